Background: an optimization exercise with open tools, aiming at small area. Do not read the settings as production practice.
The RTL was checked by simulation tests, not by an equivalence proof against the original design.
Runs are listed by start time; runs that overlapped did not see each other's results, and the first one shown may already differ from the original design.
The series may have gaps, and a smaller design here may also do less where the tests do not look.
Power and IR drop assume default switching activity. The clock port is modelled as an ideal driver; clocking choices that lean on that would not hold on a real chip.

**constraint.sdc**
```tcl
create_clock -name core_clock -period 6.0 [get_ports {clk}]
set_input_delay 1.2000 -clock core_clock [delete_from_list [all_inputs] [get_ports {clk}]]
set_output_delay 1.2000 -clock core_clock [all_outputs]
set_load 0.01 [all_outputs]
```
**config.mk**
```make
export PLATFORM = sky130hd
export DESIGN_NAME = load_input_buffer
export DESIGN_NICKNAME = load_input_buffer
export VERILOG_FILES = /design/flow/design.v
export SDC_FILE = /design/flow/constraint.sdc
export NUM_CORES = 4
export LEC_CHECK = 0
export CAP_MARGIN = 20
export CORE_MARGIN = 2
export CORE_UTILIZATION = 40
export SLEW_MARGIN = 20
export SYNTH_HIERARCHICAL = 1
export SYNTH_MINIMUM_KEEP_SIZE = 0
```
**design.v**
```verilog
module load_input_buffer #(
  parameter int IN_W       = 8,
  parameter int IMG_BITS   = 784,
  parameter int RD_W       = 1,
  parameter int DOUBLE_BUF = 1,
  localparam int WORDS     = IMG_BITS / IN_W,
  localparam int RDEPTH    = IMG_BITS / RD_W,
  localparam int RA_W      = (RDEPTH > 1) ? $clog2(RDEPTH) : 1,
  localparam int WC_W      = (WORDS > 1) ? $clog2(WORDS) : 1
) (
  input  logic            clk,
  input  logic            rst,
  input  logic            trigger,
  input  logic [IN_W-1:0] data,
  input  logic [RA_W-1:0] addr,
  output logic [RD_W-1:0] q,
  output logic            ready,
  input  logic            release_i,
  output logic            loading,
  output logic            drop,
  output logic [WC_W-1:0] wr_cnt
);
  localparam int WB = IMG_BITS - IN_W;             
  localparam logic [WC_W-1:0] LAST_CNT = WC_W'(WORDS - 1);
  logic [WB-1:0]       w_q;        
  logic [IN_W-1:0]     l_q;        
  logic [IMG_BITS-1:0] r_q;        
  logic                r_full_q;   
  logic                w_full_q;   
  logic [WC_W-1:0]     cnt_q;
  logic                drop_q;
  logic [RD_W-1:0]     q_q;
  logic wr_ok, last, rel, shift, done, to_r, to_l, ld_r;
  assign wr_ok = trigger & ~w_full_q;
  assign last  = (cnt_q == LAST_CNT);
  assign rel   = release_i & r_full_q;
  assign shift = wr_ok & ~last;
  assign done  = wr_ok & last;
  assign to_r  = done & (~r_full_q | rel);
  assign to_l  = done & r_full_q & ~rel;
  assign ld_r  = to_r | (rel & w_full_q);
  always_ff @(posedge clk) begin
    if (rst) begin
      cnt_q    <= '0;
      r_full_q <= 1'b0;
      w_full_q <= 1'b0;
      drop_q   <= 1'b0;
    end else begin
      if (done)       cnt_q <= '0;
      else if (shift) cnt_q <= cnt_q + 1'b1;
      r_full_q <= ld_r | (r_full_q & ~rel);
      w_full_q <= to_l | (w_full_q & ~rel);
      drop_q   <= trigger & w_full_q;
    end
  end
  logic p_q;
  logic [IN_W-1:0] dx;
  assign dx = data ^ {IN_W{p_q}};
  always_ff @(posedge clk) begin
    if (rst) p_q <= 1'b0;
    else     p_q <= ~p_q;
  end
  logic shift_n, to_l_n, ld_r_n;
  assign shift_n = ~shift;
  assign to_l_n  = ~to_l;
  assign ld_r_n  = ~ld_r;
  logic [WB-1:0]       w_d;
  logic [IN_W-1:0]     l_d;
  logic [IMG_BITS-1:0] r_d, r_src;
  logic [WB-1:0]       w_src;
  assign w_src = {dx, w_q[WB-1:IN_W]};
  assign r_src = {(w_full_q ? l_q : dx), w_q};
  for (genvar i = 0; i < WB; i++) begin : g_w
    lib_hold_mux u_m (.s(shift), .s_n(shift_n), .a(w_q[i]), .b(w_src[i]), .y(w_d[i]));
  end
  for (genvar i = 0; i < IN_W; i++) begin : g_l
    lib_hold_mux u_m (.s(to_l), .s_n(to_l_n), .a(l_q[i]), .b(dx[i]), .y(l_d[i]));
  end
  for (genvar i = 0; i < IMG_BITS; i++) begin : g_r
    lib_hold_mux u_m (.s(ld_r), .s_n(ld_r_n), .a(r_q[i]), .b(r_src[i]), .y(r_d[i]));
  end
  always_ff @(posedge clk) begin
    w_q <= w_d;
    l_q <= l_d;
    r_q <= r_d;
  end
  always_ff @(posedge clk) begin
    if (rst)                              q_q <= '0;
    else if (addr < RA_W'(RDEPTH))        q_q <= r_q[addr] ^ p_q;
    else                                  q_q <= '0;
  end
  assign q       = q_q;
  assign ready   = r_full_q;
  assign drop    = drop_q;
  assign wr_cnt  = cnt_q;
  assign loading = (cnt_q != '0);
endmodule
module lib_hold_mux (
  input  logic s,
  input  logic s_n,
  input  logic a,
  input  logic b,
  output logic y
);
  assign y = ~((s | a) & (s_n | b));
endmodule
```
**run.sh**
```bash
#!/bin/bash
# synth_recipe.tcl (not shown) runs the flow's synth.tcl, then flattens the netlist and writes it again
# the make line also repeats each setting of config.mk as NAME=value (left out here)
make -C /OpenROAD-flow-scripts/flow DESIGN_CONFIG=/design/flow/config.mk WORK_HOME=/design/flow/orfs CLKGATE_MAP_FILE= SYNTH_SCRIPT=/design/flow/synth_recipe.tcl finish
```
==> results of run 1 <==
power groups by stage:
stage               clock (mW)  combinational [mW]  sequential [mW]
floorplan                    0                1.26             12.4
global placement             0                1.54             12.7
detailed placement           0                1.58             12.7
CTS                       10.4                1.59             12.5
global route              10.9                1.73             12.6
finish                    10.3                1.60             12.5
worst max-delay path, cell delays in order:
cell      delay (ns)
buf_8           0.57
and2_0          1.04
buf_4           0.33
a221oi_1        0.10
nor3_1          0.22
o31a_1          0.20
o21ai_0         0.15
a211oi_1        0.64
nor3_1          0.15
mux2i_1         0.15
sequential cells by signal, summed over array words and instances, names as in the netlist:
signal / cells
q_q: 1
drop_q: 1
l_q: 8
r_full_q: 1
w_full_q: 1
w_q: 776
r_q: 784
cnt_q: 7
p_q: 1
how the worst max path moves through the flow:
| stage | start | end | slack [ns] |
|---|---|---|---|
| 2_1_floorplan | trigger | r_q[0] | -16.79 |
| 3_3_place_gp | addr[1] | q_q | 1.24 |
| 3_5_place_dp | addr[1] | q_q | 1.15 |
| 4_1_cts | addr[1] | q_q | 1.97 |
| 5_1_grt | addr[1] | q_q | 1.80 |
| 6_report | addr[1] | q_q | 1.79 |
layout by cell type (no fill, tap or decap), drive strengths merged, types with 6 or more instances in the layout:
master / synthesis / final
a211oi: 12 / 12
a21oi: 20 / 20
a221o: 12 / 12
a221oi: 17 / 17
a22oi: 15 / 15
buf: 44 / 68
bufinv: 0 / 13
clkbuf: 34 / 230
clkdlybuf4s50: 0 / 28
clkinv: 1 / 39
dfxtp: 1580 / 1580
inv: 8 / 15
mux2: 13 / 13
mux2i: 92 / 92
mux4: 163 / 163
nand2: 32 / 32
nand2b: 9 / 9
nand3: 11 / 11
nor2: 37 / 37
nor2b: 17 / 17
nor3: 20 / 20
o211ai: 6 / 6
o21ai: 22 / 22
o22ai: 1573 / 1573
xor2: 11 / 11
per-layer routing:
metal	part of all wire, %	vias up	track usage [%]
li1	-	16200	-
met1	45	17600	27.1
met2	46	814	30.6
met3	5.3	209	4.05
met4	2.8	4	7.07
met5	0.021	-	0
cells by family after synthesis:
family          synth area share (%)
flops                           65.0
xor+xnor                       0.252
compound gates                  22.3
simple gates                    1.56
fa+ha+maj                     0.0772
buf+inv                         1.03
mux                             9.74
per-module statistics from Yosys (local to each module, per instance):
module / cell area, sq um / cells
lib_hold_mux: 6.26 / 1
load_input_buffer: 38800 / 2249
stage by stage:
stage	total power [mW]	hold slack, ns
3_5_place_dp	14.3	0.441
5_1_grt	25.3	0.462
3_3_place_gp	14.2	0.434
2_1_floorplan	13.7	0.426
6_report	24.3	0.447
4_1_cts	24.5	0.451
layout make-up:
type                            count  area, sq um  area share, %
Sequential cell                  1580        31600           55.5
Multi-Input combinational cell   2150        16600           29.0
Clock buffer                      230         4710           8.26
Tap cell                         1612         2020           3.54
Timing Repair Buffer               96         1170           2.05
Clock inverter                     61          865           1.52
Inverter                            9         48.8         0.0856
Antenna cell                        2         5.00        0.00878
==> results.py, run 1 <==
metrics = {
    "outcome": {
        "outcome": "timing/DRC/antenna clean",
    },
    "power_and_ir_drop": {
        "leakage_nw": 20.9,
        "p_per_area_mw_per_mm2": 427,
        "p_switching_mw": 5.79,
        "swShare_pct": 23.8,
        "vdd_ir_drop_max_v": 0.000306,
        "p_int_mw": 18.6,
        "clkPwrFrac_pct": 42.2,
        "seq_power_share_pct": 51.3,
        "comb_power_share_pct": 6.6,
    },
    "placed_design": {
        "port_buffers": 32,
        "numPlacedInstances": 5447,
        "placed_area_sq_mm": 0.0514,
        "gp_congestion": 0.769,
        "dp_slack_ns": 1.15,
        "dp_hpwl_mm": 73.0,
    },
    "yosys": {
        "yosysMostFrequentCell": "dfxtp_1",
        "netlist_instances": 3817,
        "synth_edf_count": 0,
        "synthDistinctLibCells": 59,
        "synth_nets": 3842,
        "postSynthAreaPerCell_sq_um": 12.7,
        "ys_top_cells_by_count": "dfxtp_1 (1580), o22ai_1 (1573), mux4_2 (163), mux2i_1 (92), nor2_1 (37)",
        "ys_async_sr_fraction_pct": 0,
        "synthesis.area_sq_mm": 0.0487,
        "yosys.area.top_type": "dfxtp_1",
        "yosys-top-cells-area": "dfxtp_1 (65%), o22ai_1 (20%), mux4_2 (7.5%)",
        "synth_seq_area_share_pct": 65.0,
        "synth-seq-cells": 1580,
        "synth_warnings": 7,
        "synthDominantCellAreaShare_pct": 65.0,
        "ys.flop_type": "dfxtp_1",
    },
    "finish": {
        "final_layout_size_suffix_gt1_share_pct": 12.7,
        "layout-area-overhead-vs-synth_pct": 17.1,
        "layout.cells.non_filler": 5740,
        "final.fill_count": 10900,
        "final_area_sq_mm": 0.0570,
        "final_util_pct": 47.4,
        "final_nets": 4020,
    },
    "timing": {
        "rsz0062_at_grt": "no",
        "finClkSkew_ns": 0.0264,
        "worst_pin_slew_ns": 1.30,
        "fin_crit_ns": 4.21,
        "setup_viol": 0,
        "timing.final.hold_violations": 0,
        "slew_viol_final": 0,
        "finalCritPeriodShare_pct": 70.2,
        "setup_slack_ns": 1.79,
        "slew_headroom_pct": 13.5,
        "fmax_mhz": 237,
        "fin_setup_tns_ns": 0,
    },
    "detailed_routing": {
        "drtIter0Drc": 2540,
        "drt_wl_total_mm": 126,
        "antenna_left": 0,
        "via_count": 34900,
        "drc_errors": 0,
        "wl_per_cell_um": 22.0,
        "firstDrtPassIters": 5,
        "via_per_inst": 6.08,
    },
    "cts": {
        "hold_buffers": 0,
        "cts_max_path_buffers": 3,
        "clock-root-buffer": "clkbuf_16",
        "cts_htree_levels": 4,
        "post-cts-setup-buffer-count": 0,
        "clk_latency_ns": 0.76,
        "clk_pin_slew_ns": 0.06,
        "cts_tree": "built",
        "cts_buffers": 158,
        "cts_sinks": 1580,
        "cts.repair.resized": 0,
    },
    "worst_hold_path": {
        "worstHoldEndpoint": "r_q[417]",
        "hold_class": "reg2reg",
        "min-delay-start": "r_q[417]",
        "holdPathStages": 1,
    },
    "grt": {
        "grt_pass1_wl_mm": 199,
        "overflow": 0,
        "first_global_vias": 34200,
        "grt_max_degree": 222,
        "grtUsageTotal_pct": 19.7,
        "antenna_found_initial": 2,
    },
    "die": {
        "ioPinCount": 33,
        "rows": 127,
        "die_w_um": 353,
        "initial_core_util_pct": 40.4,
        "die_y_um": 353,
        "core_area_sq_mm": 0.120,
        "dieArea_sq_mm": 0.124,
    },
    "setup_path": {
        "reg2reg_to": "r_q[202]",
        "worstReg2RegStart": "w_full_q",
        "setup.worst_path.end_class": "flop",
        "crit_required_ns": 6.64,
        "reg2reg_slack_ns": 2.40,
        "path_class": "in2reg",
        "worstPathArrival_ns": 4.85,
        "reg2reg_depth": 7,
        "startpoint_type": "input port",
        "crit_fanout": 78,
    },
    "job": {
        "maxCapViolations": 0,
    },
}
==> inputs of run 2 (changes only) <==
--- a/design.v
+++ b/design.v
@@ -71,23 +71,43 @@
   assign w_src = {dx, w_q[WB-1:IN_W]};
   assign r_src = {(w_full_q ? l_q : dx), w_q};
   for (genvar i = 0; i < WB; i++) begin : g_w
-    lib_hold_mux u_m (.s(shift), .s_n(shift_n), .a(w_q[i]), .b(w_src[i]), .y(w_d[i]));
+    lib_oai22 u_m (.a1(shift), .a2(w_q[i]), .b1(shift_n), .b2(w_src[i]), .y(w_d[i]));
   end
   for (genvar i = 0; i < IN_W; i++) begin : g_l
-    lib_hold_mux u_m (.s(to_l), .s_n(to_l_n), .a(l_q[i]), .b(dx[i]), .y(l_d[i]));
+    lib_oai22 u_m (.a1(to_l), .a2(l_q[i]), .b1(to_l_n), .b2(dx[i]), .y(l_d[i]));
   end
   for (genvar i = 0; i < IMG_BITS; i++) begin : g_r
-    lib_hold_mux u_m (.s(ld_r), .s_n(ld_r_n), .a(r_q[i]), .b(r_src[i]), .y(r_d[i]));
+    lib_oai22 u_m (.a1(ld_r), .a2(r_q[i]), .b1(ld_r_n), .b2(r_src[i]), .y(r_d[i]));
   end
   always_ff @(posedge clk) begin
     w_q <= w_d;
     l_q <= l_d;
     r_q <= r_d;
   end
+  localparam int NCOL = 32;
+  localparam int NROW = (IMG_BITS + NCOL - 1) / NCOL;    
+  logic [NCOL-1:0] col_n;
+  logic [NROW-1:0] row_n, term;
+  logic            valid, rd_inv;
+  for (genvar c = 0; c < NCOL; c++) begin : g_col
+    assign col_n[c] = ~(addr[4:0] == 5'(c));
+  end
+  for (genvar r = 0; r < NROW; r++) begin : g_row
+    assign row_n[r] = ~(addr[RA_W-1:5] == (RA_W-5)'(r));
+  end
+  for (genvar r = 0; r < NROW; r++) begin : g_rd
+    localparam int NB = (IMG_BITS - r*NCOL < NCOL) ? IMG_BITS - r*NCOL : NCOL;   
+    if (NB == NCOL) begin : g_f
+      lib_rd_row #(.N(NCOL)) u_r (.col_n(col_n), .bits(r_q[r*NCOL +: NCOL]), .row_n(row_n[r]), .y(term[r]));
+    end else begin : g_h
+      lib_rd_row #(.N(NB)) u_r (.col_n(col_n[NB-1:0]), .bits(r_q[r*NCOL +: NB]), .row_n(row_n[r]), .y(term[r]));
+    end
+  end
+  assign valid  = (addr < RA_W'(RDEPTH));
+  assign rd_inv = |term;
   always_ff @(posedge clk) begin
-    if (rst)                              q_q <= '0;
-    else if (addr < RA_W'(RDEPTH))        q_q <= r_q[addr] ^ p_q;
-    else                                  q_q <= '0;
+    if (rst) q_q <= '0;
+    else     q_q <= valid & ~(rd_inv ^ p_q);
   end
   assign q       = q_q;
   assign ready   = r_full_q;
@@ -95,12 +115,22 @@
   assign wr_cnt  = cnt_q;
   assign loading = (cnt_q != '0);
 endmodule
-module lib_hold_mux (
-  input  logic s,
-  input  logic s_n,
-  input  logic a,
-  input  logic b,
+module lib_oai22 (
+  input  logic a1,
+  input  logic a2,
+  input  logic b1,
+  input  logic b2,
   output logic y
 );
-  assign y = ~((s | a) & (s_n | b));
+  assign y = ~((a1 | a2) & (b1 | b2));
 endmodule
+module lib_rd_row #(
+  parameter int N = 32
+) (
+  input  logic [N-1:0] col_n,
+  input  logic [N-1:0] bits,
+  input  logic         row_n,
+  output logic         y
+);
+  assign y = ~row_n & |(~col_n & ~bits);
+endmodule
==> run 2 against run 1 <==
Worst hold slack lost 0.0095 ns. Non-clock buffer count is 45 higher. Flip-flop and latch count did not move. Synthesized cell count increased by 0.47%. Clock skew grew 0.013 ns. Sequential power is 4% lower. Power fell by 5.8%. Worst setup slack worse by 0.54 ns. Largest power group unchanged.
==> results.py, run 2 <==
metrics = {
    "finish": {
        "top_regs": "r_q (784), w_q (776), l_q (8)",
        "final_layout_size_suffix_gt1_share_pct": 9.54,
        "layout-area-overhead-vs-synth_pct": 19.1,
        "antenna_cells": 0,
        "final_nets": 4152,
        "regMostFlops": "r_q",
        "final_cell_mix": "o22ai_1 (1958), dfxtp_1 (1577), clkbuf_16 (160)",
        "final_common_cell": "o22ai_1",
        "largest_reg_flops": 784,
        "final_area_sq_mm": 0.0544,
        "final.fill_count": 10500,
    },
    "yosys": {
        "muxShareOfSynthArea_pct": 0.219,
        "synth_compound_area_share_pct": 27.5,
        "synth-seq-cells": 1580,
        "synth_adder_area_share_pct": 0.0821,
        "synthDominantCellAreaShare_pct": 69.2,
        "ys.flop_type": "dfxtp_1",
        "synth_seq_area_share_pct": 69.2,
        "ys_async_sr_fraction_pct": 0,
        "ys_top_cells_by_count": "o22ai_1 (1958), dfxtp_1 (1580), nor4_1 (101), nand2_1 (66), a41oi_1 (24)",
        "synth_nets": 3860,
        "postSynthAreaPerCell_sq_um": 11.9,
        "synth_xor_area_share_pct": 0.249,
        "synthesis.area_sq_mm": 0.0457,
        "synth-simple-area-share_pct": 2.68,
        "synth_edf_count": 0,
        "synth_comb_area_leader": "compound AO/OA/AOI/OAI gates",
        "yosysMostFrequentCell": "o22ai_1",
        "netlist_instances": 3835,
        "yosys.area.top_type": "dfxtp_1",
        "synth_warnings": 7,
        "synthDistinctLibCells": 44,
        "yosys-top-cells-area": "dfxtp_1 (69%), o22ai_1 (27%), nor4_1 (1.4%)",
    },
    "worst_hold_path": {
        "worstHoldEndpoint": "w_q[244]",
        "hold_class": "reg2reg",
        "min-delay-start": "w_q[252]",
        "holdPathStages": 1,
    },
    "power_and_ir_drop": {
        "p_switching_mw": 5.29,
        "p_per_area_mw_per_mm2": 422,
        "leakage_nw": 20.4,
        "seq_power_share_pct": 52.4,
        "comb_power_share_pct": 4.7,
        "clkPwrFrac_pct": 42.9,
        "power.total_mw": 22.9,
        "vdd_ir_drop_max_v": 0.000253,
        "swShare_pct": 23.1,
        "p_int_mw": 17.7,
    },
    "placed_design": {
        "dp_hpwl_mm": 94.2,
        "port_buffers": 32,
        "gp_congestion": 0.904,
        "placed_area_sq_mm": 0.0492,
    },
    "cts": {
        "cts_htree_levels": 4,
        "clk_latency_ns": 0.77,
        "cts_max_path_buffers": 3,
        "cts_sinks": 1580,
        "post-cts-setup-buffer-count": 0,
        "cts_buffers": 156,
        "clk_pin_slew_ns": 0.06,
        "cts.repair.resized": 0,
        "clock-root-buffer": "clkbuf_16",
        "hold_buffers": 0,
        "cts_tree": "built",
    },
    "die": {
        "ioPinCount": 33,
        "rows": 124,
        "die_y_um": 342,
        "core_area_sq_mm": 0.114,
        "dieArea_sq_mm": 0.117,
        "initial_core_util_pct": 40.2,
        "die_w_um": 342,
    },
    "grt": {
        "overflow": 0,
        "grtUsageTotal_pct": 24.9,
        "antenna_found_initial": 0,
        "grt_max_degree": 203,
        "grt_pass1_wl_mm": 224,
        "first_global_vias": 35000,
    },
    "timing": {
        "slew_headroom_pct": 19.1,
        "setup_viol": 0,
        "finalCritPeriodShare_pct": 79.2,
        "fin_setup_tns_ns": 0,
        "finClkSkew_ns": 0.0391,
        "fmax_mhz": 210,
        "worst_pin_slew_ns": 1.21,
        "slew_viol_final": 0,
        "rsz0062_at_grt": "no",
        "timing.final.hold_violations": 0,
        "hold_slack_ns": 0.437,
        "fin_crit_ns": 4.75,
    },
    "detailed_routing": {
        "drc_errors": 0,
        "drt_wl_total_mm": 151,
        "via_count": 37500,
        "antenna_left": 0,
        "drtIter0Drc": 4494,
        "firstDrtPassIters": 6,
        "via_per_inst": 6.51,
        "wl_per_cell_um": 26.3,
    },
    "setup_path": {
        "worstReg2RegStart": "w_full_q",
        "reg2reg_depth": 6,
        "reg2reg_slack_ns": 2.94,
        "reg2reg_to": "r_q[184]",
        "crit_fanout": 16,
        "path_class": "in2reg",
        "worstPathArrival_ns": 5.45,
        "startpoint_type": "input port",
        "setup.worst_path.end_class": "flop",
        "crit_required_ns": 6.70,
    },
    "job": {
        "maxCapViolations": 0,
    },
    "outcome": {
        "outcome": "timing/DRC/antenna clean",
    },
}
-- run 2: changes by cell type in the layout (fill, tap and decap cells not counted), moves of 15 or more --
| cell | delta |
|---|---|
| a21oi_1 | -16 |
| mux4_2 | -163 |
| o21ai_0 | -18 |
| nand2_2 | +32 |
| clkbuf_1 | +15 |
| a221oi_1 | -17 |
| a22oi_1 | -15 |
| mux2i_1 | -91 |
| nor4_1 | +98 |
| buf_4 | +42 |
| o22ai_1 | +385 |
| a41oi_1 | +21 |
| nor2_1 | -24 |
| nor3_1 | -16 |
-- run 2: cell type report --
cell class	count	area, sq um	area share (%)
sequential	1580	31600	58.1
multi-input combinational	2243	14200	26.0
clock buffer	238	4660	8.56
tap	1512	1890	3.48
timing repair buffer	141	1530	2.80
clock inverter	38	546	1.00
inverter	5	26.3	0.0483
-- run 2: stage by stage --
step,setup WS (ns),cells,utilization [%]
2_1_floorplan,-34.17,3835,-
3_3_place_gp,0.533,5481,43.2
3_5_place_dp,0.586,5481,43.2
4_1_cts,1.39,5757,47.8
5_1_grt,1.17,5757,47.8
6_report,1.25,5757,47.8
-- run 2: modules after synthesis (local to each module, per instance), excerpt --
module	cell area [sq um]	times used	cells inside	flip-flops and latches
lib_oai22	6.26	1568	1	0
load_input_buffer	32600	1	1751	1580
-- run 2: worst max-delay path by stage --
stage                  end      from  cells after the start
finish                 q_q   addr[0]                     11
global route           q_q   addr[4]                     11
CTS                    q_q   addr[4]                     11
detailed placement     q_q   addr[4]                     11
global placement       q_q   addr[4]                     11
floorplan           w_q[0]  cnt_q[4]                      4
-- run 2: cells by family after synthesis --
group,count (synthesis)
AOI/OAI and AO/OA,1996
DFF,1580
and+or+nand+nor,222
xor gates and xnor gates,13
buffers and inverters,12
muxes,9
adders and majority gates,3
-- run 2: per-layer routing --
layer	GRT usage [%]	wire length (um)	vias to the layer above
li1	-	-	16800
met1	35.2	65900	18500
met2	36.6	65400	1817
met3	5.81	13700	391
met4	10.1	6160	0
met5	0	0	-
-- run 2: power by group through the flow --
stage	sequential [mW]	clock (mW)	combinational (mW)
6_report	12.0	9.84	1.08
3_5_place_dp	12.2	0	1.06
3_3_place_gp	12.2	0	1.03
2_1_floorplan	12.0	0	0.863
4_1_cts	12.0	9.98	1.06
5_1_grt	12.1	10.4	1.17
-- run 2: critical path: stages --
cell	delay, ns
clkdlybuf4s50_1	0.63
and2_1	0.42
nand2_2	0.62
buf_4	0.38
o22ai_1	0.15
nor4_1	0.51
a41oi_1	0.38
nor4_1	0.27
nand4_1	0.30
or3_1	0.44
a21oi_1	0.15
==> inputs of run 3 (changes only) <==
--- a/config.mk
+++ b/config.mk
@@ -7,7 +7,8 @@
 export LEC_CHECK = 0
 export CAP_MARGIN = 20
 export CORE_MARGIN = 2
-export CORE_UTILIZATION = 40
+export CORE_UTILIZATION = 60
+export CTS_BUF_LIST = sky130_fd_sc_hd__clkbuf_4
 export SLEW_MARGIN = 20
 export SYNTH_HIERARCHICAL = 1
 export SYNTH_MINIMUM_KEEP_SIZE = 0
==> run 3 against run 2 <==
Flip-flop and latch count stayed put. Utilization is 23 points higher. Critical path depth down 1. Final cell count fell by 2.5%. Clock-buffer cell count is 319 higher. Combinational power hardly changed. Via count increased by 6.6%. Worst hold slack got worse by 0.051 ns. Clock power fell by 13%. Clock skew increased by 0.072 ns. Critical endpoint unchanged. Highest routed layer is now met5.
==> results.py, run 3 <==
metrics = {
    "yosys": {
        "synth_edf_count": 0,
        "yosysMostFrequentCell": "o22ai_1",
        "yosys.area.top_type": "dfxtp_1",
        "postSynthAreaPerCell_sq_um": 11.9,
        "netlist_instances": 3835,
        "synthesis.area_sq_mm": 0.0457,
        "ys_top_cells_by_count": "o22ai_1 (1958), dfxtp_1 (1580), nor4_1 (101), nand2_1 (66), a41oi_1 (24)",
        "synthDominantCellAreaShare_pct": 69.2,
        "synth_seq_area_share_pct": 69.2,
        "synth_nets": 3860,
        "ys.flop_type": "dfxtp_1",
        "ys_async_sr_fraction_pct": 0,
        "synthDistinctLibCells": 44,
        "yosys-top-cells-area": "dfxtp_1 (69%), o22ai_1 (27%), nor4_1 (1.4%)",
        "synth-seq-cells": 1580,
        "synth_warnings": 7,
    },
    "placed_design": {
        "port_buffers": 32,
        "gp_congestion": 0.961,
        "dp_hpwl_mm": 93.2,
    },
    "cts": {
        "post-cts-setup-buffer-count": 0,
        "cts.repair.resized": 0,
        "cts_sinks": 1580,
        "hold_buffers": 0,
        "cts_max_path_buffers": 4,
        "cts_htree_levels": 5,
        "clk_pin_slew_ns": 0.07,
        "clock-root-buffer": "clkbuf_4",
        "cts_tree": "built",
        "clk_latency_ns": 1.22,
        "cts_buffers": 387,
    },
    "finish": {
        "final.fill_count": 5705,
        "regMostFlops": "r_q",
        "layout-area-overhead-vs-synth_pct": 16.6,
        "final_cell_mix": "o22ai_1 (1958), dfxtp_1 (1577), clkbuf_4 (557)",
        "final_layout_size_suffix_gt1_share_pct": 16.1,
        "final_nets": 4397,
        "top_regs": "r_q (784), w_q (776), l_q (8)",
        "seqCellArea_sq_mm": 0.0316,
        "largest_reg_flops": 784,
        "multiInputGateArea_sq_mm": 0.0141,
        "final_common_cell": "o22ai_1",
    },
    "detailed_routing": {
        "via_count": 40000,
        "wl_per_cell_um": 27.1,
        "antenna_left": 0,
        "drc_errors": 0,
        "drtIter0Drc": 5395,
        "firstDrtPassIters": 8,
        "via_per_inst": 7.12,
        "drt_wl_total_mm": 152,
    },
    "power_and_ir_drop": {
        "seq_power_share_pct": 55.6,
        "vdd_ir_drop_max_v": 0.000259,
        "p_switching_mw": 5.38,
        "swShare_pct": 24.8,
        "p_per_area_mw_per_mm2": 407,
        "p_int_mw": 16.3,
        "comb_power_share_pct": 5.0,
        "clkPwrFrac_pct": 39.3,
        "power.total_mw": 21.7,
        "leakage_nw": 20.6,
    },
    "timing": {
        "timing.final.hold_violations": 0,
        "setup_viol": 0,
        "fin_setup_tns_ns": 0,
        "worst_pin_slew_ns": 1.40,
        "finClkSkew_ns": 0.111,
        "rsz0062_at_grt": "no",
        "finalCritPeriodShare_pct": 74.2,
        "fmax_mhz": 224,
        "slew_headroom_pct": 6.40,
        "fin_crit_ns": 4.45,
        "slew_viol_final": 0,
    },
    "die": {
        "initial_core_util_pct": 60.4,
        "rows": 101,
        "die_w_um": 280,
        "core_area_sq_mm": 0.0757,
        "ioPinCount": 33,
        "die_y_um": 280,
        "dieArea_sq_mm": 0.0784,
    },
    "setup_path": {
        "setup.worst_path.end_class": "flop",
        "worstPathArrival_ns": 5.51,
        "path_class": "in2reg",
        "crit_required_ns": 7.06,
        "startpoint_type": "input port",
        "crit_fanout": 12,
    },
    "outcome": {
        "outcome": "timing/DRC/antenna clean",
    },
    "grt": {
        "first_global_vias": 37500,
        "overflow": 0,
        "antenna_found_initial": 9,
        "grtUsageTotal_pct": 37.6,
        "grt_pass1_wl_mm": 227,
        "grt_max_degree": 236,
    },
    "job": {
        "maxCapViolations": 0,
    },
    "worst_hold_path": {
        "hold_class": "reg2reg",
    },
}
==> run 3: layout make-up <==
cell class / count / area share (%)
antenna: 5 / 0.0235
inverter: 5 / 0.0493
timing repair buffer: 155 / 2.99
multi-input combinational: 2243 / 26.5
tap: 978 / 2.30
clock inverter: 92 / 0.963
sequential: 1580 / 59.4
clock buffer: 557 / 7.85
==> run 3: layer usage <==
metal  track usage (%)  vias to the layer above  share of wire, %
met5                 0                        -             0.053
met4              16.7                       14               4.3
met3              11.3                      518                12
met2              53.5                     2624                42
met1              53.0                    19300                41
li1                  -                    17500                 -
==> run 3: worst paths after layout <==
path / end / depth (start not counted) / slack [ns] / startpoint
max reg2reg: w_q[489] / 7 / 2.35 / cnt_q[1]
min: r_q[341] / 1 / 0.39 / w_q[341]
min reg2reg: r_q[341] / 1 / 0.39 / w_q[341]
max: q_q / 10 / 1.55 / addr[3]
==> run 3: kinds of logic (layout without fill, tap and decap cells) <==
kind of cell	count (synthesis)	count (layout)	share of synthesized area, %
compound gates	1996	1996	27.5
xor+xnor	13	13	0.249
fa+ha+maj	3	3	0.0821
buf+inv	12	809	0.118
flops	1580	1580	69.2
mux	9	9	0.219
other cells	0	5	0
simple gates	222	222	2.68
==> run 3: power by group through the flow <==
stage	Sequential (mW)	Combinational (mW)	Clock [mW]
2_1_floorplan	12.0	0.863	0
5_1_grt	12.2	1.17	9.20
3_5_place_dp	12.3	1.06	0
6_report	12.1	1.09	8.54
3_3_place_gp	12.3	1.02	0
4_1_cts	12.1	1.07	8.65
==> run 3: worst max-delay path, cell delays in order <==
cell             delay, ns
clkdlybuf4s50_1       0.55
and3_1                0.32
nand2_1               0.77
o22ai_1               0.15
nor4_1                0.37
a41oi_1               0.19
nor4_1                1.00
nand4_1               0.36
or3_1                 0.43
a21oi_1               0.15
==> run 3: Yosys stat by module (local to each module, per instance), a selection <==
module / cell area (sq um) / times used / cells / flops+latches
lib_oai22: 6.26 / 1568 / 1 / 0
load_input_buffer: 32600 / 1 / 1751 / 1580
==> run 3: through the flow <==
stage	setup slack (ns)	hold WS, ns	cells	utilization (%)	area, sq um
global placement	0.740	0.436	4961	64.2	48600
floorplan	-34.17	0.426	3835	-	45700
global route	1.70	0.396	5614	70.4	53300
detailed placement	0.691	0.439	4961	64.2	48600
CTS	1.68	0.379	5610	70.4	53300
finish	1.55	0.386	5615	70.4	53300
==> inputs of run 4 (changes only) <==
--- a/config.mk
+++ b/config.mk
@@ -8,7 +8,9 @@
 export CAP_MARGIN = 20
 export CORE_MARGIN = 2
 export CORE_UTILIZATION = 60
-export CTS_BUF_LIST = sky130_fd_sc_hd__clkbuf_4
+export CTS_BUF_LIST = sky130_fd_sc_hd__clkbuf_16
+export CTS_CLUSTER_DIAMETER = 100
+export CTS_CLUSTER_SIZE = 25
 export SLEW_MARGIN = 20
 export SYNTH_HIERARCHICAL = 1
 export SYNTH_MINIMUM_KEEP_SIZE = 0
==> run 4 against run 3 <==
Sequential power about the same. Critical path type unchanged. Global-route usage fell by 1.2 points. Critical path depth unchanged. Largest power group unchanged. Power decreased by 14%.
==> results.py, run 4 <==
metrics = {
    "setup_path": {
        "cpMostUsedCell": "nor4_1",
        "worstReg2RegStart": "cnt_q[4]",
        "crit_family": "simple AND/OR/NAND/NOR gates",
        "path_class": "in2reg",
        "startpoint_type": "input port",
        "critical_path_buf_inv_count": 1,
        "reg2reg_slack_ns": 2.40,
        "crit_fanout": 12,
        "reg2reg_depth": 5,
        "crit_required_ns": 6.59,
        "setup.worst_path.end_class": "flop",
        "cp_cell_sequence": "clkdlybuf4s50_1 -> and2_1 -> nand2_1 -> o22ai_1 -> nor4_1 -> a41oi_1 -> nor4_1 -> nand4_1 -> or3_1 -> a21oi_1",
        "slowest_delay_ns": 0.98,
        "worstPathArrival_ns": 5.44,
        "reg2reg_to": "w_q[332]",
        "slowest_stage": "nor4_1",
        "cp_num_cells": 10,
    },
    "detailed_routing": {
        "antenna_left": 0,
        "drtIter0Drc": 5418,
        "wl_per_cell_um": 29.3,
        "drc_errors": 0,
        "via_count": 37700,
        "drt_wl_total_mm": 148,
        "via_per_inst": 7.48,
        "firstDrtPassIters": 8,
    },
    "grt": {
        "grtUsageTotal_pct": 36.5,
        "overflow": 0,
        "antenna_found_initial": 6,
        "gr-usage-met1_pct": 53.4,
        "busiest_layer": "met1",
        "first_global_vias": 34500,
        "grtUsageMet2_pct": 51.5,
        "use_met3_pct": 9.24,
        "grt_pass1_wl_mm": 220,
        "grt_max_degree": 236,
    },
    "cts": {
        "clock-root-buffer": "clkbuf_16",
        "cts_max_path_buffers": 3,
        "clk_latency_ns": 0.66,
        "cts_buffers": 73,
        "clk_pin_slew_ns": 0.10,
        "post-cts-setup-buffer-count": 0,
        "hold_buffers": 0,
        "cts.repair.resized": 0,
        "cts_htree_levels": 3,
        "cts_tree": "built",
        "cts_sinks": 1580,
    },
    "timing": {
        "hold_slack_ns": 0.448,
        "rsz0062_at_grt": "no",
        "finalCritPeriodShare_pct": 80.9,
        "fin_crit_ns": 4.85,
        "timing.final.hold_violations": 0,
        "slew_viol_final": 0,
        "finClkSkew_ns": 0.0196,
        "worst_pin_slew_ns": 1.26,
        "fmax_mhz": 206,
        "fin_setup_tns_ns": 0,
        "setup_viol": 0,
        "setup_slack_ns": 1.15,
        "slew_headroom_pct": 16.0,
    },
    "yosys": {
        "netlist_instances": 3835,
        "ys_top_cells_by_count": "o22ai_1 (1958), dfxtp_1 (1580), nor4_1 (101), nand2_1 (66), a41oi_1 (24)",
        "ys.flop_type": "dfxtp_1",
        "synth_warnings": 7,
        "synthDominantCellAreaShare_pct": 69.2,
        "synth_nets": 3860,
        "ys_async_sr_fraction_pct": 0,
        "synth_seq_area_share_pct": 69.2,
        "synth-seq-cells": 1580,
        "yosysMostFrequentCell": "o22ai_1",
        "yosys.area.top_type": "dfxtp_1",
        "synthesis.area_sq_mm": 0.0457,
        "synth_edf_count": 0,
        "synthDistinctLibCells": 44,
        "postSynthAreaPerCell_sq_um": 11.9,
        "yosys-top-cells-area": "dfxtp_1 (69%), o22ai_1 (27%), nor4_1 (1.4%)",
    },
    "power_and_ir_drop": {
        "seq_power_share_pct": 64.7,
        "swShare_pct": 24.0,
        "p_switching_mw": 4.48,
        "vdd_ir_drop_max_v": 0.000252,
        "p_int_mw": 14.2,
        "clkPwrFrac_pct": 29.4,
        "leakage_nw": 18.8,
        "p_per_area_mw_per_mm2": 369,
        "comb_power_share_pct": 5.8,
    },
    "placed_design": {
        "port_buffers": 32,
        "dp_slack_ns": 0.691,
        "dp_hpwl_mm": 93.2,
        "gp_congestion": 0.961,
    },
    "finish": {
        "regMostFlops": "r_q",
        "top_regs": "r_q (784), w_q (776), l_q (8)",
        "final_cell_mix": "o22ai_1 (1958), dfxtp_1 (1577), nor4_1 (101)",
        "final_nets": 4083,
        "largest_reg_flops": 784,
        "final_util_pct": 66.8,
        "antenna_cells": 0,
        "layout-area-overhead-vs-synth_pct": 10.5,
        "final_common_cell": "o22ai_1",
        "final_layout_size_suffix_gt1_share_pct": 6.11,
    },
    "die": {
        "core_area_sq_mm": 0.0757,
        "rows": 101,
        "die_w_um": 280,
        "dieArea_sq_mm": 0.0784,
        "die_y_um": 280,
        "ioPinCount": 33,
        "initial_core_util_pct": 60.4,
    },
    "worst_hold_path": {
        "hold_class": "reg2reg",
        "worstHoldEndpoint": "r_q[7]",
        "holdPathStages": 1,
        "min-delay-start": "w_q[7]",
    },
    "outcome": {
        "outcome": "timing/DRC/antenna clean",
    },
    "job": {
        "maxCapViolations": 0,
    },
}
[run 4: final cells by class]
cell class	instances	area, sq um
repair buffers	155	1590
clock inverters	3	45.0
inverters	5	26.3
multi-input cells	2243	14100
flip-flops and latches	1580	31600
clock buffers	76	1900
fillers	5846	25200
well taps	978	1220
[run 4: how the worst max path moves through the flow]
| stage | from | to | slack [ns] |
|---|---|---|---|
| after global placement | addr[4] | q_q | 0.74 |
| after detailed placement | addr[3] | q_q | 0.69 |
| after floorplan | cnt_q[4] | w_q[0] | -34.17 |
| after global routing | addr[3] | q_q | 1.29 |
| final | addr[4] | q_q | 1.15 |
| after CTS | addr[3] | q_q | 1.36 |
[run 4: cells by family after synthesis]
kind of cell / after synthesis / share of synthesized area [%]
buf+inv: 12 / 0.118
flops: 1580 / 69.2
mux: 9 / 0.219
compound gates: 1996 / 27.5
xor+xnor: 13 / 0.249
fa+ha+maj: 3 / 0.0821
simple gates: 222 / 2.68
[run 4: modules after synthesis, one instance, submodules excluded, excerpt]
module             cell area, sq um  copies in the design  flip-flops and latches
load_input_buffer             32600                     1                    1580
lib_oai22                      6.26                  1568                       0
[run 4: metal layers]
| metal | share of wire [%] | wire [um] |
|---|---|---|
| met3 | 11 | 16600 |
| met4 | 4.7 | 6950 |
| met2 | 42 | 61600 |
| met5 | 0.048 | 71 |
| met1 | 42 | 62700 |
[run 4: worst register-to-register path, stage by stage (launching register included)]
cell and delay, ns:
dfxtp_2 0.36, or3_4 0.43, o21ai_4 0.49, buf_12 0.61
buf_4 1.34, o22ai_1 0.22
[run 4: power groups by stage]
stage                     registers [mW]  logic (mW)  clock network, mW
after floorplan                     12.0       0.863                  0
after CTS                           12.0        1.07               5.51
after global placement              12.3        1.02                  0
after detailed placement            12.3        1.06                  0
final                               12.1        1.09               5.49
after global routing                12.2        1.17               5.88
[run 4: stage by stage]
stage	instances	area (sq um)	total power, mW
3_3_place_gp	4961	48600	13.3
2_1_floorplan	3835	45700	12.9
5_1_grt	5040	50500	19.2
3_5_place_dp	4961	48600	13.3
4_1_cts	5040	50500	18.6
6_report	5040	50500	18.6
==> inputs of run 5 (changes only) <==
==> config.mk (replaced) <==
export PLATFORM = sky130hd
export DESIGN_NAME = load_input_buffer
export DESIGN_NICKNAME = load_input_buffer
export VERILOG_FILES = /design/flow/design.v
export SDC_FILE = /design/flow/constraint.sdc
export NUM_CORES = 4
export LEC_CHECK = 0
export CAP_MARGIN = 0
export CORE_MARGIN = 2
export CORE_UTILIZATION = 60
export CTS_BUF_LIST = sky130_fd_sc_hd__clkbuf_16
export CTS_CLUSTER_DIAMETER = 80
export CTS_CLUSTER_SIZE = 30
export SLEW_MARGIN = 0
export SYNTH_HIERARCHICAL = 1
export SYNTH_MINIMUM_KEEP_SIZE = 0
==> run 5 against run 4 <==
Still clean. Critical path type unchanged. Clock power is 11% lower. Synthesized cell count unchanged. Wire length down 0.60%.
==> results.py, run 5 <==
metrics = {
    "finish": {
        "final_cell_mix": "o22ai_1 (1958), dfxtp_1 (1577), nor4_1 (101)",
        "regMostFlops": "r_q",
        "final_layout_size_suffix_gt1_share_pct": 5.75,
        "final.fill_count": 5885,
        "top_regs": "r_q (784), w_q (776), l_q (8)",
        "largest_reg_flops": 784,
        "final_nets": 4069,
        "final_common_cell": "o22ai_1",
        "layout-area-overhead-vs-synth_pct": 9.64,
    },
    "yosys": {
        "yosys-top-cells-area": "dfxtp_1 (69%), o22ai_1 (27%), nor4_1 (1.4%)",
        "ys_top_cells_by_count": "o22ai_1 (1958), dfxtp_1 (1580), nor4_1 (101), nand2_1 (66), a41oi_1 (24)",
        "postSynthAreaPerCell_sq_um": 11.9,
        "yosysMostFrequentCell": "o22ai_1",
        "synth_nets": 3860,
        "synthesis.area_sq_mm": 0.0457,
        "synth_compound_area_share_pct": 27.5,
        "synth_warnings": 7,
        "synth_seq_area_share_pct": 69.2,
        "netlist_instances": 3835,
        "synth-simple-area-share_pct": 2.68,
        "synth_xor_area_share_pct": 0.249,
        "synthDominantCellAreaShare_pct": 69.2,
        "synthDistinctLibCells": 44,
        "synth_comb_area_leader": "compound AO/OA/AOI/OAI gates",
        "synth_edf_count": 0,
        "yosys.area.top_type": "dfxtp_1",
        "ys.flop_type": "dfxtp_1",
        "ys_async_sr_fraction_pct": 0,
        "synth-seq-cells": 1580,
        "muxShareOfSynthArea_pct": 0.219,
        "synth_adder_area_share_pct": 0.0821,
    },
    "timing": {
        "finClkSkew_ns": 0.0293,
        "timing.final.hold_violations": 0,
        "finalCritPeriodShare_pct": 79.1,
        "fin_crit_ns": 4.75,
        "rsz0062_at_grt": "no",
        "slew_headroom_pct": 14.2,
        "fin_setup_tns_ns": 0,
        "worst_pin_slew_ns": 1.29,
        "setup_slack_ns": 1.25,
        "slew_viol_final": 0,
        "setup_viol": 0,
        "fmax_mhz": 211,
    },
    "cts": {
        "cts_max_path_buffers": 3,
        "clk_pin_slew_ns": 0.11,
        "cts_sinks": 1580,
        "clk_latency_ns": 0.69,
        "post-cts-setup-buffer-count": 0,
        "cts.repair.resized": 0,
        "cts_buffers": 59,
        "hold_buffers": 0,
        "clock-root-buffer": "clkbuf_16",
        "cts_htree_levels": 2,
        "cts_tree": "built",
    },
    "setup_path": {
        "worstPathArrival_ns": 5.38,
        "setup.worst_path.end_class": "flop",
        "crit_fanout": 12,
        "startpoint_type": "input port",
        "path_class": "in2reg",
        "crit_required_ns": 6.63,
    },
    "detailed_routing": {
        "antenna_left": 0,
        "drt_wl_total_mm": 147,
        "via_per_inst": 7.48,
        "via_count": 37600,
        "drc_errors": 0,
        "drtIter0Drc": 5670,
        "wl_per_cell_um": 29.2,
        "firstDrtPassIters": 9,
    },
    "placed_design": {
        "dp_hpwl_mm": 93.2,
        "dp_slack_ns": 0.691,
        "port_buffers": 32,
        "gp_congestion": 0.961,
    },
    "die": {
        "ioPinCount": 33,
        "die_w_um": 280,
        "die_y_um": 280,
        "core_area_sq_mm": 0.0757,
        "rows": 101,
        "dieArea_sq_mm": 0.0784,
        "initial_core_util_pct": 60.4,
    },
    "power_and_ir_drop": {
        "vdd_ir_drop_max_v": 0.000286,
        "leakage_nw": 18.6,
        "p_per_area_mw_per_mm2": 360,
    },
    "grt": {
        "grtUsageTotal_pct": 36.2,
        "grtUsageMet2_pct": 51.5,
        "first_global_vias": 34300,
        "grt_max_degree": 236,
        "busiest_layer": "met1",
        "use_met3_pct": 9.07,
        "antenna_found_initial": 6,
        "grt_pass1_wl_mm": 218,
        "gr-usage-met1_pct": 53.2,
        "overflow": 0,
    },
    "outcome": {
        "outcome": "timing/DRC/antenna clean",
    },
    "worst_hold_path": {
        "hold_class": "reg2reg",
    },
    "job": {
        "maxCapViolations": 0,
    },
}
-- run 5: cell counts after synthesis --
No cell type changed its count.
-- run 5: critical path: stages --
cell             delay [ns]
clkdlybuf4s50_1        0.56
and3_1                 0.31
nand2_1                0.76
o22ai_1                0.14
nor4_1                 0.34
a41oi_1                0.19
nor4_1                 0.96
nand4_1                0.35
or3_1                  0.42
a21oi_1                0.14
-- run 5: cell families (layout without fill, tap and decap cells) --
logic type | after synthesis | in the layout
XOR/XNOR | 13 | 13
adder cells (fa/ha/maj) | 3 | 3
AO/OA/AOI/OAI | 1996 | 1996
multiplexers | 9 | 9
flip-flops | 1580 | 1580
buffers and inverters | 12 | 226
AND/OR/NAND/NOR | 222 | 222
other | 0 | 1
-- run 5: final cells by class --
class | count | area (sq um) | area share (%)
Multi-Input combinational cell | 2243 | 14100 | 28.2
Tap cell | 978 | 1220 | 2.44
Sequential cell | 1580 | 31600 | 63.1
Clock inverter | 7 | 61.3 | 0.122
Antenna cell | 1 | 2.50 | 0.00499
Inverter | 5 | 26.3 | 0.0524
Timing Repair Buffer | 155 | 1590 | 3.18
Clock buffer | 59 | 1480 | 2.95
-- run 5: routing by layer --
layer,share of wire [%],wire [um]
met1,43,62800
met2,42,61300
met3,11,16500
met4,4.3,6350
met5,0.048,71
-- run 5: per-module statistics from Yosys (local to each module, per instance), a selection --
module / flip-flops and latches / times used / cell area [sq um] / cells inside
load_input_buffer: 1580 / 1 / 32600 / 1751
lib_oai22: 0 / 1568 / 6.26 / 1
-- run 5: per-stage QoR --
stage	hold WS, ns	utilization (%)	std cells	power, mW	instance area (sq um)
detailed placement	0.439	64.2	4961	13.3	48600
floorplan	0.426	-	3835	12.9	45700
finish	0.457	66.2	5028	18.0	50100
CTS	0.453	66.2	5027	18.0	50100
global placement	0.436	64.2	4961	13.3	48600
global route	0.476	66.2	5027	18.6	50100
-- run 5: worst paths after layout --
kind / endpoint / depth (start not counted) / startpoint / slack [ns]
max: q_q / 10 / addr[2] / 1.25
min: l_q[4] / 1 / l_q[4] / 0.46
max reg2reg: w_q[466] / 5 / cnt_q[4] / 2.36
min reg2reg: l_q[4] / 1 / l_q[4] / 0.46
-- run 5: power by group --
part / switching, mW / internal, mW / leakage, nW / total (mW)
Combinational: 0.525 / 0.564 / 3.94 / 1.09
Sequential: 0.754 / 11.3 / 13.9 / 12.1
Clock: 3.08 / 1.79 / 0.762 / 4.87
Total: 4.36 / 13.7 / 18.6 / 18.0
==> inputs of run 6 (changes only) <==
--- a/config.mk
+++ b/config.mk
@@ -11,6 +11,7 @@
 export CTS_BUF_LIST = sky130_fd_sc_hd__clkbuf_16
 export CTS_CLUSTER_DIAMETER = 80
 export CTS_CLUSTER_SIZE = 30
+export GPL_TIMING_DRIVEN = 0
 export SLEW_MARGIN = 0
 export SYNTH_HIERARCHICAL = 1
 export SYNTH_MINIMUM_KEEP_SIZE = 0
==> run 6 against run 5 <==
Now fails the layout checks on capacitance limit, slew limit. Clock power fell by 0.8%. Fmax fell by 13%. Flip-flop and latch count did not move. Non-clock buffer count fell by 19. Worst hold slack improved by 0.0016 ns. Design area rose by 2.1%. Utilization rose by 1.4 points. Final cell count fell by 0.42%. Clock skew fell by 0.0044 ns.
==> results.py, run 6 <==
metrics = {
    "setup_path": {
        "reg2reg_slack_ns": 2.06,
        "worstPathArrival_ns": 6.02,
        "crit_family": "simple AND/OR/NAND/NOR gates",
        "crit_fanout": 13,
        "startpoint_type": "input port",
        "path_class": "in2reg",
        "setup.worst_path.end_class": "flop",
        "slowest_delay_ns": 1.21,
        "reg2reg_depth": 12,
        "critPathLaunch": "addr[4]",
        "critical_path_buf_inv_count": 3,
        "crit_required_ns": 6.55,
        "reg2reg_to": "r_q[146]",
        "slowest_stage": "nor4_1",
        "worstReg2RegStart": "cnt_q[1]",
        "endpoint": "q_q",
        "cp_num_cells": 12,
        "cp_cell_sequence": "clkdlybuf4s50_1 -> nor2b_1 -> clkbuf_1 -> nand2_2 -> buf_12 -> o22ai_1 -> nor4_1 -> a41oi_1 -> nor4_1 -> nand3_1 -> or3_1 -> a21oi_1",
        "cpMostUsedCell": "nor4_1",
    },
    "grt": {
        "grtUsageMet2_pct": 50.7,
        "gr-usage-met1_pct": 48.9,
        "first_global_vias": 34400,
        "use_met3_pct": 5.30,
        "busiest_layer": "met2",
        "grtUsageTotal_pct": 33.4,
        "antenna_found_initial": 1,
        "overflow": 0,
        "grt_pass1_wl_mm": 205,
        "grt_max_degree": 170,
    },
    "cts": {
        "post-cts-setup-buffer-count": 0,
        "cts_sinks": 1580,
        "cts_buffers": 58,
        "cts_tree": "built",
        "clock-root-buffer": "clkbuf_16",
        "cts.repair.resized": 0,
        "clk_pin_slew_ns": 0.11,
        "cts_max_path_buffers": 3,
        "clk_latency_ns": 0.68,
        "cts_htree_levels": 2,
        "hold_buffers": 0,
    },
    "power_and_ir_drop": {
        "swShare_pct": 23.7,
        "clkPwrFrac_pct": 26.8,
        "comb_power_share_pct": 6.4,
        "vdd_ir_drop_max_v": 0.000330,
        "p_per_area_mw_per_mm2": 352,
        "leakage_nw": 19.0,
        "p_int_mw": 13.7,
        "power.total_mw": 18.0,
        "seq_power_share_pct": 66.8,
        "p_switching_mw": 4.27,
    },
    "die": {
        "dieArea_sq_mm": 0.0784,
        "rows": 101,
        "initial_core_util_pct": 60.4,
        "die_w_um": 280,
        "core_area_sq_mm": 0.0757,
        "ioPinCount": 33,
        "die_y_um": 280,
    },
    "yosys": {
        "ys.flop_type": "dfxtp_1",
        "synth_nets": 3860,
        "synth-seq-cells": 1580,
        "ys_async_sr_fraction_pct": 0,
        "postSynthAreaPerCell_sq_um": 11.9,
        "synth_warnings": 7,
        "synthesis.area_sq_mm": 0.0457,
        "netlist_instances": 3835,
        "yosys.area.top_type": "dfxtp_1",
        "ys_top_cells_by_count": "o22ai_1 (1958), dfxtp_1 (1580), nor4_1 (101), nand2_1 (66), a41oi_1 (24)",
        "synthDominantCellAreaShare_pct": 69.2,
        "synth_edf_count": 0,
        "synthDistinctLibCells": 44,
        "yosys-top-cells-area": "dfxtp_1 (69%), o22ai_1 (27%), nor4_1 (1.4%)",
        "yosysMostFrequentCell": "o22ai_1",
        "synth_seq_area_share_pct": 69.2,
    },
    "placed_design": {
        "dp_hpwl_mm": 84.7,
        "gp_congestion": 0.787,
        "port_buffers": 32,
    },
    "timing": {
        "slew_headroom_pct": -1.72,
        "setup_viol": 0,
        "worst_pin_slew_ns": 1.52,
        "finalCritPeriodShare_pct": 91.1,
        "fmax_mhz": 183,
        "fin_crit_ns": 5.47,
        "timing.final.hold_violations": 0,
        "finClkSkew_ns": 0.0249,
        "hold_slack_ns": 0.459,
        "fin_setup_tns_ns": 0,
        "slew_viol_final": 7,
        "rsz0062_at_grt": "no",
    },
    "finish": {
        "final_common_cell": "o22ai_1",
        "final_util_pct": 67.6,
        "final_cell_mix": "o22ai_1 (1958), dfxtp_1 (1577), nor4_1 (101)",
        "antenna_cells": 0,
        "layout-area-overhead-vs-synth_pct": 11.9,
        "largest_reg_flops": 784,
        "top_regs": "r_q (784), w_q (776), l_q (8)",
        "regMostFlops": "r_q",
        "final_layout_size_suffix_gt1_share_pct": 5.53,
        "final.fill_count": 5727,
        "seqCellArea_sq_mm": 0.0316,
        "final_nets": 4049,
        "multiInputGateArea_sq_mm": 0.0142,
    },
    "detailed_routing": {
        "firstDrtPassIters": 6,
        "antenna_left": 0,
        "via_per_inst": 7.32,
        "drt_wl_total_mm": 135,
        "drc_errors": 0,
        "drtIter0Drc": 4331,
        "wl_per_cell_um": 27.0,
        "via_count": 36700,
    },
    "job": {
        "maxCapViolations": 1,
    },
    "outcome": {
        "failed_checks": "capacitance limit, slew limit",
        "outcome": "finished with violations",
    },
    "worst_hold_path": {
        "min-delay-start": "l_q[6]",
        "hold_class": "reg2reg",
    },
}
-- run 6: kinds of logic after synthesis --
kind of cell    Yosys count  synth area share, %
compound gates         1996                 27.5
xor+xnor                 13                0.249
fa+ha+maj                 3               0.0821
buf+inv                  12                0.118
flops                  1580                 69.2
mux                       9                0.219
simple gates            222                 2.68
-- run 6: metal layers --
layer,routed length (um),vias to the layer above
met1,59500,18200
li1,-,16500
met4,4390,2
met3,11300,266
met5,13,-
met2,59900,1699
-- run 6: metrics by stage --
step / setup slack (ns) / std cells / area (sq um)
after floorplan: -34.17 / 3835 / 45700
after global placement: -80.22 / 4845 / 47300
after detailed placement: -0.0651 / 4942 / 49600
after CTS: 0.629 / 5007 / 51200
after global routing: 0.449 / 5007 / 51200
final: 0.532 / 5007 / 51200
-- run 6: cell type report --
cell class                 instances  area share, %
buffer                             7         0.0685
clock inverter                     4         0.0367
clock buffer                      61           2.98
timing repair buffer             129           4.99
tap                              978           2.39
inverter                           5         0.0513
sequential                      1580           61.8
multi-input combinational       2243           27.7
-- run 6: how the worst min path moves through the flow --
stage          slack (ns)  cells past startpoint       to
6_report             0.46                      1   l_q[6]
3_3_place_gp         0.43                      1   r_q[1]
3_5_place_dp         0.44                      1   r_q[6]
4_1_cts              0.46                      1   r_q[6]
2_1_floorplan        0.43                      1   r_q[1]
5_1_grt              0.47                      1  r_q[77]
-- run 6: worst reg2reg max path: cells and delay by family (launching register included) --
family	cells	cell delay [ns]
AND/OR/NAND/NOR	3	0.35
buffers and inverters	6	1.97
adder cells (fa/ha/maj)	1	0.20
flip-flops	1	0.43
AO/OA/AOI/OAI	2	0.87
-- run 6: power groups by stage --
stage / Clock (mW) / Sequential (mW) / Combinational [mW]
2_1_floorplan: 0 / 12.0 / 0.863
3_3_place_gp: 0 / 12.2 / 1.10
3_5_place_dp: 0 / 12.2 / 1.12
4_1_cts: 4.89 / 12.0 / 1.13
5_1_grt: 5.24 / 12.1 / 1.23
6_report: 4.83 / 12.0 / 1.15
-- run 6: per-module statistics from Yosys (local to each module, per instance), excerpt --
module / cells / flops+latches / area (sq um) / times used
lib_oai22: 1 / 0 / 6.26 / 1568
load_input_buffer: 1751 / 1580 / 32600 / 1
==> inputs of run 7 (changes only) <==
==> flow/run.sh (new file) <==
#!/bin/bash
set -euo pipefail
export BUFFER_PORTS_ARGS="-buffer_cell sky130_fd_sc_hd__buf_1"
export RECOVER_POWER=100
bash standard.sh > standard.log 2>&1
==> standard.sh (new file) <==
#!/bin/bash
# synth_recipe.tcl (not shown) runs the flow's synth.tcl, then flattens the netlist and writes it again
# the make line also repeats each setting of config.mk as NAME=value (left out here)
make -C /OpenROAD-flow-scripts/flow DESIGN_CONFIG=/design/flow/config.mk WORK_HOME=/design/flow/orfs CLKGATE_MAP_FILE= SYNTH_SCRIPT=/design/flow/synth_recipe.tcl "${@:-finish}"
--- a/config.mk
+++ b/config.mk
@@ -11,7 +11,6 @@
 export CTS_BUF_LIST = sky130_fd_sc_hd__clkbuf_16
 export CTS_CLUSTER_DIAMETER = 80
 export CTS_CLUSTER_SIZE = 30
-export GPL_TIMING_DRIVEN = 0
 export SLEW_MARGIN = 0
 export SYNTH_HIERARCHICAL = 1
 export SYNTH_MINIMUM_KEEP_SIZE = 0
removed: run.sh
==> run 7 against run 6 <==
The layout still fails its checks (capacitance limit, slew limit). Worst setup slack better by 0.40 ns. Utilization down 2.4 points. Clock-buffer cell count is the same. Die area unchanged. Fmax increased by 7.8%. Sequential power hardly changed. Combinational power fell by 7%. Flip-flop and latch count stayed put. Worst hold slack worse by 0.0030 ns. Sequential share of layout area is 2.2 points higher. Power grew 0.19%. Critical path depth is 7 lower.
==> results.py, run 7 <==
metrics = {
    "grt": {
        "first_global_vias": 34300,
        "grtUsageTotal_pct": 34.5,
        "antenna_found_initial": 3,
        "grt_max_degree": 210,
        "grt_pass1_wl_mm": 210,
        "overflow": 0,
    },
    "setup_path": {
        "crit_required_ns": 6.56,
        "worstPathArrival_ns": 5.63,
        "critical_path_buf_inv_count": 2,
        "path_class": "reg2reg",
        "crit_fanout": 127,
        "slowest_stage": "clkinvlp_4",
        "slowest_delay_ns": 2.03,
        "setup.worst_path.end_class": "flop",
        "crit_family": "buffers and inverters",
        "cp_cell_sequence": "or3_1 -> o21ai_0 -> clkinvlp_4 -> buf_2 -> o22ai_1",
        "startpoint_type": "flop",
    },
    "finish": {
        "seqCellArea_sq_mm": 0.0316,
        "largest_reg_flops": 784,
        "final_nets": 4021,
        "final_common_cell": "o22ai_1",
        "top_regs": "r_q (784), w_q (776), l_q (8)",
        "final_layout_size_suffix_gt1_share_pct": 4.18,
        "final.fill_count": 6000,
        "layout-area-overhead-vs-synth_pct": 7.99,
        "regMostFlops": "r_q",
        "multiInputGateArea_sq_mm": 0.0141,
        "final_cell_mix": "o22ai_1 (1958), dfxtp_1 (1580), nor4_1 (101)",
    },
    "job": {
        "maxCapViolations": 6,
    },
    "yosys": {
        "synthesis.area_sq_mm": 0.0457,
        "yosys.area.top_type": "dfxtp_1",
        "netlist_instances": 3835,
        "yosys-top-cells-area": "dfxtp_1 (69%), o22ai_1 (27%), nor4_1 (1.4%)",
        "synthDistinctLibCells": 44,
        "ys_top_cells_by_count": "o22ai_1 (1958), dfxtp_1 (1580), nor4_1 (101), nand2_1 (66), a41oi_1 (24)",
        "synth_edf_count": 0,
        "ys.flop_type": "dfxtp_1",
        "synth_seq_area_share_pct": 69.2,
        "synth-seq-cells": 1580,
        "synth_warnings": 7,
        "synthDominantCellAreaShare_pct": 69.2,
        "synth_nets": 3860,
        "postSynthAreaPerCell_sq_um": 11.9,
        "yosysMostFrequentCell": "o22ai_1",
        "ys_async_sr_fraction_pct": 0,
    },
    "detailed_routing": {
        "via_count": 37100,
        "drc_errors": 0,
        "via_per_inst": 7.45,
        "drt_wl_total_mm": 140,
        "antenna_left": 0,
        "wl_per_cell_um": 28.2,
        "firstDrtPassIters": 7,
        "drtIter0Drc": 4599,
    },
    "timing": {
        "worst_pin_slew_ns": 2.60,
        "setup_viol": 0,
        "setup_slack_ns": 0.930,
        "slew_headroom_pct": -73.3,
        "fin_setup_tns_ns": 0,
        "rsz0062_at_grt": "no",
        "slew_viol_final": 463,
        "finalCritPeriodShare_pct": 84.5,
        "finClkSkew_ns": 0.0312,
        "fin_crit_ns": 5.07,
        "fmax_mhz": 197,
        "timing.final.hold_violations": 0,
    },
    "outcome": {
        "failed_checks": "capacitance limit, slew limit",
        "outcome": "finished with violations",
    },
    "die": {
        "dieArea_sq_mm": 0.0784,
        "initial_core_util_pct": 60.4,
        "ioPinCount": 33,
        "die_y_um": 280,
        "core_area_sq_mm": 0.0757,
        "die_w_um": 280,
        "rows": 101,
    },
    "power_and_ir_drop": {
        "p_per_area_mw_per_mm2": 365,
        "leakage_nw": 18.2,
        "vdd_ir_drop_max_v": 0.000290,
    },
    "cts": {
        "clock-root-buffer": "clkbuf_16",
        "cts_buffers": 58,
        "cts_tree": "built",
        "post-cts-setup-buffer-count": 0,
        "cts_sinks": 1580,
        "cts_max_path_buffers": 3,
        "cts_htree_levels": 2,
        "cts.repair.resized": 0,
        "hold_buffers": 0,
        "clk_pin_slew_ns": 0.11,
        "clk_latency_ns": 0.68,
    },
    "placed_design": {
        "gp_congestion": 0.916,
        "port_buffers": 32,
        "dp_slack_ns": 0.620,
        "dp_hpwl_mm": 84.6,
    },
    "worst_hold_path": {
        "hold_class": "reg2reg",
    },
}
==> run 7: cell counts after synthesis <==
No cell type changed its count.
==> run 7: cell families after synthesis <==
logic type,synth area share (%)
muxes,0.219
xor gates and xnor gates,0.249
DFF,69.2
and+or+nand+nor,2.68
buffers and inverters,0.118
adders and majority gates,0.0821
AOI/OAI and AO/OA,27.5
==> run 7: metal layers <==
layer	up-vias	GRT usage, %	wire length, um
li1	16400	-	-
met1	18400	50.4	60300
met2	1963	50.9	60700
met3	375	7.19	14000
met4	4	11.9	5460
met5	-	0	26
==> run 7: through the flow <==
| step | hold slack [ns] | total power [mW] | instances | instance area [sq um] | utilization (%) |
|---|---|---|---|---|---|
| 2_1_floorplan | 0.426 | 12.9 | 3835 | 45700 | - |
| 3_3_place_gp | 0.433 | 13.3 | 4914 | 48000 | 63.4 |
| 3_5_place_dp | 0.443 | 13.3 | 4914 | 48000 | 63.4 |
| 4_1_cts | 0.458 | 18.0 | 4978 | 49500 | 65.4 |
| 5_1_grt | 0.471 | 18.6 | 4978 | 49400 | 65.2 |
| 6_report | 0.456 | 18.0 | 4979 | 49400 | 65.2 |
==> run 7: layout make-up <==
| type | instances | share of cell area, % |
|---|---|---|
| Tap cell | 978 | 2.48 |
| Clock buffer | 61 | 3.09 |
| Sequential cell | 1580 | 64.1 |
| Timing Repair Buffer | 108 | 1.74 |
| Antenna cell | 1 | 0.00507 |
| Inverter | 5 | 0.0456 |
| Multi-Input combinational cell | 2243 | 28.5 |
| Clock inverter | 3 | 0.0811 |
==> run 7: final timing paths <==
kind,startpoint,endpoint,slack (ns),depth (start not counted)
worst max register to register,cnt_q[4],w_q[349],0.93,5
worst min register to register,w_q[6],r_q[6],0.46,1
worst min-delay path,w_q[6],r_q[6],0.46,1
worst max-delay path,cnt_q[4],w_q[349],0.93,5
==> run 7: report_power, final <==
| part | switching, mW | internal (mW) |
|---|---|---|
| sequential | 0.752 | 11.3 |
| combinational | 0.530 | 0.543 |
| clock | 3.03 | 1.87 |
| total | 4.31 | 13.7 |
==> run 7: Yosys stat by module, one instance, submodules excluded, excerpt <==
module / area [sq um] / cells / flip-flops and latches
lib_oai22: 6.26 / 1 / 0
load_input_buffer: 32600 / 1751 / 1580
==> inputs of run 8 (changes only) <==
==> run.sh (new file) <==
#!/bin/bash
# synth_recipe.tcl (not shown) runs the flow's synth.tcl, then flattens the netlist and writes it again
# the make line also repeats each setting of config.mk as NAME=value (left out here)
make -C /OpenROAD-flow-scripts/flow DESIGN_CONFIG=/design/flow/config.mk WORK_HOME=/design/flow/orfs CLKGATE_MAP_FILE= SYNTH_SCRIPT=/design/flow/synth_recipe.tcl finish
--- a/config.mk
+++ b/config.mk
@@ -7,10 +7,10 @@
 export LEC_CHECK = 0
 export CAP_MARGIN = 0
 export CORE_MARGIN = 2
-export CORE_UTILIZATION = 60
+export CORE_UTILIZATION = 65
 export CTS_BUF_LIST = sky130_fd_sc_hd__clkbuf_16
-export CTS_CLUSTER_DIAMETER = 80
-export CTS_CLUSTER_SIZE = 30
+export CTS_CLUSTER_DIAMETER = 60
+export CTS_CLUSTER_SIZE = 36
 export SLEW_MARGIN = 0
 export SYNTH_HIERARCHICAL = 1
 export SYNTH_MINIMUM_KEEP_SIZE = 0
removed: flow/run.sh
removed: standard.sh
==> run 8 against run 7 <==
Now clean on timing, DRC and antenna. First-iteration DRC count grew 14%. Final cell count is 1.4% higher. Clock-buffer cell count up 16. Largest cell class unchanged. Flip-flop and latch count unchanged. Global-route usage grew 2.4 points. Power increased by 9.0%. Highest routed layer unchanged. Synthesized cell count unchanged. Via count grew 1.9%. Worst setup slack gained 0.39 ns. Sequential share of layout area decreased by 2.3 points.
==> results.py, run 8 <==
metrics = {
    "finish": {
        "final_layout_size_suffix_gt1_share_pct": 6.91,
        "top_regs": "r_q (784), w_q (776), l_q (8)",
        "final_nets": 4073,
        "regMostFlops": "r_q",
        "final_cell_mix": "o22ai_1 (1958), dfxtp_1 (1577), nor4_1 (101)",
        "layout-area-overhead-vs-synth_pct": 12.0,
        "largest_reg_flops": 784,
        "final_common_cell": "o22ai_1",
    },
    "setup_path": {
        "setup.worst_path.end_class": "flop",
        "cp_num_cells": 11,
        "reg2reg_slack_ns": 2.81,
        "crit_family": "simple AND/OR/NAND/NOR gates",
        "critical_path_buf_inv_count": 2,
        "crit_required_ns": 6.60,
        "crit_fanout": 19,
        "startpoint_type": "input port",
        "cp_cell_sequence": "clkdlybuf4s50_1 -> nor2_1 -> nand2_1 -> buf_4 -> o22ai_1 -> nor4_1 -> a41oi_1 -> nor4_1 -> nand4_1 -> or3_1 -> a21oi_1",
        "worstPathArrival_ns": 5.28,
        "slowest_delay_ns": 0.69,
        "reg2reg_to": "w_q[392]",
        "slowest_stage": "nor4_1",
        "worstReg2RegStart": "w_full_q",
        "reg2reg_depth": 5,
        "cpMostUsedCell": "nor4_1",
        "path_class": "in2reg",
    },
    "detailed_routing": {
        "wl_per_cell_um": 27.7,
        "via_count": 37800,
        "antenna_left": 0,
        "via_per_inst": 7.48,
        "drt_wl_total_mm": 140,
        "drtIter0Drc": 5224,
        "drc_errors": 0,
        "firstDrtPassIters": 8,
    },
    "timing": {
        "slew_viol_final": 0,
        "fmax_mhz": 214,
        "slew_headroom_pct": 26.2,
        "fin_crit_ns": 4.68,
        "timing.final.hold_violations": 0,
        "finClkSkew_ns": 0.0292,
        "fin_setup_tns_ns": 0,
        "setup_viol": 0,
        "finalCritPeriodShare_pct": 78.0,
        "worst_pin_slew_ns": 1.10,
        "rsz0062_at_grt": "no",
        "setup_slack_ns": 1.32,
    },
    "yosys": {
        "yosys.area.top_type": "dfxtp_1",
        "synth_adder_area_share_pct": 0.0821,
        "netlist_instances": 3835,
        "synth_xor_area_share_pct": 0.249,
        "synth_compound_area_share_pct": 27.5,
        "ys.flop_type": "dfxtp_1",
        "synth_comb_area_leader": "compound AO/OA/AOI/OAI gates",
        "ys_top_cells_by_count": "o22ai_1 (1958), dfxtp_1 (1580), nor4_1 (101), nand2_1 (66), a41oi_1 (24)",
        "synth_nets": 3860,
        "synth-seq-cells": 1580,
        "yosysMostFrequentCell": "o22ai_1",
        "synth_warnings": 7,
        "synthDominantCellAreaShare_pct": 69.2,
        "synthesis.area_sq_mm": 0.0457,
        "muxShareOfSynthArea_pct": 0.219,
        "postSynthAreaPerCell_sq_um": 11.9,
        "ys_async_sr_fraction_pct": 0,
        "synthDistinctLibCells": 44,
        "synth_seq_area_share_pct": 69.2,
        "yosys-top-cells-area": "dfxtp_1 (69%), o22ai_1 (27%), nor4_1 (1.4%)",
        "synth-simple-area-share_pct": 2.68,
        "synth_edf_count": 0,
    },
    "grt": {
        "grt_max_degree": 216,
        "grtUsageMet2_pct": 54.1,
        "overflow": 0,
        "grtUsageTotal_pct": 36.8,
        "first_global_vias": 34700,
        "gr-usage-met1_pct": 52.3,
        "antenna_found_initial": 6,
        "use_met3_pct": 9.23,
        "busiest_layer": "met2",
        "grt_pass1_wl_mm": 210,
    },
    "cts": {
        "cts_buffers": 72,
        "cts_tree": "built",
        "cts_htree_levels": 3,
        "cts_max_path_buffers": 3,
        "clock-root-buffer": "clkbuf_16",
        "cts_sinks": 1580,
        "post-cts-setup-buffer-count": 0,
        "clk_pin_slew_ns": 0.11,
        "cts.repair.resized": 0,
        "hold_buffers": 0,
        "clk_latency_ns": 0.68,
    },
    "placed_design": {
        "dp_hpwl_mm": 87.1,
        "gp_congestion": 0.988,
        "port_buffers": 32,
        "dp_slack_ns": 0.922,
    },
    "outcome": {
        "outcome": "timing/DRC/antenna clean",
    },
    "die": {
        "rows": 97,
        "dieArea_sq_mm": 0.0725,
        "die_y_um": 269,
        "die_w_um": 269,
        "initial_core_util_pct": 65.5,
        "core_area_sq_mm": 0.0698,
        "ioPinCount": 33,
    },
    "job": {
        "maxCapViolations": 0,
    },
    "worst_hold_path": {
        "min-delay-start": "w_q[4]",
        "worstHoldEndpoint": "r_q[4]",
        "hold_class": "reg2reg",
        "holdPathStages": 1,
    },
    "power_and_ir_drop": {
        "vdd_ir_drop_max_v": 0.000346,
        "p_per_area_mw_per_mm2": 384,
        "leakage_nw": 19.1,
    },
}
==> run 8: cell counts after synthesis <==
No cell type changed its count.
==> run 8: how the worst max path moves through the flow <==
| stage | startpoint | to | slack [ns] |
|---|---|---|---|
| floorplan | cnt_q[4] | w_q[0] | -34.17 |
| global placement | addr[4] | q_q | 1.0 |
| detailed placement | addr[2] | q_q | 0.92 |
| CTS | addr[4] | q_q | 1.59 |
| global route | addr[4] | q_q | 1.36 |
| finish | addr[4] | q_q | 1.32 |
==> run 8: per-stage QoR <==
stage               instances  hold WS, ns  utilization, %  total power [mW]  instance area, sq um
floorplan                3835        0.426               -              12.9                 45700
global placement         4914        0.435            69.3              13.2                 48400
detailed placement       4914        0.448            69.3              13.3                 48400
CTS                      5048        0.461            73.3              19.6                 51200
global route             5048        0.471            73.3              20.2                 51200
finish                   5051        0.459            73.4              19.7                 51200
==> run 8: worst reg2reg max path, delay by kind of cell, from the launching register on <==
| family | cells | cell delay (ns) |
|---|---|---|
| buffers and inverters | 2 | 1.67 |
| AO/OA/AOI/OAI | 2 | 0.42 |
| flip-flops | 1 | 0.68 |
| AND/OR/NAND/NOR | 1 | 0.26 |
==> run 8: logic make-up (layout without fill, tap and decap cells) <==
group	count (synthesis)	in the layout
mux	9	9
other cells	0	3
xor+xnor	13	13
simple gates	222	222
fa+ha+maj	3	3
flops	1580	1580
compound gates	1996	1996
buf+inv	12	285
==> run 8: area by class of cell <==
class	count	area, sq um
Sequential cell	1580	31600
Fill cell	4817	18600
Multi-Input combinational cell	2243	14100
Clock buffer	77	1930
Timing Repair Buffer	146	1450
Tap cell	940	1180
Clock inverter	57	862
Inverter	5	26.3
Antenna cell	3	7.51
==> run 8: per-module statistics from Yosys, one instance, submodules excluded, a selection <==
module             times used  cells
lib_oai22                1568      1
load_input_buffer           1   1751
==> run 8: power by group <==
| group | total (mW) | internal (mW) | switching (mW) |
|---|---|---|---|
| logic | 1.10 | 0.561 | 0.540 |
| clock network | 6.52 | 2.82 | 3.70 |
| registers | 12.0 | 11.3 | 0.721 |
| total | 19.7 | 14.7 | 4.96 |
==> run 8: metal layers <==
metal	routed length (um)	vias up
met2	60600	2264
met4	6520	10
li1	-	16600
met3	15700	473
met1	57300	18500
met5	50	-
==> inputs of run 9 (changes only) <==
==> flow/run.sh (new file) <==
#!/bin/bash
set -euo pipefail
export CTS_ARGS="-sink_clustering_enable -repair_clock_nets -dont_use_dummy_load -buf_list sky130_fd_sc_hd__clkbuf_16 -sink_clustering_size 30 -sink_clustering_max_diameter 80"
export BUFFER_PORTS_ARGS="-buffer_cell sky130_fd_sc_hd__buf_1"
bash standard.sh > standard.log 2>&1
==> standard.sh (new file) <==
#!/bin/bash
# synth_recipe.tcl (not shown) runs the flow's synth.tcl, then flattens the netlist and writes it again
# the make line also repeats each setting of config.mk as NAME=value (left out here)
make -C /OpenROAD-flow-scripts/flow DESIGN_CONFIG=/design/flow/config.mk WORK_HOME=/design/flow/orfs CLKGATE_MAP_FILE= SYNTH_SCRIPT=/design/flow/synth_recipe.tcl "${@:-finish}"
--- a/config.mk
+++ b/config.mk
@@ -7,10 +7,10 @@
 export LEC_CHECK = 0
 export CAP_MARGIN = 0
 export CORE_MARGIN = 2
-export CORE_UTILIZATION = 65
+export CORE_UTILIZATION = 60
 export CTS_BUF_LIST = sky130_fd_sc_hd__clkbuf_16
-export CTS_CLUSTER_DIAMETER = 60
-export CTS_CLUSTER_SIZE = 36
+export CTS_CLUSTER_DIAMETER = 80
+export CTS_CLUSTER_SIZE = 30
 export SLEW_MARGIN = 0
 export SYNTH_HIERARCHICAL = 1
 export SYNTH_MINIMUM_KEEP_SIZE = 0
removed: run.sh
==> run 9 against run 8 <==
Worst hold slack worse by 0.0024 ns. Global-route usage is 2.4 points lower. Sequential share of layout area is 2.2 points higher.
==> results.py, run 9 <==
metrics = {
    "setup_path": {
        "worstPathArrival_ns": 5.47,
        "reg2reg_to": "r_q[292]",
        "startpoint_type": "input port",
        "worstReg2RegStart": "w_full_q",
        "setup.worst_path.end_class": "flop",
        "crit_required_ns": 6.60,
        "reg2reg_depth": 5,
        "crit_fanout": 13,
        "path_class": "in2reg",
        "reg2reg_slack_ns": 2.78,
    },
    "yosys": {
        "yosysMostFrequentCell": "o22ai_1",
        "synth_edf_count": 0,
        "yosys-top-cells-area": "dfxtp_1 (69%), o22ai_1 (27%), nor4_1 (1.4%)",
        "netlist_instances": 3835,
        "synth_warnings": 7,
        "synthDominantCellAreaShare_pct": 69.2,
        "ys_top_cells_by_count": "o22ai_1 (1958), dfxtp_1 (1580), nor4_1 (101), nand2_1 (66), a41oi_1 (24)",
        "synth-seq-cells": 1580,
        "synthDistinctLibCells": 44,
        "ys.flop_type": "dfxtp_1",
        "synth_seq_area_share_pct": 69.2,
        "yosys.area.top_type": "dfxtp_1",
        "postSynthAreaPerCell_sq_um": 11.9,
        "synthesis.area_sq_mm": 0.0457,
        "synth_nets": 3860,
        "ys_async_sr_fraction_pct": 0,
    },
    "grt": {
        "antenna_found_initial": 4,
        "overflow": 0,
        "grt_max_degree": 210,
        "first_global_vias": 34200,
        "grtUsageTotal_pct": 34.4,
        "grt_pass1_wl_mm": 210,
    },
    "finish": {
        "final_layout_size_suffix_gt1_share_pct": 4.43,
        "final_common_cell": "o22ai_1",
        "regMostFlops": "r_q",
        "largest_reg_flops": 784,
        "final_cell_mix": "o22ai_1 (1958), dfxtp_1 (1577), nor4_1 (101)",
        "final.fill_count": 5971,
        "final_nets": 4021,
        "seqCellArea_sq_mm": 0.0316,
        "multiInputGateArea_sq_mm": 0.0141,
        "top_regs": "r_q (784), w_q (776), l_q (8)",
        "layout-area-overhead-vs-synth_pct": 8.09,
    },
    "worst_hold_path": {
        "holdPathStages": 1,
        "worstHoldEndpoint": "r_q[6]",
        "min-delay-start": "w_q[6]",
        "hold_class": "reg2reg",
    },
    "detailed_routing": {
        "drc_errors": 0,
        "drtIter0Drc": 4896,
        "via_count": 37000,
        "drt_wl_total_mm": 140,
        "firstDrtPassIters": 10,
        "antenna_left": 0,
        "wl_per_cell_um": 28.2,
        "via_per_inst": 7.45,
    },
    "timing": {
        "slew_headroom_pct": 11.0,
        "timing.final.hold_violations": 0,
        "rsz0062_at_grt": "no",
        "fin_crit_ns": 4.87,
        "slew_viol_final": 0,
        "finClkSkew_ns": 0.0340,
        "worst_pin_slew_ns": 1.32,
        "hold_slack_ns": 0.456,
        "setup_viol": 0,
        "fmax_mhz": 205,
        "fin_setup_tns_ns": 0,
        "finalCritPeriodShare_pct": 81.2,
    },
    "power_and_ir_drop": {
        "p_int_mw": 13.6,
        "p_per_area_mw_per_mm2": 362,
        "leakage_nw": 18.2,
        "clkPwrFrac_pct": 26.5,
        "seq_power_share_pct": 67.5,
        "swShare_pct": 23.9,
        "p_switching_mw": 4.27,
        "comb_power_share_pct": 6.0,
        "vdd_ir_drop_max_v": 0.000273,
    },
    "cts": {
        "cts_max_path_buffers": 3,
        "clk_pin_slew_ns": 0.11,
        "post-cts-setup-buffer-count": 0,
        "cts_sinks": 1580,
        "cts.repair.resized": 0,
        "hold_buffers": 0,
        "clock-root-buffer": "clkbuf_16",
        "cts_tree": "built",
        "cts_htree_levels": 2,
        "cts_buffers": 58,
        "clk_latency_ns": 0.68,
    },
    "job": {
        "maxCapViolations": 0,
    },
    "die": {
        "die_y_um": 280,
        "initial_core_util_pct": 60.4,
        "core_area_sq_mm": 0.0757,
        "rows": 101,
        "ioPinCount": 33,
        "die_w_um": 280,
        "dieArea_sq_mm": 0.0784,
    },
    "placed_design": {
        "dp_hpwl_mm": 84.6,
        "port_buffers": 32,
        "gp_congestion": 0.916,
    },
    "outcome": {
        "outcome": "timing/DRC/antenna clean",
    },
}
==> run 9: final cells by class <==
cell class                 instances  share of cell area, %
antenna                            1                0.00506
multi-input combinational       2243                   28.5
tap                              978                   2.48
clock buffer                      58                   2.94
sequential                      1580                   64.0
timing repair buffer             108                   1.98
inverter                           5                 0.0532
==> run 9: critical path: stages <==
cell and delay (ns):
buf_1 0.25, nor3_1 0.17, nand2_1 0.88, buf_4 0.45, o22ai_1 0.13, nor4_1 0.34, a41oi_1 0.21, nor4_1 0.86
nand4_1 0.39, or3_1 0.44, a21oi_1 0.14
==> run 9: metal layers <==
layer  part of all wire (%)  vias to the layer above  track usage [%]
met5                  0.016                        -                0
met4                    3.8                        4             11.5
met3                     10                      358             7.08
met2                     43                     1967             51.1
met1                     43                    18400             50.3
li1                       -                    16300                -
==> run 9: kinds of logic after synthesis <==
logic type                 synth area share (%)
muxes                                     0.219
DFF                                        69.2
buffers and inverters                     0.118
xor gates and xnor gates                  0.249
AOI/OAI and AO/OA                          27.5
adders and majority gates                0.0821
and+or+nand+nor                            2.68
==> run 9: how the worst max path moves through the flow <==
stage             start     end  slack, ns  cells past startpoint
2_1_floorplan  cnt_q[4]  w_q[0]     -34.17                      4
3_3_place_gp    addr[0]     q_q       0.68                     11
3_5_place_dp    addr[0]     q_q       0.62                     11
4_1_cts         addr[0]     q_q       1.34                     11
5_1_grt         addr[0]     q_q       1.13                     10
6_report        addr[2]     q_q       1.13                     11
==> run 9: stage by stage <==
| step | std cells | total power, mW | utilization [%] | worst slack [ns] | instance area, sq um |
|---|---|---|---|---|---|
| 3_3_place_gp | 4914 | 13.3 | 63.4 | 0.678 | 48000 |
| 2_1_floorplan | 3835 | 12.9 | - | -34.17 | 45700 |
| 3_5_place_dp | 4914 | 13.3 | 63.4 | 0.620 | 48000 |
| 4_1_cts | 4972 | 17.9 | 65.3 | 1.34 | 49400 |
| 6_report | 4973 | 17.9 | 65.3 | 1.13 | 49400 |
| 5_1_grt | 4972 | 18.5 | 65.3 | 1.13 | 49400 |
==> run 9: Yosys stat by module (local to each module, per instance), excerpt <==
module	cells inside	flops+latches	area, sq um
load_input_buffer	1751	1580	32600
lib_oai22	1	0	6.26
==> run 9: power groups by stage <==
stage          clock network (mW)  logic, mW  registers, mW
6_report                     4.73       1.07           12.1
3_5_place_dp                    0       1.04           12.3
2_1_floorplan                   0      0.863           12.0
4_1_cts                      4.79       1.05           12.0
3_3_place_gp                    0      0.997           12.3
5_1_grt                      5.15       1.15           12.2
==> inputs of run 10 (changes only) <==
--- a/design.v
+++ b/design.v
@@ -66,18 +66,24 @@
   assign ld_r_n  = ~ld_r;
   logic [WB-1:0]       w_d;
   logic [IN_W-1:0]     l_d;
-  logic [IMG_BITS-1:0] r_d, r_src;
+  logic [IMG_BITS-1:0] r_d;
+  logic [WB-1:0]       r_src;
   logic [WB-1:0]       w_src;
   assign w_src = {dx, w_q[WB-1:IN_W]};
-  assign r_src = {(w_full_q ? l_q : dx), w_q};
+  assign r_src = w_q;
   for (genvar i = 0; i < WB; i++) begin : g_w
     lib_oai22 u_m (.a1(shift), .a2(w_q[i]), .b1(shift_n), .b2(w_src[i]), .y(w_d[i]));
   end
   for (genvar i = 0; i < IN_W; i++) begin : g_l
     lib_oai22 u_m (.a1(to_l), .a2(l_q[i]), .b1(to_l_n), .b2(dx[i]), .y(l_d[i]));
   end
-  for (genvar i = 0; i < IMG_BITS; i++) begin : g_r
+  for (genvar i = 0; i < WB; i++) begin : g_r
     lib_oai22 u_m (.a1(ld_r), .a2(r_q[i]), .b1(ld_r_n), .b2(r_src[i]), .y(r_d[i]));
+  end
+  logic ld_l;
+  assign ld_l = rel & w_full_q;
+  for (genvar i = WB; i < IMG_BITS; i++) begin : g_rt
+    lib_aoi222 u_m (.a1(ld_r_n), .a2(r_q[i]), .b1(ld_l), .b2(l_q[i-WB]), .c1(to_r), .c2(dx[i-WB]), .y(r_d[i]));
   end
   always_ff @(posedge clk) begin
     w_q <= w_d;
@@ -134,3 +140,14 @@
 );
   assign y = ~row_n & |(~col_n & ~bits);
 endmodule
+module lib_aoi222 (
+  input  logic a1,
+  input  logic a2,
+  input  logic b1,
+  input  logic b2,
+  input  logic c1,
+  input  logic c2,
+  output logic y
+);
+  assign y = ~((a1 & a2) | (b1 & b2) | (c1 & c2));
+endmodule
==> run.sh (new file) <==
#!/bin/bash
# synth_recipe.tcl (not shown) runs the flow's synth.tcl, then flattens the netlist and writes it again
# the make line also repeats each setting of config.mk as NAME=value (left out here)
make -C /OpenROAD-flow-scripts/flow DESIGN_CONFIG=/design/flow/config.mk WORK_HOME=/design/flow/orfs CLKGATE_MAP_FILE= SYNTH_SCRIPT=/design/flow/synth_recipe.tcl finish
removed: flow/run.sh
removed: standard.sh
==> run 10 against run 9 <==
Via count shrank 0.54%. Synthesized cell count fell by 0.21%. Sequential share of layout area down 0.58 points. Worst setup slack gained 0.18 ns. Clock-buffer cell count rose by 3. Clock power up 4.9%. Combinational power grew 18%.
==> results.py, run 10 <==
metrics = {
    "die": {
        "initial_core_util_pct": 60.4,
        "core_area_sq_mm": 0.0756,
        "dieArea_sq_mm": 0.0783,
        "die_y_um": 280,
        "ioPinCount": 33,
        "rows": 101,
        "die_w_um": 280,
    },
    "timing": {
        "timing.final.hold_violations": 0,
        "fmax_mhz": 213,
        "setup_viol": 0,
        "worst_pin_slew_ns": 1.39,
        "slew_headroom_pct": 7.60,
        "fin_crit_ns": 4.69,
        "hold_slack_ns": 0.419,
        "rsz0062_at_grt": "no",
        "finClkSkew_ns": 0.0195,
        "finalCritPeriodShare_pct": 78.2,
        "slew_viol_final": 0,
        "fin_setup_tns_ns": 0,
    },
    "yosys": {
        "synth_adder_area_share_pct": 0.0822,
        "postSynthAreaPerCell_sq_um": 11.9,
        "synth_edf_count": 0,
        "synthDominantCellAreaShare_pct": 69.3,
        "synth_compound_area_share_pct": 27.6,
        "synthDistinctLibCells": 41,
        "synth_xor_area_share_pct": 0.249,
        "synth-seq-cells": 1580,
        "synth_comb_area_leader": "compound AO/OA/AOI/OAI gates",
        "muxShareOfSynthArea_pct": 0.0219,
        "synth_seq_area_share_pct": 69.3,
        "ys.flop_type": "dfxtp_1",
        "ys_top_cells_by_count": "o22ai_1 (1950), dfxtp_1 (1580), nor4_1 (101), nand2_1 (65), a41oi_1 (24)",
        "synthesis.area_sq_mm": 0.0456,
        "netlist_instances": 3827,
        "synth-simple-area-share_pct": 2.69,
        "ys_async_sr_fraction_pct": 0,
        "yosys-top-cells-area": "dfxtp_1 (69%), o22ai_1 (27%), nor4_1 (1.4%)",
        "yosys.area.top_type": "dfxtp_1",
        "yosysMostFrequentCell": "o22ai_1",
        "synth_warnings": 7,
        "synth_nets": 3852,
    },
    "cts": {
        "hold_buffers": 0,
        "post-cts-setup-buffer-count": 0,
        "clk_pin_slew_ns": 0.11,
        "cts_htree_levels": 2,
        "cts_buffers": 59,
        "clk_latency_ns": 0.67,
        "cts_max_path_buffers": 3,
        "cts.repair.resized": 0,
        "cts_sinks": 1580,
        "clock-root-buffer": "clkbuf_16",
        "cts_tree": "built",
    },
    "setup_path": {
        "crit_required_ns": 6.62,
        "worstPathArrival_ns": 5.31,
        "startpoint_type": "input port",
        "crit_fanout": 13,
        "path_class": "in2reg",
        "setup.worst_path.end_class": "flop",
        "reg2reg_slack_ns": 2.13,
    },
    "detailed_routing": {
        "drt_wl_total_mm": 139,
        "drc_errors": 0,
        "via_per_inst": 7.36,
        "antenna_left": 0,
        "wl_per_cell_um": 27.8,
        "drtIter0Drc": 4761,
        "firstDrtPassIters": 8,
        "via_count": 36800,
    },
    "worst_hold_path": {
        "hold_class": "reg2reg",
    },
    "placed_design": {
        "port_buffers": 32,
        "dp_hpwl_mm": 86.6,
        "gp_congestion": 0.953,
    },
    "grt": {
        "overflow": 0,
        "grt_pass1_wl_mm": 210,
        "grt_max_degree": 236,
        "first_global_vias": 34300,
        "antenna_found_initial": 6,
        "grtUsageTotal_pct": 34.4,
    },
    "job": {
        "maxCapViolations": 0,
    },
    "power_and_ir_drop": {
        "p_per_area_mw_per_mm2": 376,
        "vdd_ir_drop_max_v": 0.000304,
        "leakage_nw": 18.2,
    },
    "finish": {
        "final_layout_size_suffix_gt1_share_pct": 4.55,
        "largest_reg_flops": 784,
        "final_nets": 4039,
        "layout-area-overhead-vs-synth_pct": 9.24,
        "final_cell_mix": "o22ai_1 (1950), dfxtp_1 (1580), nor4_1 (101)",
        "top_regs": "r_q (784), w_q (776), l_q (8)",
        "regMostFlops": "r_q",
        "final_common_cell": "o22ai_1",
    },
    "outcome": {
        "outcome": "timing/DRC/antenna clean",
    },
}
## run 10: changes by cell type in the layout (fill, tap and decap cells not counted), sizes merged, moves of 2 or more
cell / delta
clkdlybuf4s50: +32
bufinv: +2
inv: +2
o22ai: -8
diode: +3
clkbuf: +3
clkinv: +5
buf: -8
mux2: -8
a222oi: +8
## run 10: kinds of logic after synthesis
kind of cell	count (synthesis)
buf+inv	12
simple gates	224
xor+xnor	13
mux	1
flops	1580
fa+ha+maj	3
compound gates	1994
## run 10: final timing paths
check	end	depth (start not counted)	from
min reg2reg	r_q[777]	1	l_q[1]
min	r_q[777]	1	l_q[1]
max reg2reg	w_q[350]	6	cnt_q[0]
max	q_q	11	addr[3]
## run 10: where the power goes
| group | switching [mW] | leakage, nW | internal (mW) |
|---|---|---|---|
| logic | 0.575 | 3.84 | 0.688 |
| registers | 0.935 | 13.6 | 11.6 |
| clock network | 3.03 | 0.805 | 1.93 |
## run 10: cell type report
cell class	instances	area [sq um]
Antenna cell	4	10.0
Clock buffer	61	1530
Clock inverter	8	104
Fill cell	5913	25700
Inverter	6	37.5
Multi-Input combinational cell	2235	14000
Sequential cell	1580	31600
Tap cell	978	1220
Timing Repair Buffer	132	1330
## run 10: worst max-delay path, stage by stage
cell	delay [ns]
clkdlybuf4s50_1	0.62
nor3b_1	0.15
nand2_1	0.67
buf_4	0.41
o22ai_1	0.13
nor4_1	0.31
a41oi_1	0.30
nor4_1	0.86
nand3_1	0.16
or3_1	0.35
a21oi_1	0.14
## run 10: metal layers
layer  global-route usage [%]  routed length [um]  vias up  share of wire [%]
li1                         -                   -    16500                  -
met1                     49.3               59100    18300                 42
met2                     52.7               62000     1768                 44
met3                     6.41               12800      316                9.2
met4                     11.7                5360        4                3.8
met5                        0                  26        -              0.019
## run 10: per-module statistics from Yosys, one instance, submodules excluded, excerpt
module,cells,area [sq um],flops+latches
lib_aoi222,1,10.0,0
lib_oai22,1,6.26,0
load_input_buffer,1743,32500,1580
## run 10: stage by stage
step	total power, mW	instance area, sq um	std cells	worst slack, ns	utilization, %
after floorplan	13.4	45700	3827	-36.14	-
after global placement	13.9	48200	4931	0.920	63.8
after detailed placement	14.0	48200	4931	0.854	63.8
after CTS	18.8	49900	5000	1.57	66.0
after global routing	19.4	49900	5003	1.37	66.0
final	18.7	49900	5004	1.31	66.0
==> inputs of run 11 (changes only) <==
==> flow/run.sh (new file) <==
#!/bin/bash
set -euo pipefail
export CTS_ARGS="-sink_clustering_enable -repair_clock_nets -dont_use_dummy_load -buf_list sky130_fd_sc_hd__clkbuf_16 -sink_clustering_size 30 -sink_clustering_max_diameter 80"
export BUFFER_PORTS_ARGS="-buffer_cell sky130_fd_sc_hd__buf_1"
bash standard.sh > standard.log 2>&1
==> standard.sh (new file) <==
#!/bin/bash
# synth_recipe.tcl (not shown) runs the flow's synth.tcl, then flattens the netlist and writes it again
# the make line also repeats each setting of config.mk as NAME=value (left out here)
make -C /OpenROAD-flow-scripts/flow DESIGN_CONFIG=/design/flow/config.mk WORK_HOME=/design/flow/orfs CLKGATE_MAP_FILE= SYNTH_SCRIPT=/design/flow/synth_recipe.tcl "${@:-finish}"
removed: run.sh
==> run 11 against run 10 <==
Register-to-register slack gained 0.02 ns. Combinational power is essentially flat. Power shrank 1.2%. Synthesized cell count is the same. Critical path depth is the same. Worst setup slack gained 0.14 ns. First-iteration DRC count shrank 5.0%. Via count shrank 0.25%. Final cell count shrank 0.54%. Global-route usage shrank 0.98 points. Critical endpoint unchanged. Largest power group unchanged.
==> results.py, run 11 <==
metrics = {
    "cts": {
        "post-cts-setup-buffer-count": 0,
        "clk_pin_slew_ns": 0.11,
        "cts.repair.resized": 0,
        "hold_buffers": 0,
        "cts_htree_levels": 2,
        "cts_buffers": 59,
        "clk_latency_ns": 0.68,
        "clock-root-buffer": "clkbuf_16",
        "cts_tree": "built",
        "cts_sinks": 1580,
        "cts_max_path_buffers": 3,
    },
    "timing": {
        "rsz0062_at_grt": "no",
        "slew_headroom_pct": 14.8,
        "fin_crit_ns": 4.55,
        "finalCritPeriodShare_pct": 75.8,
        "hold_slack_ns": 0.424,
        "worst_pin_slew_ns": 1.28,
        "fmax_mhz": 220,
        "slew_viol_final": 0,
        "setup_slack_ns": 1.45,
        "fin_setup_tns_ns": 0,
        "setup_viol": 0,
        "timing.final.hold_violations": 0,
        "finClkSkew_ns": 0.0341,
    },
    "detailed_routing": {
        "wl_per_cell_um": 27.4,
        "drt_wl_total_mm": 137,
        "antenna_left": 0,
        "drtIter0Drc": 4522,
        "via_count": 36700,
        "drc_errors": 0,
        "via_per_inst": 7.38,
        "firstDrtPassIters": 6,
    },
    "placed_design": {
        "port_buffers": 32,
        "dp_slack_ns": 0.833,
        "dp_hpwl_mm": 81.5,
        "gp_congestion": 0.928,
    },
    "setup_path": {
        "crit_fanout": 17,
        "critical_path_buf_inv_count": 2,
        "cp_cell_sequence": "buf_1 -> nor2b_1 -> nand2_1 -> buf_4 -> o22ai_1 -> nor4_1 -> a41oi_1 -> nor4_1 -> nand4_1 -> or3_1 -> a21oi_1",
        "cpMostUsedCell": "nor4_1",
        "reg2reg_slack_ns": 2.15,
        "setup.worst_path.end_class": "flop",
        "crit_required_ns": 6.62,
        "startpoint_type": "input port",
        "slowest_stage": "nor4_1",
        "slowest_delay_ns": 0.75,
        "worstPathArrival_ns": 5.16,
        "crit_family": "simple AND/OR/NAND/NOR gates",
        "path_class": "in2reg",
    },
    "yosys": {
        "synthDistinctLibCells": 41,
        "yosysMostFrequentCell": "o22ai_1",
        "yosys-top-cells-area": "dfxtp_1 (69%), o22ai_1 (27%), nor4_1 (1.4%)",
        "synth_nets": 3852,
        "ys_async_sr_fraction_pct": 0,
        "yosys.area.top_type": "dfxtp_1",
        "netlist_instances": 3827,
        "synth_warnings": 7,
        "synthesis.area_sq_mm": 0.0456,
        "synth_edf_count": 0,
        "postSynthAreaPerCell_sq_um": 11.9,
        "ys_top_cells_by_count": "o22ai_1 (1950), dfxtp_1 (1580), nor4_1 (101), nand2_1 (65), a41oi_1 (24)",
        "synthDominantCellAreaShare_pct": 69.3,
        "synth_seq_area_share_pct": 69.3,
        "ys.flop_type": "dfxtp_1",
        "synth-seq-cells": 1580,
    },
    "grt": {
        "overflow": 0,
        "grt_pass1_wl_mm": 205,
        "first_global_vias": 34300,
        "antenna_found_initial": 0,
        "grt_max_degree": 236,
        "grtUsageTotal_pct": 33.5,
    },
    "finish": {
        "final_nets": 4026,
        "layout-area-overhead-vs-synth_pct": 8.41,
        "final_util_pct": 65.5,
        "antenna_cells": 0,
        "regMostFlops": "r_q",
        "largest_reg_flops": 784,
        "seqCellArea_sq_mm": 0.0316,
        "final.fill_count": 5857,
        "top_regs": "r_q (784), w_q (776), l_q (8)",
        "final_layout_size_suffix_gt1_share_pct": 4.13,
        "final_common_cell": "o22ai_1",
        "final_cell_mix": "o22ai_1 (1950), dfxtp_1 (1580), nor4_1 (101)",
        "multiInputGateArea_sq_mm": 0.0140,
    },
    "power_and_ir_drop": {
        "vdd_ir_drop_max_v": 0.000287,
        "leakage_nw": 18.0,
        "p_per_area_mw_per_mm2": 374,
        "power.total_mw": 18.5,
    },
    "die": {
        "ioPinCount": 33,
        "die_w_um": 280,
        "dieArea_sq_mm": 0.0783,
        "initial_core_util_pct": 60.4,
        "die_y_um": 280,
        "core_area_sq_mm": 0.0756,
        "rows": 101,
    },
    "outcome": {
        "outcome": "timing/DRC/antenna clean",
    },
    "job": {
        "maxCapViolations": 0,
    },
    "worst_hold_path": {
        "hold_class": "reg2reg",
    },
}
==> run 11: cell count changes in the layout (fill, tap and decap cells not counted), moves of 3 or more <==
cell             delta
buf_1              +32
buf_4              -19
clkinv_2            -3
clkdlybuf4s50_1    -32
buf_12              +6
diode_2             -4
==> run 11: Yosys stat by module (local to each module, per instance), excerpt <==
module	flip-flops and latches	area [sq um]	cells inside
load_input_buffer	1580	32500	1743
lib_oai22	0	6.26	1
lib_aoi222	0	10.0	1
==> run 11: per-stage QoR <==
| step | std cells | instance area, sq um |
|---|---|---|
| after CTS | 4977 | 49500 |
| after floorplan | 3827 | 45700 |
| after global routing | 4977 | 49500 |
| final | 4977 | 49500 |
| after global placement | 4918 | 48000 |
| after detailed placement | 4918 | 48000 |
==> run 11: path summary, 6_finish.rpt <==
kind	from	end	cells after the start
worst min register to register	l_q[2]	r_q[778]	1
worst max register to register	cnt_q[0]	w_q[476]	6
worst max-delay path	addr[4]	q_q	11
worst min-delay path	l_q[2]	r_q[778]	1
==> run 11: power breakdown <==
part | switching [mW] | internal, mW | total, mW
logic | 0.575 | 0.673 | 1.25
clock network | 3.00 | 1.77 | 4.77
registers | 0.918 | 11.6 | 12.5
total | 4.49 | 14.0 | 18.5
==> run 11: per-layer routing <==
metal / track usage (%) / wire length, um / vias up
met2: 51.4 / 60600 / 1814
met1: 47.2 / 57200 / 18200
met3: 5.56 / 12400 / 382
met4: 13.6 / 6230 / 0
li1: - / - / 16400
met5: 0 / 0 / -
==> run 11: final cells by class <==
cell class,count,share of cell area (%)
sequential,1580,63.9
multi-input combinational,2235,28.3
clock buffer,59,2.98
tap,978,2.47
timing repair buffer,119,2.25
inverter,6,0.0758
==> run 11: cell families after synthesis <==
family | share of synthesized area [%]
simple gates | 2.69
mux | 0.0219
buf+inv | 0.110
fa+ha+maj | 0.0822
xor+xnor | 0.249
compound gates | 27.6
flops | 69.3
==> inputs of run 12 (changes only) <==
==> flow/run.sh (replaced) <==
#!/bin/bash
set -euo pipefail
export CTS_ARGS="-sink_clustering_enable -repair_clock_nets -dont_use_dummy_load -buf_list sky130_fd_sc_hd__clkbuf_16 -sink_clustering_size 34 -sink_clustering_max_diameter 70"
export BUFFER_PORTS_ARGS="-buffer_cell sky130_fd_sc_hd__buf_1"
bash standard.sh > standard.log 2>&1
--- a/config.mk
+++ b/config.mk
@@ -9,8 +9,8 @@
 export CORE_MARGIN = 2
 export CORE_UTILIZATION = 60
 export CTS_BUF_LIST = sky130_fd_sc_hd__clkbuf_16
-export CTS_CLUSTER_DIAMETER = 80
-export CTS_CLUSTER_SIZE = 30
+export CTS_CLUSTER_DIAMETER = 70
+export CTS_CLUSTER_SIZE = 34
 export SLEW_MARGIN = 0
 export SYNTH_HIERARCHICAL = 1
 export SYNTH_MINIMUM_KEEP_SIZE = 0
==> run 12 against run 11 <==
Wire length hardly changed. Critical endpoint unchanged. Critical path depth did not move. Clock-buffer cell count down 2.
==> results.py, run 12 <==
metrics = {
    "outcome": {
        "outcome": "timing/DRC/antenna clean",
    },
    "cts": {
        "cts_tree": "built",
        "clk_pin_slew_ns": 0.12,
        "cts_sinks": 1580,
        "cts_htree_levels": 2,
        "clock-root-buffer": "clkbuf_16",
        "cts_buffers": 57,
        "cts_max_path_buffers": 3,
        "cts.repair.resized": 0,
        "hold_buffers": 0,
        "post-cts-setup-buffer-count": 0,
        "clk_latency_ns": 0.70,
    },
    "yosys": {
        "yosys-top-cells-area": "dfxtp_1 (69%), o22ai_1 (27%), nor4_1 (1.4%)",
        "synthesis.area_sq_mm": 0.0456,
        "muxShareOfSynthArea_pct": 0.0219,
        "ys.flop_type": "dfxtp_1",
        "netlist_instances": 3827,
        "synth_nets": 3852,
        "synth_adder_area_share_pct": 0.0822,
        "synth-simple-area-share_pct": 2.69,
        "postSynthAreaPerCell_sq_um": 11.9,
        "synth_xor_area_share_pct": 0.249,
        "yosysMostFrequentCell": "o22ai_1",
        "yosys.area.top_type": "dfxtp_1",
        "synth_edf_count": 0,
        "synth-seq-cells": 1580,
        "synth_compound_area_share_pct": 27.6,
        "ys_async_sr_fraction_pct": 0,
        "synthDistinctLibCells": 41,
        "synth_seq_area_share_pct": 69.3,
        "synth_comb_area_leader": "compound AO/OA/AOI/OAI gates",
        "synth_warnings": 7,
        "synthDominantCellAreaShare_pct": 69.3,
        "ys_top_cells_by_count": "o22ai_1 (1950), dfxtp_1 (1580), nor4_1 (101), nand2_1 (65), a41oi_1 (24)",
    },
    "power_and_ir_drop": {
        "p_int_mw": 14.0,
        "vdd_ir_drop_max_v": 0.000283,
        "swShare_pct": 24.3,
        "p_switching_mw": 4.48,
        "seq_power_share_pct": 67.8,
        "p_per_area_mw_per_mm2": 373,
        "power.total_mw": 18.5,
        "clkPwrFrac_pct": 25.5,
        "leakage_nw": 18.0,
        "comb_power_share_pct": 6.8,
    },
    "placed_design": {
        "gp_congestion": 0.928,
        "port_buffers": 32,
        "placed_area_sq_mm": 0.0480,
        "dp_hpwl_mm": 81.5,
        "dp_slack_ns": 0.833,
        "numPlacedInstances": 4918,
    },
    "setup_path": {
        "critical_path_buf_inv_count": 2,
        "critPathLaunch": "addr[4]",
        "crit_family": "simple AND/OR/NAND/NOR gates",
        "path_class": "in2reg",
        "slowest_stage": "nor4_1",
        "startpoint_type": "input port",
        "cp_cell_sequence": "buf_1 -> nor2b_1 -> nand2_1 -> buf_4 -> o22ai_1 -> nor4_1 -> a41oi_1 -> nor4_1 -> nand4_1 -> or3_1 -> a21oi_1",
        "crit_fanout": 17,
        "worstReg2RegStart": "cnt_q[0]",
        "worstPathArrival_ns": 5.18,
        "slowest_delay_ns": 0.73,
        "crit_required_ns": 6.64,
        "setup.worst_path.end_class": "flop",
        "cpMostUsedCell": "nor4_1",
    },
    "grt": {
        "grtUsageTotal_pct": 33.4,
        "antenna_found_initial": 0,
        "first_global_vias": 34200,
        "grt_max_degree": 236,
        "grt_pass1_wl_mm": 205,
        "overflow": 0,
    },
    "worst_hold_path": {
        "min-delay-start": "l_q[2]",
        "hold_class": "reg2reg",
    },
    "die": {
        "ioPinCount": 33,
        "core_area_sq_mm": 0.0756,
        "die_y_um": 280,
        "initial_core_util_pct": 60.4,
        "rows": 101,
        "die_w_um": 280,
        "dieArea_sq_mm": 0.0783,
    },
    "timing": {
        "slew_headroom_pct": 22.3,
        "finClkSkew_ns": 0.0649,
        "fmax_mhz": 221,
        "finalCritPeriodShare_pct": 75.6,
        "worst_pin_slew_ns": 1.16,
        "setup_slack_ns": 1.46,
        "timing.final.hold_violations": 0,
        "fin_crit_ns": 4.54,
        "rsz0062_at_grt": "no",
        "fin_setup_tns_ns": 0,
        "slew_viol_final": 0,
        "setup_viol": 0,
    },
    "detailed_routing": {
        "firstDrtPassIters": 6,
        "via_count": 36800,
        "drtIter0Drc": 4295,
        "via_per_inst": 7.39,
        "drt_wl_total_mm": 137,
        "antenna_left": 0,
        "drc_errors": 0,
        "wl_per_cell_um": 27.4,
    },
    "finish": {
        "layout.cells.non_filler": 4975,
        "antenna_cells": 0,
        "final_layout_size_suffix_gt1_share_pct": 4.08,
        "final.fill_count": 5869,
        "final_common_cell": "o22ai_1",
        "final_nets": 4024,
        "layout-area-overhead-vs-synth_pct": 8.30,
        "final_cell_mix": "o22ai_1 (1950), dfxtp_1 (1580), nor4_1 (101)",
        "largest_reg_flops": 784,
        "final_area_sq_mm": 0.0494,
        "regMostFlops": "r_q",
        "top_regs": "r_q (784), w_q (776), l_q (8)",
    },
    "job": {
        "maxCapViolations": 0,
    },
}
==> run 12: per-module statistics from Yosys, one instance, submodules excluded, excerpt <==
module,times used,area (sq um),cells
lib_oai22,1560,6.26,1
lib_aoi222,8,10.0,1
load_input_buffer,1,32500,1743
==> run 12: metal layers <==
metal	vias to the layer above	global-route usage (%)	routed length, um	part of all wire [%]
li1	16400	-	-	-
met1	18200	47.3	57100	42
met2	1785	51.2	60700	44
met3	394	5.83	12400	9.1
met4	0	13.1	6280	4.6
met5	-	0	0	0
==> run 12: worst reg2reg max path: cells and delay by family, from the launching register on <==
kind | cells | cell delay, ns
AOI/OAI and AO/OA | 2 | 1.00
adders and majority gates | 1 | 0.19
buffers and inverters | 2 | 1.83
DFF | 1 | 0.47
and+or+nand+nor | 1 | 0.21
==> run 12: worst paths after layout <==
path	to	slack, ns	depth (start not counted)
setup / recovery	q_q	1.46	11
hold / removal	r_q[778]	0.43	1
setup reg to reg	w_q[402]	2.18	6
hold reg to reg	r_q[778]	0.43	1
==> run 12: logic make-up (layout without fill, tap and decap cells) <==
| kind of cell | count (synthesis) | after routing |
|---|---|---|
| xor+xnor | 13 | 13 |
| fa+ha+maj | 3 | 3 |
| simple gates | 224 | 224 |
| flops | 1580 | 1580 |
| compound gates | 1994 | 1994 |
| buf+inv | 12 | 182 |
| mux | 1 | 1 |
==> run 12: final cells by class <==
cell class	instances	area [sq um]	share of cell area, %
clock buffer	57	1430	2.89
inverter	6	37.5	0.0759
multi-input combinational	2235	14000	28.3
sequential	1580	31600	64.0
tap	978	1220	2.48
timing repair buffer	119	1110	2.25
==> run 12: power by group through the flow <==
stage | logic, mW | registers [mW] | clock network (mW)
6_report | 1.25 | 12.5 | 4.70
5_1_grt | 1.34 | 12.6 | 5.10
4_1_cts | 1.22 | 12.5 | 4.75
3_5_place_dp | 1.22 | 12.7 | 0
3_3_place_gp | 1.16 | 12.7 | 0
2_1_floorplan | 1.02 | 12.4 | 0
==> run 12: through the flow <==
stage                     hold slack [ns]  util [%]
final                               0.430      65.4
after global routing                0.431      65.4
after CTS                           0.424      65.4
after detailed placement            0.433      63.5
after global placement              0.428      63.5
after floorplan                     0.417         -
==> inputs of run 13 (changes only) <==
==> flow/run.sh (replaced) <==
#!/bin/bash
set -euo pipefail
export CTS_ARGS="-sink_clustering_enable -repair_clock_nets -dont_use_dummy_load -buf_list sky130_fd_sc_hd__clkbuf_16 -sink_clustering_size 30 -sink_clustering_max_diameter 80"
export BUFFER_PORTS_ARGS="-buffer_cell sky130_fd_sc_hd__buf_1"
bash standard.sh > standard.log 2>&1
--- a/config.mk
+++ b/config.mk
@@ -7,10 +7,11 @@
 export LEC_CHECK = 0
 export CAP_MARGIN = 0
 export CORE_MARGIN = 2
-export CORE_UTILIZATION = 60
+export CORE_UTILIZATION = 70
 export CTS_BUF_LIST = sky130_fd_sc_hd__clkbuf_16
-export CTS_CLUSTER_DIAMETER = 70
-export CTS_CLUSTER_SIZE = 34
+export CTS_CLUSTER_DIAMETER = 80
+export CTS_CLUSTER_SIZE = 30
+export PLACE_DENSITY = 0.8
 export SLEW_MARGIN = 0
 export SYNTH_HIERARCHICAL = 1
 export SYNTH_MINIMUM_KEEP_SIZE = 0
==> run 13 against run 12 <==
Synthesized area is the same. Clock power is essentially flat. Critical endpoint unchanged. Power grew 0.63%. Highest routed layer is now met5. Still clean on timing, DRC and antenna.
==> results.py, run 13 <==
metrics = {
    "outcome": {
        "outcome": "timing/DRC/antenna clean",
    },
    "finish": {
        "multiInputGateArea_sq_mm": 0.0140,
        "final_cell_mix": "o22ai_1 (1950), dfxtp_1 (1580), nor4_1 (101)",
        "layout-area-overhead-vs-synth_pct": 8.30,
        "final_layout_size_suffix_gt1_share_pct": 4.33,
        "regMostFlops": "r_q",
        "final_nets": 4044,
        "final_area_sq_mm": 0.0494,
        "final.fill_count": 4218,
        "final_common_cell": "o22ai_1",
        "largest_reg_flops": 784,
        "seqCellArea_sq_mm": 0.0316,
        "top_regs": "r_q (784), w_q (776), l_q (8)",
    },
    "yosys": {
        "postSynthAreaPerCell_sq_um": 11.9,
        "yosys.area.top_type": "dfxtp_1",
        "muxShareOfSynthArea_pct": 0.0219,
        "synth_edf_count": 0,
        "synth_warnings": 7,
        "synthesis.area_sq_mm": 0.0456,
        "netlist_instances": 3827,
        "synthDominantCellAreaShare_pct": 69.3,
        "synth_nets": 3852,
        "yosysMostFrequentCell": "o22ai_1",
        "synth_xor_area_share_pct": 0.249,
        "ys.flop_type": "dfxtp_1",
        "synth_adder_area_share_pct": 0.0822,
        "synth-seq-cells": 1580,
        "synth_compound_area_share_pct": 27.6,
        "synth_comb_area_leader": "compound AO/OA/AOI/OAI gates",
        "synth-simple-area-share_pct": 2.69,
        "yosys-top-cells-area": "dfxtp_1 (69%), o22ai_1 (27%), nor4_1 (1.4%)",
        "synth_seq_area_share_pct": 69.3,
        "ys_async_sr_fraction_pct": 0,
        "ys_top_cells_by_count": "o22ai_1 (1950), dfxtp_1 (1580), nor4_1 (101), nand2_1 (65), a41oi_1 (24)",
        "synthDistinctLibCells": 41,
    },
    "detailed_routing": {
        "wl_per_cell_um": 29.0,
        "firstDrtPassIters": 10,
        "antenna_left": 0,
        "via_per_inst": 7.82,
        "via_count": 38100,
        "drtIter0Drc": 5768,
        "drt_wl_total_mm": 141,
        "drc_errors": 0,
    },
    "die": {
        "rows": 93,
        "die_w_um": 259,
        "initial_core_util_pct": 70.8,
        "die_y_um": 259,
        "ioPinCount": 33,
        "dieArea_sq_mm": 0.0673,
        "core_area_sq_mm": 0.0645,
    },
    "timing": {
        "finalCritPeriodShare_pct": 79.3,
        "fin_setup_tns_ns": 0,
        "fmax_mhz": 210,
        "slew_headroom_pct": 6.42,
        "worst_pin_slew_ns": 1.40,
        "hold_slack_ns": 0.445,
        "finClkSkew_ns": 0.0275,
        "rsz0062_at_grt": "no",
        "setup_viol": 0,
        "fin_crit_ns": 4.76,
        "slew_viol_final": 0,
        "timing.final.hold_violations": 0,
    },
    "power_and_ir_drop": {
        "vdd_ir_drop_max_v": 0.000296,
        "comb_power_share_pct": 6.8,
        "clkPwrFrac_pct": 25.4,
        "leakage_nw": 18.1,
        "p_switching_mw": 4.56,
        "seq_power_share_pct": 67.7,
        "p_per_area_mw_per_mm2": 376,
        "swShare_pct": 24.5,
        "p_int_mw": 14.0,
    },
    "cts": {
        "post-cts-setup-buffer-count": 0,
        "cts_max_path_buffers": 3,
        "clock-root-buffer": "clkbuf_16",
        "cts.repair.resized": 0,
        "clk_latency_ns": 0.68,
        "clk_pin_slew_ns": 0.12,
        "cts_tree": "built",
        "cts_htree_levels": 2,
        "cts_buffers": 58,
        "hold_buffers": 0,
        "cts_sinks": 1580,
    },
    "grt": {
        "overflow": 0,
        "first_global_vias": 35100,
        "antenna_found_initial": 8,
        "grt_pass1_wl_mm": 211,
        "grtUsageTotal_pct": 40.4,
        "grt_max_degree": 245,
    },
    "placed_design": {
        "placed_area_sq_mm": 0.0480,
        "gp_congestion": 0.952,
        "dp_hpwl_mm": 86.7,
        "port_buffers": 32,
    },
    "setup_path": {
        "startpoint_type": "input port",
        "worstPathArrival_ns": 5.38,
        "setup.worst_path.end_class": "flop",
        "crit_fanout": 13,
        "crit_required_ns": 6.62,
        "path_class": "in2reg",
    },
    "worst_hold_path": {
        "hold_class": "reg2reg",
    },
    "job": {
        "maxCapViolations": 0,
    },
}
==> run 13: layout make-up <==
class	instances	share of cell area, %
tap	855	2.16
sequential	1580	64.0
clock buffer	58	2.94
multi-input combinational	2235	28.3
antenna	4	0.0202
timing repair buffer	138	2.54
inverter	6	0.0759
==> run 13: worst paths after layout <==
check        depth (start not counted)  startpoint       end  slack (ns)
max                                 11     addr[1]       q_q        1.24
min                                  1      l_q[7]  r_q[783]        0.44
max reg2reg                          8    cnt_q[1]  r_q[170]        2.53
min reg2reg                          1      l_q[7]  r_q[783]        0.44
==> run 13: power by group through the flow <==
stage	registers, mW	logic (mW)	clock network (mW)
final	12.6	1.27	4.73
after global routing	12.7	1.35	5.06
after CTS	12.5	1.23	4.70
after detailed placement	12.8	1.22	0
after global placement	12.7	1.15	0
after floorplan	12.4	1.02	0
==> run 13: logic make-up (layout without fill, tap and decap cells) <==
| family | count (synthesis) | in the layout |
|---|---|---|
| XOR/XNOR | 13 | 13 |
| AO/OA/AOI/OAI | 1994 | 1994 |
| other | 0 | 4 |
| AND/OR/NAND/NOR | 224 | 224 |
| buffers and inverters | 12 | 202 |
| flip-flops | 1580 | 1580 |
| adder cells (fa/ha/maj) | 3 | 3 |
| multiplexers | 1 | 1 |
==> run 13: modules after synthesis, one instance, submodules excluded, a selection <==
module | copies in the design | cell area (sq um)
load_input_buffer | 1 | 32500
lib_aoi222 | 8 | 10.0
lib_oai22 | 1560 | 6.26
==> run 13: per-layer routing <==
layer	vias up	global-route usage, %	wire length [um]
met5	-	0	48
met4	8	16.2	7150
met3	560	11.1	18000
met2	2666	59.0	60100
met1	18500	57.2	56000
li1	16400	-	-
==> run 13: worst max-delay path, stage by stage <==
cell and delay (ns):
buf_1 0.27, nor3_1 0.18, nand2_1 0.83, buf_4 0.46, o22ai_1 0.15, nor4_1 0.34
a41oi_1 0.43, nor4_1 0.76, nand4_1 0.21, or3_1 0.39, a21oi_1 0.14
==> run 13: per-stage QoR <==
step	std cells	utilization (%)	power [mW]	setup WS [ns]
floorplan	3827	-	13.4	-36.14
global placement	4814	74.4	13.9	1.06
detailed placement	4814	74.4	14.0	0.974
CTS	4872	76.7	18.5	1.68
global route	4873	76.7	19.1	1.20
finish	4876	76.7	18.6	1.24
==> inputs of run 14 (changes only) <==
==> flow/run.sh (replaced) <==
#!/bin/bash
set -euo pipefail
export CTS_ARGS="-sink_clustering_enable -repair_clock_nets -dont_use_dummy_load -buf_list sky130_fd_sc_hd__clkbuf_16 -sink_clustering_size 40 -sink_clustering_max_diameter 50"
export BUFFER_PORTS_ARGS="-buffer_cell sky130_fd_sc_hd__buf_1"
bash standard.sh > standard.log 2>&1
--- a/config.mk
+++ b/config.mk
@@ -7,11 +7,10 @@
 export LEC_CHECK = 0
 export CAP_MARGIN = 0
 export CORE_MARGIN = 2
-export CORE_UTILIZATION = 70
+export CORE_UTILIZATION = 60
 export CTS_BUF_LIST = sky130_fd_sc_hd__clkbuf_16
-export CTS_CLUSTER_DIAMETER = 80
-export CTS_CLUSTER_SIZE = 30
-export PLACE_DENSITY = 0.8
+export CTS_CLUSTER_DIAMETER = 50
+export CTS_CLUSTER_SIZE = 40
 export SLEW_MARGIN = 0
 export SYNTH_HIERARCHICAL = 1
 export SYNTH_MINIMUM_KEEP_SIZE = 0
==> run 14 against run 13 <==
Worst hold slack worse by 0.014 ns. Clock skew is 0.020 ns higher. Clock-buffer cell count is 61 higher. Synthesized cell count stayed put. Die area is 16% higher. Clock power is 44% higher. Global-route usage is 6.3 points lower. Critical endpoint unchanged.
==> results.py, run 14 <==
metrics = {
    "worst_hold_path": {
        "holdPathStages": 1,
        "hold_class": "reg2reg",
    },
    "setup_path": {
        "startpoint_type": "input port",
        "cpMostUsedCell": "nor4_1",
        "path_class": "in2reg",
        "slowest_delay_ns": 0.75,
        "cp_num_cells": 11,
        "slowest_stage": "nor4_1",
        "critical_path_buf_inv_count": 2,
        "crit_family": "simple AND/OR/NAND/NOR gates",
        "setup.worst_path.end_class": "flop",
        "worstPathArrival_ns": 5.16,
        "cp_cell_sequence": "buf_1 -> nor2b_1 -> nand2_1 -> buf_4 -> o22ai_1 -> nor4_1 -> a41oi_1 -> nor4_1 -> nand4_1 -> or3_1 -> a21oi_1",
        "crit_fanout": 17,
        "reg2reg_depth": 6,
        "crit_required_ns": 6.58,
    },
    "detailed_routing": {
        "drt_wl_total_mm": 138,
        "wl_per_cell_um": 27.4,
        "drtIter0Drc": 4319,
        "drc_errors": 0,
        "antenna_left": 0,
        "via_per_inst": 7.36,
        "via_count": 37100,
        "firstDrtPassIters": 9,
    },
    "power_and_ir_drop": {
        "p_int_mw": 15.7,
        "seq_power_share_pct": 60.8,
        "p_switching_mw": 4.84,
        "vdd_ir_drop_max_v": 0.000330,
        "p_per_area_mw_per_mm2": 404,
        "clkPwrFrac_pct": 33.1,
        "swShare_pct": 23.5,
        "leakage_nw": 18.8,
        "comb_power_share_pct": 6.1,
    },
    "grt": {
        "use_met3_pct": 6.33,
        "grtUsageMet2_pct": 52.2,
        "antenna_found_initial": 1,
        "first_global_vias": 35200,
        "busiest_layer": "met2",
        "grt_pass1_wl_mm": 208,
        "grt_max_degree": 236,
        "grtUsageTotal_pct": 34.0,
        "gr-usage-met1_pct": 47.2,
        "overflow": 0,
    },
    "cts": {
        "clk_pin_slew_ns": 0.09,
        "clock-root-buffer": "clkbuf_16",
        "clk_latency_ns": 0.70,
        "cts_tree": "built",
        "cts_htree_levels": 3,
        "cts_sinks": 1580,
        "cts_buffers": 119,
        "hold_buffers": 0,
        "cts_max_path_buffers": 3,
        "cts.repair.resized": 0,
        "post-cts-setup-buffer-count": 0,
    },
    "yosys": {
        "postSynthAreaPerCell_sq_um": 11.9,
        "netlist_instances": 3827,
        "synth_warnings": 7,
        "synth_edf_count": 0,
        "ys_top_cells_by_count": "o22ai_1 (1950), dfxtp_1 (1580), nor4_1 (101), nand2_1 (65), a41oi_1 (24)",
        "synth_seq_area_share_pct": 69.3,
        "synth_nets": 3852,
        "synth-seq-cells": 1580,
        "yosys-top-cells-area": "dfxtp_1 (69%), o22ai_1 (27%), nor4_1 (1.4%)",
        "synthDistinctLibCells": 41,
        "ys_async_sr_fraction_pct": 0,
        "synthesis.area_sq_mm": 0.0456,
        "ys.flop_type": "dfxtp_1",
        "yosysMostFrequentCell": "o22ai_1",
        "synthDominantCellAreaShare_pct": 69.3,
        "yosys.area.top_type": "dfxtp_1",
    },
    "die": {
        "die_y_um": 280,
        "rows": 101,
        "ioPinCount": 33,
        "die_w_um": 280,
        "initial_core_util_pct": 60.4,
        "dieArea_sq_mm": 0.0783,
        "core_area_sq_mm": 0.0756,
    },
    "timing": {
        "finalCritPeriodShare_pct": 76.3,
        "timing.final.hold_violations": 0,
        "setup_slack_ns": 1.42,
        "setup_viol": 0,
        "slew_viol_final": 0,
        "worst_pin_slew_ns": 1.21,
        "fin_setup_tns_ns": 0,
        "fmax_mhz": 218,
        "finClkSkew_ns": 0.0475,
        "slew_headroom_pct": 19.2,
        "fin_crit_ns": 4.58,
        "rsz0062_at_grt": "no",
    },
    "finish": {
        "regMostFlops": "r_q",
        "final.fill_count": 5730,
        "final_layout_size_suffix_gt1_share_pct": 5.54,
        "final_util_pct": 67.5,
        "antenna_cells": 0,
        "layout-area-overhead-vs-synth_pct": 11.7,
        "final_cell_mix": "o22ai_1 (1950), dfxtp_1 (1580), clkbuf_16 (119)",
        "largest_reg_flops": 784,
        "final_nets": 4086,
        "top_regs": "r_q (784), w_q (776), l_q (8)",
        "final_common_cell": "o22ai_1",
    },
    "placed_design": {
        "port_buffers": 32,
        "gp_congestion": 0.928,
        "dp_slack_ns": 0.833,
        "dp_hpwl_mm": 81.5,
    },
    "outcome": {
        "outcome": "timing/DRC/antenna clean",
    },
    "job": {
        "maxCapViolations": 0,
    },
}
## run 14: cell counts after synthesis
No cell type changed its count.
## run 14: routing by layer
metal	share of wire, %	vias up	wire (um)
li1	-	16500	-
met1	41	18200	57200
met2	44	1890	61400
met3	9.1	420	12600
met4	5.0	0	6830
met5	0	-	0
## run 14: logic make-up (layout without fill, tap and decap cells)
kind of cell / after synthesis / after routing / share of synthesized area, %
buffers and inverters: 12 / 244 / 0.110
adder cells (fa/ha/maj): 3 / 3 / 0.0822
flip-flops: 1580 / 1580 / 69.3
AND/OR/NAND/NOR: 224 / 224 / 2.69
AO/OA/AOI/OAI: 1994 / 1994 / 27.6
XOR/XNOR: 13 / 13 / 0.249
multiplexers: 1 / 1 / 0.0219
## run 14: power by group through the flow
stage	clock network, mW	registers, mW	logic (mW)
floorplan	0	12.4	1.02
CTS	6.88	12.5	1.23
detailed placement	0	12.7	1.22
global route	7.27	12.6	1.34
global placement	0	12.7	1.16
finish	6.81	12.5	1.25
## run 14: layout make-up
class	count	area, sq um	share of cell area (%)
Sequential cell	1580	31600	62.0
Timing Repair Buffer	119	1110	2.18
Multi-Input combinational cell	2235	14000	27.5
Clock buffer	119	2980	5.84
Tap cell	978	1220	2.40
Inverter	6	37.5	0.0736
## run 14: modules after synthesis (local to each module, per instance), a selection
module / copies in the design / flip-flops and latches / area, sq um
lib_oai22: 1560 / 0 / 6.26
lib_aoi222: 8 / 0 / 10.0
load_input_buffer: 1 / 1580 / 32500
## run 14: path summary, 6_finish.rpt
| kind | start | to | slack (ns) |
|---|---|---|---|
| max | addr[4] | q_q | 1.42 |
| min | w_q[3] | r_q[3] | 0.43 |
| max reg2reg | cnt_q[0] | w_q[493] | 2.15 |
| min reg2reg | w_q[3] | r_q[3] | 0.43 |
## run 14: stage by stage
| stage | hold slack, ns | total power, mW | std cells | cell area, sq um |
|---|---|---|---|---|
| after global routing | 0.438 | 21.3 | 5037 | 51000 |
| after CTS | 0.430 | 20.6 | 5037 | 51000 |
| final | 0.430 | 20.6 | 5037 | 51000 |
| after global placement | 0.428 | 13.9 | 4918 | 48000 |
| after floorplan | 0.417 | 13.4 | 3827 | 45700 |
| after detailed placement | 0.433 | 13.9 | 4918 | 48000 |
## run 14: worst register-to-register path, delay by kind of cell, from the launching register on
kind / cells / cell delay [ns]
DFF: 1 / 0.46
and+or+nand+nor: 1 / 0.20
AOI/OAI and AO/OA: 2 / 0.96
adders and majority gates: 1 / 0.19
buffers and inverters: 2 / 1.85
==> inputs of run 15 (changes only) <==
==> flow/run.sh (replaced) <==
#!/bin/bash
set -euo pipefail
export CTS_ARGS='-sink_clustering_enable -repair_clock_nets -dont_use_dummy_load -buf_list {sky130_fd_sc_hd__clkbuf_8 sky130_fd_sc_hd__clkbuf_16} -root_buf sky130_fd_sc_hd__clkbuf_16 -sink_clustering_buffer sky130_fd_sc_hd__clkbuf_8 -sink_clustering_size 18 -sink_clustering_max_diameter 60'
export BUFFER_PORTS_ARGS="-buffer_cell sky130_fd_sc_hd__buf_1"
bash standard.sh > standard.log 2>&1
--- a/config.mk
+++ b/config.mk
@@ -9,8 +9,8 @@
 export CORE_MARGIN = 2
 export CORE_UTILIZATION = 60
 export CTS_BUF_LIST = sky130_fd_sc_hd__clkbuf_16
-export CTS_CLUSTER_DIAMETER = 50
-export CTS_CLUSTER_SIZE = 40
+export CTS_CLUSTER_DIAMETER = 80
+export CTS_CLUSTER_SIZE = 30
 export SLEW_MARGIN = 0
 export SYNTH_HIERARCHICAL = 1
 export SYNTH_MINIMUM_KEEP_SIZE = 0
==> run 15 against run 14 <==
Combinational power hardly changed. Clock skew is 0.0049 ns lower. Utilization is 1.9 points lower. Synthesized area stayed put. Die area stayed put. First-iteration DRC count is 1.0% lower. Highest routed layer unchanged. Non-clock buffer count stayed put. Global-route usage is 0.24 points lower. Flip-flop and latch count stayed put. Power is 9.9% lower.
==> results.py, run 15 <==
metrics = {
    "outcome": {
        "outcome": "timing/DRC/antenna clean",
    },
    "job": {
        "maxCapViolations": 0,
    },
    "timing": {
        "finalCritPeriodShare_pct": 79.3,
        "worst_pin_slew_ns": 1.31,
        "slew_viol_final": 0,
        "fmax_mhz": 210,
        "setup_viol": 0,
        "rsz0062_at_grt": "no",
        "finClkSkew_ns": 0.0425,
        "fin_setup_tns_ns": 0,
        "fin_crit_ns": 4.76,
        "timing.final.hold_violations": 0,
        "slew_headroom_pct": 12.6,
    },
    "placed_design": {
        "dp_hpwl_mm": 81.5,
        "gp_congestion": 0.928,
        "port_buffers": 32,
    },
    "detailed_routing": {
        "drt_wl_total_mm": 137,
        "wl_per_cell_um": 27.4,
        "firstDrtPassIters": 8,
        "antenna_left": 0,
        "via_per_inst": 7.36,
        "via_count": 37000,
        "drc_errors": 0,
        "drtIter0Drc": 4274,
    },
    "finish": {
        "layout-area-overhead-vs-synth_pct": 8.51,
        "final_cell_mix": "o22ai_1 (1950), dfxtp_1 (1580), nor4_1 (101)",
        "final_layout_size_suffix_gt1_share_pct": 5.17,
        "final_common_cell": "o22ai_1",
        "largest_reg_flops": 784,
        "final_util_pct": 65.5,
        "top_regs": "r_q (784), w_q (776), l_q (8)",
        "final_nets": 4070,
        "regMostFlops": "r_q",
    },
    "power_and_ir_drop": {
        "p_int_mw": 14.0,
        "swShare_pct": 24.7,
        "leakage_nw": 18.1,
        "seq_power_share_pct": 67.5,
        "clkPwrFrac_pct": 25.8,
        "vdd_ir_drop_max_v": 0.000253,
        "comb_power_share_pct": 6.7,
        "p_switching_mw": 4.59,
        "p_per_area_mw_per_mm2": 374,
    },
    "setup_path": {
        "cp_cell_sequence": "buf_1 -> nor2b_1 -> nand2_1 -> buf_4 -> o22ai_1 -> nor4_1 -> a41oi_1 -> nor4_1 -> nand4_1 -> or3_1 -> a21oi_1",
        "slowest_delay_ns": 0.81,
        "startpoint_type": "input port",
        "crit_required_ns": 6.55,
        "crit_fanout": 17,
        "setup.worst_path.end_class": "flop",
        "path_class": "in2reg",
        "cpMostUsedCell": "nor4_1",
        "worstPathArrival_ns": 5.31,
        "slowest_stage": "nor4_1",
    },
    "yosys": {
        "postSynthAreaPerCell_sq_um": 11.9,
        "synthDistinctLibCells": 41,
        "yosys.area.top_type": "dfxtp_1",
        "yosys-top-cells-area": "dfxtp_1 (69%), o22ai_1 (27%), nor4_1 (1.4%)",
        "synth_edf_count": 0,
        "synth_warnings": 7,
        "netlist_instances": 3827,
        "synth_nets": 3852,
        "ys_async_sr_fraction_pct": 0,
        "synthDominantCellAreaShare_pct": 69.3,
        "synthesis.area_sq_mm": 0.0456,
        "synth-seq-cells": 1580,
        "ys.flop_type": "dfxtp_1",
        "ys_top_cells_by_count": "o22ai_1 (1950), dfxtp_1 (1580), nor4_1 (101), nand2_1 (65), a41oi_1 (24)",
        "yosysMostFrequentCell": "o22ai_1",
        "synth_seq_area_share_pct": 69.3,
    },
    "worst_hold_path": {
        "hold_class": "reg2reg",
    },
    "grt": {
        "grtUsageTotal_pct": 33.8,
        "grt_pass1_wl_mm": 207,
        "grt_max_degree": 236,
        "overflow": 0,
        "first_global_vias": 34700,
        "antenna_found_initial": 0,
    },
    "cts": {
        "cts.repair.resized": 0,
        "clock-root-buffer": "clkbuf_16",
        "cts_buffers": 103,
        "hold_buffers": 0,
        "cts_sinks": 1580,
        "clk_pin_slew_ns": 0.10,
        "clk_latency_ns": 0.66,
        "cts_htree_levels": 3,
        "post-cts-setup-buffer-count": 0,
        "cts_max_path_buffers": 3,
        "cts_tree": "built",
    },
    "die": {
        "die_y_um": 280,
        "die_w_um": 280,
        "ioPinCount": 33,
        "initial_core_util_pct": 60.4,
        "dieArea_sq_mm": 0.0783,
        "core_area_sq_mm": 0.0756,
        "rows": 101,
    },
}
[run 15: cell counts after synthesis]
No cell type changed its count.
[run 15: through the flow]
stage | setup slack (ns) | hold WS [ns] | cells | area (sq um) | total power, mW
detailed placement | 0.833 | 0.433 | 4918 | 48000 | 13.9
CTS | 1.46 | 0.439 | 5021 | 49500 | 18.6
finish | 1.24 | 0.447 | 5022 | 49500 | 18.5
global route | 1.31 | 0.449 | 5021 | 49500 | 19.2
global placement | 0.950 | 0.428 | 4918 | 48000 | 13.9
floorplan | -36.14 | 0.417 | 3827 | 45700 | 13.4
[run 15: layout make-up]
| class | instances | area (sq um) |
|---|---|---|
| Antenna cell | 1 | 2.50 |
| Clock buffer | 103 | 1520 |
| Fill cell | 5884 | 26000 |
| Inverter | 6 | 37.5 |
| Multi-Input combinational cell | 2235 | 14000 |
| Sequential cell | 1580 | 31600 |
| Tap cell | 978 | 1220 |
| Timing Repair Buffer | 119 | 1110 |
[run 15: worst paths after layout]
path         startpoint        to  cells past startpoint  slack [ns]
max reg2reg    cnt_q[0]  w_q[487]                      6        2.14
max             addr[4]       q_q                     11        1.24
min reg2reg      l_q[2]  r_q[778]                      1        0.45
min              l_q[2]  r_q[778]                      1        0.45
[run 15: critical path: cells and delay by family]
kind	cells	cell delay, ns
AND/OR/NAND/NOR	6	2.78
buffers and inverters	2	0.73
AO/OA/AOI/OAI	3	0.56
[run 15: power by group through the flow]
stage / registers (mW) / clock network [mW] / logic, mW
after floorplan: 12.4 / 0 / 1.02
after global placement: 12.7 / 0 / 1.16
after detailed placement: 12.7 / 0 / 1.22
after CTS: 12.5 / 4.84 / 1.22
after global routing: 12.6 / 5.20 / 1.34
final: 12.5 / 4.78 / 1.25
[run 15: Yosys stat by module (local to each module, per instance), a selection]
module / area, sq um / flip-flops and latches / times used
lib_aoi222: 10.0 / 0 / 8
lib_oai22: 6.26 / 0 / 1560
load_input_buffer: 32500 / 1580 / 1
[run 15: kinds of logic (layout without fill, tap and decap cells)]
logic type,Yosys count,in the layout,synth area share [%]
and+or+nand+nor,224,224,2.69
other,0,1,0
DFF,1580,1580,69.3
adders and majority gates,3,3,0.0822
buffers and inverters,12,228,0.110
muxes,1,1,0.0219
AOI/OAI and AO/OA,1994,1994,27.6
xor gates and xnor gates,13,13,0.249
[run 15: layer usage]
layer  vias to the layer above  GRT usage [%]  share of wire (%)
li1                      16400              -                  -
met1                     18100           47.4                 42
met2                      1934           51.4                 44
met3                       422           5.89                9.3
met4                         0           15.1                5.0
met5                         -              0                  0
==> inputs of run 16 (changes only) <==
--- a/design.v
+++ b/design.v
@@ -92,11 +92,12 @@
   end
   localparam int NCOL = 32;
   localparam int NROW = (IMG_BITS + NCOL - 1) / NCOL;    
-  logic [NCOL-1:0] col_n;
+  localparam int NDEC = 2;                                 
+  logic [NDEC-1:0][NCOL-1:0] col_n;
   logic [NROW-1:0] row_n, term;
   logic            valid, rd_inv;
-  for (genvar c = 0; c < NCOL; c++) begin : g_col
-    assign col_n[c] = ~(addr[4:0] == 5'(c));
+  for (genvar d = 0; d < NDEC; d++) begin : g_col
+    lib_col_dec #(.N(NCOL)) u_d (.a(addr[4:0]), .sel_n(col_n[d]));
   end
   for (genvar r = 0; r < NROW; r++) begin : g_row
     assign row_n[r] = ~(addr[RA_W-1:5] == (RA_W-5)'(r));
@@ -104,9 +105,9 @@
   for (genvar r = 0; r < NROW; r++) begin : g_rd
     localparam int NB = (IMG_BITS - r*NCOL < NCOL) ? IMG_BITS - r*NCOL : NCOL;   
     if (NB == NCOL) begin : g_f
-      lib_rd_row #(.N(NCOL)) u_r (.col_n(col_n), .bits(r_q[r*NCOL +: NCOL]), .row_n(row_n[r]), .y(term[r]));
+      lib_rd_row #(.N(NCOL)) u_r (.col_n(col_n[r*NDEC/NROW]), .bits(r_q[r*NCOL +: NCOL]), .row_n(row_n[r]), .y(term[r]));
     end else begin : g_h
-      lib_rd_row #(.N(NB)) u_r (.col_n(col_n[NB-1:0]), .bits(r_q[r*NCOL +: NB]), .row_n(row_n[r]), .y(term[r]));
+      lib_rd_row #(.N(NB)) u_r (.col_n(col_n[r*NDEC/NROW][NB-1:0]), .bits(r_q[r*NCOL +: NB]), .row_n(row_n[r]), .y(term[r]));
     end
   end
   assign valid  = (addr < RA_W'(RDEPTH));
@@ -151,3 +152,13 @@
 );
   assign y = ~((a1 & a2) | (b1 & b2) | (c1 & c2));
 endmodule
+module lib_col_dec #(
+  parameter int N = 32
+) (
+  input  logic [$clog2(N)-1:0] a,
+  output logic [N-1:0]         sel_n
+);
+  for (genvar c = 0; c < N; c++) begin : g_c
+    assign sel_n[c] = ~(a == $clog2(N)'(c));
+  end
+endmodule
==> flow/run.sh (replaced) <==
#!/bin/bash
set -euo pipefail
export CTS_ARGS="-sink_clustering_enable -repair_clock_nets -dont_use_dummy_load -buf_list sky130_fd_sc_hd__clkbuf_16 -sink_clustering_size 30 -sink_clustering_max_diameter 80"
export BUFFER_PORTS_ARGS="-buffer_cell sky130_fd_sc_hd__buf_1"
bash standard.sh > standard.log 2>&1
==> run 16 against run 15 <==
Still clean on timing, DRC and antenna. Largest cell class unchanged. Global-route usage rose by 1.6 points. Critical path type unchanged. Via count rose by 1.2%. Design area fell by 0.33%.
==> results.py, run 16 <==
metrics = {
    "grt": {
        "antenna_found_initial": 6,
        "overflow": 0,
        "grtUsageTotal_pct": 35.4,
        "first_global_vias": 34500,
        "grt_pass1_wl_mm": 216,
        "grt_max_degree": 229,
    },
    "yosys": {
        "synthesis.area_sq_mm": 0.0459,
        "synth_nets": 3898,
        "ys_async_sr_fraction_pct": 0,
        "ys.flop_type": "dfxtp_1",
        "synthDominantCellAreaShare_pct": 68.9,
        "synth_edf_count": 0,
        "synth-seq-cells": 1580,
        "synthDistinctLibCells": 42,
        "yosys-top-cells-area": "dfxtp_1 (69%), o22ai_1 (27%), nor4_1 (1.4%)",
        "yosys.area.top_type": "dfxtp_1",
        "netlist_instances": 3873,
        "ys_top_cells_by_count": "o22ai_1 (1950), dfxtp_1 (1580), nor4_1 (101), nand2_1 (96), a41oi_1 (24)",
        "synth_warnings": 7,
        "yosysMostFrequentCell": "o22ai_1",
        "synth_seq_area_share_pct": 68.9,
        "postSynthAreaPerCell_sq_um": 11.9,
    },
    "timing": {
        "finClkSkew_ns": 0.0306,
        "fmax_mhz": 183,
        "finalCritPeriodShare_pct": 91.3,
        "setup_viol": 0,
        "setup_slack_ns": 0.523,
        "rsz0062_at_grt": "no",
        "slew_viol_final": 0,
        "fin_setup_tns_ns": 0,
        "slew_headroom_pct": 9.10,
        "timing.final.hold_violations": 0,
        "worst_pin_slew_ns": 1.36,
        "fin_crit_ns": 5.48,
    },
    "detailed_routing": {
        "drc_errors": 0,
        "wl_per_cell_um": 29.0,
        "via_per_inst": 7.49,
        "antenna_left": 0,
        "drtIter0Drc": 5239,
        "via_count": 37400,
        "drt_wl_total_mm": 145,
        "firstDrtPassIters": 11,
    },
    "setup_path": {
        "slowest_stage": "nor4_1",
        "setup.worst_path.end_class": "flop",
        "critPathLaunch": "addr[4]",
        "startpoint_type": "input port",
        "slowest_delay_ns": 0.94,
        "crit_family": "simple AND/OR/NAND/NOR gates",
        "crit_required_ns": 6.60,
        "cpMostUsedCell": "nor4_1",
        "crit_fanout": 17,
        "path_class": "in2reg",
        "worstReg2RegStart": "cnt_q[1]",
        "cp_cell_sequence": "buf_1 -> and3b_1 -> nand2_1 -> o22ai_1 -> nor4_1 -> a41oi_1 -> nor4_1 -> nand4_1 -> or3_1 -> a21oi_1",
        "critical_path_buf_inv_count": 1,
        "worstPathArrival_ns": 6.08,
    },
    "power_and_ir_drop": {
        "clkPwrFrac_pct": 25.7,
        "leakage_nw": 17.9,
        "power.total_mw": 18.6,
        "comb_power_share_pct": 6.7,
        "p_int_mw": 14.0,
        "swShare_pct": 24.6,
        "vdd_ir_drop_max_v": 0.000289,
        "p_switching_mw": 4.59,
        "seq_power_share_pct": 67.6,
        "p_per_area_mw_per_mm2": 377,
    },
    "placed_design": {
        "gp_congestion": 1.06,
        "dp_slack_ns": 0.0300,
        "port_buffers": 32,
        "dp_hpwl_mm": 91.4,
    },
    "cts": {
        "cts_sinks": 1580,
        "hold_buffers": 0,
        "clk_pin_slew_ns": 0.11,
        "cts_buffers": 59,
        "clock-root-buffer": "clkbuf_16",
        "cts_max_path_buffers": 3,
        "post-cts-setup-buffer-count": 0,
        "cts_htree_levels": 2,
        "cts.repair.resized": 0,
        "clk_latency_ns": 0.67,
        "cts_tree": "built",
    },
    "die": {
        "die_y_um": 281,
        "ioPinCount": 33,
        "die_w_um": 281,
        "rows": 101,
        "core_area_sq_mm": 0.0758,
        "initial_core_util_pct": 60.5,
        "dieArea_sq_mm": 0.0787,
    },
    "finish": {
        "final_layout_size_suffix_gt1_share_pct": 3.41,
        "seqCellArea_sq_mm": 0.0316,
        "final_cell_mix": "o22ai_1 (1950), dfxtp_1 (1580), nor4_1 (101)",
        "layout-area-overhead-vs-synth_pct": 7.54,
        "regMostFlops": "r_q",
        "largest_reg_flops": 784,
        "final_common_cell": "o22ai_1",
        "multiInputGateArea_sq_mm": 0.0142,
        "top_regs": "r_q (784), w_q (776), l_q (8)",
        "final.fill_count": 5989,
        "final_nets": 4042,
    },
    "job": {
        "maxCapViolations": 0,
    },
    "worst_hold_path": {
        "min-delay-start": "w_q[553]",
        "hold_class": "reg2reg",
    },
    "outcome": {
        "outcome": "timing/DRC/antenna clean",
    },
}
## run 16: cells by family after synthesis
kind of cell	count (synthesis)	share of synthesized area, %
fa+ha+maj	3	0.0818
xor+xnor	13	0.248
mux	1	0.0218
buf+inv	15	0.144
flops	1580	68.9
compound gates	1994	27.4
simple gates	267	3.20
## run 16: metal layers
layer	GRT usage (%)	share of wire, %
met1	52.0	43
met4	11.0	3.5
met3	8.29	11
met5	0	0.033
met2	51.9	43
## run 16: per-stage QoR
stage	utilization, %	cells	hold WS [ns]	cell area, sq um
2_1_floorplan	-	3873	0.417	45900
3_3_place_gp	63.2	4934	0.427	47900
3_5_place_dp	63.2	4934	0.436	47900
4_1_cts	65.1	4993	0.438	49400
5_1_grt	65.1	4994	0.470	49400
6_report	65.1	4994	0.445	49400
## run 16: Yosys stat by module (local to each module, per instance), a selection
module             cells inside  area, sq um
lib_aoi222                    1         10.0
lib_oai22                     1         6.26
load_input_buffer          1695        32300
## run 16: layout make-up
type / instances / area share, %
antenna: 1 / 0.00507
clock buffer: 59 / 2.99
inverter: 6 / 0.0760
multi-input combinational: 2278 / 28.8
sequential: 1580 / 64.1
tap: 978 / 2.48
timing repair buffer: 92 / 1.56
## run 16: final timing paths
check,endpoint,slack [ns],cells after the start
min reg2reg,w_q[545],0.45,1
max,q_q,0.52,10
max reg2reg,r_q[597],2.71,8
min,w_q[545],0.45,1
## run 16: power by group through the flow
stage	logic (mW)	registers, mW	clock network [mW]
global route	1.35	12.7	5.15
finish	1.26	12.6	4.78
CTS	1.23	12.6	4.81
detailed placement	1.23	12.8	0
global placement	1.17	12.8	0
floorplan	1.03	12.4	0
## run 16: worst register-to-register path: cells and delay by family (launching register included)
| family | cells | cell delay [ns] |
|---|---|---|
| buffers and inverters | 3 | 1.67 |
| flip-flops | 1 | 0.43 |
| adder cells (fa/ha/maj) | 1 | 0.18 |
| AO/OA/AOI/OAI | 2 | 0.50 |
| AND/OR/NAND/NOR | 2 | 0.32 |

-- port drivers added, routing unchanged --
How much do the figures lean on ideal ports? The routed layouts below were timed once more, with nothing changed but the port constraints. Step 1, drivers: a clkbuf_16 drives clk and a buf_2 each remaining input, both assumed. Step 2 also shifts input and output timing later by t, the mid clock arrival at the registers, as if the neighbouring blocks saw the same clock. a / b / c = ideal / step 1 / step 2; a / b = the first two.
run	t (ns)	setup slack, ns	worst setup path after step 2
run 1	0.821	1.789 / 1.813 / 0.993	input to register
run 2	0.827	1.248 / 1.297 / 0.470	input to register
run 3	1.227	1.545 / 1.499 / 0.272	input to register
run 4	0.730	1.149 / 1.108 / 0.378	input to register
run 5	0.746	1.253 / 1.219 / 0.473	input to register
run 6	0.742	0.532 / 0.578 / -0.164	input to register
run 7	0.739	0.930 / 0.930 / 0.268	input to register
run 8	0.743	1.320 / 1.194 / 0.451	input to register
run 9	0.729	1.129 / 1.141 / 0.412	input to register
run 10	0.738	1.310 / 1.290 / 0.553	input to register
run 11	0.734	1.454 / 1.468 / 0.735	input to register
run 12	0.745	1.465 / 1.485 / 0.740	input to register
run 13	0.737	1.242 / 1.175 / 0.438	input to register
run 14	0.740	1.420 / 1.427 / 0.688	input to register
run 15	0.701	1.241 / 1.250 / 0.549	input to register
run 16	0.733	0.523 / 0.512 / -0.221	input to register
The setup slack of run 3, which loses most, moves by -0.046 ns with the drivers and by -1.273 ns with both steps.
